From an optimization exercise on the open Yosys and OpenROAD flow, aimed at a short achievable clock period and few clock cycles per item; shortcuts taken in it are not production practice.
In this exercise RTL edits were held to simulation tests only and were not proved equivalent to the original.
Order is by start time. A run may have started before the one above it ended, and the first run may already hold edits.
Not every run is shown, and edits may drop behaviour that the tests do not exercise.

==> design/flow/design.v <==
`default_nettype none
package mips_pkg;
    typedef logic [31:0] word_t;
    typedef logic [4:0]  reg_idx_t;
    localparam int NUM_REGS   = 32;
    localparam int DMEM_WORDS = 64;
    localparam int DMEM_AW    = $clog2(DMEM_WORDS);
    localparam logic [5:0] OPC_RTYPE = 6'h00;
    localparam logic [5:0] OPC_ADDI  = 6'h08;
    localparam logic [5:0] OPC_LW    = 6'h23;
    localparam logic [5:0] OPC_SW    = 6'h2B;
    localparam logic [5:0] FN_ADD  = 6'h20;
    localparam logic [5:0] FN_SUB  = 6'h22;
    localparam logic [5:0] FN_MULT = 6'h18;
    localparam logic [5:0] FN_AND  = 6'h24;
    localparam logic [5:0] FN_OR   = 6'h25;
    localparam logic [5:0] FN_SLT  = 6'h2A;
    typedef enum logic [3:0] {
        op_add,
        op_sub,
        op_mul,
        op_and,
        op_or,
        op_slt,
        op_addi,
        op_lw,
        op_sw,
        op_nop
    } op_e;
    typedef struct packed {
        op_e      op;
        word_t    rs_val;
        word_t    rt_val;
        word_t    imm;
        reg_idx_t dest;
    } issue_t;
    typedef struct packed {
        op_e      op;
        reg_idx_t dest;
        word_t    value;
    } alu_res_t;
    typedef struct packed {
        word_t value;
    } mem_res_t;
endpackage
`default_nettype wire
`default_nettype none
module reg_file (
    input  wire                     clk,
    input  wire                     rst_n,
    input  wire mips_pkg::reg_idx_t rd_addr_a,
    input  wire mips_pkg::reg_idx_t rd_addr_b,
    input  wire                     wr_en,
    input  wire mips_pkg::reg_idx_t wr_addr,
    input  wire mips_pkg::word_t    wr_data,
    output mips_pkg::word_t         rd_data_a,
    output mips_pkg::word_t         rd_data_b
);
    mips_pkg::word_t regs [0:mips_pkg::NUM_REGS-1];
    always_ff @(posedge clk) begin
        if (!rst_n) begin
            for (int i = 0; i < mips_pkg::NUM_REGS; i++) begin
                regs[i] <= '0;
            end
        end else if (wr_en && wr_addr != '0) begin
            regs[wr_addr] <= wr_data;
        end
    end
    assign rd_data_a = (rd_addr_a == '0) ? '0 : regs[rd_addr_a];
    assign rd_data_b = (rd_addr_b == '0) ? '0 : regs[rd_addr_b];
endmodule
`default_nettype wire
`default_nettype none
module instr_decode (
    input  wire                     clk,
    input  wire                     rst_n,
    input  wire                     instr_valid,
    output logic                    instr_ready,
    input  wire mips_pkg::word_t    instr,
    input  wire                     wb_en,
    input  wire mips_pkg::reg_idx_t wb_dest,
    input  wire mips_pkg::word_t    wb_data,
    output logic                    issue_valid,
    output mips_pkg::issue_t        issue_data,
    input  wire                     issue_alu_ready,
    input  wire                     issue_mem_ready
);
    logic [5:0]          opcode;
    logic [5:0]          funct;
    mips_pkg::reg_idx_t  rs_idx;
    mips_pkg::reg_idx_t  rt_idx;
    mips_pkg::reg_idx_t  rd_idx;
    mips_pkg::op_e       dec_op;
    mips_pkg::reg_idx_t  dec_dest;
    mips_pkg::word_t     imm_ext;
    mips_pkg::word_t     rs_val;
    mips_pkg::word_t     rt_val;
    logic [mips_pkg::NUM_REGS-1:0] busy;
    logic                hazard;
    logic                issue_fire;
    logic                accept;
    assign opcode  = instr[31:26];
    assign rs_idx  = instr[25:21];
    assign rt_idx  = instr[20:16];
    assign rd_idx  = instr[15:11];
    assign funct   = instr[5:0];
    assign imm_ext = {{16{instr[15]}}, instr[15:0]};
    always_comb begin
        dec_op = mips_pkg::op_nop;
        case (opcode)
            mips_pkg::OPC_RTYPE: begin
                case (funct)
                    mips_pkg::FN_ADD:  dec_op = mips_pkg::op_add;
                    mips_pkg::FN_SUB:  dec_op = mips_pkg::op_sub;
                    mips_pkg::FN_MULT: dec_op = mips_pkg::op_mul;
                    mips_pkg::FN_AND:  dec_op = mips_pkg::op_and;
                    mips_pkg::FN_OR:   dec_op = mips_pkg::op_or;
                    mips_pkg::FN_SLT:  dec_op = mips_pkg::op_slt;
                    default:           dec_op = mips_pkg::op_nop;
                endcase
            end
            mips_pkg::OPC_ADDI: dec_op = mips_pkg::op_addi;
            mips_pkg::OPC_LW:   dec_op = mips_pkg::op_lw;
            mips_pkg::OPC_SW:   dec_op = mips_pkg::op_sw;
            default:            dec_op = mips_pkg::op_nop;
        endcase
    end
    always_comb begin
        case (dec_op)
            mips_pkg::op_addi, mips_pkg::op_lw: dec_dest = rt_idx;
            mips_pkg::op_sw, mips_pkg::op_nop:  dec_dest = '0;
            default:                            dec_dest = rd_idx;
        endcase
    end
    reg_file u_regs (
        .clk       (clk),
        .rst_n     (rst_n),
        .rd_addr_a (rs_idx),
        .rd_addr_b (rt_idx),
        .wr_en     (wb_en),
        .wr_addr   (wb_dest),
        .wr_data   (wb_data),
        .rd_data_a (rs_val),
        .rd_data_b (rt_val)
    );
    assign hazard      = busy[rs_idx] | busy[rt_idx] | busy[dec_dest];
    assign issue_fire  = issue_valid & issue_alu_ready & issue_mem_ready;
    assign instr_ready = !(issue_valid && !issue_fire) && !hazard;
    assign accept      = instr_valid & instr_ready;
    always_ff @(posedge clk) begin
        if (!rst_n) begin
            busy <= '0;
        end else begin
            if (wb_en) begin
                busy[wb_dest] <= 1'b0;
            end
            if (accept && dec_dest != '0) begin
                busy[dec_dest] <= 1'b1;
            end
        end
    end
    always_ff @(posedge clk) begin
        if (!rst_n) begin
            issue_valid <= 1'b0;
        end else if (accept) begin
            issue_valid <= 1'b1;
        end else if (issue_fire) begin
            issue_valid <= 1'b0;
        end
    end
    always_ff @(posedge clk) begin
        if (accept) begin
            issue_data.op     <= dec_op;
            issue_data.rs_val <= rs_val;
            issue_data.rt_val <= rt_val;
            issue_data.imm    <= imm_ext;
            issue_data.dest   <= dec_dest;
        end
    end
endmodule
`default_nettype wire
`default_nettype none
module alu_unit (
    input  wire                clk,
    input  wire                rst_n,
    input  wire                issue_valid,
    input  wire mips_pkg::issue_t issue_data,
    output logic               issue_alu_ready,
    input  wire                issue_mem_ready,
    output logic               alu_valid,
    input  wire                alu_ready,
    output mips_pkg::alu_res_t alu_res
);
    mips_pkg::word_t rs_val;
    mips_pkg::word_t rt_val;
    mips_pkg::word_t result;
    logic            take;
    assign rs_val = issue_data.rs_val;
    assign rt_val = issue_data.rt_val;
    assign issue_alu_ready = !alu_valid || alu_ready;
    assign take = issue_valid & issue_alu_ready & issue_mem_ready;
    always_comb begin
        case (issue_data.op)
            mips_pkg::op_add:  result = rs_val + rt_val;
            mips_pkg::op_sub:  result = rs_val - rt_val;
            mips_pkg::op_mul:  result = rs_val * rt_val;
            mips_pkg::op_and:  result = rs_val & rt_val;
            mips_pkg::op_or:   result = rs_val | rt_val;
            mips_pkg::op_slt:  result = ($signed(rs_val) < $signed(rt_val)) ? 32'd1 : 32'd0;
            mips_pkg::op_addi: result = rs_val + issue_data.imm;
            default:           result = '0;
        endcase
    end
    always_ff @(posedge clk) begin
        if (!rst_n) begin
            alu_valid <= 1'b0;
        end else if (take) begin
            alu_valid <= 1'b1;
        end else if (alu_ready) begin
            alu_valid <= 1'b0;
        end
    end
    always_ff @(posedge clk) begin
        if (take) begin
            alu_res.op    <= issue_data.op;
            alu_res.dest  <= issue_data.dest;
            alu_res.value <= result;
        end
    end
endmodule
`default_nettype wire
`default_nettype none
module data_mem_unit (
    input  wire                clk,
    input  wire                rst_n,
    input  wire                issue_valid,
    input  wire mips_pkg::issue_t issue_data,
    input  wire                issue_alu_ready,
    output logic               issue_mem_ready,
    output logic               mem_valid,
    input  wire                mem_ready,
    output mips_pkg::mem_res_t mem_res
);
    mips_pkg::word_t    dmem [0:mips_pkg::DMEM_WORDS-1];
    mips_pkg::word_t    mem_addr;
    logic [mips_pkg::DMEM_AW-1:0] word_idx;
    logic               take;
    assign mem_addr = issue_data.rs_val + issue_data.imm;
    assign word_idx = mem_addr[mips_pkg::DMEM_AW+1:2];
    assign issue_mem_ready = !mem_valid || mem_ready;
    assign take = issue_valid & issue_alu_ready & issue_mem_ready;
    always_ff @(posedge clk) begin
        if (!rst_n) begin
            mem_valid <= 1'b0;
        end else if (take) begin
            mem_valid <= 1'b1;
        end else if (mem_ready) begin
            mem_valid <= 1'b0;
        end
    end
    always_ff @(posedge clk) begin
        if (take && issue_data.op == mips_pkg::op_sw) begin
            dmem[word_idx] <= issue_data.rt_val;
        end
    end
    always_ff @(posedge clk) begin
        if (take) begin
            if (issue_data.op == mips_pkg::op_lw) begin
                mem_res.value <= dmem[word_idx];
            end else begin
                mem_res.value <= issue_data.rt_val;
            end
        end
    end
endmodule
`default_nettype wire
`default_nettype none
module retire_merge (
    input  wire                         clk,
    input  wire                         rst_n,
    input  wire                         alu_valid,
    output logic                        alu_ready,
    input  wire mips_pkg::alu_res_t     alu_res,
    input  wire                         mem_valid,
    output logic                        mem_ready,
    input  wire mips_pkg::mem_res_t     mem_res,
    output logic                        retire_valid,
    input  wire                         retire_ready,
    output mips_pkg::reg_idx_t          retire_dest,
    output mips_pkg::word_t             retire_data,
    output logic                        retire_wr_en,
    output logic                        wb_en,
    output mips_pkg::reg_idx_t          wb_dest,
    output mips_pkg::word_t             wb_data
);
    logic            slot_free;
    logic            take;
    mips_pkg::word_t sel_value;
    assign slot_free = !retire_valid || retire_ready;
    assign alu_ready = slot_free && mem_valid;
    assign mem_ready = slot_free && alu_valid;
    assign take      = alu_valid && alu_ready;
    assign sel_value = (alu_res.op == mips_pkg::op_lw || alu_res.op == mips_pkg::op_sw)
                       ? mem_res.value : alu_res.value;
    always_ff @(posedge clk) begin
        if (!rst_n) begin
            retire_valid <= 1'b0;
        end else if (take) begin
            retire_valid <= 1'b1;
        end else if (retire_ready) begin
            retire_valid <= 1'b0;
        end
    end
    always_ff @(posedge clk) begin
        if (take) begin
            retire_dest  <= alu_res.dest;
            retire_data  <= sel_value;
            retire_wr_en <= (alu_res.dest != '0);
        end
    end
    assign wb_en   = retire_valid && retire_ready && retire_wr_en;
    assign wb_dest = retire_dest;
    assign wb_data = retire_data;
endmodule
`default_nettype wire
`default_nettype none
module mips_exec_top (
    input  wire         clk,
    input  wire         rst_n,
    input  wire         instr_valid,
    output logic        instr_ready,
    input  wire  [31:0] instr,
    output logic        retire_valid,
    input  wire         retire_ready,
    output logic [4:0]  retire_dest,
    output logic [31:0] retire_data,
    output logic        retire_wr_en
);
    logic               alu_valid;
    logic               alu_ready;
    mips_pkg::alu_res_t alu_res;
    logic               mem_valid;
    logic               mem_ready;
    mips_pkg::mem_res_t mem_res;
    logic               wb_en;
    mips_pkg::reg_idx_t wb_dest;
    mips_pkg::word_t    wb_data;
    logic               issue_valid;
    mips_pkg::issue_t   issue_data;
    logic               issue_alu_ready;
    logic               issue_mem_ready;
    instr_decode u_decode (
        .clk             (clk),
        .rst_n           (rst_n),
        .instr_valid     (instr_valid),
        .instr_ready     (instr_ready),
        .instr           (instr),
        .wb_en           (wb_en),
        .wb_dest         (wb_dest),
        .wb_data         (wb_data),
        .issue_valid     (issue_valid),
        .issue_data      (issue_data),
        .issue_alu_ready (issue_alu_ready),
        .issue_mem_ready (issue_mem_ready)
    );
    alu_unit u_alu (
        .clk             (clk),
        .rst_n           (rst_n),
        .issue_valid     (issue_valid),
        .issue_data      (issue_data),
        .issue_alu_ready (issue_alu_ready),
        .issue_mem_ready (issue_mem_ready),
        .alu_valid       (alu_valid),
        .alu_ready       (alu_ready),
        .alu_res         (alu_res)
    );
    data_mem_unit u_dmem (
        .clk             (clk),
        .rst_n           (rst_n),
        .issue_valid     (issue_valid),
        .issue_data      (issue_data),
        .issue_alu_ready (issue_alu_ready),
        .issue_mem_ready (issue_mem_ready),
        .mem_valid       (mem_valid),
        .mem_ready       (mem_ready),
        .mem_res         (mem_res)
    );
    retire_merge u_retire (
        .clk          (clk),
        .rst_n        (rst_n),
        .alu_valid    (alu_valid),
        .alu_ready    (alu_ready),
        .alu_res      (alu_res),
        .mem_valid    (mem_valid),
        .mem_ready    (mem_ready),
        .mem_res      (mem_res),
        .retire_valid (retire_valid),
        .retire_ready (retire_ready),
        .retire_dest  (retire_dest),
        .retire_data  (retire_data),
        .retire_wr_en (retire_wr_en),
        .wb_en        (wb_en),
        .wb_dest      (wb_dest),
        .wb_data      (wb_data)
    );
endmodule
`default_nettype wire
==> design/flow/run.sh <==
#!/bin/bash
# synth_recipe.tcl (not shown) runs the flow's synth.tcl, then flattens the netlist and writes it again
# the make line also repeats each setting of config.mk as NAME=value (left out here)
make -C /OpenROAD-flow-scripts/flow DESIGN_CONFIG=/design/flow/config.mk WORK_HOME=/design/flow/orfs CLKGATE_MAP_FILE= SYNTH_SCRIPT=/design/flow/synth_recipe.tcl finish
==> design/flow/config.mk <==
export PLATFORM = sky130hd
export DESIGN_NAME = mips_exec_top
export DESIGN_NICKNAME = mips_exec_top
export VERILOG_FILES = /design/flow/design.v
export SDC_FILE = /design/flow/constraint.sdc
export NUM_CORES = 4
export LEC_CHECK = 0
export CAP_MARGIN = 20
export CORE_MARGIN = 2
export CORE_UTILIZATION = 40
export SLEW_MARGIN = 20
==> design/flow/constraint.sdc <==
create_clock -name core_clock -period 10.0 [get_ports {clk}]
set_input_delay 2.0000 -clock core_clock [delete_from_list [all_inputs] [get_ports {clk}]]
set_output_delay 2.0000 -clock core_clock [all_outputs]
set_load 0.01 [all_outputs]
==> flow_summary.ini, run 1 <==
[grt]
grt_pass1_wl_um = 832900
grt_pass1_vias = 105500
overflow = 0
grt_max_degree = 123
antenna_found_initial = 50
grt.total_usage = 0.2900

[logic_synthesis]
synth_top_area_cell = edfxtp_1
synth_nets = 11930
synth_top_area_share = 0.6092
synthCells = 11230
synth_cell_types = 91
synth_edf_count = 3272
syn_area_um2 = 161300
synth_area_per_cell_um2 = 14.37
ys_ff_latch = 3308
synth_flop_cell = edfxtp_1
synth.area.top_cells = edfxtp_1, mux4_2, fa_1, and2_1, ha_1
yosysSeqAreaShare = 0.6137
async_flop_share = 0
yosys_warnings = 5

[worst_hold_path]
hold_path.class = flop to flop

[timing]
relSlewSlack = 0.1152
tns_ns = 0
clock_skew_ns = 0.08831
tightest_slew_ns = 1.313
fin_crit_sh = 0.8617
hold_slack_ns = 0.4275
clock.fmax_ghz = 0.1160
setup_viol = 0
drv_slew = 0
hold_violations = 0
post-route-min-period_ns = 8.617
grt_setup_unrepaired = no

[finish]
syn2layout_area_growth_pct = 12.75
mostFrequentLayoutCells = edfxtp_1, and2_1, nand2_1, mux4_2, nor2_1
layout_commonest_cell = edfxtp_1
final_core_util = 0.4524
nets = 11950
drive_gt1_frac = 0.1585

[floorplanning]
rows = 233
core_um2 = 402000
die_w_um = 639.0
start_util = 0.4012
die_area_um2 = 408300
top_level_ports = 76
die_y_um = 639.0

[critical_path]
crit_path_cell_trace = clkdlybuf4s50_1 > nand2b_1 > nor4_2 > o211ai_2 > nand2_1 > mux4_2 > o2bb2ai_1 > a2111oi_2 > nand4_1 > buf_4 > inv_1 > clkdlybuf4s50_1
start_kind = input port
cp_common_cell = clkdlybuf4s50_1
r2r_cells = 23
crit_fanout = 14
path_class = input port to output pin
cp_data_arrival_time_ns = 6.62
crit_end = instr_ready
slowest_delay_ns = 0.76
reg2reg_to = u_alu.alu_res[28]
cp_data_required_time_ns = 8.00
cp-startpoint = instr[2]
regToRegStartpoint = u_decode.issue_data[41]
critPathCaptureType = output pin
r2r_slack_ns = 1.52
crit_slowest_cell = nand2_1

[detailed_routing]
vias_per_cell = 6.382
dr_total_vias = 107600
ant_nets = 0
remaining_drc_errors = 0
wl_per_cell_um = 35.85
wirelength_um = 604400
drt_first_pass_iters = 9
drt_iter0_drc = 17700

[clocking]
cts_setup_buffers = 0
clock-root-buffer = clkbuf_16
numCtsBuffers = 353
cts_sinks = 3308
insertion_delay_ns = 0.99
cts.htree.levels = 5
clockBufferDepth = 4
cts_tree = done
cts_resized = 0
clk_pin_slew_worst_paths_ns = 0.06
ctsHoldBuffers = 0

[placed_design]
globalplace.congestion = 0.9812
place_hpwl_um = 367200
port_buffers = 75

[outcome]
status = complete, no violations

[job]
maxCapViolCount = 0
-- worst max-delay path: cells and delay by family --
| kind | cells | cell delay (ns) |
|---|---|---|
| and+or+nand+nor | 4 | 1.75 |
| buffers and inverters | 4 | 1.35 |
| AOI/OAI and AO/OA | 3 | 0.88 |
| muxes | 1 | 0.61 |
-- final cells by class --
class	count	area, µm²
clock buffer	447	9430
tap	5287	6615
multi-input combinational	6556	58580
antenna	45	112.6
sequential	3308	98970
clock inverter	189	1772
fill	35040	220200
inverter	507	1904
timing repair buffer	519	4466
-- cells in the mapped netlist (15+ instances only) --
master / n
and2_1: 1034
nor2b_1: 15
clkbuf_1: 636
xnor2_1: 110
o22ai_1: 88
nand2_1: 834
a21o_1: 30
a22oi_1: 144
o31ai_1: 21
nor2_1: 671
o221ai_1: 54
a221oi_1: 175
ha_1: 260
a2111oi_0: 15
a21oi_1: 531
o21bai_1: 19
buf_2: 80
nor3_1: 68
fa_1: 411
mux2i_1: 187
a31oi_1: 24
a211o_1: 24
o21ai_1: 18
a222oi_1: 233
nand2b_1: 34
o21ai_0: 255
nand4_1: 18
mux4_2: 590
buf_1: 137
a22o_1: 56
mux2_2: 78
dfxtp_1: 36
xor2_1: 38
inv_1: 486
nand3_1: 96
a211oi_1: 109
edfxtp_1: 3272
o211ai_1: 103
-- logic make-up (layout without fill, tap and decap cells) --
| kind of cell | count (synthesis) | count (layout) | synth area share |
|---|---|---|---|
| AOI/OAI and AO/OA | 2048 | 2048 | 0.08973 |
| xor gates and xnor gates | 148 | 148 | 0.008037 |
| adders and majority gates | 671 | 671 | 0.07118 |
| buffers and inverters | 1362 | 1662 | 0.03239 |
| DFF | 3308 | 3308 | 0.6137 |
| muxes | 855 | 855 | 0.09944 |
| other | 0 | 45 | 0 |
| and+or+nand+nor | 2834 | 2834 | 0.08557 |
-- through the flow --
stage | cell area (µm²) | instances | worst slack, ns
floorplan | 161300 | 11230 | 1.391
global placement | 170400 | 16170 | 1.437
detailed placement | 170500 | 16180 | 1.391
CTS | 181700 | 16810 | 1.355
global route | 181800 | 16840 | 1.034
finish | 181900 | 16860 | 1.383
-- flip-flops by register name, indices dropped and copies added, names as in the netlist --
signal	cells
u_alu.alu_res	41
u_alu.alu_valid	1
u_decode.busy	32
u_decode.issue_data	89
u_decode.issue_valid	1
u_decode.u_regs.regs	1024
u_dmem.dmem	2048
u_dmem.mem_res	32
u_dmem.mem_valid	1
u_retire.retire_data	32
u_retire.retire_dest	5
u_retire.retire_valid	1
u_retire.retire_wr_en	1
-- worst min-delay path by stage --
| stage | from | end | slack, ns | depth (start not counted) |
|---|---|---|---|---|
| 2_1_floorplan | u_decode.issue_data[0] | u_alu.alu_res[32] | 0.40 | 0 |
| 3_3_place_gp | u_decode.issue_data[0] | u_alu.alu_res[32] | 0.40 | 0 |
| 3_5_place_dp | u_decode.issue_data[3] | u_alu.alu_res[35] | 0.41 | 0 |
| 4_1_cts | u_decode.issue_data[0] | u_alu.alu_res[32] | 0.43 | 0 |
| 5_1_grt | u_decode.issue_data[4] | u_alu.alu_res[36] | 0.45 | 0 |
| 6_report | u_decode.issue_data[0] | u_alu.alu_res[32] | 0.43 | 0 |
-- metal layers --
layer  GRT usage  vias to the layer above  routed length (µm)
met1      0.3697                    55620              216200
met2      0.4531                     7620              275300
met5           0                        -                  88
met3     0.06637                     1511               70920
li1            -                    42820                   -
met4      0.1722                       14               41880
Testbench counts, summed over its fixed seeds: cycles 37,666, items 20,000.
Power of run 1 is not shown: the default activity estimate is doubtful for this run.
## Run 2: large edit since run 1, in outline
design/flow/design.v: 407 -> 1630 lines; modules unchanged: 0
  reg_file: edited, 24 -> 32 lines
  instr_decode: edited, 107 -> 36 lines
  alu_unit: edited, 48 -> 29 lines
  mul_stage1: new, 859 lines, shown in part
  mul_stage2: new, 294 lines
  data_mem_unit: edited, 43 -> 16 lines
  retire_merge: edited, 47 -> 62 lines
  mips_exec_top: edited, 80 -> 244 lines
==> module reg_file as of run 2 <==
module reg_file (
    input  wire        clk,
    input  wire        rst_n,
    input  wire [4:0]  rd_addr_a,
    input  wire [4:0]  rd_addr_b,
    input  wire        wr_en,
    input  wire [4:0]  wr_addr,
    input  wire [31:0] wr_data,
    output logic [31:0] rd_data_a,
    output logic [31:0] rd_data_b
);
    logic [31:0] regs [1:31];
    always_ff @(posedge clk) begin
        if (!rst_n) begin
            for (int i = 1; i < 32; i++) begin
                regs[i] <= '0;
            end
        end else if (wr_en) begin
            for (int i = 1; i < 32; i++) begin
                if (wr_addr == 5'(i)) regs[i] <= wr_data;
            end
        end
    end
    always_comb begin
        rd_data_a = '0;
        rd_data_b = '0;
        for (int i = 1; i < 32; i++) begin
            if (rd_addr_a == 5'(i)) rd_data_a = regs[i];
            if (rd_addr_b == 5'(i)) rd_data_b = regs[i];
        end
    end
endmodule
==> module instr_decode as of run 2 <==
module instr_decode (
    input  wire [31:0] instr,
    output logic       is_add,
    output logic       is_sub,
    output logic       is_mul,
    output logic       is_and,
    output logic       is_or,
    output logic       is_slt,
    output logic       is_addi,
    output logic       is_lw,
    output logic       is_sw,
    output logic       use_rs,
    output logic       use_rt,
    output logic [4:0] dest
);
    logic [5:0] opcode;
    logic [5:0] funct;
    logic       rtype;
    logic       rop;
    assign opcode = instr[31:26];
    assign funct  = instr[5:0];
    assign rtype  = (opcode == mips_pkg::OPC_RTYPE);
    assign is_add  = rtype && funct == mips_pkg::FN_ADD;
    assign is_sub  = rtype && funct == mips_pkg::FN_SUB;
    assign is_mul  = rtype && funct == mips_pkg::FN_MULT;
    assign is_and  = rtype && funct == mips_pkg::FN_AND;
    assign is_or   = rtype && funct == mips_pkg::FN_OR;
    assign is_slt  = rtype && funct == mips_pkg::FN_SLT;
    assign is_addi = (opcode == mips_pkg::OPC_ADDI);
    assign is_lw   = (opcode == mips_pkg::OPC_LW);
    assign is_sw   = (opcode == mips_pkg::OPC_SW);
    assign rop    = is_add | is_sub | is_mul | is_and | is_or | is_slt;
    assign use_rs = rop | is_addi | is_lw | is_sw;
    assign use_rt = rop | is_sw;
    assign dest   = rop ? instr[15:11] : (is_addi | is_lw) ? instr[20:16] : 5'd0;
endmodule
==> module alu_unit as of run 2 <==
module alu_unit (
    input  wire  [31:0] a,
    input  wire  [31:0] b,
    input  wire  [7:0]  imm8,
    input  wire         op_add,      
    input  wire         op_sub,
    input  wire         op_and,
    input  wire         op_or,
    input  wire         op_slt,
    input  wire         op_sw,
    output logic [31:0] result,
    output logic [5:0]  word_idx
);
    logic [31:0] sum;
    logic [31:0] diff;
    logic        lt;
    logic [7:0]  addr;
    assign sum  = a + b;
    assign diff = a - b;
    assign lt   = (a[31] != b[31]) ? a[31] : diff[31];
    assign result = ({32{op_add}} & sum)
                  | ({32{op_sub}} & diff)
                  | ({32{op_and}} & (a & b))
                  | ({32{op_or}}  & (a | b))
                  | ({32{op_sw}}  & b)
                  | {31'd0, op_slt & lt};
    assign addr     = a[7:0] + imm8;
    assign word_idx = addr[7:2];
endmodule
==> module mul_stage1 as of run 2, first 28 of 859 lines <==
module mul_stage1 (
    input  wire [31:0] a,
    input  wire [31:0] b,
    output wire [176:0] cols
);
    wire m1_1 = (a[0] & b[28]) ^ (a[1] & b[27]);
    wire m1_2 = (a[0] & b[28]) & (a[1] & b[27]);
    wire m1_3 = (a[0] & b[29]) ^ (a[1] & b[28]) ^ (a[2] & b[27]);
    wire m1_4 = ((a[0] & b[29]) & (a[1] & b[28])) | ((a[0] & b[29]) & (a[2] & b[27])) | ((a[1] & b[28]) & (a[2] & b[27]));
    wire m1_5 = (a[3] & b[26]) ^ (a[4] & b[25]);
    wire m1_6 = (a[3] & b[26]) & (a[4] & b[25]);
    wire m1_7 = (a[0] & b[30]) ^ (a[1] & b[29]) ^ (a[2] & b[28]);
    wire m1_8 = ((a[0] & b[30]) & (a[1] & b[29])) | ((a[0] & b[30]) & (a[2] & b[28])) | ((a[1] & b[29]) & (a[2] & b[28]));
    wire m1_9 = (a[3] & b[27]) ^ (a[4] & b[26]) ^ (a[5] & b[25]);
    wire m1_10 = ((a[3] & b[27]) & (a[4] & b[26])) | ((a[3] & b[27]) & (a[5] & b[25])) | ((a[4] & b[26]) & (a[5] & b[25]));
    wire m1_11 = (a[6] & b[24]) ^ (a[7] & b[23]);
    wire m1_12 = (a[6] & b[24]) & (a[7] & b[23]);
    wire m1_13 = (a[0] & b[31]) ^ (a[1] & b[30]) ^ (a[2] & b[29]);
    wire m1_14 = (a[3] & b[28]) ^ (a[4] & b[27]) ^ (a[5] & b[26]);
    wire m1_15 = (a[6] & b[25]) ^ (a[7] & b[24]) ^ (a[8] & b[23]);
    wire m1_16 = (a[9] & b[22]) ^ (a[10] & b[21]);
    wire m1_17 = (a[0] & b[19]) ^ (a[1] & b[18]);
    wire m1_18 = (a[0] & b[19]) & (a[1] & b[18]);
    wire m1_19 = (a[0] & b[20]) ^ (a[1] & b[19]) ^ (a[2] & b[18]);
    wire m1_20 = ((a[0] & b[20]) & (a[1] & b[19])) | ((a[0] & b[20]) & (a[2] & b[18])) | ((a[1] & b[19]) & (a[2] & b[18]));
    wire m1_21 = (a[3] & b[17]) ^ (a[4] & b[16]);
    wire m1_22 = (a[3] & b[17]) & (a[4] & b[16]);
    wire m1_23 = (a[0] & b[21]) ^ (a[1] & b[20]) ^ (a[2] & b[19]);
==> module mul_stage2 as of run 2 <==
module mul_stage2 (
    input  wire [176:0] cols,
    output wire [31:0] row0,
    output wire [31:0] row1
);
    wire m2_1 = cols[10] ^ cols[11];
    wire m2_2 = cols[10] & cols[11];
    wire m2_3 = cols[15] ^ cols[16] ^ cols[17];
    wire m2_4 = (cols[15] & cols[16]) | (cols[15] & cols[17]) | (cols[16] & cols[17]);
    wire m2_5 = cols[18] ^ cols[19];
    wire m2_6 = cols[18] & cols[19];
    wire m2_7 = cols[21] ^ cols[22] ^ cols[23];
    wire m2_8 = (cols[21] & cols[22]) | (cols[21] & cols[23]) | (cols[22] & cols[23]);
    wire m2_9 = cols[24] ^ cols[25] ^ cols[26];
    wire m2_10 = (cols[24] & cols[25]) | (cols[24] & cols[26]) | (cols[25] & cols[26]);
    wire m2_11 = cols[27] ^ cols[28] ^ cols[29];
    wire m2_12 = (cols[27] & cols[28]) | (cols[27] & cols[29]) | (cols[28] & cols[29]);
    wire m2_13 = cols[30] ^ cols[31] ^ cols[32];
    wire m2_14 = (cols[30] & cols[31]) | (cols[30] & cols[32]) | (cols[31] & cols[32]);
    wire m2_15 = cols[33] ^ cols[34] ^ cols[35];
    wire m2_16 = (cols[33] & cols[34]) | (cols[33] & cols[35]) | (cols[34] & cols[35]);
    wire m2_17 = cols[36] ^ cols[37] ^ cols[38];
    wire m2_18 = (cols[36] & cols[37]) | (cols[36] & cols[38]) | (cols[37] & cols[38]);
    wire m2_19 = cols[39] ^ cols[40] ^ cols[41];
    wire m2_20 = (cols[39] & cols[40]) | (cols[39] & cols[41]) | (cols[40] & cols[41]);
    wire m2_21 = cols[42] ^ cols[43] ^ cols[44];
    wire m2_22 = (cols[42] & cols[43]) | (cols[42] & cols[44]) | (cols[43] & cols[44]);
    wire m2_23 = cols[45] ^ cols[46] ^ cols[47];
    wire m2_24 = (cols[45] & cols[46]) | (cols[45] & cols[47]) | (cols[46] & cols[47]);
    wire m2_25 = cols[48] ^ cols[49] ^ cols[50];
    wire m2_26 = (cols[48] & cols[49]) | (cols[48] & cols[50]) | (cols[49] & cols[50]);
    wire m2_27 = cols[51] ^ cols[52] ^ cols[53];
    wire m2_28 = (cols[51] & cols[52]) | (cols[51] & cols[53]) | (cols[52] & cols[53]);
    wire m2_29 = cols[54] ^ cols[55] ^ cols[56];
    wire m2_30 = (cols[54] & cols[55]) | (cols[54] & cols[56]) | (cols[55] & cols[56]);
    wire m2_31 = cols[57] ^ cols[58] ^ cols[59];
    wire m2_32 = (cols[57] & cols[58]) | (cols[57] & cols[59]) | (cols[58] & cols[59]);
    wire m2_33 = cols[60] ^ cols[61] ^ cols[62];
    wire m2_34 = (cols[60] & cols[61]) | (cols[60] & cols[62]) | (cols[61] & cols[62]);
    wire m2_35 = cols[63] ^ cols[64] ^ cols[65];
    wire m2_36 = (cols[63] & cols[64]) | (cols[63] & cols[65]) | (cols[64] & cols[65]);
    wire m2_37 = cols[66] ^ cols[67] ^ cols[68];
    wire m2_38 = (cols[66] & cols[67]) | (cols[66] & cols[68]) | (cols[67] & cols[68]);
    wire m2_39 = cols[69] ^ cols[70] ^ cols[71];
    wire m2_40 = (cols[69] & cols[70]) | (cols[69] & cols[71]) | (cols[70] & cols[71]);
    wire m2_41 = cols[72] ^ cols[73] ^ cols[74];
    wire m2_42 = (cols[72] & cols[73]) | (cols[72] & cols[74]) | (cols[73] & cols[74]);
    wire m2_43 = cols[75] ^ cols[76] ^ cols[77];
    wire m2_44 = (cols[75] & cols[76]) | (cols[75] & cols[77]) | (cols[76] & cols[77]);
    wire m2_45 = cols[78] ^ cols[79] ^ cols[80];
    wire m2_46 = (cols[78] & cols[79]) | (cols[78] & cols[80]) | (cols[79] & cols[80]);
    wire m2_47 = cols[81] ^ cols[82] ^ cols[83];
    wire m2_48 = (cols[81] & cols[82]) | (cols[81] & cols[83]) | (cols[82] & cols[83]);
    wire m2_49 = cols[84] ^ cols[85] ^ cols[86];
    wire m2_50 = (cols[84] & cols[85]) | (cols[84] & cols[86]) | (cols[85] & cols[86]);
    wire m2_51 = cols[87] ^ cols[88] ^ cols[89];
    wire m2_52 = (cols[87] & cols[88]) | (cols[87] & cols[89]) | (cols[88] & cols[89]);
    wire m2_53 = cols[90] ^ cols[91] ^ cols[92];
    wire m2_54 = (cols[90] & cols[91]) | (cols[90] & cols[92]) | (cols[91] & cols[92]);
    wire m2_55 = cols[93] ^ cols[94] ^ cols[95];
    wire m2_56 = (cols[93] & cols[94]) | (cols[93] & cols[95]) | (cols[94] & cols[95]);
    wire m2_57 = cols[96] ^ cols[97] ^ cols[98];
    wire m2_58 = (cols[96] & cols[97]) | (cols[96] & cols[98]) | (cols[97] & cols[98]);
    wire m2_59 = cols[99] ^ cols[100] ^ cols[101];
    wire m2_60 = (cols[99] & cols[100]) | (cols[99] & cols[101]) | (cols[100] & cols[101]);
    wire m2_61 = cols[102] ^ cols[103] ^ cols[104];
    wire m2_62 = (cols[102] & cols[103]) | (cols[102] & cols[104]) | (cols[103] & cols[104]);
    wire m2_63 = cols[105] ^ cols[106] ^ cols[107];
    wire m2_64 = (cols[105] & cols[106]) | (cols[105] & cols[107]) | (cols[106] & cols[107]);
    wire m2_65 = cols[108] ^ cols[109] ^ cols[110];
    wire m2_66 = (cols[108] & cols[109]) | (cols[108] & cols[110]) | (cols[109] & cols[110]);
    wire m2_67 = cols[111] ^ cols[112] ^ cols[113];
    wire m2_68 = (cols[111] & cols[112]) | (cols[111] & cols[113]) | (cols[112] & cols[113]);
    wire m2_69 = cols[114] ^ cols[115] ^ cols[116];
    wire m2_70 = (cols[114] & cols[115]) | (cols[114] & cols[116]) | (cols[115] & cols[116]);
    wire m2_71 = cols[117] ^ cols[118] ^ cols[119];
    wire m2_72 = (cols[117] & cols[118]) | (cols[117] & cols[119]) | (cols[118] & cols[119]);
    wire m2_73 = cols[120] ^ cols[121] ^ cols[122];
    wire m2_74 = (cols[120] & cols[121]) | (cols[120] & cols[122]) | (cols[121] & cols[122]);
    wire m2_75 = cols[123] ^ cols[124] ^ cols[125];
    wire m2_76 = (cols[123] & cols[124]) | (cols[123] & cols[125]) | (cols[124] & cols[125]);
    wire m2_77 = cols[126] ^ cols[127] ^ cols[128];
    wire m2_78 = (cols[126] & cols[127]) | (cols[126] & cols[128]) | (cols[127] & cols[128]);
    wire m2_79 = cols[129] ^ cols[130] ^ cols[131];
    wire m2_80 = (cols[129] & cols[130]) | (cols[129] & cols[131]) | (cols[130] & cols[131]);
    wire m2_81 = cols[132] ^ cols[133] ^ cols[134];
    wire m2_82 = (cols[132] & cols[133]) | (cols[132] & cols[134]) | (cols[133] & cols[134]);
    wire m2_83 = cols[135] ^ cols[136] ^ cols[137];
    wire m2_84 = (cols[135] & cols[136]) | (cols[135] & cols[137]) | (cols[136] & cols[137]);
    wire m2_85 = cols[138] ^ cols[139] ^ cols[140];
    wire m2_86 = (cols[138] & cols[139]) | (cols[138] & cols[140]) | (cols[139] & cols[140]);
    wire m2_87 = cols[141] ^ cols[142] ^ cols[143];
    wire m2_88 = (cols[141] & cols[142]) | (cols[141] & cols[143]) | (cols[142] & cols[143]);
    wire m2_89 = cols[144] ^ cols[145] ^ cols[146];
    wire m2_90 = (cols[144] & cols[145]) | (cols[144] & cols[146]) | (cols[145] & cols[146]);
    wire m2_91 = cols[147] ^ cols[148] ^ cols[149];
    wire m2_92 = (cols[147] & cols[148]) | (cols[147] & cols[149]) | (cols[148] & cols[149]);
    wire m2_93 = cols[150] ^ cols[151] ^ cols[152];
    wire m2_94 = (cols[150] & cols[151]) | (cols[150] & cols[152]) | (cols[151] & cols[152]);
    wire m2_95 = cols[153] ^ cols[154] ^ cols[155];
    wire m2_96 = (cols[153] & cols[154]) | (cols[153] & cols[155]) | (cols[154] & cols[155]);
    wire m2_97 = cols[156] ^ cols[157] ^ cols[158];
    wire m2_98 = (cols[156] & cols[157]) | (cols[156] & cols[158]) | (cols[157] & cols[158]);
    wire m2_99 = cols[159] ^ cols[160] ^ cols[161];
    wire m2_100 = (cols[159] & cols[160]) | (cols[159] & cols[161]) | (cols[160] & cols[161]);
    wire m2_101 = cols[162] ^ cols[163] ^ cols[164];
    wire m2_102 = (cols[162] & cols[163]) | (cols[162] & cols[164]) | (cols[163] & cols[164]);
    wire m2_103 = cols[165] ^ cols[166] ^ cols[167];
    wire m2_104 = (cols[165] & cols[166]) | (cols[165] & cols[167]) | (cols[166] & cols[167]);
    wire m2_105 = cols[168] ^ cols[169] ^ cols[170];
    wire m2_106 = (cols[168] & cols[169]) | (cols[168] & cols[170]) | (cols[169] & cols[170]);
    wire m2_107 = cols[171] ^ cols[172] ^ cols[173];
    wire m2_108 = cols[174] ^ cols[175] ^ cols[176];
    wire m2_109 = cols[6] ^ cols[7];
    wire m2_110 = cols[6] & cols[7];
    wire m2_111 = cols[12] ^ cols[13] ^ cols[14];
    wire m2_112 = (cols[12] & cols[13]) | (cols[12] & cols[14]) | (cols[13] & cols[14]);
    wire m2_113 = cols[20] ^ m2_3 ^ m2_5;
    wire m2_114 = (cols[20] & m2_3) | (cols[20] & m2_5) | (m2_3 & m2_5);
    wire m2_115 = m2_7 ^ m2_9 ^ m2_4;
    wire m2_116 = (m2_7 & m2_9) | (m2_7 & m2_4) | (m2_9 & m2_4);
    wire m2_117 = m2_11 ^ m2_13 ^ m2_8;
    wire m2_118 = (m2_11 & m2_13) | (m2_11 & m2_8) | (m2_13 & m2_8);
    wire m2_119 = m2_15 ^ m2_17 ^ m2_12;
    wire m2_120 = (m2_15 & m2_17) | (m2_15 & m2_12) | (m2_17 & m2_12);
    wire m2_121 = m2_19 ^ m2_21 ^ m2_16;
    wire m2_122 = (m2_19 & m2_21) | (m2_19 & m2_16) | (m2_21 & m2_16);
    wire m2_123 = m2_23 ^ m2_25 ^ m2_20;
    wire m2_124 = (m2_23 & m2_25) | (m2_23 & m2_20) | (m2_25 & m2_20);
    wire m2_125 = m2_27 ^ m2_29 ^ m2_24;
    wire m2_126 = (m2_27 & m2_29) | (m2_27 & m2_24) | (m2_29 & m2_24);
    wire m2_127 = m2_31 ^ m2_33 ^ m2_28;
    wire m2_128 = (m2_31 & m2_33) | (m2_31 & m2_28) | (m2_33 & m2_28);
    wire m2_129 = m2_35 ^ m2_37 ^ m2_32;
    wire m2_130 = (m2_35 & m2_37) | (m2_35 & m2_32) | (m2_37 & m2_32);
    wire m2_131 = m2_39 ^ m2_41 ^ m2_36;
    wire m2_132 = (m2_39 & m2_41) | (m2_39 & m2_36) | (m2_41 & m2_36);
    wire m2_133 = m2_43 ^ m2_45 ^ m2_40;
    wire m2_134 = (m2_43 & m2_45) | (m2_43 & m2_40) | (m2_45 & m2_40);
    wire m2_135 = m2_47 ^ m2_49 ^ m2_44;
    wire m2_136 = (m2_47 & m2_49) | (m2_47 & m2_44) | (m2_49 & m2_44);
    wire m2_137 = m2_51 ^ m2_53 ^ m2_48;
    wire m2_138 = (m2_51 & m2_53) | (m2_51 & m2_48) | (m2_53 & m2_48);
    wire m2_139 = m2_55 ^ m2_57 ^ m2_52;
    wire m2_140 = (m2_55 & m2_57) | (m2_55 & m2_52) | (m2_57 & m2_52);
    wire m2_141 = m2_59 ^ m2_61 ^ m2_56;
    wire m2_142 = (m2_59 & m2_61) | (m2_59 & m2_56) | (m2_61 & m2_56);
    wire m2_143 = m2_63 ^ m2_65 ^ m2_60;
    wire m2_144 = (m2_63 & m2_65) | (m2_63 & m2_60) | (m2_65 & m2_60);
    wire m2_145 = m2_67 ^ m2_69 ^ m2_64;
    wire m2_146 = (m2_67 & m2_69) | (m2_67 & m2_64) | (m2_69 & m2_64);
    wire m2_147 = m2_71 ^ m2_73 ^ m2_68;
    wire m2_148 = (m2_71 & m2_73) | (m2_71 & m2_68) | (m2_73 & m2_68);
    wire m2_149 = m2_75 ^ m2_77 ^ m2_72;
    wire m2_150 = (m2_75 & m2_77) | (m2_75 & m2_72) | (m2_77 & m2_72);
    wire m2_151 = m2_79 ^ m2_81 ^ m2_76;
    wire m2_152 = (m2_79 & m2_81) | (m2_79 & m2_76) | (m2_81 & m2_76);
    wire m2_153 = m2_83 ^ m2_85 ^ m2_80;
    wire m2_154 = (m2_83 & m2_85) | (m2_83 & m2_80) | (m2_85 & m2_80);
    wire m2_155 = m2_87 ^ m2_89 ^ m2_84;
    wire m2_156 = (m2_87 & m2_89) | (m2_87 & m2_84) | (m2_89 & m2_84);
    wire m2_157 = m2_91 ^ m2_93 ^ m2_88;
    wire m2_158 = (m2_91 & m2_93) | (m2_91 & m2_88) | (m2_93 & m2_88);
    wire m2_159 = m2_95 ^ m2_97 ^ m2_92;
    wire m2_160 = (m2_95 & m2_97) | (m2_95 & m2_92) | (m2_97 & m2_92);
    wire m2_161 = m2_99 ^ m2_101 ^ m2_96;
    wire m2_162 = (m2_99 & m2_101) | (m2_99 & m2_96) | (m2_101 & m2_96);
    wire m2_163 = m2_103 ^ m2_105 ^ m2_100;
    wire m2_164 = (m2_103 & m2_105) | (m2_103 & m2_100) | (m2_105 & m2_100);
    wire m2_165 = m2_107 ^ m2_108 ^ m2_104;
    wire m2_166 = cols[3] ^ cols[4];
    wire m2_167 = cols[3] & cols[4];
    wire m2_168 = cols[8] ^ cols[9] ^ m2_109;
    wire m2_169 = (cols[8] & cols[9]) | (cols[8] & m2_109) | (cols[9] & m2_109);
    wire m2_170 = m2_1 ^ m2_111 ^ m2_110;
    wire m2_171 = (m2_1 & m2_111) | (m2_1 & m2_110) | (m2_111 & m2_110);
    wire m2_172 = m2_2 ^ m2_113 ^ m2_112;
    wire m2_173 = (m2_2 & m2_113) | (m2_2 & m2_112) | (m2_113 & m2_112);
    wire m2_174 = m2_6 ^ m2_115 ^ m2_114;
    wire m2_175 = (m2_6 & m2_115) | (m2_6 & m2_114) | (m2_115 & m2_114);
    wire m2_176 = m2_10 ^ m2_117 ^ m2_116;
    wire m2_177 = (m2_10 & m2_117) | (m2_10 & m2_116) | (m2_117 & m2_116);
    wire m2_178 = m2_14 ^ m2_119 ^ m2_118;
    wire m2_179 = (m2_14 & m2_119) | (m2_14 & m2_118) | (m2_119 & m2_118);
    wire m2_180 = m2_18 ^ m2_121 ^ m2_120;
    wire m2_181 = (m2_18 & m2_121) | (m2_18 & m2_120) | (m2_121 & m2_120);
    wire m2_182 = m2_22 ^ m2_123 ^ m2_122;
    wire m2_183 = (m2_22 & m2_123) | (m2_22 & m2_122) | (m2_123 & m2_122);
    wire m2_184 = m2_26 ^ m2_125 ^ m2_124;
    wire m2_185 = (m2_26 & m2_125) | (m2_26 & m2_124) | (m2_125 & m2_124);
    wire m2_186 = m2_30 ^ m2_127 ^ m2_126;
    wire m2_187 = (m2_30 & m2_127) | (m2_30 & m2_126) | (m2_127 & m2_126);
    wire m2_188 = m2_34 ^ m2_129 ^ m2_128;
    wire m2_189 = (m2_34 & m2_129) | (m2_34 & m2_128) | (m2_129 & m2_128);
    wire m2_190 = m2_38 ^ m2_131 ^ m2_130;
    wire m2_191 = (m2_38 & m2_131) | (m2_38 & m2_130) | (m2_131 & m2_130);
    wire m2_192 = m2_42 ^ m2_133 ^ m2_132;
    wire m2_193 = (m2_42 & m2_133) | (m2_42 & m2_132) | (m2_133 & m2_132);
    wire m2_194 = m2_46 ^ m2_135 ^ m2_134;
    wire m2_195 = (m2_46 & m2_135) | (m2_46 & m2_134) | (m2_135 & m2_134);
    wire m2_196 = m2_50 ^ m2_137 ^ m2_136;
    wire m2_197 = (m2_50 & m2_137) | (m2_50 & m2_136) | (m2_137 & m2_136);
    wire m2_198 = m2_54 ^ m2_139 ^ m2_138;
    wire m2_199 = (m2_54 & m2_139) | (m2_54 & m2_138) | (m2_139 & m2_138);
    wire m2_200 = m2_58 ^ m2_141 ^ m2_140;
    wire m2_201 = (m2_58 & m2_141) | (m2_58 & m2_140) | (m2_141 & m2_140);
    wire m2_202 = m2_62 ^ m2_143 ^ m2_142;
    wire m2_203 = (m2_62 & m2_143) | (m2_62 & m2_142) | (m2_143 & m2_142);
    wire m2_204 = m2_66 ^ m2_145 ^ m2_144;
    wire m2_205 = (m2_66 & m2_145) | (m2_66 & m2_144) | (m2_145 & m2_144);
    wire m2_206 = m2_70 ^ m2_147 ^ m2_146;
    wire m2_207 = (m2_70 & m2_147) | (m2_70 & m2_146) | (m2_147 & m2_146);
    wire m2_208 = m2_74 ^ m2_149 ^ m2_148;
    wire m2_209 = (m2_74 & m2_149) | (m2_74 & m2_148) | (m2_149 & m2_148);
    wire m2_210 = m2_78 ^ m2_151 ^ m2_150;
    wire m2_211 = (m2_78 & m2_151) | (m2_78 & m2_150) | (m2_151 & m2_150);
    wire m2_212 = m2_82 ^ m2_153 ^ m2_152;
    wire m2_213 = (m2_82 & m2_153) | (m2_82 & m2_152) | (m2_153 & m2_152);
    wire m2_214 = m2_86 ^ m2_155 ^ m2_154;
    wire m2_215 = (m2_86 & m2_155) | (m2_86 & m2_154) | (m2_155 & m2_154);
    wire m2_216 = m2_90 ^ m2_157 ^ m2_156;
    wire m2_217 = (m2_90 & m2_157) | (m2_90 & m2_156) | (m2_157 & m2_156);
    wire m2_218 = m2_94 ^ m2_159 ^ m2_158;
    wire m2_219 = (m2_94 & m2_159) | (m2_94 & m2_158) | (m2_159 & m2_158);
    wire m2_220 = m2_98 ^ m2_161 ^ m2_160;
    wire m2_221 = (m2_98 & m2_161) | (m2_98 & m2_160) | (m2_161 & m2_160);
    wire m2_222 = m2_102 ^ m2_163 ^ m2_162;
    wire m2_223 = (m2_102 & m2_163) | (m2_102 & m2_162) | (m2_163 & m2_162);
    wire m2_224 = m2_106 ^ m2_165 ^ m2_164;
    assign row0[0] = cols[0];
    assign row1[0] = 1'b0;
    assign row0[1] = cols[1];
    assign row1[1] = cols[2];
    assign row0[2] = cols[5];
    assign row1[2] = m2_166;
    assign row0[3] = m2_168;
    assign row1[3] = m2_167;
    assign row0[4] = m2_170;
    assign row1[4] = m2_169;
    assign row0[5] = m2_172;
    assign row1[5] = m2_171;
    assign row0[6] = m2_174;
    assign row1[6] = m2_173;
    assign row0[7] = m2_176;
    assign row1[7] = m2_175;
    assign row0[8] = m2_178;
    assign row1[8] = m2_177;
    assign row0[9] = m2_180;
    assign row1[9] = m2_179;
    assign row0[10] = m2_182;
    assign row1[10] = m2_181;
    assign row0[11] = m2_184;
    assign row1[11] = m2_183;
    assign row0[12] = m2_186;
    assign row1[12] = m2_185;
    assign row0[13] = m2_188;
    assign row1[13] = m2_187;
    assign row0[14] = m2_190;
    assign row1[14] = m2_189;
    assign row0[15] = m2_192;
    assign row1[15] = m2_191;
    assign row0[16] = m2_194;
    assign row1[16] = m2_193;
    assign row0[17] = m2_196;
    assign row1[17] = m2_195;
    assign row0[18] = m2_198;
    assign row1[18] = m2_197;
    assign row0[19] = m2_200;
    assign row1[19] = m2_199;
    assign row0[20] = m2_202;
    assign row1[20] = m2_201;
    assign row0[21] = m2_204;
    assign row1[21] = m2_203;
    assign row0[22] = m2_206;
    assign row1[22] = m2_205;
    assign row0[23] = m2_208;
    assign row1[23] = m2_207;
    assign row0[24] = m2_210;
    assign row1[24] = m2_209;
    assign row0[25] = m2_212;
    assign row1[25] = m2_211;
    assign row0[26] = m2_214;
    assign row1[26] = m2_213;
    assign row0[27] = m2_216;
    assign row1[27] = m2_215;
    assign row0[28] = m2_218;
    assign row1[28] = m2_217;
    assign row0[29] = m2_220;
    assign row1[29] = m2_219;
    assign row0[30] = m2_222;
    assign row1[30] = m2_221;
    assign row0[31] = m2_224;
    assign row1[31] = m2_223;
endmodule
==> module data_mem_unit as of run 2 <==
module data_mem_unit (
    input  wire        clk,
    input  wire        wr_en,
    input  wire [5:0]  wr_idx,
    input  wire [31:0] wr_data,
    input  wire [5:0]  rd_idx,
    output logic [31:0] rd_data
);
    logic [31:0] dmem [0:63];
    always_ff @(posedge clk) begin
        if (wr_en) begin
            dmem[wr_idx] <= wr_data;
        end
    end
    assign rd_data = dmem[rd_idx];
endmodule
==> module retire_merge as of run 2 <==
module retire_merge #(
    parameter int DEPTH = 8
) (
    input  wire         clk,
    input  wire         rst_n,
    input  wire         in_valid,
    input  wire  [4:0]  in_dest,
    input  wire  [31:0] in_data,
    input  wire         in_wr_en,
    output logic        retire_valid,
    input  wire         retire_ready,
    output logic [4:0]  retire_dest,
    output logic [31:0] retire_data,
    output logic        retire_wr_en
);
    localparam int AW = $clog2(DEPTH);
    logic [37:0]   q [0:DEPTH-1];
    logic [AW-1:0] wp;
    logic [AW-1:0] rp;
    logic [AW:0]   cnt;
    logic          head_free;
    logic          q_ne;
    logic          push_q;
    logic          pop_q;
    logic [37:0]   in_rec;
    logic [37:0]   q_head;
    assign in_rec    = {in_wr_en, in_dest, in_data};
    assign q_head    = q[rp];
    assign q_ne      = (cnt != '0);
    assign head_free = !retire_valid || retire_ready;
    assign push_q    = in_valid && (q_ne || !head_free);
    assign pop_q     = q_ne && head_free;
    always_ff @(posedge clk) begin
        if (!rst_n) begin
            retire_valid <= 1'b0;
            wp           <= '0;
            rp           <= '0;
            cnt          <= '0;
        end else begin
            if (head_free) begin
                retire_valid <= q_ne || in_valid;
            end
            if (push_q) begin
                wp <= wp + 1'b1;
            end
            if (pop_q) begin
                rp <= rp + 1'b1;
            end
            cnt <= cnt + (AW+1)'(push_q) - (AW+1)'(pop_q);
        end
    end
    always_ff @(posedge clk) begin
        if (head_free) begin
            {retire_wr_en, retire_dest, retire_data} <= q_ne ? q_head : in_rec;
        end
    end
    always_ff @(posedge clk) begin
        if (push_q) begin
            q[wp] <= in_rec;
        end
    end
endmodule
==> module mips_exec_top as of run 2 <==
module mips_exec_top (
    input  wire         clk,
    input  wire         rst_n,
    input  wire         instr_valid,
    output logic        instr_ready,
    input  wire  [31:0] instr,
    output logic        retire_valid,
    input  wire         retire_ready,
    output logic [4:0]  retire_dest,
    output logic [31:0] retire_data,
    output logic        retire_wr_en
);
    localparam int RQ_DEPTH = 8;
    localparam int CAP      = RQ_DEPTH + 1;
    localparam int MW       = 177;
    logic        rdy_q;
    logic        m_valid;
    logic        s_valid;
    logic [31:0] m_ins;
    logic [31:0] s_ins;
    logic [3:0]  inflight;
    logic        accept;
    logic        pop;
    logic        stall;
    logic        issue;
    logic        s_valid_n;
    logic [3:0]  inflight_n;
    assign instr_ready = rdy_q;
    assign accept      = instr_valid && rdy_q;
    assign pop         = retire_valid && retire_ready;
    assign issue       = m_valid && !stall;
    assign s_valid_n   = stall && (s_valid || accept);
    assign inflight_n  = inflight + 4'(accept) - 4'(pop);
    always_ff @(posedge clk) begin
        if (!rst_n) begin
            rdy_q    <= 1'b1;
            m_valid  <= 1'b0;
            s_valid  <= 1'b0;
            inflight <= '0;
        end else begin
            rdy_q    <= !s_valid_n && (inflight_n < 4'(CAP));
            s_valid  <= s_valid_n;
            inflight <= inflight_n;
            if (!stall) begin
                m_valid <= s_valid || accept;
            end
        end
    end
    always_ff @(posedge clk) begin
        if (!stall) begin
            m_ins <= s_valid ? s_ins : instr;
        end
        if (stall && accept) begin
            s_ins <= instr;
        end
    end
    logic       d_add, d_sub, d_mul, d_and, d_or, d_slt, d_addi, d_lw, d_sw;
    logic       d_use_rs, d_use_rt;
    logic [4:0] d_dest;
    logic [4:0] rs;
    logic [4:0] rt;
    assign rs = m_ins[25:21];
    assign rt = m_ins[20:16];
    instr_decode u_decode (
        .instr   (m_ins),
        .is_add  (d_add),
        .is_sub  (d_sub),
        .is_mul  (d_mul),
        .is_and  (d_and),
        .is_or   (d_or),
        .is_slt  (d_slt),
        .is_addi (d_addi),
        .is_lw   (d_lw),
        .is_sw   (d_sw),
        .use_rs  (d_use_rs),
        .use_rt  (d_use_rt),
        .dest    (d_dest)
    );
    logic        x_valid;
    logic        x_add, x_sub, x_mul, x_and, x_or, x_slt, x_lw, x_sw;
    logic [4:0]  x_dest;
    logic        x_wr;       
    logic        x_fw;       
    logic        x_long;     
    logic [31:0] x_a;
    logic [31:0] x_b;
    logic [7:0]  x_imm8;
    logic        x_fa1, x_fa2, x_fb1, x_fb2;
    logic        s2_valid;
    logic        s2_mul, s2_lw;
    logic [4:0]  s2_dest;
    logic        s2_wr;
    logic [31:0] r1;
    logic [5:0]  s2_idx;
    logic [MW-1:0] s2_mcols;
    logic        s3_valid;
    logic [4:0]  s3_dest;
    logic        s3_wr;
    logic [31:0] r2;
    logic [31:0] rf_a;
    logic [31:0] rf_b;
    reg_file u_regs (
        .clk       (clk),
        .rst_n     (rst_n),
        .rd_addr_a (rs),
        .rd_addr_b (rt),
        .wr_en     (s3_wr),
        .wr_addr   (s3_dest),
        .wr_data   (r2),
        .rd_data_a (rf_a),
        .rd_data_b (rf_b)
    );
    logic        hz;
    logic        fa1, fa2, fb1, fb2;
    logic [31:0] d_a;
    logic [31:0] d_b;
    assign hz    = x_long && ((d_use_rs && rs == x_dest) || (d_use_rt && rt == x_dest));
    assign stall = m_valid && hz;
    assign fa1 = x_fw && rs == x_dest;
    assign fa2 = !fa1 && s2_wr && rs == s2_dest;
    assign fb1 = !d_addi && x_fw && rt == x_dest;
    assign fb2 = !d_addi && !fb1 && s2_wr && rt == s2_dest;
    assign d_a = (s3_wr && rs == s3_dest) ? r2 : rf_a;
    assign d_b = d_addi ? {{16{m_ins[15]}}, m_ins[15:0]}
               : (s3_wr && rt == s3_dest) ? r2 : rf_b;
    always_ff @(posedge clk) begin
        if (!rst_n) begin
            x_valid <= 1'b0;
            x_wr    <= 1'b0;
            x_fw    <= 1'b0;
            x_long  <= 1'b0;
            x_sw    <= 1'b0;
        end else begin
            x_valid <= issue;
            x_wr    <= issue && d_dest != 5'd0;
            x_fw    <= issue && d_dest != 5'd0 && !(d_mul || d_lw);
            x_long  <= issue && d_dest != 5'd0 && (d_mul || d_lw);
            x_sw    <= issue && d_sw;
        end
    end
    always_ff @(posedge clk) begin
        x_add  <= d_add || d_addi;
        x_sub  <= d_sub;
        x_mul  <= d_mul;
        x_and  <= d_and;
        x_or   <= d_or;
        x_slt  <= d_slt;
        x_lw   <= d_lw;
        x_dest <= d_dest;
        x_a    <= d_a;
        x_b    <= d_b;
        x_imm8 <= m_ins[7:0];
        x_fa1  <= fa1;
        x_fa2  <= fa2;
        x_fb1  <= fb1;
        x_fb2  <= fb2;
    end
    logic [31:0]   a;
    logic [31:0]   b;
    logic [31:0]   x_res;
    logic [5:0]    x_idx;
    logic [MW-1:0] x_mcols;
    assign a = x_fa1 ? r1 : x_fa2 ? r2 : x_a;
    assign b = x_fb1 ? r1 : x_fb2 ? r2 : x_b;
    alu_unit u_alu (
        .a        (a),
        .b        (b),
        .imm8     (x_imm8),
        .op_add   (x_add),
        .op_sub   (x_sub),
        .op_and   (x_and),
        .op_or    (x_or),
        .op_slt   (x_slt),
        .op_sw    (x_sw),
        .result   (x_res),
        .word_idx (x_idx)
    );
    mul_stage1 u_mul1 (
        .a    (a),
        .b    (b),
        .cols (x_mcols)
    );
    logic [31:0] mem_rd;
    data_mem_unit u_dmem (
        .clk     (clk),
        .wr_en   (x_valid && x_sw),
        .wr_idx  (x_idx),
        .wr_data (b),
        .rd_idx  (s2_idx),
        .rd_data (mem_rd)
    );
    always_ff @(posedge clk) begin
        if (!rst_n) begin
            s2_valid <= 1'b0;
            s2_wr    <= 1'b0;
        end else begin
            s2_valid <= x_valid;
            s2_wr    <= x_wr;
        end
    end
    always_ff @(posedge clk) begin
        s2_mul   <= x_mul;
        s2_lw    <= x_lw;
        s2_dest  <= x_dest;
        r1       <= x_res;
        s2_idx   <= x_idx;
        s2_mcols <= x_mcols;
    end
    logic [31:0] mrow0;
    logic [31:0] mrow1;
    mul_stage2 u_mul2 (
        .cols (s2_mcols),
        .row0 (mrow0),
        .row1 (mrow1)
    );
    always_ff @(posedge clk) begin
        if (!rst_n) begin
            s3_valid <= 1'b0;
            s3_wr    <= 1'b0;
        end else begin
            s3_valid <= s2_valid;
            s3_wr    <= s2_wr;
        end
    end
    always_ff @(posedge clk) begin
        s3_dest <= s2_dest;
        r2      <= s2_mul ? (mrow0 + mrow1) : s2_lw ? mem_rd : r1;
    end
    retire_merge #(
        .DEPTH (RQ_DEPTH)
    ) u_retire (
        .clk          (clk),
        .rst_n        (rst_n),
        .in_valid     (s3_valid),
        .in_dest      (s3_dest),
        .in_data      (r2),
        .in_wr_en     (s3_wr),
        .retire_valid (retire_valid),
        .retire_ready (retire_ready),
        .retire_dest  (retire_dest),
        .retire_data  (retire_data),
        .retire_wr_en (retire_wr_en)
    );
endmodule
--- a/design/flow/config.mk
+++ b/design/flow/config.mk
@@ -7,2 +7,3 @@
 export LEC_CHECK = 0
+export ABC_CLOCK_PERIOD_IN_PS = 2500
 export CAP_MARGIN = 20
@@ -10,2 +11,3 @@
 export CORE_UTILIZATION = 40
+export SETUP_SLACK_MARGIN = 5
 export SLEW_MARGIN = 20
==> flow_summary.ini, run 2 <==
[logic_synthesis]
synthCells = 14100
synth.area.top_cells = edfxtp_1, dfxtp_1, mux4_2, nand2_1, fa_1
async_flop_share = 0
synth_top_area_share = 0.4259
synth_flop_cell = edfxtp_1
synth_edf_count = 2454
synth_commonest_cells = nand2_1, edfxtp_1, dfxtp_1
synth_area_per_cell_um2 = 12.28
synth_cell_types = 93
syn_area_um2 = 173000
synth_most_common_cell = nand2_1
yosysSeqAreaShare = 0.5842
yosys_warnings = 5
synth_nets = 14720
ys_ff_latch = 3823
synth_top_area_cell = edfxtp_1

[clocking]
clock-root-buffer = clkbuf_16
cts_sinks = 3823
numCtsBuffers = 404
cts.htree.levels = 5
clockBufferDepth = 4
ctsHoldBuffers = 0

[outcome]
lastStage = detailed routing
error = Error: net1081 9 pin not visited #guides = 150
status = did not finish

[placed_design]
place_hpwl_um = 411300
dp_cells = 19280
globalplace.congestion = 1.055
dpl-instance-area_um2 = 181400
port_buffers = 75

[floorplanning]
die_w_um = 661.7
top_level_ports = 76
start_util = 0.4016
rows = 241
die_y_um = 661.7

[grt]
grt_pass1_vias = 117300
grt_pass1_wl_um = 917400
antenna_found_initial = 52
grt_max_degree = 204
overflow = 0
grt.total_usage = 0.2939

[timing]
grt-worst-endpoint = x_a[31]$_DFF_P_/D
worst-ep-kind = sequential cell input
==> run 2: cell count changes after synthesis, sizes merged, moves of 87 or more <==
cell and delta:
a221oi -87, ha -89, a21oi +824, dfxtp +1333
nor2 +265, mux4 +174, nand2 +1712, o21ai +152
and2 -1004, o22ai +126, clkbuf +176, a222oi -148
edfxtp -818
==> run 2: through the flow <==
stage	hold WS, ns	worst slack, ns
global route	0.3324	4.912
CTS	0.3257	5.001
detailed placement	0.3120	4.073
global placement	0.3140	4.079
floorplan	0.3096	4.392
==> run 2: routing by layer <==
metal,track usage
met4,0.1803
met5,0
met2,0.4298
met3,0.08809
met1,0.3837
==> run 2: cell families after synthesis <==
group,share of synthesized area
DFF,0.5842
xor gates and xnor gates,0.008756
buffers and inverters,0.03629
AOI/OAI and AO/OA,0.09956
muxes,0.1194
and+or+nand+nor,0.09176
adders and majority gates,0.06003
==> run 2: worst max-delay path by stage <==
stage / end / depth (start not counted)
after detailed placement: u_dmem.dmem[14][7] / 16
after CTS: s2_mcols[123] / 12
after global placement: r1[31] / 21
after floorplan: u_retire.q[6][0] / 6
after global routing: x_a[31] / 12
==> run 2: what timing repair did <==
| action | in CTS | in global routing |
|---|---|---|
| setup buffers | 71 | 40 |
| pin swaps | 36 | 25 |
| cloned | 26 | 12 |
| gates resized for setup | 96 | 119 |
| setup endpoints to repair | 1813 | 706 |
Testbench counts for the RTL of run 2, summed over its fixed seeds: cycles 21,297, items 20,000.
==> run 3: changes to the inputs <==
--- a/design/flow/design.v
+++ b/design/flow/design.v
@@ -48,9 +48,8 @@
 module reg_file (
-    input  wire        clk,
-    input  wire        rst_n,
-    input  wire [4:0]  rd_addr_a,
-    input  wire [4:0]  rd_addr_b,
-    input  wire        wr_en,
-    input  wire [4:0]  wr_addr,
-    input  wire [31:0] wr_data,
+    input  wire         clk,
+    input  wire         rst_n,
+    input  wire  [31:1] rd_oh_a,
+    input  wire  [31:1] rd_oh_b,
+    input  wire  [31:1] wr_oh,
+    input  wire  [31:0] wr_data,
     output logic [31:0] rd_data_a,
@@ -64,5 +63,5 @@
             end
-        end else if (wr_en) begin
+        end else begin
             for (int i = 1; i < 32; i++) begin
-                if (wr_addr == 5'(i)) regs[i] <= wr_data;
+                if (wr_oh[i]) regs[i] <= wr_data;
             end
@@ -74,4 +73,4 @@
         for (int i = 1; i < 32; i++) begin
-            if (rd_addr_a == 5'(i)) rd_data_a = regs[i];
-            if (rd_addr_b == 5'(i)) rd_data_b = regs[i];
+            rd_data_a = rd_data_a | ({32{rd_oh_a[i]}} & regs[i]);
+            rd_data_b = rd_data_b | ({32{rd_oh_b[i]}} & regs[i]);
         end
@@ -122,2 +121,4 @@
     input  wire  [31:0] b,
+    input  wire  [31:0] sd,      
+    input  wire  [7:0]  aa,      
     input  wire  [7:0]  imm8,
@@ -143,5 +144,5 @@
                   | ({32{op_or}}  & (a | b))
-                  | ({32{op_sw}}  & b)
+                  | ({32{op_sw}}  & sd)
                   | {31'd0, op_slt & lt};
-    assign addr     = a[7:0] + imm8;
+    assign addr     = aa + imm8;
     assign word_idx = addr[7:2];
@@ -151,3 +152,3 @@
     input  wire [31:0] b,
-    output wire [176:0] cols
+    output wire [251:0] cols
 );
@@ -682,149 +683,2 @@
     wire m1_529 = m1_349 ^ m1_351 ^ m1_353;
-    wire m1_530 = (a[0] & b[6]) ^ (a[1] & b[5]);
-    wire m1_531 = (a[0] & b[6]) & (a[1] & b[5]);
-    wire m1_532 = (a[0] & b[7]) ^ (a[1] & b[6]) ^ (a[2] & b[5]);
-    wire m1_533 = ((a[0] & b[7]) & (a[1] & b[6])) | ((a[0] & b[7]) & (a[2] & b[5])) | ((a[1] & b[6]) & (a[2] & b[5]));
-    wire m1_534 = (a[3] & b[4]) ^ (a[4] & b[3]);
-    wire m1_535 = (a[3] & b[4]) & (a[4] & b[3]);
-    wire m1_536 = (a[0] & b[8]) ^ (a[1] & b[7]) ^ (a[2] & b[6]);
-    wire m1_537 = ((a[0] & b[8]) & (a[1] & b[7])) | ((a[0] & b[8]) & (a[2] & b[6])) | ((a[1] & b[7]) & (a[2] & b[6]));
-    wire m1_538 = (a[3] & b[5]) ^ (a[4] & b[4]) ^ (a[5] & b[3]);
-    wire m1_539 = ((a[3] & b[5]) & (a[4] & b[4])) | ((a[3] & b[5]) & (a[5] & b[3])) | ((a[4] & b[4]) & (a[5] & b[3]));
-    wire m1_540 = (a[6] & b[2]) ^ (a[7] & b[1]);
-    wire m1_541 = (a[6] & b[2]) & (a[7] & b[1]);
-    wire m1_542 = (a[2] & b[7]) ^ (a[3] & b[6]) ^ (a[4] & b[5]);
-    wire m1_543 = ((a[2] & b[7]) & (a[3] & b[6])) | ((a[2] & b[7]) & (a[4] & b[5])) | ((a[3] & b[6]) & (a[4] & b[5]));
-    wire m1_544 = (a[5] & b[4]) ^ (a[6] & b[3]) ^ (a[7] & b[2]);
-    wire m1_545 = ((a[5] & b[4]) & (a[6] & b[3])) | ((a[5] & b[4]) & (a[7] & b[2])) | ((a[6] & b[3]) & (a[7] & b[2]));
-    wire m1_546 = (a[8] & b[1]) ^ (a[9] & b[0]) ^ m1_362;
-    wire m1_547 = ((a[8] & b[1]) & (a[9] & b[0])) | ((a[8] & b[1]) & m1_362) | ((a[9] & b[0]) & m1_362);
-    wire m1_548 = (a[5] & b[5]) ^ (a[6] & b[4]) ^ (a[7] & b[3]);
-    wire m1_549 = ((a[5] & b[5]) & (a[6] & b[4])) | ((a[5] & b[5]) & (a[7] & b[3])) | ((a[6] & b[4]) & (a[7] & b[3]));
-    wire m1_550 = (a[8] & b[2]) ^ (a[9] & b[1]) ^ (a[10] & b[0]);
-    wire m1_551 = ((a[8] & b[2]) & (a[9] & b[1])) | ((a[8] & b[2]) & (a[10] & b[0])) | ((a[9] & b[1]) & (a[10] & b[0]));
-    wire m1_552 = m1_364 ^ m1_366 ^ m1_363;
-    wire m1_553 = (m1_364 & m1_366) | (m1_364 & m1_363) | (m1_366 & m1_363);
-    wire m1_554 = (a[8] & b[3]) ^ (a[9] & b[2]) ^ (a[10] & b[1]);
-    wire m1_555 = ((a[8] & b[3]) & (a[9] & b[2])) | ((a[8] & b[3]) & (a[10] & b[1])) | ((a[9] & b[2]) & (a[10] & b[1]));
-    wire m1_556 = (a[11] & b[0]) ^ m1_368 ^ m1_370;
-    wire m1_557 = ((a[11] & b[0]) & m1_368) | ((a[11] & b[0]) & m1_370) | (m1_368 & m1_370);
-    wire m1_558 = m1_372 ^ m1_365 ^ m1_367;
-    wire m1_559 = (m1_372 & m1_365) | (m1_372 & m1_367) | (m1_365 & m1_367);
-    wire m1_560 = (a[11] & b[1]) ^ (a[12] & b[0]) ^ m1_374;
-    wire m1_561 = ((a[11] & b[1]) & (a[12] & b[0])) | ((a[11] & b[1]) & m1_374) | ((a[12] & b[0]) & m1_374);
-    wire m1_562 = m1_376 ^ m1_378 ^ m1_380;
-    wire m1_563 = (m1_376 & m1_378) | (m1_376 & m1_380) | (m1_378 & m1_380);
-    wire m1_564 = m1_369 ^ m1_371 ^ m1_373;
-    wire m1_565 = (m1_369 & m1_371) | (m1_369 & m1_373) | (m1_371 & m1_373);
-    wire m1_566 = m1_170 ^ m1_382 ^ m1_384;
-    wire m1_567 = (m1_170 & m1_382) | (m1_170 & m1_384) | (m1_382 & m1_384);
-    wire m1_568 = m1_386 ^ m1_388 ^ m1_375;
-    wire m1_569 = (m1_386 & m1_388) | (m1_386 & m1_375) | (m1_388 & m1_375);
-    wire m1_570 = m1_377 ^ m1_379 ^ m1_381;
-    wire m1_571 = (m1_377 & m1_379) | (m1_377 & m1_381) | (m1_379 & m1_381);
-    wire m1_572 = m1_171 ^ m1_390 ^ m1_392;
-    wire m1_573 = (m1_171 & m1_390) | (m1_171 & m1_392) | (m1_390 & m1_392);
-    wire m1_574 = m1_394 ^ m1_396 ^ m1_383;
-    wire m1_575 = (m1_394 & m1_396) | (m1_394 & m1_383) | (m1_396 & m1_383);
-    wire m1_576 = m1_385 ^ m1_387 ^ m1_389;
-    wire m1_577 = (m1_385 & m1_387) | (m1_385 & m1_389) | (m1_387 & m1_389);
-    wire m1_578 = m1_175 ^ m1_398 ^ m1_400;
-    wire m1_579 = (m1_175 & m1_398) | (m1_175 & m1_400) | (m1_398 & m1_400);
-    wire m1_580 = m1_402 ^ m1_404 ^ m1_391;
-    wire m1_581 = (m1_402 & m1_404) | (m1_402 & m1_391) | (m1_404 & m1_391);
-    wire m1_582 = m1_393 ^ m1_395 ^ m1_397;
-    wire m1_583 = (m1_393 & m1_395) | (m1_393 & m1_397) | (m1_395 & m1_397);
-    wire m1_584 = m1_181 ^ m1_406 ^ m1_408;
-    wire m1_585 = (m1_181 & m1_406) | (m1_181 & m1_408) | (m1_406 & m1_408);
-    wire m1_586 = m1_410 ^ m1_412 ^ m1_399;
-    wire m1_587 = (m1_410 & m1_412) | (m1_410 & m1_399) | (m1_412 & m1_399);
-    wire m1_588 = m1_401 ^ m1_403 ^ m1_405;
-    wire m1_589 = (m1_401 & m1_403) | (m1_401 & m1_405) | (m1_403 & m1_405);
-    wire m1_590 = m1_189 ^ m1_414 ^ m1_416;
-    wire m1_591 = (m1_189 & m1_414) | (m1_189 & m1_416) | (m1_414 & m1_416);
-    wire m1_592 = m1_418 ^ m1_420 ^ m1_407;
-    wire m1_593 = (m1_418 & m1_420) | (m1_418 & m1_407) | (m1_420 & m1_407);
-    wire m1_594 = m1_409 ^ m1_411 ^ m1_413;
-    wire m1_595 = (m1_409 & m1_411) | (m1_409 & m1_413) | (m1_411 & m1_413);
-    wire m1_596 = m1_199 ^ m1_422 ^ m1_424;
-    wire m1_597 = (m1_199 & m1_422) | (m1_199 & m1_424) | (m1_422 & m1_424);
-    wire m1_598 = m1_426 ^ m1_428 ^ m1_415;
-    wire m1_599 = (m1_426 & m1_428) | (m1_426 & m1_415) | (m1_428 & m1_415);
-    wire m1_600 = m1_417 ^ m1_419 ^ m1_421;
-    wire m1_601 = (m1_417 & m1_419) | (m1_417 & m1_421) | (m1_419 & m1_421);
-    wire m1_602 = m1_211 ^ m1_430 ^ m1_432;
-    wire m1_603 = (m1_211 & m1_430) | (m1_211 & m1_432) | (m1_430 & m1_432);
-    wire m1_604 = m1_434 ^ m1_436 ^ m1_423;
-    wire m1_605 = (m1_434 & m1_436) | (m1_434 & m1_423) | (m1_436 & m1_423);
-    wire m1_606 = m1_425 ^ m1_427 ^ m1_429;
-    wire m1_607 = (m1_425 & m1_427) | (m1_425 & m1_429) | (m1_427 & m1_429);
-    wire m1_608 = m1_223 ^ m1_438 ^ m1_440;
-    wire m1_609 = (m1_223 & m1_438) | (m1_223 & m1_440) | (m1_438 & m1_440);
-    wire m1_610 = m1_442 ^ m1_444 ^ m1_431;
-    wire m1_611 = (m1_442 & m1_444) | (m1_442 & m1_431) | (m1_444 & m1_431);
-    wire m1_612 = m1_433 ^ m1_435 ^ m1_437;
-    wire m1_613 = (m1_433 & m1_435) | (m1_433 & m1_437) | (m1_435 & m1_437);
-    wire m1_614 = m1_235 ^ m1_446 ^ m1_448;
-    wire m1_615 = (m1_235 & m1_446) | (m1_235 & m1_448) | (m1_446 & m1_448);
-    wire m1_616 = m1_450 ^ m1_452 ^ m1_439;
-    wire m1_617 = (m1_450 & m1_452) | (m1_450 & m1_439) | (m1_452 & m1_439);
-    wire m1_618 = m1_441 ^ m1_443 ^ m1_445;
-    wire m1_619 = (m1_441 & m1_443) | (m1_441 & m1_445) | (m1_443 & m1_445);
-    wire m1_620 = m1_247 ^ m1_454 ^ m1_456;
-    wire m1_621 = (m1_247 & m1_454) | (m1_247 & m1_456) | (m1_454 & m1_456);
-    wire m1_622 = m1_458 ^ m1_460 ^ m1_447;
-    wire m1_623 = (m1_458 & m1_460) | (m1_458 & m1_447) | (m1_460 & m1_447);
-    wire m1_624 = m1_449 ^ m1_451 ^ m1_453;
-    wire m1_625 = (m1_449 & m1_451) | (m1_449 & m1_453) | (m1_451 & m1_453);
-    wire m1_626 = m1_259 ^ m1_462 ^ m1_464;
-    wire m1_627 = (m1_259 & m1_462) | (m1_259 & m1_464) | (m1_462 & m1_464);
-    wire m1_628 = m1_466 ^ m1_468 ^ m1_455;
-    wire m1_629 = (m1_466 & m1_468) | (m1_466 & m1_455) | (m1_468 & m1_455);
-    wire m1_630 = m1_457 ^ m1_459 ^ m1_461;
-    wire m1_631 = (m1_457 & m1_459) | (m1_457 & m1_461) | (m1_459 & m1_461);
-    wire m1_632 = m1_271 ^ m1_470 ^ m1_472;
-    wire m1_633 = (m1_271 & m1_470) | (m1_271 & m1_472) | (m1_470 & m1_472);
-    wire m1_634 = m1_474 ^ m1_476 ^ m1_463;
-    wire m1_635 = (m1_474 & m1_476) | (m1_474 & m1_463) | (m1_476 & m1_463);
-    wire m1_636 = m1_465 ^ m1_467 ^ m1_469;
-    wire m1_637 = (m1_465 & m1_467) | (m1_465 & m1_469) | (m1_467 & m1_469);
-    wire m1_638 = m1_283 ^ m1_478 ^ m1_480;
-    wire m1_639 = (m1_283 & m1_478) | (m1_283 & m1_480) | (m1_478 & m1_480);
-    wire m1_640 = m1_482 ^ m1_484 ^ m1_471;
-    wire m1_641 = (m1_482 & m1_484) | (m1_482 & m1_471) | (m1_484 & m1_471);
-    wire m1_642 = m1_473 ^ m1_475 ^ m1_477;
-    wire m1_643 = (m1_473 & m1_475) | (m1_473 & m1_477) | (m1_475 & m1_477);
-    wire m1_644 = m1_295 ^ m1_486 ^ m1_488;
-    wire m1_645 = (m1_295 & m1_486) | (m1_295 & m1_488) | (m1_486 & m1_488);
-    wire m1_646 = m1_490 ^ m1_492 ^ m1_479;
-    wire m1_647 = (m1_490 & m1_492) | (m1_490 & m1_479) | (m1_492 & m1_479);
-    wire m1_648 = m1_481 ^ m1_483 ^ m1_485;
-    wire m1_649 = (m1_481 & m1_483) | (m1_481 & m1_485) | (m1_483 & m1_485);
-    wire m1_650 = m1_307 ^ m1_494 ^ m1_496;
-    wire m1_651 = (m1_307 & m1_494) | (m1_307 & m1_496) | (m1_494 & m1_496);
-    wire m1_652 = m1_498 ^ m1_500 ^ m1_487;
-    wire m1_653 = (m1_498 & m1_500) | (m1_498 & m1_487) | (m1_500 & m1_487);
-    wire m1_654 = m1_489 ^ m1_491 ^ m1_493;
-    wire m1_655 = (m1_489 & m1_491) | (m1_489 & m1_493) | (m1_491 & m1_493);
-    wire m1_656 = m1_319 ^ m1_502 ^ m1_504;
-    wire m1_657 = (m1_319 & m1_502) | (m1_319 & m1_504) | (m1_502 & m1_504);
-    wire m1_658 = m1_506 ^ m1_508 ^ m1_495;
-    wire m1_659 = (m1_506 & m1_508) | (m1_506 & m1_495) | (m1_508 & m1_495);
-    wire m1_660 = m1_497 ^ m1_499 ^ m1_501;
-    wire m1_661 = (m1_497 & m1_499) | (m1_497 & m1_501) | (m1_499 & m1_501);
-    wire m1_662 = m1_331 ^ m1_510 ^ m1_512;
-    wire m1_663 = (m1_331 & m1_510) | (m1_331 & m1_512) | (m1_510 & m1_512);
-    wire m1_664 = m1_514 ^ m1_516 ^ m1_503;
-    wire m1_665 = (m1_514 & m1_516) | (m1_514 & m1_503) | (m1_516 & m1_503);
-    wire m1_666 = m1_505 ^ m1_507 ^ m1_509;
-    wire m1_667 = (m1_505 & m1_507) | (m1_505 & m1_509) | (m1_507 & m1_509);
-    wire m1_668 = m1_343 ^ m1_518 ^ m1_520;
-    wire m1_669 = (m1_343 & m1_518) | (m1_343 & m1_520) | (m1_518 & m1_520);
-    wire m1_670 = m1_522 ^ m1_524 ^ m1_511;
-    wire m1_671 = (m1_522 & m1_524) | (m1_522 & m1_511) | (m1_524 & m1_511);
-    wire m1_672 = m1_513 ^ m1_515 ^ m1_517;
-    wire m1_673 = (m1_513 & m1_515) | (m1_513 & m1_517) | (m1_515 & m1_517);
-    wire m1_674 = m1_355 ^ m1_526 ^ m1_527;
-    wire m1_675 = m1_528 ^ m1_529 ^ m1_519;
-    wire m1_676 = m1_521 ^ m1_523 ^ m1_525;
     assign cols[0] = (a[0] & b[0]);
@@ -850,161 +704,236 @@
     assign cols[20] = (a[5] & b[0]);
-    assign cols[21] = (a[2] & b[4]);
-    assign cols[22] = (a[3] & b[3]);
-    assign cols[23] = (a[4] & b[2]);
-    assign cols[24] = (a[5] & b[1]);
-    assign cols[25] = (a[6] & b[0]);
-    assign cols[26] = m1_530;
-    assign cols[27] = (a[5] & b[2]);
-    assign cols[28] = (a[6] & b[1]);
-    assign cols[29] = (a[7] & b[0]);
-    assign cols[30] = m1_532;
-    assign cols[31] = m1_534;
-    assign cols[32] = m1_531;
-    assign cols[33] = (a[8] & b[0]);
-    assign cols[34] = m1_536;
-    assign cols[35] = m1_538;
-    assign cols[36] = m1_540;
-    assign cols[37] = m1_533;
-    assign cols[38] = m1_535;
-    assign cols[39] = m1_542;
-    assign cols[40] = m1_544;
-    assign cols[41] = m1_546;
-    assign cols[42] = m1_537;
-    assign cols[43] = m1_539;
-    assign cols[44] = m1_541;
-    assign cols[45] = m1_548;
-    assign cols[46] = m1_550;
-    assign cols[47] = m1_552;
-    assign cols[48] = m1_543;
-    assign cols[49] = m1_545;
-    assign cols[50] = m1_547;
-    assign cols[51] = m1_554;
-    assign cols[52] = m1_556;
-    assign cols[53] = m1_558;
-    assign cols[54] = m1_549;
-    assign cols[55] = m1_551;
-    assign cols[56] = m1_553;
-    assign cols[57] = m1_560;
-    assign cols[58] = m1_562;
-    assign cols[59] = m1_564;
-    assign cols[60] = m1_555;
-    assign cols[61] = m1_557;
-    assign cols[62] = m1_559;
-    assign cols[63] = m1_566;
-    assign cols[64] = m1_568;
-    assign cols[65] = m1_570;
-    assign cols[66] = m1_561;
-    assign cols[67] = m1_563;
-    assign cols[68] = m1_565;
-    assign cols[69] = m1_572;
-    assign cols[70] = m1_574;
-    assign cols[71] = m1_576;
-    assign cols[72] = m1_567;
-    assign cols[73] = m1_569;
-    assign cols[74] = m1_571;
-    assign cols[75] = m1_578;
-    assign cols[76] = m1_580;
-    assign cols[77] = m1_582;
-    assign cols[78] = m1_573;
-    assign cols[79] = m1_575;
-    assign cols[80] = m1_577;
-    assign cols[81] = m1_584;
-    assign cols[82] = m1_586;
-    assign cols[83] = m1_588;
-    assign cols[84] = m1_579;
-    assign cols[85] = m1_581;
-    assign cols[86] = m1_583;
-    assign cols[87] = m1_590;
-    assign cols[88] = m1_592;
-    assign cols[89] = m1_594;
-    assign cols[90] = m1_585;
-    assign cols[91] = m1_587;
-    assign cols[92] = m1_589;
-    assign cols[93] = m1_596;
-    assign cols[94] = m1_598;
-    assign cols[95] = m1_600;
-    assign cols[96] = m1_591;
-    assign cols[97] = m1_593;
-    assign cols[98] = m1_595;
-    assign cols[99] = m1_602;
-    assign cols[100] = m1_604;
-    assign cols[101] = m1_606;
-    assign cols[102] = m1_597;
-    assign cols[103] = m1_599;
-    assign cols[104] = m1_601;
-    assign cols[105] = m1_608;
-    assign cols[106] = m1_610;
-    assign cols[107] = m1_612;
-    assign cols[108] = m1_603;
-    assign cols[109] = m1_605;
-    assign cols[110] = m1_607;
-    assign cols[111] = m1_614;
-    assign cols[112] = m1_616;
-    assign cols[113] = m1_618;
-    assign cols[114] = m1_609;
-    assign cols[115] = m1_611;
-    assign cols[116] = m1_613;
-    assign cols[117] = m1_620;
-    assign cols[118] = m1_622;
-    assign cols[119] = m1_624;
-    assign cols[120] = m1_615;
-    assign cols[121] = m1_617;
-    assign cols[122] = m1_619;
-    assign cols[123] = m1_626;
-    assign cols[124] = m1_628;
-    assign cols[125] = m1_630;
-    assign cols[126] = m1_621;
-    assign cols[127] = m1_623;
-    assign cols[128] = m1_625;
-    assign cols[129] = m1_632;
-    assign cols[130] = m1_634;
-    assign cols[131] = m1_636;
-    assign cols[132] = m1_627;
-    assign cols[133] = m1_629;
-    assign cols[134] = m1_631;
-    assign cols[135] = m1_638;
-    assign cols[136] = m1_640;
-    assign cols[137] = m1_642;
-    assign cols[138] = m1_633;
-    assign cols[139] = m1_635;
-    assign cols[140] = m1_637;
-    assign cols[141] = m1_644;
-    assign cols[142] = m1_646;
-    assign cols[143] = m1_648;
-    assign cols[144] = m1_639;
-    assign cols[145] = m1_641;
-    assign cols[146] = m1_643;
-    assign cols[147] = m1_650;
-    assign cols[148] = m1_652;
-    assign cols[149] = m1_654;
-    assign cols[150] = m1_645;
-    assign cols[151] = m1_647;
-    assign cols[152] = m1_649;
-    assign cols[153] = m1_656;
-    assign cols[154] = m1_658;
-    assign cols[155] = m1_660;
-    assign cols[156] = m1_651;
-    assign cols[157] = m1_653;
-    assign cols[158] = m1_655;
-    assign cols[159] = m1_662;
-    assign cols[160] = m1_664;
-    assign cols[161] = m1_666;
-    assign cols[162] = m1_657;
-    assign cols[163] = m1_659;
-    assign cols[164] = m1_661;
-    assign cols[165] = m1_668;
-    assign cols[166] = m1_670;
-    assign cols[167] = m1_672;
-    assign cols[168] = m1_663;
-    assign cols[169] = m1_665;
-    assign cols[170] = m1_667;
-    assign cols[171] = m1_674;
-    assign cols[172] = m1_675;
-    assign cols[173] = m1_676;
-    assign cols[174] = m1_669;
-    assign cols[175] = m1_671;
-    assign cols[176] = m1_673;
+    assign cols[21] = (a[0] & b[6]);
+    assign cols[22] = (a[1] & b[5]);
+    assign cols[23] = (a[2] & b[4]);
+    assign cols[24] = (a[3] & b[3]);
+    assign cols[25] = (a[4] & b[2]);
+    assign cols[26] = (a[5] & b[1]);
+    assign cols[27] = (a[6] & b[0]);
+    assign cols[28] = (a[0] & b[7]);
+    assign cols[29] = (a[1] & b[6]);
+    assign cols[30] = (a[2] & b[5]);
+    assign cols[31] = (a[3] & b[4]);
+    assign cols[32] = (a[4] & b[3]);
+    assign cols[33] = (a[5] & b[2]);
+    assign cols[34] = (a[6] & b[1]);
+    assign cols[35] = (a[7] & b[0]);
+    assign cols[36] = (a[0] & b[8]);
+    assign cols[37] = (a[1] & b[7]);
+    assign cols[38] = (a[2] & b[6]);
+    assign cols[39] = (a[3] & b[5]);
+    assign cols[40] = (a[4] & b[4]);
+    assign cols[41] = (a[5] & b[3]);
+    assign cols[42] = (a[6] & b[2]);
+    assign cols[43] = (a[7] & b[1]);
+    assign cols[44] = (a[8] & b[0]);
+    assign cols[45] = (a[2] & b[7]);
+    assign cols[46] = (a[3] & b[6]);
+    assign cols[47] = (a[4] & b[5]);
+    assign cols[48] = (a[5] & b[4]);
+    assign cols[49] = (a[6] & b[3]);
+    assign cols[50] = (a[7] & b[2]);
+    assign cols[51] = (a[8] & b[1]);
+    assign cols[52] = (a[9] & b[0]);
+    assign cols[53] = m1_362;
+    assign cols[54] = (a[5] & b[5]);
+    assign cols[55] = (a[6] & b[4]);
+    assign cols[56] = (a[7] & b[3]);
+    assign cols[57] = (a[8] & b[2]);
+    assign cols[58] = (a[9] & b[1]);
+    assign cols[59] = (a[10] & b[0]);
+    assign cols[60] = m1_364;
+    assign cols[61] = m1_366;
+    assign cols[62] = m1_363;
+    assign cols[63] = (a[8] & b[3]);
+    assign cols[64] = (a[9] & b[2]);
+    assign cols[65] = (a[10] & b[1]);
+    assign cols[66] = (a[11] & b[0]);
+    assign cols[67] = m1_368;
+    assign cols[68] = m1_370;
+    assign cols[69] = m1_372;
+    assign cols[70] = m1_365;
+    assign cols[71] = m1_367;
+    assign cols[72] = (a[11] & b[1]);
+    assign cols[73] = (a[12] & b[0]);
+    assign cols[74] = m1_374;
+    assign cols[75] = m1_376;
+    assign cols[76] = m1_378;
+    assign cols[77] = m1_380;
+    assign cols[78] = m1_369;
+    assign cols[79] = m1_371;
+    assign cols[80] = m1_373;
+    assign cols[81] = m1_170;
+    assign cols[82] = m1_382;
+    assign cols[83] = m1_384;
+    assign cols[84] = m1_386;
+    assign cols[85] = m1_388;
+    assign cols[86] = m1_375;
+    assign cols[87] = m1_377;
+    assign cols[88] = m1_379;
+    assign cols[89] = m1_381;
+    assign cols[90] = m1_171;
+    assign cols[91] = m1_390;
+    assign cols[92] = m1_392;
+    assign cols[93] = m1_394;
+    assign cols[94] = m1_396;
+    assign cols[95] = m1_383;
+    assign cols[96] = m1_385;
+    assign cols[97] = m1_387;
+    assign cols[98] = m1_389;
+    assign cols[99] = m1_175;
+    assign cols[100] = m1_398;
+    assign cols[101] = m1_400;
+    assign cols[102] = m1_402;
+    assign cols[103] = m1_404;
+    assign cols[104] = m1_391;
+    assign cols[105] = m1_393;
+    assign cols[106] = m1_395;
+    assign cols[107] = m1_397;
+    assign cols[108] = m1_181;
+    assign cols[109] = m1_406;
+    assign cols[110] = m1_408;
+    assign cols[111] = m1_410;
+    assign cols[112] = m1_412;
+    assign cols[113] = m1_399;
+    assign cols[114] = m1_401;
+    assign cols[115] = m1_403;
+    assign cols[116] = m1_405;
+    assign cols[117] = m1_189;
+    assign cols[118] = m1_414;
+    assign cols[119] = m1_416;
+    assign cols[120] = m1_418;
+    assign cols[121] = m1_420;
+    assign cols[122] = m1_407;
+    assign cols[123] = m1_409;
+    assign cols[124] = m1_411;
+    assign cols[125] = m1_413;
+    assign cols[126] = m1_199;
+    assign cols[127] = m1_422;
+    assign cols[128] = m1_424;
+    assign cols[129] = m1_426;
+    assign cols[130] = m1_428;
+    assign cols[131] = m1_415;
+    assign cols[132] = m1_417;
+    assign cols[133] = m1_419;
+    assign cols[134] = m1_421;
+    assign cols[135] = m1_211;
+    assign cols[136] = m1_430;
+    assign cols[137] = m1_432;
+    assign cols[138] = m1_434;
+    assign cols[139] = m1_436;
+    assign cols[140] = m1_423;
+    assign cols[141] = m1_425;
+    assign cols[142] = m1_427;
+    assign cols[143] = m1_429;
+    assign cols[144] = m1_223;
+    assign cols[145] = m1_438;
+    assign cols[146] = m1_440;
+    assign cols[147] = m1_442;
+    assign cols[148] = m1_444;
+    assign cols[149] = m1_431;
+    assign cols[150] = m1_433;
+    assign cols[151] = m1_435;
+    assign cols[152] = m1_437;
+    assign cols[153] = m1_235;
+    assign cols[154] = m1_446;
+    assign cols[155] = m1_448;
+    assign cols[156] = m1_450;
+    assign cols[157] = m1_452;
+    assign cols[158] = m1_439;
+    assign cols[159] = m1_441;
+    assign cols[160] = m1_443;
+    assign cols[161] = m1_445;
+    assign cols[162] = m1_247;
+    assign cols[163] = m1_454;
+    assign cols[164] = m1_456;
+    assign cols[165] = m1_458;
+    assign cols[166] = m1_460;
+    assign cols[167] = m1_447;
+    assign cols[168] = m1_449;
+    assign cols[169] = m1_451;
+    assign cols[170] = m1_453;
+    assign cols[171] = m1_259;
+    assign cols[172] = m1_462;
+    assign cols[173] = m1_464;
+    assign cols[174] = m1_466;
+    assign cols[175] = m1_468;
+    assign cols[176] = m1_455;
+    assign cols[177] = m1_457;
+    assign cols[178] = m1_459;
+    assign cols[179] = m1_461;
+    assign cols[180] = m1_271;
+    assign cols[181] = m1_470;
+    assign cols[182] = m1_472;
+    assign cols[183] = m1_474;
+    assign cols[184] = m1_476;
+    assign cols[185] = m1_463;
+    assign cols[186] = m1_465;
+    assign cols[187] = m1_467;
+    assign cols[188] = m1_469;
+    assign cols[189] = m1_283;
+    assign cols[190] = m1_478;
+    assign cols[191] = m1_480;
+    assign cols[192] = m1_482;
+    assign cols[193] = m1_484;
+    assign cols[194] = m1_471;
+    assign cols[195] = m1_473;
+    assign cols[196] = m1_475;
+    assign cols[197] = m1_477;
+    assign cols[198] = m1_295;
+    assign cols[199] = m1_486;
+    assign cols[200] = m1_488;
+    assign cols[201] = m1_490;
+    assign cols[202] = m1_492;
+    assign cols[203] = m1_479;
+    assign cols[204] = m1_481;
+    assign cols[205] = m1_483;
+    assign cols[206] = m1_485;
+    assign cols[207] = m1_307;
+    assign cols[208] = m1_494;
+    assign cols[209] = m1_496;
+    assign cols[210] = m1_498;
+    assign cols[211] = m1_500;
+    assign cols[212] = m1_487;
+    assign cols[213] = m1_489;
+    assign cols[214] = m1_491;
+    assign cols[215] = m1_493;
+    assign cols[216] = m1_319;
+    assign cols[217] = m1_502;
+    assign cols[218] = m1_504;
+    assign cols[219] = m1_506;
+    assign cols[220] = m1_508;
+    assign cols[221] = m1_495;
+    assign cols[222] = m1_497;
+    assign cols[223] = m1_499;
+    assign cols[224] = m1_501;
+    assign cols[225] = m1_331;
+    assign cols[226] = m1_510;
+    assign cols[227] = m1_512;
+    assign cols[228] = m1_514;
+    assign cols[229] = m1_516;
+    assign cols[230] = m1_503;
+    assign cols[231] = m1_505;
+    assign cols[232] = m1_507;
+    assign cols[233] = m1_509;
+    assign cols[234] = m1_343;
+    assign cols[235] = m1_518;
+    assign cols[236] = m1_520;
+    assign cols[237] = m1_522;
+    assign cols[238] = m1_524;
+    assign cols[239] = m1_511;
+    assign cols[240] = m1_513;
+    assign cols[241] = m1_515;
+    assign cols[242] = m1_517;
+    assign cols[243] = m1_355;
+    assign cols[244] = m1_526;
+    assign cols[245] = m1_527;
+    assign cols[246] = m1_528;
+    assign cols[247] = m1_529;
+    assign cols[248] = m1_519;
+    assign cols[249] = m1_521;
+    assign cols[250] = m1_523;
+    assign cols[251] = m1_525;
 endmodule
 module mul_stage2 (
-    input  wire [176:0] cols,
+    input  wire [251:0] cols,
     output wire [31:0] row0,
@@ -1012,226 +941,373 @@
 );
-    wire m2_1 = cols[10] ^ cols[11];
-    wire m2_2 = cols[10] & cols[11];
-    wire m2_3 = cols[15] ^ cols[16] ^ cols[17];
-    wire m2_4 = (cols[15] & cols[16]) | (cols[15] & cols[17]) | (cols[16] & cols[17]);
-    wire m2_5 = cols[18] ^ cols[19];
-    wire m2_6 = cols[18] & cols[19];
-    wire m2_7 = cols[21] ^ cols[22] ^ cols[23];
-    wire m2_8 = (cols[21] & cols[22]) | (cols[21] & cols[23]) | (cols[22] & cols[23]);
-    wire m2_9 = cols[24] ^ cols[25] ^ cols[26];
-    wire m2_10 = (cols[24] & cols[25]) | (cols[24] & cols[26]) | (cols[25] & cols[26]);
-    wire m2_11 = cols[27] ^ cols[28] ^ cols[29];
-    wire m2_12 = (cols[27] & cols[28]) | (cols[27] & cols[29]) | (cols[28] & cols[29]);
-    wire m2_13 = cols[30] ^ cols[31] ^ cols[32];
-    wire m2_14 = (cols[30] & cols[31]) | (cols[30] & cols[32]) | (cols[31] & cols[32]);
-    wire m2_15 = cols[33] ^ cols[34] ^ cols[35];
-    wire m2_16 = (cols[33] & cols[34]) | (cols[33] & cols[35]) | (cols[34] & cols[35]);
-    wire m2_17 = cols[36] ^ cols[37] ^ cols[38];
-    wire m2_18 = (cols[36] & cols[37]) | (cols[36] & cols[38]) | (cols[37] & cols[38]);
-    wire m2_19 = cols[39] ^ cols[40] ^ cols[41];
-    wire m2_20 = (cols[39] & cols[40]) | (cols[39] & cols[41]) | (cols[40] & cols[41]);
-    wire m2_21 = cols[42] ^ cols[43] ^ cols[44];
-    wire m2_22 = (cols[42] & cols[43]) | (cols[42] & cols[44]) | (cols[43] & cols[44]);
-    wire m2_23 = cols[45] ^ cols[46] ^ cols[47];
-    wire m2_24 = (cols[45] & cols[46]) | (cols[45] & cols[47]) | (cols[46] & cols[47]);
-    wire m2_25 = cols[48] ^ cols[49] ^ cols[50];
-    wire m2_26 = (cols[48] & cols[49]) | (cols[48] & cols[50]) | (cols[49] & cols[50]);
-    wire m2_27 = cols[51] ^ cols[52] ^ cols[53];
-    wire m2_28 = (cols[51] & cols[52]) | (cols[51] & cols[53]) | (cols[52] & cols[53]);
-    wire m2_29 = cols[54] ^ cols[55] ^ cols[56];
-    wire m2_30 = (cols[54] & cols[55]) | (cols[54] & cols[56]) | (cols[55] & cols[56]);
-    wire m2_31 = cols[57] ^ cols[58] ^ cols[59];
-    wire m2_32 = (cols[57] & cols[58]) | (cols[57] & cols[59]) | (cols[58] & cols[59]);
-    wire m2_33 = cols[60] ^ cols[61] ^ cols[62];
-    wire m2_34 = (cols[60] & cols[61]) | (cols[60] & cols[62]) | (cols[61] & cols[62]);
-    wire m2_35 = cols[63] ^ cols[64] ^ cols[65];
-    wire m2_36 = (cols[63] & cols[64]) | (cols[63] & cols[65]) | (cols[64] & cols[65]);
-    wire m2_37 = cols[66] ^ cols[67] ^ cols[68];
-    wire m2_38 = (cols[66] & cols[67]) | (cols[66] & cols[68]) | (cols[67] & cols[68]);
-    wire m2_39 = cols[69] ^ cols[70] ^ cols[71];
-    wire m2_40 = (cols[69] & cols[70]) | (cols[69] & cols[71]) | (cols[70] & cols[71]);
-    wire m2_41 = cols[72] ^ cols[73] ^ cols[74];
-    wire m2_42 = (cols[72] & cols[73]) | (cols[72] & cols[74]) | (cols[73] & cols[74]);
-    wire m2_43 = cols[75] ^ cols[76] ^ cols[77];
-    wire m2_44 = (cols[75] & cols[76]) | (cols[75] & cols[77]) | (cols[76] & cols[77]);
-    wire m2_45 = cols[78] ^ cols[79] ^ cols[80];
-    wire m2_46 = (cols[78] & cols[79]) | (cols[78] & cols[80]) | (cols[79] & cols[80]);
-    wire m2_47 = cols[81] ^ cols[82] ^ cols[83];
-    wire m2_48 = (cols[81] & cols[82]) | (cols[81] & cols[83]) | (cols[82] & cols[83]);
-    wire m2_49 = cols[84] ^ cols[85] ^ cols[86];
-    wire m2_50 = (cols[84] & cols[85]) | (cols[84] & cols[86]) | (cols[85] & cols[86]);
-    wire m2_51 = cols[87] ^ cols[88] ^ cols[89];
-    wire m2_52 = (cols[87] & cols[88]) | (cols[87] & cols[89]) | (cols[88] & cols[89]);
-    wire m2_53 = cols[90] ^ cols[91] ^ cols[92];
-    wire m2_54 = (cols[90] & cols[91]) | (cols[90] & cols[92]) | (cols[91] & cols[92]);
-    wire m2_55 = cols[93] ^ cols[94] ^ cols[95];
-    wire m2_56 = (cols[93] & cols[94]) | (cols[93] & cols[95]) | (cols[94] & cols[95]);
-    wire m2_57 = cols[96] ^ cols[97] ^ cols[98];
-    wire m2_58 = (cols[96] & cols[97]) | (cols[96] & cols[98]) | (cols[97] & cols[98]);
-    wire m2_59 = cols[99] ^ cols[100] ^ cols[101];
-    wire m2_60 = (cols[99] & cols[100]) | (cols[99] & cols[101]) | (cols[100] & cols[101]);
-    wire m2_61 = cols[102] ^ cols[103] ^ cols[104];
-    wire m2_62 = (cols[102] & cols[103]) | (cols[102] & cols[104]) | (cols[103] & cols[104]);
-    wire m2_63 = cols[105] ^ cols[106] ^ cols[107];
-    wire m2_64 = (cols[105] & cols[106]) | (cols[105] & cols[107]) | (cols[106] & cols[107]);
-    wire m2_65 = cols[108] ^ cols[109] ^ cols[110];
-    wire m2_66 = (cols[108] & cols[109]) | (cols[108] & cols[110]) | (cols[109] & cols[110]);
-    wire m2_67 = cols[111] ^ cols[112] ^ cols[113];
-    wire m2_68 = (cols[111] & cols[112]) | (cols[111] & cols[113]) | (cols[112] & cols[113]);
-    wire m2_69 = cols[114] ^ cols[115] ^ cols[116];
-    wire m2_70 = (cols[114] & cols[115]) | (cols[114] & cols[116]) | (cols[115] & cols[116]);
-    wire m2_71 = cols[117] ^ cols[118] ^ cols[119];
-    wire m2_72 = (cols[117] & cols[118]) | (cols[117] & cols[119]) | (cols[118] & cols[119]);
-    wire m2_73 = cols[120] ^ cols[121] ^ cols[122];
-    wire m2_74 = (cols[120] & cols[121]) | (cols[120] & cols[122]) | (cols[121] & cols[122]);
-    wire m2_75 = cols[123] ^ cols[124] ^ cols[125];
-    wire m2_76 = (cols[123] & cols[124]) | (cols[123] & cols[125]) | (cols[124] & cols[125]);
-    wire m2_77 = cols[126] ^ cols[127] ^ cols[128];
-    wire m2_78 = (cols[126] & cols[127]) | (cols[126] & cols[128]) | (cols[127] & cols[128]);
-    wire m2_79 = cols[129] ^ cols[130] ^ cols[131];
-    wire m2_80 = (cols[129] & cols[130]) | (cols[129] & cols[131]) | (cols[130] & cols[131]);
-    wire m2_81 = cols[132] ^ cols[133] ^ cols[134];
-    wire m2_82 = (cols[132] & cols[133]) | (cols[132] & cols[134]) | (cols[133] & cols[134]);
-    wire m2_83 = cols[135] ^ cols[136] ^ cols[137];
-    wire m2_84 = (cols[135] & cols[136]) | (cols[135] & cols[137]) | (cols[136] & cols[137]);
-    wire m2_85 = cols[138] ^ cols[139] ^ cols[140];
-    wire m2_86 = (cols[138] & cols[139]) | (cols[138] & cols[140]) | (cols[139] & cols[140]);
-    wire m2_87 = cols[141] ^ cols[142] ^ cols[143];
-    wire m2_88 = (cols[141] & cols[142]) | (cols[141] & cols[143]) | (cols[142] & cols[143]);
-    wire m2_89 = cols[144] ^ cols[145] ^ cols[146];
-    wire m2_90 = (cols[144] & cols[145]) | (cols[144] & cols[146]) | (cols[145] & cols[146]);
-    wire m2_91 = cols[147] ^ cols[148] ^ cols[149];
-    wire m2_92 = (cols[147] & cols[148]) | (cols[147] & cols[149]) | (cols[148] & cols[149]);
-    wire m2_93 = cols[150] ^ cols[151] ^ cols[152];
-    wire m2_94 = (cols[150] & cols[151]) | (cols[150] & cols[152]) | (cols[151] & cols[152]);
-    wire m2_95 = cols[153] ^ cols[154] ^ cols[155];
-    wire m2_96 = (cols[153] & cols[154]) | (cols[153] & cols[155]) | (cols[154] & cols[155]);
-    wire m2_97 = cols[156] ^ cols[157] ^ cols[158];
-    wire m2_98 = (cols[156] & cols[157]) | (cols[156] & cols[158]) | (cols[157] & cols[158]);
-    wire m2_99 = cols[159] ^ cols[160] ^ cols[161];
-    wire m2_100 = (cols[159] & cols[160]) | (cols[159] & cols[161]) | (cols[160] & cols[161]);
-    wire m2_101 = cols[162] ^ cols[163] ^ cols[164];
-    wire m2_102 = (cols[162] & cols[163]) | (cols[162] & cols[164]) | (cols[163] & cols[164]);
-    wire m2_103 = cols[165] ^ cols[166] ^ cols[167];
-    wire m2_104 = (cols[165] & cols[166]) | (cols[165] & cols[167]) | (cols[166] & cols[167]);
-    wire m2_105 = cols[168] ^ cols[169] ^ cols[170];
-    wire m2_106 = (cols[168] & cols[169]) | (cols[168] & cols[170]) | (cols[169] & cols[170]);
-    wire m2_107 = cols[171] ^ cols[172] ^ cols[173];
-    wire m2_108 = cols[174] ^ cols[175] ^ cols[176];
-    wire m2_109 = cols[6] ^ cols[7];
-    wire m2_110 = cols[6] & cols[7];
-    wire m2_111 = cols[12] ^ cols[13] ^ cols[14];
-    wire m2_112 = (cols[12] & cols[13]) | (cols[12] & cols[14]) | (cols[13] & cols[14]);
-    wire m2_113 = cols[20] ^ m2_3 ^ m2_5;
-    wire m2_114 = (cols[20] & m2_3) | (cols[20] & m2_5) | (m2_3 & m2_5);
-    wire m2_115 = m2_7 ^ m2_9 ^ m2_4;
-    wire m2_116 = (m2_7 & m2_9) | (m2_7 & m2_4) | (m2_9 & m2_4);
-    wire m2_117 = m2_11 ^ m2_13 ^ m2_8;
-    wire m2_118 = (m2_11 & m2_13) | (m2_11 & m2_8) | (m2_13 & m2_8);
-    wire m2_119 = m2_15 ^ m2_17 ^ m2_12;
-    wire m2_120 = (m2_15 & m2_17) | (m2_15 & m2_12) | (m2_17 & m2_12);
-    wire m2_121 = m2_19 ^ m2_21 ^ m2_16;
-    wire m2_122 = (m2_19 & m2_21) | (m2_19 & m2_16) | (m2_21 & m2_16);
-    wire m2_123 = m2_23 ^ m2_25 ^ m2_20;
-    wire m2_124 = (m2_23 & m2_25) | (m2_23 & m2_20) | (m2_25 & m2_20);
-    wire m2_125 = m2_27 ^ m2_29 ^ m2_24;
-    wire m2_126 = (m2_27 & m2_29) | (m2_27 & m2_24) | (m2_29 & m2_24);
-    wire m2_127 = m2_31 ^ m2_33 ^ m2_28;
-    wire m2_128 = (m2_31 & m2_33) | (m2_31 & m2_28) | (m2_33 & m2_28);
-    wire m2_129 = m2_35 ^ m2_37 ^ m2_32;
-    wire m2_130 = (m2_35 & m2_37) | (m2_35 & m2_32) | (m2_37 & m2_32);
-    wire m2_131 = m2_39 ^ m2_41 ^ m2_36;
-    wire m2_132 = (m2_39 & m2_41) | (m2_39 & m2_36) | (m2_41 & m2_36);
-    wire m2_133 = m2_43 ^ m2_45 ^ m2_40;
-    wire m2_134 = (m2_43 & m2_45) | (m2_43 & m2_40) | (m2_45 & m2_40);
-    wire m2_135 = m2_47 ^ m2_49 ^ m2_44;
-    wire m2_136 = (m2_47 & m2_49) | (m2_47 & m2_44) | (m2_49 & m2_44);
-    wire m2_137 = m2_51 ^ m2_53 ^ m2_48;
-    wire m2_138 = (m2_51 & m2_53) | (m2_51 & m2_48) | (m2_53 & m2_48);
-    wire m2_139 = m2_55 ^ m2_57 ^ m2_52;
-    wire m2_140 = (m2_55 & m2_57) | (m2_55 & m2_52) | (m2_57 & m2_52);
-    wire m2_141 = m2_59 ^ m2_61 ^ m2_56;
-    wire m2_142 = (m2_59 & m2_61) | (m2_59 & m2_56) | (m2_61 & m2_56);
-    wire m2_143 = m2_63 ^ m2_65 ^ m2_60;
-    wire m2_144 = (m2_63 & m2_65) | (m2_63 & m2_60) | (m2_65 & m2_60);
-    wire m2_145 = m2_67 ^ m2_69 ^ m2_64;
-    wire m2_146 = (m2_67 & m2_69) | (m2_67 & m2_64) | (m2_69 & m2_64);
-    wire m2_147 = m2_71 ^ m2_73 ^ m2_68;
-    wire m2_148 = (m2_71 & m2_73) | (m2_71 & m2_68) | (m2_73 & m2_68);
-    wire m2_149 = m2_75 ^ m2_77 ^ m2_72;
-    wire m2_150 = (m2_75 & m2_77) | (m2_75 & m2_72) | (m2_77 & m2_72);
-    wire m2_151 = m2_79 ^ m2_81 ^ m2_76;
-    wire m2_152 = (m2_79 & m2_81) | (m2_79 & m2_76) | (m2_81 & m2_76);
-    wire m2_153 = m2_83 ^ m2_85 ^ m2_80;
-    wire m2_154 = (m2_83 & m2_85) | (m2_83 & m2_80) | (m2_85 & m2_80);
-    wire m2_155 = m2_87 ^ m2_89 ^ m2_84;
-    wire m2_156 = (m2_87 & m2_89) | (m2_87 & m2_84) | (m2_89 & m2_84);
-    wire m2_157 = m2_91 ^ m2_93 ^ m2_88;
-    wire m2_158 = (m2_91 & m2_93) | (m2_91 & m2_88) | (m2_93 & m2_88);
-    wire m2_159 = m2_95 ^ m2_97 ^ m2_92;
-    wire m2_160 = (m2_95 & m2_97) | (m2_95 & m2_92) | (m2_97 & m2_92);
-    wire m2_161 = m2_99 ^ m2_101 ^ m2_96;
-    wire m2_162 = (m2_99 & m2_101) | (m2_99 & m2_96) | (m2_101 & m2_96);
-    wire m2_163 = m2_103 ^ m2_105 ^ m2_100;
-    wire m2_164 = (m2_103 & m2_105) | (m2_103 & m2_100) | (m2_105 & m2_100);
-    wire m2_165 = m2_107 ^ m2_108 ^ m2_104;
-    wire m2_166 = cols[3] ^ cols[4];
-    wire m2_167 = cols[3] & cols[4];
-    wire m2_168 = cols[8] ^ cols[9] ^ m2_109;
-    wire m2_169 = (cols[8] & cols[9]) | (cols[8] & m2_109) | (cols[9] & m2_109);
-    wire m2_170 = m2_1 ^ m2_111 ^ m2_110;
-    wire m2_171 = (m2_1 & m2_111) | (m2_1 & m2_110) | (m2_111 & m2_110);
-    wire m2_172 = m2_2 ^ m2_113 ^ m2_112;
-    wire m2_173 = (m2_2 & m2_113) | (m2_2 & m2_112) | (m2_113 & m2_112);
-    wire m2_174 = m2_6 ^ m2_115 ^ m2_114;
-    wire m2_175 = (m2_6 & m2_115) | (m2_6 & m2_114) | (m2_115 & m2_114);
-    wire m2_176 = m2_10 ^ m2_117 ^ m2_116;
-    wire m2_177 = (m2_10 & m2_117) | (m2_10 & m2_116) | (m2_117 & m2_116);
-    wire m2_178 = m2_14 ^ m2_119 ^ m2_118;
-    wire m2_179 = (m2_14 & m2_119) | (m2_14 & m2_118) | (m2_119 & m2_118);
-    wire m2_180 = m2_18 ^ m2_121 ^ m2_120;
-    wire m2_181 = (m2_18 & m2_121) | (m2_18 & m2_120) | (m2_121 & m2_120);
-    wire m2_182 = m2_22 ^ m2_123 ^ m2_122;
-    wire m2_183 = (m2_22 & m2_123) | (m2_22 & m2_122) | (m2_123 & m2_122);
-    wire m2_184 = m2_26 ^ m2_125 ^ m2_124;
-    wire m2_185 = (m2_26 & m2_125) | (m2_26 & m2_124) | (m2_125 & m2_124);
-    wire m2_186 = m2_30 ^ m2_127 ^ m2_126;
-    wire m2_187 = (m2_30 & m2_127) | (m2_30 & m2_126) | (m2_127 & m2_126);
-    wire m2_188 = m2_34 ^ m2_129 ^ m2_128;
-    wire m2_189 = (m2_34 & m2_129) | (m2_34 & m2_128) | (m2_129 & m2_128);
-    wire m2_190 = m2_38 ^ m2_131 ^ m2_130;
-    wire m2_191 = (m2_38 & m2_131) | (m2_38 & m2_130) | (m2_131 & m2_130);
-    wire m2_192 = m2_42 ^ m2_133 ^ m2_132;
-    wire m2_193 = (m2_42 & m2_133) | (m2_42 & m2_132) | (m2_133 & m2_132);
-    wire m2_194 = m2_46 ^ m2_135 ^ m2_134;
-    wire m2_195 = (m2_46 & m2_135) | (m2_46 & m2_134) | (m2_135 & m2_134);
-    wire m2_196 = m2_50 ^ m2_137 ^ m2_136;
-    wire m2_197 = (m2_50 & m2_137) | (m2_50 & m2_136) | (m2_137 & m2_136);
-    wire m2_198 = m2_54 ^ m2_139 ^ m2_138;
-    wire m2_199 = (m2_54 & m2_139) | (m2_54 & m2_138) | (m2_139 & m2_138);
-    wire m2_200 = m2_58 ^ m2_141 ^ m2_140;
-    wire m2_201 = (m2_58 & m2_141) | (m2_58 & m2_140) | (m2_141 & m2_140);
-    wire m2_202 = m2_62 ^ m2_143 ^ m2_142;
-    wire m2_203 = (m2_62 & m2_143) | (m2_62 & m2_142) | (m2_143 & m2_142);
-    wire m2_204 = m2_66 ^ m2_145 ^ m2_144;
-    wire m2_205 = (m2_66 & m2_145) | (m2_66 & m2_144) | (m2_145 & m2_144);
-    wire m2_206 = m2_70 ^ m2_147 ^ m2_146;
-    wire m2_207 = (m2_70 & m2_147) | (m2_70 & m2_146) | (m2_147 & m2_146);
-    wire m2_208 = m2_74 ^ m2_149 ^ m2_148;
-    wire m2_209 = (m2_74 & m2_149) | (m2_74 & m2_148) | (m2_149 & m2_148);
-    wire m2_210 = m2_78 ^ m2_151 ^ m2_150;
-    wire m2_211 = (m2_78 & m2_151) | (m2_78 & m2_150) | (m2_151 & m2_150);
-    wire m2_212 = m2_82 ^ m2_153 ^ m2_152;
-    wire m2_213 = (m2_82 & m2_153) | (m2_82 & m2_152) | (m2_153 & m2_152);
-    wire m2_214 = m2_86 ^ m2_155 ^ m2_154;
-    wire m2_215 = (m2_86 & m2_155) | (m2_86 & m2_154) | (m2_155 & m2_154);
-    wire m2_216 = m2_90 ^ m2_157 ^ m2_156;
-    wire m2_217 = (m2_90 & m2_157) | (m2_90 & m2_156) | (m2_157 & m2_156);
-    wire m2_218 = m2_94 ^ m2_159 ^ m2_158;
-    wire m2_219 = (m2_94 & m2_159) | (m2_94 & m2_158) | (m2_159 & m2_158);
-    wire m2_220 = m2_98 ^ m2_161 ^ m2_160;
-    wire m2_221 = (m2_98 & m2_161) | (m2_98 & m2_160) | (m2_161 & m2_160);
-    wire m2_222 = m2_102 ^ m2_163 ^ m2_162;
-    wire m2_223 = (m2_102 & m2_163) | (m2_102 & m2_162) | (m2_163 & m2_162);
-    wire m2_224 = m2_106 ^ m2_165 ^ m2_164;
+    wire m2_1 = cols[21] ^ cols[22];
+    wire m2_2 = cols[21] & cols[22];
+    wire m2_3 = cols[28] ^ cols[29] ^ cols[30];
+    wire m2_4 = (cols[28] & cols[29]) | (cols[28] & cols[30]) | (cols[29] & cols[30]);
+    wire m2_5 = cols[31] ^ cols[32];
+    wire m2_6 = cols[31] & cols[32];
+    wire m2_7 = cols[36] ^ cols[37] ^ cols[38];
+    wire m2_8 = (cols[36] & cols[37]) | (cols[36] & cols[38]) | (cols[37] & cols[38]);
+    wire m2_9 = cols[39] ^ cols[40] ^ cols[41];
+    wire m2_10 = (cols[39] & cols[40]) | (cols[39] & cols[41]) | (cols[40] & cols[41]);
+    wire m2_11 = cols[42] ^ cols[43];
+    wire m2_12 = cols[42] & cols[43];
+    wire m2_13 = cols[45] ^ cols[46] ^ cols[47];
+    wire m2_14 = (cols[45] & cols[46]) | (cols[45] & cols[47]) | (cols[46] & cols[47]);
+    wire m2_15 = cols[48] ^ cols[49] ^ cols[50];
+    wire m2_16 = (cols[48] & cols[49]) | (cols[48] & cols[50]) | (cols[49] & cols[50]);
+    wire m2_17 = cols[51] ^ cols[52] ^ cols[53];
+    wire m2_18 = (cols[51] & cols[52]) | (cols[51] & cols[53]) | (cols[52] & cols[53]);
+    wire m2_19 = cols[54] ^ cols[55] ^ cols[56];
+    wire m2_20 = (cols[54] & cols[55]) | (cols[54] & cols[56]) | (cols[55] & cols[56]);
+    wire m2_21 = cols[57] ^ cols[58] ^ cols[59];
+    wire m2_22 = (cols[57] & cols[58]) | (cols[57] & cols[59]) | (cols[58] & cols[59]);
+    wire m2_23 = cols[60] ^ cols[61] ^ cols[62];
+    wire m2_24 = (cols[60] & cols[61]) | (cols[60] & cols[62]) | (cols[61] & cols[62]);
+    wire m2_25 = cols[63] ^ cols[64] ^ cols[65];
+    wire m2_26 = (cols[63] & cols[64]) | (cols[63] & cols[65]) | (cols[64] & cols[65]);
+    wire m2_27 = cols[66] ^ cols[67] ^ cols[68];
+    wire m2_28 = (cols[66] & cols[67]) | (cols[66] & cols[68]) | (cols[67] & cols[68]);
+    wire m2_29 = cols[69] ^ cols[70] ^ cols[71];
+    wire m2_30 = (cols[69] & cols[70]) | (cols[69] & cols[71]) | (cols[70] & cols[71]);
+    wire m2_31 = cols[72] ^ cols[73] ^ cols[74];
+    wire m2_32 = (cols[72] & cols[73]) | (cols[72] & cols[74]) | (cols[73] & cols[74]);
+    wire m2_33 = cols[75] ^ cols[76] ^ cols[77];
+    wire m2_34 = (cols[75] & cols[76]) | (cols[75] & cols[77]) | (cols[76] & cols[77]);
+    wire m2_35 = cols[78] ^ cols[79] ^ cols[80];
+    wire m2_36 = (cols[78] & cols[79]) | (cols[78] & cols[80]) | (cols[79] & cols[80]);
+    wire m2_37 = cols[81] ^ cols[82] ^ cols[83];
+    wire m2_38 = (cols[81] & cols[82]) | (cols[81] & cols[83]) | (cols[82] & cols[83]);
+    wire m2_39 = cols[84] ^ cols[85] ^ cols[86];
+    wire m2_40 = (cols[84] & cols[85]) | (cols[84] & cols[86]) | (cols[85] & cols[86]);
+    wire m2_41 = cols[87] ^ cols[88] ^ cols[89];
+    wire m2_42 = (cols[87] & cols[88]) | (cols[87] & cols[89]) | (cols[88] & cols[89]);
+    wire m2_43 = cols[90] ^ cols[91] ^ cols[92];
+    wire m2_44 = (cols[90] & cols[91]) | (cols[90] & cols[92]) | (cols[91] & cols[92]);
+    wire m2_45 = cols[93] ^ cols[94] ^ cols[95];
+    wire m2_46 = (cols[93] & cols[94]) | (cols[93] & cols[95]) | (cols[94] & cols[95]);
+    wire m2_47 = cols[96] ^ cols[97] ^ cols[98];
+    wire m2_48 = (cols[96] & cols[97]) | (cols[96] & cols[98]) | (cols[97] & cols[98]);
+    wire m2_49 = cols[99] ^ cols[100] ^ cols[101];
+    wire m2_50 = (cols[99] & cols[100]) | (cols[99] & cols[101]) | (cols[100] & cols[101]);
+    wire m2_51 = cols[102] ^ cols[103] ^ cols[104];
+    wire m2_52 = (cols[102] & cols[103]) | (cols[102] & cols[104]) | (cols[103] & cols[104]);
+    wire m2_53 = cols[105] ^ cols[106] ^ cols[107];
+    wire m2_54 = (cols[105] & cols[106]) | (cols[105] & cols[107]) | (cols[106] & cols[107]);
+    wire m2_55 = cols[108] ^ cols[109] ^ cols[110];
+    wire m2_56 = (cols[108] & cols[109]) | (cols[108] & cols[110]) | (cols[109] & cols[110]);
+    wire m2_57 = cols[111] ^ cols[112] ^ cols[113];
+    wire m2_58 = (cols[111] & cols[112]) | (cols[111] & cols[113]) | (cols[112] & cols[113]);
+    wire m2_59 = cols[114] ^ cols[115] ^ cols[116];
+    wire m2_60 = (cols[114] & cols[115]) | (cols[114] & cols[116]) | (cols[115] & cols[116]);
+    wire m2_61 = cols[117] ^ cols[118] ^ cols[119];
+    wire m2_62 = (cols[117] & cols[118]) | (cols[117] & cols[119]) | (cols[118] & cols[119]);
+    wire m2_63 = cols[120] ^ cols[121] ^ cols[122];
+    wire m2_64 = (cols[120] & cols[121]) | (cols[120] & cols[122]) | (cols[121] & cols[122]);
+    wire m2_65 = cols[123] ^ cols[124] ^ cols[125];
+    wire m2_66 = (cols[123] & cols[124]) | (cols[123] & cols[125]) | (cols[124] & cols[125]);
+    wire m2_67 = cols[126] ^ cols[127] ^ cols[128];
+    wire m2_68 = (cols[126] & cols[127]) | (cols[126] & cols[128]) | (cols[127] & cols[128]);
+    wire m2_69 = cols[129] ^ cols[130] ^ cols[131];
+    wire m2_70 = (cols[129] & cols[130]) | (cols[129] & cols[131]) | (cols[130] & cols[131]);
+    wire m2_71 = cols[132] ^ cols[133] ^ cols[134];
+    wire m2_72 = (cols[132] & cols[133]) | (cols[132] & cols[134]) | (cols[133] & cols[134]);
+    wire m2_73 = cols[135] ^ cols[136] ^ cols[137];
+    wire m2_74 = (cols[135] & cols[136]) | (cols[135] & cols[137]) | (cols[136] & cols[137]);
+    wire m2_75 = cols[138] ^ cols[139] ^ cols[140];
+    wire m2_76 = (cols[138] & cols[139]) | (cols[138] & cols[140]) | (cols[139] & cols[140]);
+    wire m2_77 = cols[141] ^ cols[142] ^ cols[143];
+    wire m2_78 = (cols[141] & cols[142]) | (cols[141] & cols[143]) | (cols[142] & cols[143]);
+    wire m2_79 = cols[144] ^ cols[145] ^ cols[146];
+    wire m2_80 = (cols[144] & cols[145]) | (cols[144] & cols[146]) | (cols[145] & cols[146]);
+    wire m2_81 = cols[147] ^ cols[148] ^ cols[149];
+    wire m2_82 = (cols[147] & cols[148]) | (cols[147] & cols[149]) | (cols[148] & cols[149]);
+    wire m2_83 = cols[150] ^ cols[151] ^ cols[152];
+    wire m2_84 = (cols[150] & cols[151]) | (cols[150] & cols[152]) | (cols[151] & cols[152]);
+    wire m2_85 = cols[153] ^ cols[154] ^ cols[155];
+    wire m2_86 = (cols[153] & cols[154]) | (cols[153] & cols[155]) | (cols[154] & cols[155]);
+    wire m2_87 = cols[156] ^ cols[157] ^ cols[158];
+    wire m2_88 = (cols[156] & cols[157]) | (cols[156] & cols[158]) | (cols[157] & cols[158]);
+    wire m2_89 = cols[159] ^ cols[160] ^ cols[161];
+    wire m2_90 = (cols[159] & cols[160]) | (cols[159] & cols[161]) | (cols[160] & cols[161]);
+    wire m2_91 = cols[162] ^ cols[163] ^ cols[164];
+    wire m2_92 = (cols[162] & cols[163]) | (cols[162] & cols[164]) | (cols[163] & cols[164]);
+    wire m2_93 = cols[165] ^ cols[166] ^ cols[167];
+    wire m2_94 = (cols[165] & cols[166]) | (cols[165] & cols[167]) | (cols[166] & cols[167]);
+    wire m2_95 = cols[168] ^ cols[169] ^ cols[170];
+    wire m2_96 = (cols[168] & cols[169]) | (cols[168] & cols[170]) | (cols[169] & cols[170]);
+    wire m2_97 = cols[171] ^ cols[172] ^ cols[173];
+    wire m2_98 = (cols[171] & cols[172]) | (cols[171] & cols[173]) | (cols[172] & cols[173]);
+    wire m2_99 = cols[174] ^ cols[175] ^ cols[176];
+    wire m2_100 = (cols[174] & cols[175]) | (cols[174] & cols[176]) | (cols[175] & cols[176]);
+    wire m2_101 = cols[177] ^ cols[178] ^ cols[179];
+    wire m2_102 = (cols[177] & cols[178]) | (cols[177] & cols[179]) | (cols[178] & cols[179]);
+    wire m2_103 = cols[180] ^ cols[181] ^ cols[182];
+    wire m2_104 = (cols[180] & cols[181]) | (cols[180] & cols[182]) | (cols[181] & cols[182]);
+    wire m2_105 = cols[183] ^ cols[184] ^ cols[185];
+    wire m2_106 = (cols[183] & cols[184]) | (cols[183] & cols[185]) | (cols[184] & cols[185]);
+    wire m2_107 = cols[186] ^ cols[187] ^ cols[188];
+    wire m2_108 = (cols[186] & cols[187]) | (cols[186] & cols[188]) | (cols[187] & cols[188]);
+    wire m2_109 = cols[189] ^ cols[190] ^ cols[191];
+    wire m2_110 = (cols[189] & cols[190]) | (cols[189] & cols[191]) | (cols[190] & cols[191]);
+    wire m2_111 = cols[192] ^ cols[193] ^ cols[194];
+    wire m2_112 = (cols[192] & cols[193]) | (cols[192] & cols[194]) | (cols[193] & cols[194]);
+    wire m2_113 = cols[195] ^ cols[196] ^ cols[197];
+    wire m2_114 = (cols[195] & cols[196]) | (cols[195] & cols[197]) | (cols[196] & cols[197]);
+    wire m2_115 = cols[198] ^ cols[199] ^ cols[200];
+    wire m2_116 = (cols[198] & cols[199]) | (cols[198] & cols[200]) | (cols[199] & cols[200]);
+    wire m2_117 = cols[201] ^ cols[202] ^ cols[203];
+    wire m2_118 = (cols[201] & cols[202]) | (cols[201] & cols[203]) | (cols[202] & cols[203]);
+    wire m2_119 = cols[204] ^ cols[205] ^ cols[206];
+    wire m2_120 = (cols[204] & cols[205]) | (cols[204] & cols[206]) | (cols[205] & cols[206]);
+    wire m2_121 = cols[207] ^ cols[208] ^ cols[209];
+    wire m2_122 = (cols[207] & cols[208]) | (cols[207] & cols[209]) | (cols[208] & cols[209]);
+    wire m2_123 = cols[210] ^ cols[211] ^ cols[212];
+    wire m2_124 = (cols[210] & cols[211]) | (cols[210] & cols[212]) | (cols[211] & cols[212]);
+    wire m2_125 = cols[213] ^ cols[214] ^ cols[215];
+    wire m2_126 = (cols[213] & cols[214]) | (cols[213] & cols[215]) | (cols[214] & cols[215]);
+    wire m2_127 = cols[216] ^ cols[217] ^ cols[218];
+    wire m2_128 = (cols[216] & cols[217]) | (cols[216] & cols[218]) | (cols[217] & cols[218]);
+    wire m2_129 = cols[219] ^ cols[220] ^ cols[221];
+    wire m2_130 = (cols[219] & cols[220]) | (cols[219] & cols[221]) | (cols[220] & cols[221]);
+    wire m2_131 = cols[222] ^ cols[223] ^ cols[224];
+    wire m2_132 = (cols[222] & cols[223]) | (cols[222] & cols[224]) | (cols[223] & cols[224]);
+    wire m2_133 = cols[225] ^ cols[226] ^ cols[227];
+    wire m2_134 = (cols[225] & cols[226]) | (cols[225] & cols[227]) | (cols[226] & cols[227]);
+    wire m2_135 = cols[228] ^ cols[229] ^ cols[230];
+    wire m2_136 = (cols[228] & cols[229]) | (cols[228] & cols[230]) | (cols[229] & cols[230]);
+    wire m2_137 = cols[231] ^ cols[232] ^ cols[233];
+    wire m2_138 = (cols[231] & cols[232]) | (cols[231] & cols[233]) | (cols[232] & cols[233]);
+    wire m2_139 = cols[234] ^ cols[235] ^ cols[236];
+    wire m2_140 = (cols[234] & cols[235]) | (cols[234] & cols[236]) | (cols[235] & cols[236]);
+    wire m2_141 = cols[237] ^ cols[238] ^ cols[239];
+    wire m2_142 = (cols[237] & cols[238]) | (cols[237] & cols[239]) | (cols[238] & cols[239]);
+    wire m2_143 = cols[240] ^ cols[241] ^ cols[242];
+    wire m2_144 = (cols[240] & cols[241]) | (cols[240] & cols[242]) | (cols[241] & cols[242]);
+    wire m2_145 = cols[243] ^ cols[244] ^ cols[245];
+    wire m2_146 = cols[246] ^ cols[247] ^ cols[248];
+    wire m2_147 = cols[249] ^ cols[250] ^ cols[251];
+    wire m2_148 = cols[10] ^ cols[11];
+    wire m2_149 = cols[10] & cols[11];
+    wire m2_150 = cols[15] ^ cols[16] ^ cols[17];
+    wire m2_151 = (cols[15] & cols[16]) | (cols[15] & cols[17]) | (cols[16] & cols[17]);
+    wire m2_152 = cols[18] ^ cols[19];
+    wire m2_153 = cols[18] & cols[19];
+    wire m2_154 = cols[23] ^ cols[24] ^ cols[25];
+    wire m2_155 = (cols[23] & cols[24]) | (cols[23] & cols[25]) | (cols[24] & cols[25]);
+    wire m2_156 = cols[26] ^ cols[27] ^ m2_1;
+    wire m2_157 = (cols[26] & cols[27]) | (cols[26] & m2_1) | (cols[27] & m2_1);
+    wire m2_158 = cols[33] ^ cols[34] ^ cols[35];
+    wire m2_159 = (cols[33] & cols[34]) | (cols[33] & cols[35]) | (cols[34] & cols[35]);
+    wire m2_160 = m2_3 ^ m2_5 ^ m2_2;
+    wire m2_161 = (m2_3 & m2_5) | (m2_3 & m2_2) | (m2_5 & m2_2);
+    wire m2_162 = cols[44] ^ m2_7 ^ m2_9;
+    wire m2_163 = (cols[44] & m2_7) | (cols[44] & m2_9) | (m2_7 & m2_9);
+    wire m2_164 = m2_11 ^ m2_4 ^ m2_6;
+    wire m2_165 = (m2_11 & m2_4) | (m2_11 & m2_6) | (m2_4 & m2_6);
+    wire m2_166 = m2_13 ^ m2_15 ^ m2_17;
+    wire m2_167 = (m2_13 & m2_15) | (m2_13 & m2_17) | (m2_15 & m2_17);
+    wire m2_168 = m2_8 ^ m2_10 ^ m2_12;
+    wire m2_169 = (m2_8 & m2_10) | (m2_8 & m2_12) | (m2_10 & m2_12);
+    wire m2_170 = m2_19 ^ m2_21 ^ m2_23;
+    wire m2_171 = (m2_19 & m2_21) | (m2_19 & m2_23) | (m2_21 & m2_23);
+    wire m2_172 = m2_14 ^ m2_16 ^ m2_18;
+    wire m2_173 = (m2_14 & m2_16) | (m2_14 & m2_18) | (m2_16 & m2_18);
+    wire m2_174 = m2_25 ^ m2_27 ^ m2_29;
+    wire m2_175 = (m2_25 & m2_27) | (m2_25 & m2_29) | (m2_27 & m2_29);
+    wire m2_176 = m2_20 ^ m2_22 ^ m2_24;
+    wire m2_177 = (m2_20 & m2_22) | (m2_20 & m2_24) | (m2_22 & m2_24);
+    wire m2_178 = m2_31 ^ m2_33 ^ m2_35;
+    wire m2_179 = (m2_31 & m2_33) | (m2_31 & m2_35) | (m2_33 & m2_35);
+    wire m2_180 = m2_26 ^ m2_28 ^ m2_30;
+    wire m2_181 = (m2_26 & m2_28) | (m2_26 & m2_30) | (m2_28 & m2_30);
+    wire m2_182 = m2_37 ^ m2_39 ^ m2_41;
+    wire m2_183 = (m2_37 & m2_39) | (m2_37 & m2_41) | (m2_39 & m2_41);
+    wire m2_184 = m2_32 ^ m2_34 ^ m2_36;
+    wire m2_185 = (m2_32 & m2_34) | (m2_32 & m2_36) | (m2_34 & m2_36);
+    wire m2_186 = m2_43 ^ m2_45 ^ m2_47;
+    wire m2_187 = (m2_43 & m2_45) | (m2_43 & m2_47) | (m2_45 & m2_47);
+    wire m2_188 = m2_38 ^ m2_40 ^ m2_42;
+    wire m2_189 = (m2_38 & m2_40) | (m2_38 & m2_42) | (m2_40 & m2_42);
+    wire m2_190 = m2_49 ^ m2_51 ^ m2_53;
+    wire m2_191 = (m2_49 & m2_51) | (m2_49 & m2_53) | (m2_51 & m2_53);
+    wire m2_192 = m2_44 ^ m2_46 ^ m2_48;
+    wire m2_193 = (m2_44 & m2_46) | (m2_44 & m2_48) | (m2_46 & m2_48);
+    wire m2_194 = m2_55 ^ m2_57 ^ m2_59;
+    wire m2_195 = (m2_55 & m2_57) | (m2_55 & m2_59) | (m2_57 & m2_59);
+    wire m2_196 = m2_50 ^ m2_52 ^ m2_54;
+    wire m2_197 = (m2_50 & m2_52) | (m2_50 & m2_54) | (m2_52 & m2_54);
+    wire m2_198 = m2_61 ^ m2_63 ^ m2_65;
+    wire m2_199 = (m2_61 & m2_63) | (m2_61 & m2_65) | (m2_63 & m2_65);
+    wire m2_200 = m2_56 ^ m2_58 ^ m2_60;
+    wire m2_201 = (m2_56 & m2_58) | (m2_56 & m2_60) | (m2_58 & m2_60);
+    wire m2_202 = m2_67 ^ m2_69 ^ m2_71;
+    wire m2_203 = (m2_67 & m2_69) | (m2_67 & m2_71) | (m2_69 & m2_71);
+    wire m2_204 = m2_62 ^ m2_64 ^ m2_66;
+    wire m2_205 = (m2_62 & m2_64) | (m2_62 & m2_66) | (m2_64 & m2_66);
+    wire m2_206 = m2_73 ^ m2_75 ^ m2_77;
+    wire m2_207 = (m2_73 & m2_75) | (m2_73 & m2_77) | (m2_75 & m2_77);
+    wire m2_208 = m2_68 ^ m2_70 ^ m2_72;
+    wire m2_209 = (m2_68 & m2_70) | (m2_68 & m2_72) | (m2_70 & m2_72);
+    wire m2_210 = m2_79 ^ m2_81 ^ m2_83;
+    wire m2_211 = (m2_79 & m2_81) | (m2_79 & m2_83) | (m2_81 & m2_83);
+    wire m2_212 = m2_74 ^ m2_76 ^ m2_78;
+    wire m2_213 = (m2_74 & m2_76) | (m2_74 & m2_78) | (m2_76 & m2_78);
+    wire m2_214 = m2_85 ^ m2_87 ^ m2_89;
+    wire m2_215 = (m2_85 & m2_87) | (m2_85 & m2_89) | (m2_87 & m2_89);
+    wire m2_216 = m2_80 ^ m2_82 ^ m2_84;
+    wire m2_217 = (m2_80 & m2_82) | (m2_80 & m2_84) | (m2_82 & m2_84);
+    wire m2_218 = m2_91 ^ m2_93 ^ m2_95;
+    wire m2_219 = (m2_91 & m2_93) | (m2_91 & m2_95) | (m2_93 & m2_95);
+    wire m2_220 = m2_86 ^ m2_88 ^ m2_90;
+    wire m2_221 = (m2_86 & m2_88) | (m2_86 & m2_90) | (m2_88 & m2_90);
+    wire m2_222 = m2_97 ^ m2_99 ^ m2_101;
+    wire m2_223 = (m2_97 & m2_99) | (m2_97 & m2_101) | (m2_99 & m2_101);
+    wire m2_224 = m2_92 ^ m2_94 ^ m2_96;
+    wire m2_225 = (m2_92 & m2_94) | (m2_92 & m2_96) | (m2_94 & m2_96);
+    wire m2_226 = m2_103 ^ m2_105 ^ m2_107;
+    wire m2_227 = (m2_103 & m2_105) | (m2_103 & m2_107) | (m2_105 & m2_107);
+    wire m2_228 = m2_98 ^ m2_100 ^ m2_102;
+    wire m2_229 = (m2_98 & m2_100) | (m2_98 & m2_102) | (m2_100 & m2_102);
+    wire m2_230 = m2_109 ^ m2_111 ^ m2_113;
+    wire m2_231 = (m2_109 & m2_111) | (m2_109 & m2_113) | (m2_111 & m2_113);
+    wire m2_232 = m2_104 ^ m2_106 ^ m2_108;
+    wire m2_233 = (m2_104 & m2_106) | (m2_104 & m2_108) | (m2_106 & m2_108);
+    wire m2_234 = m2_115 ^ m2_117 ^ m2_119;
+    wire m2_235 = (m2_115 & m2_117) | (m2_115 & m2_119) | (m2_117 & m2_119);
+    wire m2_236 = m2_110 ^ m2_112 ^ m2_114;
+    wire m2_237 = (m2_110 & m2_112) | (m2_110 & m2_114) | (m2_112 & m2_114);
+    wire m2_238 = m2_121 ^ m2_123 ^ m2_125;
+    wire m2_239 = (m2_121 & m2_123) | (m2_121 & m2_125) | (m2_123 & m2_125);
+    wire m2_240 = m2_116 ^ m2_118 ^ m2_120;
+    wire m2_241 = (m2_116 & m2_118) | (m2_116 & m2_120) | (m2_118 & m2_120);
+    wire m2_242 = m2_127 ^ m2_129 ^ m2_131;
+    wire m2_243 = (m2_127 & m2_129) | (m2_127 & m2_131) | (m2_129 & m2_131);
+    wire m2_244 = m2_122 ^ m2_124 ^ m2_126;
+    wire m2_245 = (m2_122 & m2_124) | (m2_122 & m2_126) | (m2_124 & m2_126);
+    wire m2_246 = m2_133 ^ m2_135 ^ m2_137;
+    wire m2_247 = (m2_133 & m2_135) | (m2_133 & m2_137) | (m2_135 & m2_137);
+    wire m2_248 = m2_128 ^ m2_130 ^ m2_132;
+    wire m2_249 = (m2_128 & m2_130) | (m2_128 & m2_132) | (m2_130 & m2_132);
+    wire m2_250 = m2_139 ^ m2_141 ^ m2_143;
+    wire m2_251 = (m2_139 & m2_141) | (m2_139 & m2_143) | (m2_141 & m2_143);
+    wire m2_252 = m2_134 ^ m2_136 ^ m2_138;
+    wire m2_253 = (m2_134 & m2_136) | (m2_134 & m2_138) | (m2_136 & m2_138);
+    wire m2_254 = m2_145 ^ m2_146 ^ m2_147;
+    wire m2_255 = m2_140 ^ m2_142 ^ m2_144;
+    wire m2_256 = cols[6] ^ cols[7];
+    wire m2_257 = cols[6] & cols[7];
+    wire m2_258 = cols[12] ^ cols[13] ^ cols[14];
+    wire m2_259 = (cols[12] & cols[13]) | (cols[12] & cols[14]) | (cols[13] & cols[14]);
+    wire m2_260 = cols[20] ^ m2_150 ^ m2_152;
+    wire m2_261 = (cols[20] & m2_150) | (cols[20] & m2_152) | (m2_150 & m2_152);
+    wire m2_262 = m2_154 ^ m2_156 ^ m2_151;
+    wire m2_263 = (m2_154 & m2_156) | (m2_154 & m2_151) | (m2_156 & m2_151);
+    wire m2_264 = m2_158 ^ m2_160 ^ m2_155;
+    wire m2_265 = (m2_158 & m2_160) | (m2_158 & m2_155) | (m2_160 & m2_155);
+    wire m2_266 = m2_162 ^ m2_164 ^ m2_159;
+    wire m2_267 = (m2_162 & m2_164) | (m2_162 & m2_159) | (m2_164 & m2_159);
+    wire m2_268 = m2_166 ^ m2_168 ^ m2_163;
+    wire m2_269 = (m2_166 & m2_168) | (m2_166 & m2_163) | (m2_168 & m2_163);
+    wire m2_270 = m2_170 ^ m2_172 ^ m2_167;
+    wire m2_271 = (m2_170 & m2_172) | (m2_170 & m2_167) | (m2_172 & m2_167);
+    wire m2_272 = m2_174 ^ m2_176 ^ m2_171;
+    wire m2_273 = (m2_174 & m2_176) | (m2_174 & m2_171) | (m2_176 & m2_171);
+    wire m2_274 = m2_178 ^ m2_180 ^ m2_175;
+    wire m2_275 = (m2_178 & m2_180) | (m2_178 & m2_175) | (m2_180 & m2_175);
+    wire m2_276 = m2_182 ^ m2_184 ^ m2_179;
+    wire m2_277 = (m2_182 & m2_184) | (m2_182 & m2_179) | (m2_184 & m2_179);
+    wire m2_278 = m2_186 ^ m2_188 ^ m2_183;
+    wire m2_279 = (m2_186 & m2_188) | (m2_186 & m2_183) | (m2_188 & m2_183);
+    wire m2_280 = m2_190 ^ m2_192 ^ m2_187;
+    wire m2_281 = (m2_190 & m2_192) | (m2_190 & m2_187) | (m2_192 & m2_187);
+    wire m2_282 = m2_194 ^ m2_196 ^ m2_191;
+    wire m2_283 = (m2_194 & m2_196) | (m2_194 & m2_191) | (m2_196 & m2_191);
+    wire m2_284 = m2_198 ^ m2_200 ^ m2_195;
+    wire m2_285 = (m2_198 & m2_200) | (m2_198 & m2_195) | (m2_200 & m2_195);
+    wire m2_286 = m2_202 ^ m2_204 ^ m2_199;
+    wire m2_287 = (m2_202 & m2_204) | (m2_202 & m2_199) | (m2_204 & m2_199);
+    wire m2_288 = m2_206 ^ m2_208 ^ m2_203;
+    wire m2_289 = (m2_206 & m2_208) | (m2_206 & m2_203) | (m2_208 & m2_203);
+    wire m2_290 = m2_210 ^ m2_212 ^ m2_207;
+    wire m2_291 = (m2_210 & m2_212) | (m2_210 & m2_207) | (m2_212 & m2_207);
+    wire m2_292 = m2_214 ^ m2_216 ^ m2_211;
+    wire m2_293 = (m2_214 & m2_216) | (m2_214 & m2_211) | (m2_216 & m2_211);
+    wire m2_294 = m2_218 ^ m2_220 ^ m2_215;
+    wire m2_295 = (m2_218 & m2_220) | (m2_218 & m2_215) | (m2_220 & m2_215);
+    wire m2_296 = m2_222 ^ m2_224 ^ m2_219;
+    wire m2_297 = (m2_222 & m2_224) | (m2_222 & m2_219) | (m2_224 & m2_219);
+    wire m2_298 = m2_226 ^ m2_228 ^ m2_223;
+    wire m2_299 = (m2_226 & m2_228) | (m2_226 & m2_223) | (m2_228 & m2_223);
+    wire m2_300 = m2_230 ^ m2_232 ^ m2_227;
+    wire m2_301 = (m2_230 & m2_232) | (m2_230 & m2_227) | (m2_232 & m2_227);
+    wire m2_302 = m2_234 ^ m2_236 ^ m2_231;
+    wire m2_303 = (m2_234 & m2_236) | (m2_234 & m2_231) | (m2_236 & m2_231);
+    wire m2_304 = m2_238 ^ m2_240 ^ m2_235;
+    wire m2_305 = (m2_238 & m2_240) | (m2_238 & m2_235) | (m2_240 & m2_235);
+    wire m2_306 = m2_242 ^ m2_244 ^ m2_239;
+    wire m2_307 = (m2_242 & m2_244) | (m2_242 & m2_239) | (m2_244 & m2_239);
+    wire m2_308 = m2_246 ^ m2_248 ^ m2_243;
+    wire m2_309 = (m2_246 & m2_248) | (m2_246 & m2_243) | (m2_248 & m2_243);
+    wire m2_310 = m2_250 ^ m2_252 ^ m2_247;
+    wire m2_311 = (m2_250 & m2_252) | (m2_250 & m2_247) | (m2_252 & m2_247);
+    wire m2_312 = m2_254 ^ m2_255 ^ m2_251;
+    wire m2_313 = cols[3] ^ cols[4];
+    wire m2_314 = cols[3] & cols[4];
+    wire m2_315 = cols[8] ^ cols[9] ^ m2_256;
+    wire m2_316 = (cols[8] & cols[9]) | (cols[8] & m2_256) | (cols[9] & m2_256);
+    wire m2_317 = m2_148 ^ m2_258 ^ m2_257;
+    wire m2_318 = (m2_148 & m2_258) | (m2_148 & m2_257) | (m2_258 & m2_257);
+    wire m2_319 = m2_149 ^ m2_260 ^ m2_259;
+    wire m2_320 = (m2_149 & m2_260) | (m2_149 & m2_259) | (m2_260 & m2_259);
+    wire m2_321 = m2_153 ^ m2_262 ^ m2_261;
+    wire m2_322 = (m2_153 & m2_262) | (m2_153 & m2_261) | (m2_262 & m2_261);
+    wire m2_323 = m2_157 ^ m2_264 ^ m2_263;
+    wire m2_324 = (m2_157 & m2_264) | (m2_157 & m2_263) | (m2_264 & m2_263);
+    wire m2_325 = m2_161 ^ m2_266 ^ m2_265;
+    wire m2_326 = (m2_161 & m2_266) | (m2_161 & m2_265) | (m2_266 & m2_265);
+    wire m2_327 = m2_165 ^ m2_268 ^ m2_267;
+    wire m2_328 = (m2_165 & m2_268) | (m2_165 & m2_267) | (m2_268 & m2_267);
+    wire m2_329 = m2_169 ^ m2_270 ^ m2_269;
+    wire m2_330 = (m2_169 & m2_270) | (m2_169 & m2_269) | (m2_270 & m2_269);
+    wire m2_331 = m2_173 ^ m2_272 ^ m2_271;
+    wire m2_332 = (m2_173 & m2_272) | (m2_173 & m2_271) | (m2_272 & m2_271);
+    wire m2_333 = m2_177 ^ m2_274 ^ m2_273;
+    wire m2_334 = (m2_177 & m2_274) | (m2_177 & m2_273) | (m2_274 & m2_273);
+    wire m2_335 = m2_181 ^ m2_276 ^ m2_275;
+    wire m2_336 = (m2_181 & m2_276) | (m2_181 & m2_275) | (m2_276 & m2_275);
+    wire m2_337 = m2_185 ^ m2_278 ^ m2_277;
+    wire m2_338 = (m2_185 & m2_278) | (m2_185 & m2_277) | (m2_278 & m2_277);
+    wire m2_339 = m2_189 ^ m2_280 ^ m2_279;
+    wire m2_340 = (m2_189 & m2_280) | (m2_189 & m2_279) | (m2_280 & m2_279);
+    wire m2_341 = m2_193 ^ m2_282 ^ m2_281;
+    wire m2_342 = (m2_193 & m2_282) | (m2_193 & m2_281) | (m2_282 & m2_281);
+    wire m2_343 = m2_197 ^ m2_284 ^ m2_283;
+    wire m2_344 = (m2_197 & m2_284) | (m2_197 & m2_283) | (m2_284 & m2_283);
+    wire m2_345 = m2_201 ^ m2_286 ^ m2_285;
+    wire m2_346 = (m2_201 & m2_286) | (m2_201 & m2_285) | (m2_286 & m2_285);
+    wire m2_347 = m2_205 ^ m2_288 ^ m2_287;
+    wire m2_348 = (m2_205 & m2_288) | (m2_205 & m2_287) | (m2_288 & m2_287);
+    wire m2_349 = m2_209 ^ m2_290 ^ m2_289;
+    wire m2_350 = (m2_209 & m2_290) | (m2_209 & m2_289) | (m2_290 & m2_289);
+    wire m2_351 = m2_213 ^ m2_292 ^ m2_291;
+    wire m2_352 = (m2_213 & m2_292) | (m2_213 & m2_291) | (m2_292 & m2_291);
+    wire m2_353 = m2_217 ^ m2_294 ^ m2_293;
+    wire m2_354 = (m2_217 & m2_294) | (m2_217 & m2_293) | (m2_294 & m2_293);
+    wire m2_355 = m2_221 ^ m2_296 ^ m2_295;
+    wire m2_356 = (m2_221 & m2_296) | (m2_221 & m2_295) | (m2_296 & m2_295);
+    wire m2_357 = m2_225 ^ m2_298 ^ m2_297;
+    wire m2_358 = (m2_225 & m2_298) | (m2_225 & m2_297) | (m2_298 & m2_297);
+    wire m2_359 = m2_229 ^ m2_300 ^ m2_299;
+    wire m2_360 = (m2_229 & m2_300) | (m2_229 & m2_299) | (m2_300 & m2_299);
+    wire m2_361 = m2_233 ^ m2_302 ^ m2_301;
+    wire m2_362 = (m2_233 & m2_302) | (m2_233 & m2_301) | (m2_302 & m2_301);
+    wire m2_363 = m2_237 ^ m2_304 ^ m2_303;
+    wire m2_364 = (m2_237 & m2_304) | (m2_237 & m2_303) | (m2_304 & m2_303);
+    wire m2_365 = m2_241 ^ m2_306 ^ m2_305;
+    wire m2_366 = (m2_241 & m2_306) | (m2_241 & m2_305) | (m2_306 & m2_305);
+    wire m2_367 = m2_245 ^ m2_308 ^ m2_307;
+    wire m2_368 = (m2_245 & m2_308) | (m2_245 & m2_307) | (m2_308 & m2_307);
+    wire m2_369 = m2_249 ^ m2_310 ^ m2_309;
+    wire m2_370 = (m2_249 & m2_310) | (m2_249 & m2_309) | (m2_310 & m2_309);
+    wire m2_371 = m2_253 ^ m2_312 ^ m2_311;
     assign row0[0] = cols[0];
@@ -1241,61 +1317,61 @@
     assign row0[2] = cols[5];
-    assign row1[2] = m2_166;
-    assign row0[3] = m2_168;
-    assign row1[3] = m2_167;
-    assign row0[4] = m2_170;
-    assign row1[4] = m2_169;
-    assign row0[5] = m2_172;
-    assign row1[5] = m2_171;
-    assign row0[6] = m2_174;
-    assign row1[6] = m2_173;
-    assign row0[7] = m2_176;
-    assign row1[7] = m2_175;
-    assign row0[8] = m2_178;
-    assign row1[8] = m2_177;
-    assign row0[9] = m2_180;
-    assign row1[9] = m2_179;
-    assign row0[10] = m2_182;
-    assign row1[10] = m2_181;
-    assign row0[11] = m2_184;
-    assign row1[11] = m2_183;
-    assign row0[12] = m2_186;
-    assign row1[12] = m2_185;
-    assign row0[13] = m2_188;
-    assign row1[13] = m2_187;
-    assign row0[14] = m2_190;
-    assign row1[14] = m2_189;
-    assign row0[15] = m2_192;
-    assign row1[15] = m2_191;
-    assign row0[16] = m2_194;
-    assign row1[16] = m2_193;
-    assign row0[17] = m2_196;
-    assign row1[17] = m2_195;
-    assign row0[18] = m2_198;
-    assign row1[18] = m2_197;
-    assign row0[19] = m2_200;
-    assign row1[19] = m2_199;
-    assign row0[20] = m2_202;
-    assign row1[20] = m2_201;
-    assign row0[21] = m2_204;
-    assign row1[21] = m2_203;
-    assign row0[22] = m2_206;
-    assign row1[22] = m2_205;
-    assign row0[23] = m2_208;
-    assign row1[23] = m2_207;
-    assign row0[24] = m2_210;
-    assign row1[24] = m2_209;
-    assign row0[25] = m2_212;
-    assign row1[25] = m2_211;
-    assign row0[26] = m2_214;
-    assign row1[26] = m2_213;
-    assign row0[27] = m2_216;
-    assign row1[27] = m2_215;
-    assign row0[28] = m2_218;
-    assign row1[28] = m2_217;
-    assign row0[29] = m2_220;
-    assign row1[29] = m2_219;
-    assign row0[30] = m2_222;
-    assign row1[30] = m2_221;
-    assign row0[31] = m2_224;
-    assign row1[31] = m2_223;
+    assign row1[2] = m2_313;
+    assign row0[3] = m2_315;
+    assign row1[3] = m2_314;
+    assign row0[4] = m2_317;
+    assign row1[4] = m2_316;
+    assign row0[5] = m2_319;
+    assign row1[5] = m2_318;
+    assign row0[6] = m2_321;
+    assign row1[6] = m2_320;
+    assign row0[7] = m2_323;
+    assign row1[7] = m2_322;
+    assign row0[8] = m2_325;
+    assign row1[8] = m2_324;
+    assign row0[9] = m2_327;
+    assign row1[9] = m2_326;
+    assign row0[10] = m2_329;
+    assign row1[10] = m2_328;
+    assign row0[11] = m2_331;
+    assign row1[11] = m2_330;
+    assign row0[12] = m2_333;
+    assign row1[12] = m2_332;
+    assign row0[13] = m2_335;
+    assign row1[13] = m2_334;
+    assign row0[14] = m2_337;
+    assign row1[14] = m2_336;
+    assign row0[15] = m2_339;
+    assign row1[15] = m2_338;
+    assign row0[16] = m2_341;
+    assign row1[16] = m2_340;
+    assign row0[17] = m2_343;
+    assign row1[17] = m2_342;
+    assign row0[18] = m2_345;
+    assign row1[18] = m2_344;
+    assign row0[19] = m2_347;
+    assign row1[19] = m2_346;
+    assign row0[20] = m2_349;
+    assign row1[20] = m2_348;
+    assign row0[21] = m2_351;
+    assign row1[21] = m2_350;
+    assign row0[22] = m2_353;
+    assign row1[22] = m2_352;
+    assign row0[23] = m2_355;
+    assign row1[23] = m2_354;
+    assign row0[24] = m2_357;
+    assign row1[24] = m2_356;
+    assign row0[25] = m2_359;
+    assign row1[25] = m2_358;
+    assign row0[26] = m2_361;
+    assign row1[26] = m2_360;
+    assign row0[27] = m2_363;
+    assign row1[27] = m2_362;
+    assign row0[28] = m2_365;
+    assign row1[28] = m2_364;
+    assign row0[29] = m2_367;
+    assign row1[29] = m2_366;
+    assign row0[30] = m2_369;
+    assign row1[30] = m2_368;
+    assign row0[31] = m2_371;
+    assign row1[31] = m2_370;
 endmodule
@@ -1304,7 +1380,6 @@
 module data_mem_unit (
-    input  wire        clk,
-    input  wire        wr_en,
-    input  wire [5:0]  wr_idx,
-    input  wire [31:0] wr_data,
-    input  wire [5:0]  rd_idx,
+    input  wire         clk,
+    input  wire         wr_en,
+    input  wire  [63:0] word_oh,
+    input  wire  [31:0] wr_data,
     output logic [31:0] rd_data
@@ -1313,7 +1388,12 @@
     always_ff @(posedge clk) begin
-        if (wr_en) begin
-            dmem[wr_idx] <= wr_data;
+        for (int i = 0; i < 64; i++) begin
+            if (wr_en && word_oh[i]) dmem[i] <= wr_data;
+        end
+    end
+    always_comb begin
+        rd_data = '0;
+        for (int i = 0; i < 64; i++) begin
+            rd_data = rd_data | ({32{word_oh[i]}} & dmem[i]);
         end
     end
-    assign rd_data = dmem[rd_idx];
 endmodule
@@ -1378,3 +1458,3 @@
     always_ff @(posedge clk) begin
-        if (push_q) begin
+        if (in_valid) begin
             q[wp] <= in_rec;
@@ -1399,21 +1479,52 @@
     localparam int CAP      = RQ_DEPTH + 1;
-    localparam int MW       = 177;
-    logic        rdy_q;
-    logic        m_valid;
-    logic        s_valid;
-    logic [31:0] m_ins;
-    logic [31:0] s_ins;
-    logic [3:0]  inflight;
-    logic        accept;
-    logic        pop;
-    logic        stall;
-    logic        issue;
-    logic        s_valid_n;
-    logic [3:0]  inflight_n;
-    assign instr_ready = rdy_q;
-    assign accept      = instr_valid && rdy_q;
-    assign pop         = retire_valid && retire_ready;
-    assign issue       = m_valid && !stall;
-    assign s_valid_n   = stall && (s_valid || accept);
-    assign inflight_n  = inflight + 4'(accept) - 4'(pop);
+    localparam int MW       = 252;
+    localparam int DW       = 16 + 31 + 31 + 5 + 5 + 5 + 2 + 9;
+    logic          i_add, i_sub, i_mul, i_and, i_or, i_slt, i_addi, i_lw, i_sw;
+    logic          i_use_rs, i_use_rt;
+    logic [4:0]    i_dest;
+    logic [31:0]   i_rs_oh;
+    logic [31:0]   i_rt_oh;
+    logic [DW-1:0] i_dec;
+    instr_decode u_decode (
+        .instr   (instr),
+        .is_add  (i_add),
+        .is_sub  (i_sub),
+        .is_mul  (i_mul),
+        .is_and  (i_and),
+        .is_or   (i_or),
+        .is_slt  (i_slt),
+        .is_addi (i_addi),
+        .is_lw   (i_lw),
+        .is_sw   (i_sw),
+        .use_rs  (i_use_rs),
+        .use_rt  (i_use_rt),
+        .dest    (i_dest)
+    );
+    assign i_rs_oh = 32'd1 << instr[25:21];
+    assign i_rt_oh = 32'd1 << instr[20:16];
+    assign i_dec = {instr[15:0], i_rt_oh[31:1], i_rs_oh[31:1], instr[20:16], instr[25:21],
+                    i_dest, i_use_rt, i_use_rs,
+                    i_sw, i_lw, i_addi, i_slt, i_or, i_and, i_mul, i_sub, i_add};
+    logic          rdy_q;
+    logic          m_valid;
+    logic          s_valid;
+    logic [DW-1:0] m_dec;
+    logic [DW-1:0] s_dec;
+    logic [3:0]    inflight;
+    logic          accept;
+    logic          pop;
+    logic          stall;
+    logic          issue;
+    logic          s_valid_n;
+    logic [3:0]    inflight_acc;
+    logic          room_pop;
+    logic          room_nopop;
+    assign instr_ready  = rdy_q;
+    assign accept       = instr_valid && rdy_q;
+    assign pop          = retire_valid && retire_ready;
+    assign issue        = m_valid && !stall;
+    assign s_valid_n    = stall && (s_valid || accept);
+    assign inflight_acc = inflight + 4'(accept);
+    assign room_nopop   = (inflight_acc < 4'(CAP));
+    assign room_pop     = (inflight_acc < 4'(CAP + 1));
     always_ff @(posedge clk) begin
@@ -1425,5 +1536,5 @@
         end else begin
-            rdy_q    <= !s_valid_n && (inflight_n < 4'(CAP));
+            rdy_q    <= !s_valid_n && (pop ? room_pop : room_nopop);
             s_valid  <= s_valid_n;
-            inflight <= inflight_n;
+            inflight <= inflight_acc - 4'(pop);
             if (!stall) begin
@@ -1435,30 +1546,18 @@
         if (!stall) begin
-            m_ins <= s_valid ? s_ins : instr;
+            m_dec <= s_valid ? s_dec : i_dec;
         end
-        if (stall && accept) begin
-            s_ins <= instr;
+        if (!s_valid) begin
+            s_dec <= i_dec;
         end
     end
-    logic       d_add, d_sub, d_mul, d_and, d_or, d_slt, d_addi, d_lw, d_sw;
-    logic       d_use_rs, d_use_rt;
-    logic [4:0] d_dest;
-    logic [4:0] rs;
-    logic [4:0] rt;
-    assign rs = m_ins[25:21];
-    assign rt = m_ins[20:16];
-    instr_decode u_decode (
-        .instr   (m_ins),
-        .is_add  (d_add),
-        .is_sub  (d_sub),
-        .is_mul  (d_mul),
-        .is_and  (d_and),
-        .is_or   (d_or),
-        .is_slt  (d_slt),
-        .is_addi (d_addi),
-        .is_lw   (d_lw),
-        .is_sw   (d_sw),
-        .use_rs  (d_use_rs),
-        .use_rt  (d_use_rt),
-        .dest    (d_dest)
-    );
+    logic        d_add, d_sub, d_mul, d_and, d_or, d_slt, d_addi, d_lw, d_sw;
+    logic        d_use_rs, d_use_rt;
+    logic [4:0]  d_dest;
+    logic [4:0]  rs;
+    logic [4:0]  rt;
+    logic [31:1] rs_oh;
+    logic [31:1] rt_oh;
+    logic [15:0] d_imm;
+    assign {d_imm, rt_oh, rs_oh, rt, rs, d_dest, d_use_rt, d_use_rs,
+            d_sw, d_lw, d_addi, d_slt, d_or, d_and, d_mul, d_sub, d_add} = m_dec;
     logic        x_valid;
@@ -1472,11 +1571,20 @@
     logic [7:0]  x_imm8;
-    logic        x_fa1, x_fa2, x_fb1, x_fb2;
+    logic        x_fa1, x_fa2, x_fa3, x_fb1, x_fb2, x_fb3;
+    logic [31:0] x_ma;
+    logic [31:0] x_mb;
+    logic        x_mfa1, x_mfa2, x_mfa3, x_mfb1, x_mfb2, x_mfb3;
+    logic [7:0]  x_aa;
+    logic        x_afa1, x_afa2, x_afa3;
+    logic [31:0] x_sd;
+    logic        x_sfb1, x_sfb2, x_sfb3;
     logic        s2_valid;
-    logic        s2_mul, s2_lw;
+    logic        s2_mul, s2_lw, s2_sw;
     logic [4:0]  s2_dest;
     logic        s2_wr;
+    logic        s2_mwr;     
     logic [31:0] r1;
-    logic [5:0]  s2_idx;
+    logic [63:0] s2_woh;     
     logic [MW-1:0] s2_mcols;
     logic        s3_valid;
+    logic        s3_mul;
     logic [4:0]  s3_dest;
@@ -1484,2 +1592,9 @@
     logic [31:0] r2;
+    logic [31:0] s3_row0;
+    logic [31:0] s3_row1;
+    logic        s4_valid;
+    logic [4:0]  s4_dest;
+    logic        s4_wr;
+    logic [31:1] s4_wr_oh;
+    logic [31:0] r3;
     logic [31:0] rf_a;
@@ -1489,7 +1604,6 @@
         .rst_n     (rst_n),
-        .rd_addr_a (rs),
-        .rd_addr_b (rt),
-        .wr_en     (s3_wr),
-        .wr_addr   (s3_dest),
-        .wr_data   (r2),
+        .rd_oh_a   (rs_oh),
+        .rd_oh_b   (rt_oh),
+        .wr_oh     (s4_wr_oh),
+        .wr_data   (r3),
         .rd_data_a (rf_a),
@@ -1498,14 +1612,19 @@
     logic        hz;
-    logic        fa1, fa2, fb1, fb2;
+    logic        fa1, fa2, fa3, fb1, fb2, fb3;
+    logic        ma_rs, ma_rt;
     logic [31:0] d_a;
     logic [31:0] d_b;
-    assign hz    = x_long && ((d_use_rs && rs == x_dest) || (d_use_rt && rt == x_dest));
+    assign hz    = (x_long && ((d_use_rs && rs == x_dest) || (d_use_rt && rt == x_dest)))
+                || (s2_mwr && ((d_use_rs && rs == s2_dest) || (d_use_rt && rt == s2_dest)));
     assign stall = m_valid && hz;
-    assign fa1 = x_fw && rs == x_dest;
-    assign fa2 = !fa1 && s2_wr && rs == s2_dest;
-    assign fb1 = !d_addi && x_fw && rt == x_dest;
-    assign fb2 = !d_addi && !fb1 && s2_wr && rt == s2_dest;
-    assign d_a = (s3_wr && rs == s3_dest) ? r2 : rf_a;
-    assign d_b = d_addi ? {{16{m_ins[15]}}, m_ins[15:0]}
-               : (s3_wr && rt == s3_dest) ? r2 : rf_b;
+    assign fa1   = x_fw && rs == x_dest;
+    assign fa2   = !fa1 && s2_wr && rs == s2_dest;
+    assign fa3   = !fa1 && !fa2 && s3_wr && rs == s3_dest;
+    assign fb1   = !d_addi && x_fw && rt == x_dest;
+    assign fb2   = !d_addi && !fb1 && s2_wr && rt == s2_dest;
+    assign fb3   = !d_addi && !fb1 && !fb2 && s3_wr && rt == s3_dest;
+    assign ma_rs = s4_wr && rs == s4_dest;
+    assign ma_rt = s4_wr && rt == s4_dest;
+    assign d_a   = ma_rs ? r3 : rf_a;
+    assign d_b   = d_addi ? {{16{d_imm[15]}}, d_imm} : ma_rt ? r3 : rf_b;
     always_ff @(posedge clk) begin
@@ -1517,2 +1636,3 @@
             x_sw    <= 1'b0;
+            x_mul   <= 1'b0;
         end else begin
@@ -1523,2 +1643,3 @@
             x_sw    <= issue && d_sw;
+            x_mul   <= issue && d_mul;
         end
@@ -1528,3 +1649,2 @@
         x_sub  <= d_sub;
-        x_mul  <= d_mul;
         x_and  <= d_and;
@@ -1536,7 +1656,48 @@
         x_b    <= d_b;
-        x_imm8 <= m_ins[7:0];
+        x_imm8 <= d_imm[7:0];
         x_fa1  <= fa1;
         x_fa2  <= fa2;
+        x_fa3  <= fa3;
         x_fb1  <= fb1;
         x_fb2  <= fb2;
+        x_fb3  <= fb3;
+        if (issue && d_mul) begin
+            x_ma   <= d_a;
+            x_mb   <= d_b;
+        end
+        if (issue && (d_lw || d_sw)) begin
+            x_aa   <= d_a[7:0];
+        end
+        if (issue && d_sw) begin
+            x_sd   <= d_b;
+        end
+    end
+    always_ff @(posedge clk) begin
+        if (!rst_n) begin
+            x_mfa1 <= 1'b0;
+            x_mfa2 <= 1'b0;
+            x_mfa3 <= 1'b0;
+            x_mfb1 <= 1'b0;
+            x_mfb2 <= 1'b0;
+            x_mfb3 <= 1'b0;
+            x_afa1 <= 1'b0;
+            x_afa2 <= 1'b0;
+            x_afa3 <= 1'b0;
+            x_sfb1 <= 1'b0;
+            x_sfb2 <= 1'b0;
+            x_sfb3 <= 1'b0;
+        end else if (issue) begin
+            x_mfa1 <= d_mul && fa1;
+            x_mfa2 <= d_mul && fa2;
+            x_mfa3 <= d_mul && fa3;
+            x_mfb1 <= d_mul && fb1;
+            x_mfb2 <= d_mul && fb2;
+            x_mfb3 <= d_mul && fb3;
+            x_afa1 <= (d_lw || d_sw) && fa1;
+            x_afa2 <= (d_lw || d_sw) && fa2;
+            x_afa3 <= (d_lw || d_sw) && fa3;
+            x_sfb1 <= d_sw && fb1;
+            x_sfb2 <= d_sw && fb2;
+            x_sfb3 <= d_sw && fb3;
+        end
     end
@@ -1544,7 +1705,16 @@
     logic [31:0]   b;
+    logic [31:0]   ma;
+    logic [31:0]   mb;
+    logic [7:0]    aa;
+    logic [31:0]   sd;
     logic [31:0]   x_res;
     logic [5:0]    x_idx;
+    logic [63:0]   x_woh;
     logic [MW-1:0] x_mcols;
-    assign a = x_fa1 ? r1 : x_fa2 ? r2 : x_a;
-    assign b = x_fb1 ? r1 : x_fb2 ? r2 : x_b;
+    assign a  = x_fa1  ? r1 : x_fa2  ? r2 : x_fa3  ? r3 : x_a;
+    assign b  = x_fb1  ? r1 : x_fb2  ? r2 : x_fb3  ? r3 : x_b;
+    assign ma = x_mfa1 ? r1 : x_mfa2 ? r2 : x_mfa3 ? r3 : x_ma;
+    assign mb = x_mfb1 ? r1 : x_mfb2 ? r2 : x_mfb3 ? r3 : x_mb;
+    assign aa = x_afa1 ? r1[7:0] : x_afa2 ? r2[7:0] : x_afa3 ? r3[7:0] : x_aa;
+    assign sd = x_sfb1 ? r1 : x_sfb2 ? r2 : x_sfb3 ? r3 : x_sd;
     alu_unit u_alu (
@@ -1552,2 +1722,4 @@
         .b        (b),
+        .sd       (sd),
+        .aa       (aa),
         .imm8     (x_imm8),
@@ -1562,16 +1734,8 @@
     );
+    assign x_woh = 64'd1 << x_idx;
     mul_stage1 u_mul1 (
-        .a    (a),
-        .b    (b),
+        .a    (ma),
+        .b    (mb),
         .cols (x_mcols)
     );
-    logic [31:0] mem_rd;
-    data_mem_unit u_dmem (
-        .clk     (clk),
-        .wr_en   (x_valid && x_sw),
-        .wr_idx  (x_idx),
-        .wr_data (b),
-        .rd_idx  (s2_idx),
-        .rd_data (mem_rd)
-    );
     always_ff @(posedge clk) begin
@@ -1580,2 +1744,4 @@
             s2_wr    <= 1'b0;
+            s2_mwr   <= 1'b0;
+            s2_sw    <= 1'b0;
         end else begin
@@ -1583,2 +1749,4 @@
             s2_wr    <= x_wr;
+            s2_mwr   <= x_wr && x_mul;
+            s2_sw    <= x_valid && x_sw;
         end
@@ -1586,11 +1754,21 @@
     always_ff @(posedge clk) begin
-        s2_mul   <= x_mul;
-        s2_lw    <= x_lw;
-        s2_dest  <= x_dest;
-        r1       <= x_res;
-        s2_idx   <= x_idx;
-        s2_mcols <= x_mcols;
+        s2_mul  <= x_mul;
+        s2_lw   <= x_lw;
+        s2_dest <= x_dest;
+        r1      <= x_res;
+        s2_woh  <= x_woh;
+        if (x_mul) begin
+            s2_mcols <= x_mcols;
+        end
     end
+    logic [31:0] mem_rd;
     logic [31:0] mrow0;
     logic [31:0] mrow1;
+    data_mem_unit u_dmem (
+        .clk     (clk),
+        .wr_en   (s2_sw),
+        .word_oh (s2_woh),
+        .wr_data (r1),
+        .rd_data (mem_rd)
+    );
     mul_stage2 u_mul2 (
@@ -1610,4 +1788,26 @@
     always_ff @(posedge clk) begin
+        s3_mul  <= s2_mul;
         s3_dest <= s2_dest;
-        r2      <= s2_mul ? (mrow0 + mrow1) : s2_lw ? mem_rd : r1;
+        r2      <= s2_lw ? mem_rd : r1;
+        if (s2_mul) begin
+            s3_row0 <= mrow0;
+            s3_row1 <= mrow1;
+        end
+    end
+    logic [31:0] s3_wr_oh;
+    assign s3_wr_oh = s3_wr ? (32'd1 << s3_dest) : 32'd0;
+    always_ff @(posedge clk) begin
+        if (!rst_n) begin
+            s4_valid <= 1'b0;
+            s4_wr    <= 1'b0;
+            s4_wr_oh <= '0;
+        end else begin
+            s4_valid <= s3_valid;
+            s4_wr    <= s3_wr;
+            s4_wr_oh <= s3_wr_oh[31:1];
+        end
+    end
+    always_ff @(posedge clk) begin
+        s4_dest <= s3_dest;
+        r3      <= s3_mul ? (s3_row0 + s3_row1) : r2;
     end
@@ -1618,6 +1818,6 @@
         .rst_n        (rst_n),
-        .in_valid     (s3_valid),
-        .in_dest      (s3_dest),
-        .in_data      (r2),
-        .in_wr_en     (s3_wr),
+        .in_valid     (s4_valid),
+        .in_dest      (s4_dest),
+        .in_data      (r3),
+        .in_wr_en     (s4_wr),
         .retire_valid (retire_valid),
--- a/design/flow/config.mk
+++ b/design/flow/config.mk
@@ -7,6 +7,5 @@
 export LEC_CHECK = 0
-export ABC_CLOCK_PERIOD_IN_PS = 2500
 export CAP_MARGIN = 20
 export CORE_MARGIN = 2
-export CORE_UTILIZATION = 40
+export CORE_UTILIZATION = 35
 export SETUP_SLACK_MARGIN = 5
==> flow_summary.ini, run 3 <==
[logic_synthesis]
syn_area_um2 = 187400
synth_edf_count = 2913
yosys_warnings = 6
yosysSeqAreaShare = 0.6206
synth_top_area_share = 0.4667
synth_nets = 14810
synth_top_area_cell = edfxtp_1
synth_cell_types = 76
synth_flop_cell = edfxtp_1
synth_most_common_cell = edfxtp_1
synth.area.top_cells = edfxtp_1, dfxtp_1, mux2i_1, fa_1, nor2b_1
async_flop_share = 0
ys_ff_latch = 4354
synth_commonest_cells = edfxtp_1, dfxtp_1, nor2b_1
synth_area_per_cell_um2 = 13.21
synthCells = 14190

[finish]
drive_gt1_frac = 0.1201
regMostFlops = u_dmem.dmem
layout_commonest_cell = edfxtp_1
n_fill_cell = 49670
largest_reg_flops = 2048
nets = 14740
reg_top3 = u_dmem.dmem x2048, u_regs.regs x992, u_retire.q x304
final_core_util = 0.3979
mostFrequentLayoutCells = edfxtp_1, dfxtp_1, nor2b_1, mux2i_1, a22oi_1
syn2layout_area_growth_pct = 13.18

[timing]
clock_skew_ns = 0.1854
drv_slew = 0
tns_ns = 0
tightest_slew_ns = 1.403
grt_setup_unrepaired = yes
setup_ws_ns = 5.146
hold_violations = 0
clock.fmax_ghz = 0.2060
fin_crit_sh = 0.4855
setup_viol = 0
relSlewSlack = 0.06446
post-route-min-period_ns = 4.855

[detailed_routing]
wirelength_um = 796900
dr_total_vias = 135500
drt_first_pass_iters = 13
drt_iter0_drc = 25670
wl_per_cell_um = 36.87
ant_nets = 0
vias_per_cell = 6.269
remaining_drc_errors = 0

[critical_path]
cp_data_required_time_ns = 10.91
cp-startpoint = r3[2]
regToRegStartpoint = r3[2]
start_kind = flop
cp_data_arrival_time_ns = 5.77
critPathCaptureType = flop
crit_fanout = 48
path_class = flop to flop

[clocking]
cts_sinks = 4354
cts.htree.levels = 5
cts_tree = done
ctsHoldBuffers = 0
clockBufferDepth = 4
clk_pin_slew_worst_paths_ns = 0.07
numCtsBuffers = 441
insertion_delay_ns = 1.14
clock-root-buffer = clkbuf_16

[grt]
grt_pass1_vias = 126700
grt_max_degree = 286
grt.total_usage = 0.2823
grt_pass1_wl_um = 1069000
antenna_found_initial = 61
overflow = 0

[floorplanning]
start_util = 0.3516
top_level_ports = 76
die_w_um = 735.8
rows = 268
die_y_um = 735.8
die_area_um2 = 541400
core_um2 = 533200

[job]
maxCapViolCount = 0

[placed_design]
port_buffers = 75
globalplace.congestion = 0.9461
post-place-ws_ns = 4.712
place_hpwl_um = 454100

[worst_hold_path]
hp-start = m_dec[5]
hold_path.class = flop to flop

[outcome]
status = complete, no violations
==> run 3: path summary, 6_finish.rpt <==
kind / end / slack [ns] / depth (start not counted)
max reg2reg: r1[31] / 5.15 / 17
min: x_slt / 0.34 / 0
min reg2reg: x_slt / 0.34 / 0
max: r1[31] / 5.15 / 17
==> run 3: worst max-delay path, cell delays in order (launching register included) <==
cell,delay (ns)
dfxtp_4,0.72
a211oi_1,0.16
o31a_1,0.30
ha_1,0.41
inv_1,0.10
o221ai_1,0.21
a221oi_2,0.41
a211oi_1,0.13
buf_4,0.19
nor3_2,0.24
o21ai_0,0.14
o311ai_1,0.22
a211oi_1,0.17
nor2_1,0.25
nor2_1,0.10
fa_1,0.54
o221ai_1,0.13
a221o_1,0.29
==> run 3: final cells by class <==
| type | instances | area, µm² | share of cell area |
|---|---|---|---|
| clock inverter | 208 | 1994 | 0.009402 |
| inverter | 529 | 1986 | 0.009360 |
| timing repair buffer | 579 | 4733 | 0.02231 |
| multi-input combinational | 8215 | 65460 | 0.3086 |
| tap | 7020 | 8783 | 0.04140 |
| clock buffer | 612 | 12280 | 0.05787 |
| sequential | 4354 | 116700 | 0.5499 |
| antenna | 98 | 245.2 | 0.001156 |
==> run 3: kinds of logic after synthesis <==
kind of cell / count (synthesis) / share of synthesized area
compound gates: 2884 / 0.1167
xor+xnor: 190 / 0.008952
fa+ha+maj: 582 / 0.05531
buf+inv: 1624 / 0.03271
flops: 4354 / 0.6206
mux: 1271 / 0.07331
simple gates: 3288 / 0.09246
==> run 3: per-stage QoR <==
stage | instance area [µm²] | hold WS, ns | std cells
after global placement | 197300 | 0.3323 | 20690
after detailed placement | 197400 | 0.3299 | 20690
after global routing | 212100 | 0.3584 | 21590
after CTS | 211700 | 0.3445 | 21510
after floorplan | 187400 | 0.3096 | 14190
final | 212100 | 0.3438 | 21620
==> run 3: timing repair <==
item | in CTS | in global routing
cloned | 0 | 1
setup buffers | 1 | 2
setup endpoints to repair | 2 | 5
resized for setup | 17 | 21
pin swaps | 0 | 3
==> run 3: routing by layer <==
layer,wire (µm),GRT usage,vias to the layer above
met5,388,0.002205,-
met4,59620,0.1683,32
met3,114000,0.08886,2952
met2,332300,0.4115,11520
met1,290500,0.3675,67920
li1,-,-,53070
Testbench counts for the RTL of run 3, summed over its fixed seeds: cycles 22,021, items 20,000.
Power of run 3 is not shown: the default activity estimate is doubtful for this run.
## Run 4: large edit since run 3, in outline
design/flow/design.v: 1830 -> 1916 lines; modules unchanged: 4
  add32: new, 8 lines
  alu_unit: edited, 31 -> 31 lines
  mul_stage1: edited, 787 -> 705 lines, shown in part
  mul_stage2: edited, 441 -> 609 lines, not shown
  mips_exec_top: edited, 364 -> 356 lines
==> module add32 as of run 4 <==
module add32 (
    input  wire  [31:0] a,
    input  wire  [31:0] b,
    input  wire         cin,
    output logic [31:0] y
);
    assign y = a + b + {31'd0, cin};
endmodule
==> module alu_unit, changes in run 4 <==
@@ -19,4 +19,4 @@
     logic [7:0]  addr;
-    assign sum  = a + b;
-    assign diff = a - b;
+    add32 u_add (.a(a), .b(b),  .cin(1'b0), .y(sum));
+    add32 u_sub (.a(a), .b(~b), .cin(1'b1), .y(diff));
     assign lt   = (a[31] != b[31]) ? a[31] : diff[31];
==> module mul_stage1 as of run 4, first 28 of 705 lines <==
module mul_stage1 (
    input  wire [31:0] a,
    input  wire [31:0] b,
    output wire [337:0] cols
);
    wire m1_1 = (a[0] & b[28]) ^ (a[1] & b[27]);
    wire m1_2 = (a[0] & b[28]) & (a[1] & b[27]);
    wire m1_3 = (a[0] & b[29]) ^ (a[1] & b[28]) ^ (a[2] & b[27]);
    wire m1_4 = ((a[0] & b[29]) & (a[1] & b[28])) | ((a[0] & b[29]) & (a[2] & b[27])) | ((a[1] & b[28]) & (a[2] & b[27]));
    wire m1_5 = (a[3] & b[26]) ^ (a[4] & b[25]);
    wire m1_6 = (a[3] & b[26]) & (a[4] & b[25]);
    wire m1_7 = (a[0] & b[30]) ^ (a[1] & b[29]) ^ (a[2] & b[28]);
    wire m1_8 = ((a[0] & b[30]) & (a[1] & b[29])) | ((a[0] & b[30]) & (a[2] & b[28])) | ((a[1] & b[29]) & (a[2] & b[28]));
    wire m1_9 = (a[3] & b[27]) ^ (a[4] & b[26]) ^ (a[5] & b[25]);
    wire m1_10 = ((a[3] & b[27]) & (a[4] & b[26])) | ((a[3] & b[27]) & (a[5] & b[25])) | ((a[4] & b[26]) & (a[5] & b[25]));
    wire m1_11 = (a[6] & b[24]) ^ (a[7] & b[23]);
    wire m1_12 = (a[6] & b[24]) & (a[7] & b[23]);
    wire m1_13 = (a[0] & b[31]) ^ (a[1] & b[30]) ^ (a[2] & b[29]);
    wire m1_14 = (a[3] & b[28]) ^ (a[4] & b[27]) ^ (a[5] & b[26]);
    wire m1_15 = (a[6] & b[25]) ^ (a[7] & b[24]) ^ (a[8] & b[23]);
    wire m1_16 = (a[9] & b[22]) ^ (a[10] & b[21]);
    wire m1_17 = (a[0] & b[19]) ^ (a[1] & b[18]);
    wire m1_18 = (a[0] & b[19]) & (a[1] & b[18]);
    wire m1_19 = (a[0] & b[20]) ^ (a[1] & b[19]) ^ (a[2] & b[18]);
    wire m1_20 = ((a[0] & b[20]) & (a[1] & b[19])) | ((a[0] & b[20]) & (a[2] & b[18])) | ((a[1] & b[19]) & (a[2] & b[18]));
    wire m1_21 = (a[3] & b[17]) ^ (a[4] & b[16]);
    wire m1_22 = (a[3] & b[17]) & (a[4] & b[16]);
    wire m1_23 = (a[0] & b[21]) ^ (a[1] & b[20]) ^ (a[2] & b[19]);
==> module mips_exec_top, changes in run 4 <==
@@ -14,3 +14,3 @@
     localparam int CAP      = RQ_DEPTH + 1;
-    localparam int MW       = 252;
+    localparam int MW       = 338;
     localparam int DW       = 16 + 31 + 31 + 5 + 5 + 5 + 2 + 9;
@@ -106,10 +106,10 @@
     logic [7:0]  x_imm8;
-    logic        x_fa1, x_fa2, x_fa3, x_fb1, x_fb2, x_fb3;
+    logic        x_fa1, x_fb1;
     logic [31:0] x_ma;
     logic [31:0] x_mb;
-    logic        x_mfa1, x_mfa2, x_mfa3, x_mfb1, x_mfb2, x_mfb3;
+    logic        x_mfa1, x_mfb1;
     logic [7:0]  x_aa;
-    logic        x_afa1, x_afa2, x_afa3;
+    logic        x_afa1;
     logic [31:0] x_sd;
-    logic        x_sfb1, x_sfb2, x_sfb3;
+    logic        x_sfb1;
     logic        s2_valid;
@@ -134,2 +134,4 @@
     logic [31:0] r3;
+    logic [31:0] r2_n;       
+    logic [31:0] r3_n;       
     logic [31:0] rf_a;
@@ -155,11 +157,12 @@
     assign fa1   = x_fw && rs == x_dest;
-    assign fa2   = !fa1 && s2_wr && rs == s2_dest;
-    assign fa3   = !fa1 && !fa2 && s3_wr && rs == s3_dest;
+    assign fa2   = s2_wr && rs == s2_dest;
+    assign fa3   = s3_wr && rs == s3_dest;
     assign fb1   = !d_addi && x_fw && rt == x_dest;
-    assign fb2   = !d_addi && !fb1 && s2_wr && rt == s2_dest;
-    assign fb3   = !d_addi && !fb1 && !fb2 && s3_wr && rt == s3_dest;
+    assign fb2   = s2_wr && rt == s2_dest;
+    assign fb3   = s3_wr && rt == s3_dest;
     assign ma_rs = s4_wr && rs == s4_dest;
     assign ma_rt = s4_wr && rt == s4_dest;
-    assign d_a   = ma_rs ? r3 : rf_a;
-    assign d_b   = d_addi ? {{16{d_imm[15]}}, d_imm} : ma_rt ? r3 : rf_b;
+    assign d_a   = fa2 ? r2_n : fa3 ? r3_n : ma_rs ? r3 : rf_a;
+    assign d_b   = d_addi ? {{16{d_imm[15]}}, d_imm}
+                 : fb2 ? r2_n : fb3 ? r3_n : ma_rt ? r3 : rf_b;
     always_ff @(posedge clk) begin
@@ -193,7 +196,3 @@
         x_fa1  <= fa1;
-        x_fa2  <= fa2;
-        x_fa3  <= fa3;
         x_fb1  <= fb1;
-        x_fb2  <= fb2;
-        x_fb3  <= fb3;
         if (issue && d_mul) begin
@@ -212,26 +211,10 @@
             x_mfa1 <= 1'b0;
-            x_mfa2 <= 1'b0;
-            x_mfa3 <= 1'b0;
             x_mfb1 <= 1'b0;
-            x_mfb2 <= 1'b0;
-            x_mfb3 <= 1'b0;
             x_afa1 <= 1'b0;
-            x_afa2 <= 1'b0;
-            x_afa3 <= 1'b0;
             x_sfb1 <= 1'b0;
-            x_sfb2 <= 1'b0;
-            x_sfb3 <= 1'b0;
         end else if (issue) begin
             x_mfa1 <= d_mul && fa1;
-            x_mfa2 <= d_mul && fa2;
-            x_mfa3 <= d_mul && fa3;
             x_mfb1 <= d_mul && fb1;
-            x_mfb2 <= d_mul && fb2;
-            x_mfb3 <= d_mul && fb3;
             x_afa1 <= (d_lw || d_sw) && fa1;
-            x_afa2 <= (d_lw || d_sw) && fa2;
-            x_afa3 <= (d_lw || d_sw) && fa3;
             x_sfb1 <= d_sw && fb1;
-            x_sfb2 <= d_sw && fb2;
-            x_sfb3 <= d_sw && fb3;
         end
@@ -248,8 +231,8 @@
     logic [MW-1:0] x_mcols;
-    assign a  = x_fa1  ? r1 : x_fa2  ? r2 : x_fa3  ? r3 : x_a;
-    assign b  = x_fb1  ? r1 : x_fb2  ? r2 : x_fb3  ? r3 : x_b;
-    assign ma = x_mfa1 ? r1 : x_mfa2 ? r2 : x_mfa3 ? r3 : x_ma;
-    assign mb = x_mfb1 ? r1 : x_mfb2 ? r2 : x_mfb3 ? r3 : x_mb;
-    assign aa = x_afa1 ? r1[7:0] : x_afa2 ? r2[7:0] : x_afa3 ? r3[7:0] : x_aa;
-    assign sd = x_sfb1 ? r1 : x_sfb2 ? r2 : x_sfb3 ? r3 : x_sd;
+    assign a  = x_fa1  ? r1 : x_a;
+    assign b  = x_fb1  ? r1 : x_b;
+    assign ma = x_mfa1 ? r1 : x_ma;
+    assign mb = x_mfb1 ? r1 : x_mb;
+    assign aa = x_afa1 ? r1[7:0] : x_aa;
+    assign sd = x_sfb1 ? r1 : x_sd;
     alu_unit u_alu (
@@ -308,2 +291,3 @@
     );
+    assign r2_n = s2_lw ? mem_rd : r1;
     mul_stage2 u_mul2 (
@@ -325,3 +309,3 @@
         s3_dest <= s2_dest;
-        r2      <= s2_lw ? mem_rd : r1;
+        r2      <= r2_n;
         if (s2_mul) begin
@@ -333,2 +317,10 @@
     assign s3_wr_oh = s3_wr ? (32'd1 << s3_dest) : 32'd0;
+    logic [31:0] s3_prod;
+    add32 u_mul_add (
+        .a   (s3_row0),
+        .b   (s3_row1),
+        .cin (1'b0),
+        .y   (s3_prod)
+    );
+    assign r3_n     = s3_mul ? s3_prod : r2;
     always_ff @(posedge clk) begin
@@ -346,3 +338,3 @@
         s4_dest <= s3_dest;
-        r3      <= s3_mul ? (s3_row0 + s3_row1) : r2;
+        r3      <= r3_n;
     end
--- a/design/flow/config.mk
+++ b/design/flow/config.mk
@@ -12 +12,3 @@
 export SLEW_MARGIN = 20
+export SYNTH_HIERARCHICAL = 1
+export SYNTH_MINIMUM_KEEP_SIZE = 0
==> flow_summary.ini, run 4 <==
[outcome]
status = complete, no violations

[detailed_routing]
wl_per_cell_um = 29.88
wirelength_um = 633700
remaining_drc_errors = 0
drt_iter0_drc = 15760
dr_total_vias = 121300
vias_per_cell = 5.719
ant_nets = 0
drt_first_pass_iters = 9

[timing]
clock.fmax_ghz = 0.2317
tns_ns = 0
post-route-min-period_ns = 4.316
tightest_slew_ns = 1.199
relSlewSlack = 0.1948
fin_crit_sh = 0.4316
hold_violations = 0
grt_setup_unrepaired = no
clock_skew_ns = 0.08795
setup_viol = 0
drv_slew = 0

[logic_synthesis]
synth_top_area_share = 0.4676
async_flop_share = 0
synth_commonest_cells = edfxtp_1, dfxtp_1, mux2i_1
synthCells = 13980
synth_top_area_cell = edfxtp_1
synth_cell_types = 90
yosysSeqAreaShare = 0.6161
yosys_warnings = 12
synth_nets = 14570
ys_ff_latch = 4429
synth_flop_cell = edfxtp_1
synth_most_common_cell = edfxtp_1
synth_edf_count = 3000
synth_area_per_cell_um2 = 13.78
syn_area_um2 = 192700
synth.area.top_cells = edfxtp_1, dfxtp_1, mux2i_1, fa_1, nor2b_1

[critical_path]
crit_path_cell_trace = fa_1 > inv_1 > fa_1 > nor2b_1 > o31a_1 > a21oi_4 > nor3_2 > nor3_4 > o21ai_1 > xor2_1 > mux2i_1 > mux2i_1 > mux2_2
cp_data_required_time_ns = 10.79
crit_slowest_cell = mux2i_1
crit_fanout = 6
path_class = flop to flop
start_kind = flop
cp_data_arrival_time_ns = 5.10
r2r_slack_ns = 5.68
crit_buf_inv = 1
cp_top_family = multiplexers
critPathCaptureType = flop
slowest_delay_ns = 0.62

[finish]
multiInputGateArea_um2 = 65440
regMostFlops = u_dmem.dmem
n_fill_cell = 51130
ff_latch_area_um2 = 119000
syn2layout_area_growth_pct = 10.58
reg_top3 = u_dmem.dmem x2048, u_regs.regs x992, s2_mcols x338
drive_gt1_frac = 0.1097
nets = 14100
layout_commonest_cell = edfxtp_1
largest_reg_flops = 2048
mostFrequentLayoutCells = edfxtp_1, dfxtp_1, mux2i_1, nor2b_1, a22oi_1

[floorplanning]
die_y_um = 745.9
die_w_um = 745.9
start_util = 0.3512
die_area_um2 = 556400
rows = 272
top_level_ports = 76
core_um2 = 548600

[clocking]
clock-root-buffer = clkbuf_16
cts_sinks = 4429
ctsHoldBuffers = 0
clk_pin_slew_worst_paths_ns = 0.06
insertion_delay_ns = 1.05
numCtsBuffers = 448
cts_resized = 0
cts.htree.levels = 5
cts_setup_buffers = 0
clockBufferDepth = 4
cts_tree = done

[grt]
overflow = 0
antenna_found_initial = 84
grt.total_usage = 0.2186
grt_pass1_wl_um = 890700
grt_max_degree = 243
grt_pass1_vias = 117700

[worst_hold_path]
hold_path.class = flop to flop

[placed_design]
globalplace.congestion = 0.9041
place_hpwl_um = 375600
port_buffers = 75

[job]
maxCapViolCount = 0
[run 4: final timing paths]
kind         endpoint  cells past startpoint        from
max          x_ma[18]                     13  s3_row0[0]
min             s2_lw                      0        x_lw
max reg2reg  x_ma[18]                     13  s3_row0[0]
min reg2reg     s2_lw                      0        x_lw
[run 4: per-layer routing]
layer	global-route usage	wire length, µm
met1	0.2936	258000
met2	0.3410	286100
met3	0.05141	61900
met4	0.08792	27730
met5	0	56
[run 4: layout make-up]
class	instances	area share
flip-flops and latches	4429	0.5584
diodes	50	0.0005873
well taps	7261	0.04264
multi-input cells	7756	0.3072
inverters	492	0.008669
clock inverters	204	0.008980
repair buffers	390	0.01494
clock buffers	625	0.05865
[run 4: per-stage QoR]
stage / instance area, µm² / instances / setup WS, ns / util / hold slack (ns)
4_1_cts: 212900 / 21160 / 5.796 / 0.3881 / 0.3324
3_3_place_gp: 198500 / 20330 / 5.459 / 0.3618 / 0.3123
3_5_place_dp: 198500 / 20330 / 5.464 / 0.3618 / 0.3157
2_1_floorplan: 192700 / 13980 / 5.180 / - / 0.3096
6_report: 213000 / 21210 / 5.684 / 0.3883 / 0.3280
5_1_grt: 212900 / 21160 / 5.589 / 0.3881 / 0.3305
[run 4: cell families (layout without fill, tap and decap cells)]
group | after synthesis | in the layout | synth area share
AO/OA/AOI/OAI | 2570 | 2570 | 0.1093
XOR/XNOR | 189 | 189 | 0.008950
adder cells (fa/ha/maj) | 551 | 551 | 0.05188
buffers and inverters | 1796 | 1711 | 0.04482
flip-flops | 4429 | 4429 | 0.6161
multiplexers | 1556 | 1556 | 0.08272
other | 4 | 54 | 0.00007791
AND/OR/NAND/NOR | 2886 | 2886 | 0.08618
[run 4: Yosys stat by module (local to each module, per instance), a selection]
module         times used  flops+latches  cells  area [µm²]
mul_stage1              1              0   1074        8673
mips_exec_top           1           1033   2101       34830
add32                   3              0    250        1777
reg_file                1            992   4772       47830
instr_decode            1              0     36       249.0
alu_unit                1              0    215        1318
mul_stage2              1              0    671        7089
data_mem_unit           1           2048   3559       73550
Testbench counts for the RTL of run 4, summed over its fixed seeds: cycles 22,021, items 20,000.
Power of run 4 is not shown: the default activity estimate is doubtful for this run.
==> run 5: changes to the inputs <==
==> design/flow/flow/run.sh (new file) <==
#!/bin/bash
# The standard layout (standard.sh, standard synthesis included),
# with ORFS's timing repair aimed at a 3.5 ns clock: SETUP_SLACK_MARGIN is
# the setup slack the repair steps aim for at the design's 10 ns period.
# The SDC, the clock period and every other setting are the standard flow's.
set -o pipefail
export SETUP_SLACK_MARGIN=6.5
bash standard.sh > standard.log 2>&1
status=$?
tail -20 standard.log
exit $status
==> design/flow/standard.sh (new file) <==
#!/bin/bash
# synth_recipe.tcl (not shown) runs the flow's synth.tcl, then flattens the netlist and writes it again
# the make line also repeats each setting of config.mk as NAME=value (left out here)
make -C /OpenROAD-flow-scripts/flow DESIGN_CONFIG=/design/flow/config.mk WORK_HOME=/design/flow/orfs CLKGATE_MAP_FILE= SYNTH_SCRIPT=/design/flow/synth_recipe.tcl "${@:-finish}"
--- a/design/flow/config.mk
+++ b/design/flow/config.mk
@@ -10,3 +10,2 @@
 export CORE_UTILIZATION = 35
-export SETUP_SLACK_MARGIN = 5
 export SLEW_MARGIN = 20
removed: design/flow/run.sh
==> flow_summary.ini, run 5 <==
[grt]
grt_max_degree = 260
overflow = 0
grt_pass1_wl_um = 898000
grt_pass1_vias = 118200
grt.total_usage = 0.2213
antenna_found_initial = 81

[finish]
n_fill_cell = 50830
syn2layout_area_growth_pct = 12.50
layout_commonest_cell = edfxtp_1
largest_reg_flops = 2048
mostFrequentLayoutCells = edfxtp_1, dfxtp_1, mux2i_1, nor2b_1, a22oi_1
drive_gt1_frac = 0.1409
regMostFlops = u_dmem.dmem
nets = 14220
reg_top3 = u_dmem.dmem x2048, u_regs.regs x992, s2_mcols x338

[timing]
grt_setup_unrepaired = yes
clock.fmax_ghz = 0.2718
fin_crit_sh = 0.3679
tightest_slew_ns = 1.193
hold_violations = 0
clock_skew_ns = 0.09105
setup_ws_ns = 6.321
tns_ns = 0
relSlewSlack = 0.2044
post-route-min-period_ns = 3.679
drv_slew = 0
setup_viol = 0

[clocking]
cts.htree.levels = 5
cts_sinks = 4429
insertion_delay_ns = 1.07
cts_tree = done
clockBufferDepth = 4
clock-root-buffer = clkbuf_16
numCtsBuffers = 445
clk_pin_slew_worst_paths_ns = 0.06

[critical_path]
start_kind = flop
crit_fanout = 8
cp_top_family = simple AND/OR/NAND/NOR gates
cp_data_arrival_time_ns = 4.39
crit_buf_inv = 2
critPathCaptureType = flop
path_class = flop to flop
crit_path_cell_trace = buf_6 > clkbuf_16 > a22o_1 > a221oi_2 > nand4_1 > or4_4 > mux2_2 > a221o_1
crit_slowest_cell = or4_4
slowest_delay_ns = 0.84
cp_data_required_time_ns = 10.71

[logic_synthesis]
synth_flop_cell = edfxtp_1
synthCells = 13980
synth_most_common_cell = edfxtp_1
syn_area_um2 = 192700
yosysSeqAreaShare = 0.6161
async_flop_share = 0
synth_edf_count = 3000
synth_top_area_cell = edfxtp_1
yosys_warnings = 12
synth_cell_types = 90
synth.area.top_cells = edfxtp_1, dfxtp_1, mux2i_1, fa_1, nor2b_1
synth_area_per_cell_um2 = 13.78
ys_ff_latch = 4429
synth_top_area_share = 0.4676
synth_nets = 14570
synth_commonest_cells = edfxtp_1, dfxtp_1, mux2i_1

[floorplanning]
die_area_um2 = 556400
core_um2 = 548600
top_level_ports = 76
start_util = 0.3512
die_w_um = 745.9
die_y_um = 745.9
rows = 272

[detailed_routing]
top_layer = met5
wl_met3_um = 65800
vias_per_cell = 5.748
ant_nets = 0
drt_first_pass_iters = 8
wirelength_um = 647300
dr_total_vias = 122500
drt_iter0_drc = 17960
remaining_drc_errors = 0
route.met2.wl_um = 287900
wl_met1_um = 261100
wl_per_cell_um = 30.38

[outcome]
status = complete, no violations

[placed_design]
place_hpwl_um = 368400
post-place-ws_ns = 5.413
globalplace.congestion = 0.9222
port_buffers = 75

[worst_hold_path]
hold_path.class = flop to flop

[job]
maxCapViolCount = 0
run 5: what timing repair did:
action                     4_1_cts  5_1_grt
setup buffers                   75       40
pin swaps                      103       94
hold buffers                     0        0
setup endpoints to repair      271      235
gates resized for setup        410      160
gates cloned                     6        4
run 5: area by class of cell:
cell class,instances,area (µm²),area share
repair buffers,509,4888,0.02255
inverters,492,1847,0.008521
clock buffers,586,12230,0.05644
diodes,32,80.08,0.0003695
well taps,7261,9085,0.04192
multi-input cells,7756,67170,0.3099
clock inverters,243,2435,0.01123
flip-flops and latches,4429,119000,0.5491
run 5: cells by family (layout without fill, tap and decap cells):
| kind of cell | after synthesis | count (layout) | share of synthesized area |
|---|---|---|---|
| multiplexers | 1556 | 1556 | 0.08272 |
| flip-flops | 4429 | 4429 | 0.6161 |
| buffers and inverters | 1796 | 1830 | 0.04482 |
| other | 4 | 36 | 0.00007791 |
| XOR/XNOR | 189 | 189 | 0.008950 |
| adder cells (fa/ha/maj) | 551 | 551 | 0.05188 |
| AO/OA/AOI/OAI | 2570 | 2570 | 0.1093 |
| AND/OR/NAND/NOR | 2886 | 2886 | 0.08618 |
run 5: Yosys stat by module, one instance, submodules excluded, a selection:
module	cells inside	copies in the design
reg_file	4772	1
mul_stage1	1074	1
add32	250	3
mul_stage2	671	1
alu_unit	215	1
data_mem_unit	3559	1
mips_exec_top	2101	1
run 5: path summary, 6_finish.rpt:
| path | endpoint | slack (ns) | start | depth (start not counted) |
|---|---|---|---|---|
| worst min-delay path | x_sub | 0.33 | m_dec[1] | 0 |
| worst max-delay path | x_mb[24] | 6.32 | s2_woh[20] | 8 |
| worst min register to register | x_sub | 0.33 | m_dec[1] | 0 |
| worst max register to register | x_mb[24] | 6.32 | s2_woh[20] | 8 |
run 5: metal layers:
metal / GRT usage / vias up
met5: 0 / -
li1: - / 51830
met1: 0.2966 / 62640
met3: 0.05185 / 1388
met2: 0.3435 / 6618
met4: 0.09485 / 12
run 5: per-stage QoR:
stage / area, µm² / instances / utilization / hold slack (ns)
floorplan: 192700 / 13980 / - / 0.3096
global placement: 198500 / 20320 / 0.3618 / 0.3137
detailed placement: 198500 / 20320 / 0.3618 / 0.3167
CTS: 215300 / 21230 / 0.3925 / 0.3172
global route: 216700 / 21280 / 0.3950 / 0.3318
finish: 216700 / 21310 / 0.3951 / 0.3253
Power of run 5 is not shown: the default activity estimate is doubtful for this run.
==> run 6: changes to the inputs <==
--- a/design/flow/design.v
+++ b/design/flow/design.v
@@ -1680,2 +1680,3 @@
     logic [63:0] s2_woh;     
+    logic [31:0] s2_sd;      
     logic [MW-1:0] s2_mcols;
@@ -1693,2 +1694,3 @@
     logic [31:0] r3;
+    logic [31:0] s4_wd;      
     logic [31:0] r2_n;       
@@ -1703,3 +1705,3 @@
         .wr_oh     (s4_wr_oh),
-        .wr_data   (r3),
+        .wr_data   (s4_wd),
         .rd_data_a (rf_a),
@@ -1751,4 +1753,4 @@
         x_dest <= d_dest;
-        x_a    <= d_a;
-        x_b    <= d_b;
+        x_a    <= fa1 ? 32'd0 : d_a;
+        x_b    <= fb1 ? 32'd0 : d_b;
         x_imm8 <= d_imm[7:0];
@@ -1757,10 +1759,10 @@
         if (issue && d_mul) begin
-            x_ma   <= d_a;
-            x_mb   <= d_b;
+            x_ma   <= fa1 ? 32'd0 : d_a;
+            x_mb   <= fb1 ? 32'd0 : d_b;
         end
         if (issue && (d_lw || d_sw)) begin
-            x_aa   <= d_a[7:0];
+            x_aa   <= fa1 ? 8'd0 : d_a[7:0];
         end
         if (issue && d_sw) begin
-            x_sd   <= d_b;
+            x_sd   <= fb1 ? 32'd0 : d_b;
         end
@@ -1790,8 +1792,8 @@
     logic [MW-1:0] x_mcols;
-    assign a  = x_fa1  ? r1 : x_a;
-    assign b  = x_fb1  ? r1 : x_b;
-    assign ma = x_mfa1 ? r1 : x_ma;
-    assign mb = x_mfb1 ? r1 : x_mb;
-    assign aa = x_afa1 ? r1[7:0] : x_aa;
-    assign sd = x_sfb1 ? r1 : x_sd;
+    assign a  = ({32{x_fa1}}  & r1)      | x_a;
+    assign b  = ({32{x_fb1}}  & r1)      | x_b;
+    assign ma = ({32{x_mfa1}} & r1)      | x_ma;
+    assign mb = ({32{x_mfb1}} & r1)      | x_mb;
+    assign aa = ({8{x_afa1}}  & r1[7:0]) | x_aa;
+    assign sd = ({32{x_sfb1}} & r1)      | x_sd;
     alu_unit u_alu (
@@ -1836,2 +1838,5 @@
         s2_woh  <= x_woh;
+        if (x_sw) begin
+            s2_sd <= sd;
+        end
         if (x_mul) begin
@@ -1847,3 +1852,3 @@
         .word_oh (s2_woh),
-        .wr_data (r1),
+        .wr_data (s2_sd),
         .rd_data (mem_rd)
@@ -1898,2 +1903,5 @@
         r3      <= r3_n;
+        if (s3_wr) begin
+            s4_wd <= r3_n;
+        end
     end
==> design/flow/flow/run.sh (replaced) <==
#!/bin/bash
# The standard layout (standard.sh, standard synthesis included),
# with ORFS's timing repair aimed at a 3 ns clock: SETUP_SLACK_MARGIN is
# the setup slack the repair steps aim for at the design's 10 ns period.
# The SDC, the clock period and every other setting are the standard flow's.
set -o pipefail
export SETUP_SLACK_MARGIN=7.0
bash standard.sh > standard.log 2>&1
status=$?
tail -20 standard.log
exit $status
==> flow_summary.ini, run 6 <==
[outcome]
status = complete, no violations

[critical_path]
cp_top_family = simple AND/OR/NAND/NOR gates
slowest_delay_ns = 0.78
start_kind = flop
crit_buf_inv = 4
critPathCaptureType = flop
path_class = flop to flop
cp_data_arrival_time_ns = 4.42
crit_fanout = 6
crit_slowest_cell = or4_4
cp_data_required_time_ns = 10.77
crit_path_cell_trace = buf_12 > buf_16 > buf_12 > buf_6 > a22o_1 > a221oi_2 > nand4_1 > or4_4 > mux2_4 > a21oi_2 > a21oi_2

[placed_design]
dpl-instance-area_um2 = 200200
port_buffers = 75
globalplace.congestion = 0.9052
place_hpwl_um = 380600

[logic_synthesis]
synth_edf_count = 3064
synth_commonest_cells = edfxtp_1, dfxtp_1, mux2i_1
synth_top_area_cell = edfxtp_1
synth_nets = 14640
async_flop_share = 0
synth_area_per_cell_um2 = 13.80
synth_cell_types = 91
synthCells = 14050
ys_ff_latch = 4493
synth.area.top_cells = edfxtp_1, dfxtp_1, mux2i_1, fa_1, a22oi_1
yosysSeqAreaShare = 0.6222
yosys_warnings = 12
syn_area_um2 = 193800
synth_flop_cell = edfxtp_1
synth_top_area_share = 0.4747
synth_most_common_cell = edfxtp_1

[finish]
final_area_um2 = 221500
drive_gt1_frac = 0.1601
layout_commonest_cell = edfxtp_1
regMostFlops = u_dmem.dmem
final_core_util = 0.4010
nets = 14440
n_fill_cell = 50740
mostFrequentLayoutCells = edfxtp_1, dfxtp_1, mux2i_1, nor2b_1, a22oi_1
largest_reg_flops = 2048
syn2layout_area_growth_pct = 14.25
reg_top3 = u_dmem.dmem x2048, u_regs.regs x992, s2_mcols x338

[clocking]
numCtsBuffers = 453
cts_tree = done
clk_pin_slew_worst_paths_ns = 0.07
cts.htree.levels = 5
insertion_delay_ns = 1.08
ctsHoldBuffers = 0
clock-root-buffer = clkbuf_16
cts_sinks = 4493
clockBufferDepth = 4

[detailed_routing]
remaining_drc_errors = 0
dr_total_vias = 124600
vias_per_cell = 5.787
drt_first_pass_iters = 11
wirelength_um = 652700
drt_iter0_drc = 18530
ant_nets = 0
wl_per_cell_um = 30.30

[job]
maxCapViolCount = 0

[timing]
setup_viol = 0
grt_setup_unrepaired = yes
clock.fmax_ghz = 0.2740
fin_crit_sh = 0.3650
tns_ns = 0
clock_skew_ns = 0.1105
drv_slew = 0
hold_violations = 0
relSlewSlack = 0.2086
tightest_slew_ns = 1.187
post-route-min-period_ns = 3.650

[floorplanning]
die_w_um = 748.2
core_um2 = 552300
die_y_um = 748.2
start_util = 0.3510
rows = 273
top_level_ports = 76
die_area_um2 = 559800

[grt]
grt_pass1_wl_um = 908700
grt_max_degree = 223
grt_pass1_vias = 119800
grt.total_usage = 0.2231
antenna_found_initial = 55
overflow = 0

[worst_hold_path]
hold_path.class = flop to flop
## run 6: cell count changes after synthesis, sizes merged, moves of 17 or more
cell    before   now
mux2       288   105
a21o        38   207
edfxtp    3000  3064
nor2       157   221
mux2i     1268  1219
nand2      397   352
a22o       608   651
a21oi      123   163
inv        492   463
a211o        0    17
a221o       23     6
## run 6: area by class of cell
class	instances	area [µm²]	share of cell area
clock buffers	609	12570	0.05675
inverters	464	1748	0.007893
well taps	7287	9117	0.04117
clock inverters	226	2092	0.009446
repair inverters	1	5.005	0.00002260
multi-input cells	7786	68930	0.3113
repair buffers	651	6186	0.02793
diodes	21	52.55	0.0002373
flip-flops and latches	4493	120800	0.5453
## run 6: per-module statistics from Yosys (local to each module, per instance), a selection
module | flip-flops and latches | cells inside | copies in the design | area (µm²)
alu_unit | 0 | 215 | 1 | 1318
mips_exec_top | 1097 | 2170 | 1 | 36020
mul_stage2 | 0 | 671 | 1 | 7089
reg_file | 992 | 4772 | 1 | 47830
add32 | 0 | 250 | 3 | 1777
data_mem_unit | 2048 | 3559 | 1 | 73550
mul_stage1 | 0 | 1074 | 1 | 8673
instr_decode | 0 | 36 | 1 | 249.0
## run 6: repair_timing
item | CTS | global route
gates resized for setup | 864 | 246
gates cloned | 12 | 5
setup buffers | 121 | 80
endpoints found under the setup margin | 1273 | 641
pin swaps | 295 | 234
## run 6: worst register-to-register path: stages (launching register included)
cell	delay, ns
dfxtp_4	0.38
buf_12	0.14
buf_16	0.14
buf_12	0.12
buf_6	0.10
a22o_1	0.20
a221oi_2	0.31
nand4_1	0.60
or4_4	0.78
mux2_4	0.32
a21oi_2	0.15
a21oi_2	0.09
## run 6: worst paths after layout
check | start | slack (ns) | endpoint | depth (start not counted)
max | s2_woh[25] | 6.35 | x_sd[16] | 11
min | x_lw | 0.34 | s2_lw | 0
max reg2reg | s2_woh[25] | 6.35 | x_sd[16] | 11
min reg2reg | x_lw | 0.34 | s2_lw | 0
## run 6: layer usage
layer | global-route usage | vias to the layer above | wire length (µm)
met3 | 0.04284 | 1393 | 65220
met2 | 0.3417 | 7016 | 288800
met5 | 0.0004248 | - | 128
met1 | 0.3063 | 63700 | 263700
met4 | 0.1027 | 16 | 34910
li1 | - | 52510 | -
## run 6: kinds of logic (layout without fill, tap and decap cells)
| kind of cell | after synthesis | in the layout | share of synthesized area |
|---|---|---|---|
| AO/OA/AOI/OAI | 2823 | 2823 | 0.1185 |
| XOR/XNOR | 189 | 189 | 0.008895 |
| adder cells (fa/ha/maj) | 551 | 551 | 0.05156 |
| buffers and inverters | 1771 | 1951 | 0.04403 |
| flip-flops | 4493 | 4493 | 0.6222 |
| multiplexers | 1324 | 1324 | 0.06905 |
| other | 4 | 25 | 0.00007743 |
| AND/OR/NAND/NOR | 2895 | 2895 | 0.08566 |
## run 6: stage by stage
| stage | worst slack [ns] | hold slack [ns] | instances |
|---|---|---|---|
| after global placement | 5.729 | 0.3189 | 20460 |
| after global routing | 6.333 | 0.3542 | 21520 |
| after floorplan | 6.542 | 0.3096 | 14050 |
| after CTS | 6.354 | 0.3453 | 21430 |
| final | 6.350 | 0.3438 | 21540 |
| after detailed placement | 5.731 | 0.3293 | 20460 |
Testbench counts for the RTL of run 6, summed over its fixed seeds: cycles 22,021, items 20,000.
Power of run 6 is not shown: the default activity estimate is doubtful for this run.
==> run 7: changes to the inputs <==
--- a/design/flow/design.v
+++ b/design/flow/design.v
@@ -1758,12 +1758,6 @@
         x_fb1  <= fb1;
-        if (issue && d_mul) begin
-            x_ma   <= fa1 ? 32'd0 : d_a;
-            x_mb   <= fb1 ? 32'd0 : d_b;
-        end
-        if (issue && (d_lw || d_sw)) begin
-            x_aa   <= fa1 ? 8'd0 : d_a[7:0];
-        end
-        if (issue && d_sw) begin
-            x_sd   <= fb1 ? 32'd0 : d_b;
-        end
+        x_ma   <= (d_mul && !fa1) ? d_a : 32'd0;
+        x_mb   <= (d_mul && !fb1) ? d_b : 32'd0;
+        x_aa   <= ((d_lw || d_sw) && !fa1) ? d_a[7:0] : 8'd0;
+        x_sd   <= (d_sw && !fb1) ? d_b : 32'd0;
     end
@@ -1838,8 +1832,4 @@
         s2_woh  <= x_woh;
-        if (x_sw) begin
-            s2_sd <= sd;
-        end
-        if (x_mul) begin
-            s2_mcols <= x_mcols;
-        end
+        s2_sd   <= sd;
+        s2_mcols <= x_mcols;
     end
@@ -1874,6 +1864,4 @@
         r2      <= r2_n;
-        if (s2_mul) begin
-            s3_row0 <= mrow0;
-            s3_row1 <= mrow1;
-        end
+        s3_row0 <= mrow0;
+        s3_row1 <= mrow1;
     end
==> flow_summary.ini, run 7 <==
[critical_path]
crit_buf_inv = 1
start_kind = flop
cp_top_family = flip-flops
path_class = flop to output pin
crit_fanout = 1
cp_data_arrival_time_ns = 1.67
cp_data_required_time_ns = 8.00
critPathCaptureType = output pin
crit_slowest_cell = edfxtp_1
slowest_delay_ns = 0.44
crit_path_cell_trace = buf_2

[clocking]
cts_tree = done
insertion_delay_ns = 1.06
numCtsBuffers = 462
cts_sinks = 4493
ctsHoldBuffers = 0
clk_pin_slew_worst_paths_ns = 0.06
clock-root-buffer = clkbuf_16
cts.htree.levels = 5
clockBufferDepth = 4

[logic_synthesis]
ys_ff_latch = 4493
synth_nets = 14840
synth_most_common_cell = edfxtp_1
async_flop_share = 0
synthCells = 14250
synth_cell_types = 95
synth_area_per_cell_um2 = 13.30
synth_edf_count = 2526
synth_top_area_share = 0.4001
yosys_warnings = 12
synth_commonest_cells = edfxtp_1, dfxtp_1, mux2i_1
yosysSeqAreaShare = 0.6078
syn_area_um2 = 189600
synth.area.top_cells = edfxtp_1, dfxtp_1, mux2i_1, fa_1, a22oi_1
synth_top_area_cell = edfxtp_1
synth_flop_cell = edfxtp_1

[timing]
clock_skew_ns = 0.08840
post-route-min-period_ns = 3.672
hold_violations = 0
tns_ns = 0
fin_crit_sh = 0.3672
relSlewSlack = 0.2021
grt_setup_unrepaired = yes
clock.fmax_ghz = 0.2723
setup_viol = 0
setup_ws_ns = 6.328
tightest_slew_ns = 1.197
drv_slew = 0

[finish]
layout_commonest_cell = edfxtp_1
regMostFlops = u_dmem.dmem
nets = 14740
drive_gt1_frac = 0.1759
largest_reg_flops = 2048
final_area_um2 = 219800
reg_top3 = u_dmem.dmem x2048, u_regs.regs x992, s2_mcols x338
instances_no_fill = 21780
syn2layout_area_growth_pct = 15.94
mostFrequentLayoutCells = edfxtp_1, dfxtp_1, mux2i_1, nor2b_1, a22oi_1

[detailed_routing]
drt_first_pass_iters = 10
wirelength_um = 656300
drt_iter0_drc = 17120
dr_total_vias = 124700
ant_nets = 0
vias_per_cell = 5.724
remaining_drc_errors = 0
wl_per_cell_um = 30.14

[floorplanning]
rows = 270
die_area_um2 = 547500
top_level_ports = 76
start_util = 0.3509
die_w_um = 740.0
die_y_um = 740.0
core_um2 = 540200

[worst_hold_path]
hold_path.class = flop to flop

[grt]
grt_max_degree = 288
grt_pass1_vias = 120000
overflow = 0
antenna_found_initial = 58
grt.total_usage = 0.2278
grt_pass1_wl_um = 907300

[job]
maxCapViolCount = 0

[placed_design]
port_buffers = 75
globalplace.congestion = 0.9155
place_hpwl_um = 381900
dp_cells = 20580
post-place-ws_ns = 5.919
dpl-instance-area_um2 = 195800

[outcome]
status = complete, no violations
==> run 7: cell types whose count changed after synthesis, moves of 30 or more <==
cell	delta
a211oi_1	+30
a21oi_1	-56
a22o_1	-40
and2_1	+37
dfxtp_1	+538
edfxtp_1	-538
inv_1	+34
mux2_2	-31
o21ai_0	+38
o22ai_1	+32
==> run 7: final cells by class <==
| cell class | instances | area (µm²) |
|---|---|---|
| Sequential cell | 4493 | 115400 |
| Timing Repair Buffer | 766 | 7780 |
| Fill cell | 49510 | 320400 |
| Clock inverter | 225 | 2364 |
| Multi-Input combinational cell | 7934 | 70330 |
| Tap cell | 7208 | 9019 |
| Antenna cell | 23 | 57.56 |
| Inverter | 497 | 1882 |
| Clock buffer | 631 | 12920 |
==> run 7: cell families after synthesis <==
logic type | synth area share
compound gates | 0.1233
xor+xnor | 0.009293
other cells | 0.00007918
mux | 0.06870
buf+inv | 0.04641
simple gates | 0.09166
fa+ha+maj | 0.05272
flops | 0.6078
==> run 7: worst paths after layout <==
kind	startpoint	slack, ns	depth (start not counted)	to
hold / removal	s2_mcols[1]	0.32	0	s3_row0[1]
setup / recovery	u_retire.retire_data[25]	6.33	1	retire_data[25]
hold reg to reg	s2_mcols[1]	0.32	0	s3_row0[1]
setup reg to reg	s2_woh[25]	6.61	10	x_sd[7]
==> run 7: metrics by stage <==
stage               hold WS [ns]  utilization
finish                    0.3237       0.4069
global route              0.3273       0.4068
CTS                       0.3211       0.4009
detailed placement        0.3121       0.3625
global placement          0.3110       0.3622
floorplan                 0.3096            -
==> run 7: repair_timing <==
action,4_1_cts,5_1_grt
endpoints found under the hold margin,0,0
cloned,11,14
endpoints found under the setup margin,532,1080
setup buffers,164,112
gates resized for setup,1033,415
pin swaps,341,243
==> run 7: modules after synthesis (local to each module, per instance), a selection <==
module,cells,flops+latches,cell area [µm²]
data_mem_unit,3559,2048,73550
reg_file,4772,992,47830
mips_exec_top,2373,1097,31750
mul_stage1,1074,0,8673
mul_stage2,671,0,7089
add32,250,0,1777
alu_unit,215,0,1318
instr_decode,36,0,249.0
==> run 7: layer usage <==
metal	wire length [µm]	part of all wire	up-vias	global-route usage
met5	138	0.00021	-	0
met4	35470	0.054	24	0.1075
met3	67670	0.10	1621	0.05624
met2	286800	0.44	6781	0.3453
met1	266300	0.41	63340	0.3062
li1	-	-	52890	-
Testbench counts for the RTL of run 7, summed over its fixed seeds: cycles 22,021, items 20,000.
Power of run 7 is not shown: the default activity estimate is doubtful for this run.
==> run 8: changes to the inputs <==
--- a/design/flow/config.mk
+++ b/design/flow/config.mk
@@ -9,3 +9,3 @@
 export CORE_MARGIN = 2
-export CORE_UTILIZATION = 35
+export CORE_UTILIZATION = 42
 export SLEW_MARGIN = 20
==> flow_summary.ini, run 8 <==
[floorplanning]
die_w_um = 675.8
die_area_um2 = 456800
start_util = 0.4221
rows = 246
top_level_ports = 76
core_um2 = 449100
die_y_um = 675.8

[timing]
tightest_slew_ns = 1.348
drv_slew = 0
tns_ns = 0
grt_setup_unrepaired = yes
post-route-min-period_ns = 3.546
clock_skew_ns = 0.1241
fin_crit_sh = 0.3546
clock.fmax_ghz = 0.2820
setup_viol = 0
hold_violations = 0
relSlewSlack = 0.09510

[critical_path]
crit_fanout = 1
cp-startpoint = u_retire.retire_data[10]
crit_buf_inv = 1
cp_data_required_time_ns = 8.00
r2r_slack_ns = 6.59
path_class = flop to output pin
cp_data_arrival_time_ns = 1.55
start_kind = flop
crit_slowest_cell = edfxtp_1
regToRegStartpoint = s2_woh[15]
critPathCaptureType = output pin
cp_top_family = flip-flops
slowest_delay_ns = 0.39
crit_path_cell_trace = buf_2

[grt]
grt_pass1_vias = 118500
overflow = 0
antenna_found_initial = 53
grt_max_degree = 213
grt_pass1_wl_um = 891200
grt.total_usage = 0.2708

[finish]
drive_gt1_frac = 0.1749
regMostFlops = u_dmem.dmem
largest_reg_flops = 2048
nets = 14690
syn2layout_area_growth_pct = 14.69
mostFrequentLayoutCells = edfxtp_1, dfxtp_1, mux2i_1, nor2b_1, a22oi_1
reg_top3 = u_dmem.dmem x2048, u_regs.regs x992, s2_mcols x338
layout_commonest_cell = edfxtp_1

[clocking]
cts_sinks = 4493
numCtsBuffers = 457
clock-root-buffer = clkbuf_16
clockBufferDepth = 4
insertion_delay_ns = 1.04
clk_pin_slew_worst_paths_ns = 0.06
ctsHoldBuffers = 0
cts.htree.levels = 5
cts_tree = done

[detailed_routing]
drt_iter0_drc = 16090
remaining_drc_errors = 0
drt_first_pass_iters = 9
wirelength_um = 639600
dr_total_vias = 122900
vias_per_cell = 6.005
ant_nets = 0
wl_per_cell_um = 31.24

[placed_design]
port_buffers = 75
place_hpwl_um = 378000
globalplace.congestion = 0.9032

[logic_synthesis]
synth_most_common_cell = edfxtp_1
synth_top_area_cell = edfxtp_1
yosysSeqAreaShare = 0.6078
synth_top_area_share = 0.4001
async_flop_share = 0
synth.area.top_cells = edfxtp_1, dfxtp_1, mux2i_1, fa_1, a22oi_1
synth_commonest_cells = edfxtp_1, dfxtp_1, mux2i_1
synth_area_per_cell_um2 = 13.30
synth_flop_cell = edfxtp_1
syn_area_um2 = 189600
synth_nets = 14840
synth_cell_types = 95
synthCells = 14250
synth_edf_count = 2526
yosys_warnings = 12
ys_ff_latch = 4493

[job]
maxCapViolCount = 0

[outcome]
status = complete, no violations

[worst_hold_path]
hp-start = s2_mcols[1]
hold_path.class = flop to flop
==> run 8: final timing paths <==
check	depth (start not counted)	end
worst min register to register	0	s3_row0[1]
worst max register to register	11	x_sd[31]
worst max-delay path	1	retire_data[10]
worst min-delay path	0	s3_row0[1]
==> run 8: cell families (layout without fill, tap and decap cells) <==
kind of cell               count (synthesis)  after routing  share of synthesized area
xor gates and xnor gates                 189            189                   0.009293
DFF                                     4493           4493                     0.6078
buffers and inverters                   1826           2067                    0.04641
adders and majority gates                551            551                    0.05272
AOI/OAI and AO/OA                       2860           2860                     0.1233
other                                      4             30                 0.00007918
muxes                                   1292           1292                    0.06870
and+or+nand+nor                         3038           3039                    0.09166
==> run 8: Yosys stat by module, one instance, submodules excluded, a selection <==
| module | times used | cells | flops+latches | area [µm²] |
|---|---|---|---|---|
| add32 | 3 | 250 | 0 | 1777 |
| mul_stage1 | 1 | 1074 | 0 | 8673 |
| instr_decode | 1 | 36 | 0 | 249.0 |
| mul_stage2 | 1 | 671 | 0 | 7089 |
| mips_exec_top | 1 | 2373 | 1097 | 31750 |
| alu_unit | 1 | 215 | 0 | 1318 |
| reg_file | 1 | 4772 | 992 | 47830 |
| data_mem_unit | 1 | 3559 | 2048 | 73550 |
==> run 8: repair_timing <==
action / CTS / global route
pin swaps: 374 / 236
gates cloned: 12 / 2
resized for setup: 1106 / 331
setup buffers: 176 / 79
endpoints found under the hold margin: 0 / 0
setup endpoints to repair: 1184 / 649
==> run 8: layout make-up <==
class | count | area, µm²
flip-flops and latches | 4493 | 115400
repair buffers | 723 | 6792
inverters | 497 | 1882
diodes | 26 | 65.06
well taps | 5952 | 7447
multi-input cells | 7935 | 70820
clock buffers | 648 | 12990
fillers | 38730 | 231600
clock inverters | 199 | 2036
==> run 8: through the flow <==
stage               hold slack (ns)  setup slack, ns    util  cell area (µm²)  instances
global route                 0.3300            6.407  0.4841           217400      20460
global placement             0.3105            5.306  0.4323           194100      19320
CTS                          0.3248            6.370  0.4795           215300      20360
finish                       0.3253            6.454  0.4842           217400      20470
detailed placement           0.3120            5.318  0.4324           194200      19330
floorplan                    0.3096            6.569       -           189700      14250
==> run 8: metal layers <==
layer | share of wire | GRT usage
met4 | 0.060 | 0.1398
met3 | 0.091 | 0.04809
met5 | 0.000067 | 0
met2 | 0.45 | 0.4233
met1 | 0.40 | 0.3615
Power of run 8 is not shown: the default activity estimate is doubtful for this run.
==> run 9: changes to the inputs <==
--- a/design/flow/design.v
+++ b/design/flow/design.v
@@ -1514,15 +1514,13 @@
     logic [AW-1:0] rp;
+    logic [AW-1:0] rp1;
     logic [AW:0]   cnt;
-    logic          head_free;
-    logic          q_ne;
-    logic          push_q;
-    logic          pop_q;
+    logic          take;
+    logic          left_empty;   
     logic [37:0]   in_rec;
-    logic [37:0]   q_head;
-    assign in_rec    = {in_wr_en, in_dest, in_data};
-    assign q_head    = q[rp];
-    assign q_ne      = (cnt != '0);
-    assign head_free = !retire_valid || retire_ready;
-    assign push_q    = in_valid && (q_ne || !head_free);
-    assign pop_q     = q_ne && head_free;
+    logic [37:0]   next_head;
+    assign in_rec     = {in_wr_en, in_dest, in_data};
+    assign rp1        = rp + 1'b1;
+    assign take       = retire_valid && retire_ready;
+    assign left_empty = (cnt == '0) || (cnt == (AW+1)'(1) && retire_ready);
+    assign next_head  = left_empty ? in_rec : retire_ready ? q[rp1] : q[rp];
     always_ff @(posedge clk) begin
@@ -1534,12 +1532,10 @@
         end else begin
-            if (head_free) begin
-                retire_valid <= q_ne || in_valid;
-            end
-            if (push_q) begin
+            retire_valid <= !left_empty || in_valid;
+            if (in_valid) begin
                 wp <= wp + 1'b1;
             end
-            if (pop_q) begin
-                rp <= rp + 1'b1;
+            if (take) begin
+                rp <= rp1;
             end
-            cnt <= cnt + (AW+1)'(push_q) - (AW+1)'(pop_q);
+            cnt <= cnt + (AW+1)'(in_valid) - (AW+1)'(take);
         end
@@ -1547,5 +1543,3 @@
     always_ff @(posedge clk) begin
-        if (head_free) begin
-            {retire_wr_en, retire_dest, retire_data} <= q_ne ? q_head : in_rec;
-        end
+        {retire_wr_en, retire_dest, retire_data} <= next_head;
     end
@@ -1572,3 +1566,3 @@
     localparam int RQ_DEPTH = 8;
-    localparam int CAP      = RQ_DEPTH + 1;
+    localparam int CAP      = RQ_DEPTH;
     localparam int MW       = 338;
@@ -1696,2 +1690,4 @@
     logic [31:0] r2_n;       
+    logic [31:0] mem_rd;     
+    logic [31:0] s3_prod;    
     logic [31:0] r3_n;       
@@ -1725,5 +1721,9 @@
     assign ma_rt = s4_wr && rt == s4_dest;
-    assign d_a   = fa2 ? r2_n : fa3 ? r3_n : ma_rs ? r3 : rf_a;
+    assign d_a   = (fa2 && s2_lw)  ? mem_rd  : fa2 ? r1
+                 : (fa3 && s3_mul) ? s3_prod : fa3 ? r2
+                 : ma_rs ? r3 : rf_a;
     assign d_b   = d_addi ? {{16{d_imm[15]}}, d_imm}
-                 : fb2 ? r2_n : fb3 ? r3_n : ma_rt ? r3 : rf_b;
+                 : (fb2 && s2_lw)  ? mem_rd  : fb2 ? r1
+                 : (fb3 && s3_mul) ? s3_prod : fb3 ? r2
+                 : ma_rt ? r3 : rf_b;
     always_ff @(posedge clk) begin
@@ -1835,3 +1835,2 @@
     end
-    logic [31:0] mem_rd;
     logic [31:0] mrow0;
@@ -1869,3 +1868,2 @@
     assign s3_wr_oh = s3_wr ? (32'd1 << s3_dest) : 32'd0;
-    logic [31:0] s3_prod;
     add32 u_mul_add (
==> flow_summary.ini, run 9 <==
[outcome]
status = complete, no violations

[logic_synthesis]
synth_flop_cell = edfxtp_1
yosys_warnings = 12
ys_ff_latch = 4493
async_flop_share = 0
synth_nets = 15210
synth_most_common_cell = edfxtp_1
synth_cell_types = 109
synthCells = 14620
synth_edf_count = 2488
synth.area.top_cells = edfxtp_1, dfxtp_1, mux2i_1, fa_1, nor2b_1
synth_top_area_cell = edfxtp_1
synth_area_per_cell_um2 = 13.17
synth_top_area_share = 0.3878
syn_area_um2 = 192600
yosysSeqAreaShare = 0.5962
synth_commonest_cells = edfxtp_1, dfxtp_1, nor2b_1

[timing]
clock.fmax_ghz = 0.2801
post-route-min-period_ns = 3.570
clock_skew_ns = 0.09308
relSlewSlack = 0.2372
drv_slew = 0
grt_setup_unrepaired = yes
fin_crit_sh = 0.3570
tns_ns = 0
tightest_slew_ns = 1.144
setup_viol = 0
hold_violations = 0

[clocking]
clockBufferDepth = 4
clock-root-buffer = clkbuf_16
insertion_delay_ns = 1.08
numCtsBuffers = 456
cts_tree = done
cts_sinks = 4493
clk_pin_slew_worst_paths_ns = 0.06
cts.htree.levels = 5

[finish]
final_area_um2 = 221600
n_fill_cell = 39260
reg_top3 = u_dmem.dmem x2048, u_regs.regs x992, s2_mcols x338
largest_reg_flops = 2048
nets = 15060
drive_gt1_frac = 0.1885
mostFrequentLayoutCells = edfxtp_1, dfxtp_1, nor2b_1, mux2i_1, a22oi_1
regMostFlops = u_dmem.dmem
layout_commonest_cell = edfxtp_1
syn2layout_area_growth_pct = 15.02

[floorplanning]
die_y_um = 681.2
start_util = 0.4220
die_w_um = 681.2
core_um2 = 456400
die_area_um2 = 464100
rows = 248
top_level_ports = 76

[critical_path]
crit_path_cell_trace = buf_4 > a22o_1 > a221oi_2 > nand3_1 > or4_4 > o21ai_2 > nand3_1 > a221oi_2 > nor2_1
cp_data_arrival_time_ns = 4.47
slowest_delay_ns = 0.72
crit_fanout = 32
critPathCaptureType = flop
path_class = flop to flop
cp_data_required_time_ns = 10.90
crit_slowest_cell = or4_4
start_kind = flop

[placed_design]
dpl-instance-area_um2 = 197300
port_buffers = 75
globalplace.congestion = 0.9554
place_hpwl_um = 387300

[worst_hold_path]
hold_path.class = flop to flop

[detailed_routing]
wl_per_cell_um = 31.58
dr_total_vias = 127900
remaining_drc_errors = 0
ant_nets = 0
drt_first_pass_iters = 9
vias_per_cell = 6.089
drt_iter0_drc = 17010
wirelength_um = 663300

[job]
maxCapViolCount = 0

[grt]
grt_max_degree = 250
grt_pass1_vias = 122200
grt.total_usage = 0.2751
overflow = 0
antenna_found_initial = 39
grt_pass1_wl_um = 921800
==> run 9: what timing repair did <==
action	in CTS	in global routing
hold buffers	0	0
pin swaps	363	222
setup endpoints to repair	858	680
resized for setup	1218	326
setup buffers	210	80
cloned	24	6
==> run 9: kinds of logic (layout without fill, tap and decap cells) <==
logic type / after synthesis / count (layout) / synth area share
flops: 4493 / 4493 / 0.5962
simple gates: 3240 / 3242 / 0.09671
compound gates: 2983 / 2983 / 0.1278
buf+inv: 1904 / 2142 / 0.04740
mux: 1259 / 1259 / 0.07078
fa+ha+maj: 550 / 550 / 0.05182
xor+xnor: 191 / 191 / 0.009197
other cells: 4 / 22 / 0.00007792
==> run 9: per-layer routing <==
layer | global-route usage | wire length (µm)
met4 | 0.1321 | 36760
met2 | 0.4268 | 296900
met1 | 0.3707 | 264700
met3 | 0.05403 | 64900
met5 | 0 | 109
==> run 9: stage by stage <==
stage / util / setup WS (ns) / hold WS, ns / cells
3_3_place_gp: 0.4322 / 5.688 / 0.3106 / 19810
3_5_place_dp: 0.4322 / 5.681 / 0.3146 / 19810
4_1_cts: 0.4808 / 6.433 / 0.3305 / 20900
2_1_floorplan: - / 6.475 / 0.3096 / 14620
6_report: 0.4854 / 6.430 / 0.3294 / 21010
5_1_grt: 0.4854 / 6.428 / 0.3356 / 21000
==> run 9: layout make-up <==
cell class	instances	area (µm²)	share of cell area
inverters	513	1963	0.008860
flip-flops and latches	4493	115100	0.5197
multi-input cells	8229	73570	0.3321
diodes	18	45.04	0.0002033
clock inverters	238	2633	0.01188
clock buffers	611	12560	0.05667
repair buffers	780	7981	0.03602
well taps	6125	7664	0.03459
==> run 9: final timing paths <==
check | from | end | slack [ns] | cells past startpoint
worst max register to register | m_dec[61] | x_sd[16] | 6.43 | 9
worst max-delay path | m_dec[61] | x_sd[16] | 6.43 | 9
worst min register to register | s2_mcols[5] | s3_row0[2] | 0.33 | 0
worst min-delay path | s2_mcols[5] | s3_row0[2] | 0.33 | 0
==> run 9: Yosys stat by module (local to each module, per instance), excerpt <==
| module | cells inside | copies in the design | area, µm² | flip-flops and latches |
|---|---|---|---|---|
| reg_file | 4772 | 1 | 47830 | 992 |
| mul_stage2 | 671 | 1 | 7089 | 0 |
| alu_unit | 215 | 1 | 1318 | 0 |
| mips_exec_top | 2458 | 1 | 31890 | 1097 |
| add32 | 250 | 3 | 1777 | 0 |
| data_mem_unit | 3559 | 1 | 73550 | 2048 |
| instr_decode | 36 | 1 | 249.0 | 0 |
| mul_stage1 | 1074 | 1 | 8673 | 0 |
==> run 9: critical path, delay by kind of cell (launching register included) <==
| family | cells | cell delay (ns) |
|---|---|---|
| simple gates | 4 | 1.44 |
| compound gates | 4 | 1.19 |
| buf+inv | 1 | 0.40 |
| flops | 1 | 0.35 |
Testbench counts for the RTL of run 9, summed over its fixed seeds: cycles 22,021, items 20,000.
Power of run 9 is not shown: the default activity estimate is doubtful for this run.
==> run 10: changes to the inputs <==
--- a/design/flow/config.mk
+++ b/design/flow/config.mk
@@ -9,3 +9,3 @@
 export CORE_MARGIN = 2
-export CORE_UTILIZATION = 42
+export CORE_UTILIZATION = 50
 export SLEW_MARGIN = 20
==> flow_summary.ini, run 10 <==
[logic_synthesis]
synth_area_per_cell_um2 = 13.17
synthCells = 14620
yosysSeqAreaShare = 0.5962
synth_flop_cell = edfxtp_1
synth_top_area_cell = edfxtp_1
async_flop_share = 0
synth_nets = 15210
synth_edf_count = 2488
synth_most_common_cell = edfxtp_1
yosys_warnings = 12
synth_cell_types = 109
synth.area.top_cells = edfxtp_1, dfxtp_1, mux2i_1, fa_1, nor2b_1
ys_ff_latch = 4493
synth_commonest_cells = edfxtp_1, dfxtp_1, nor2b_1
synth_top_area_share = 0.3878
syn_area_um2 = 192600

[clocking]
cts_tree = done
ctsHoldBuffers = 0
cts_sinks = 4493
clk_pin_slew_worst_paths_ns = 0.06
numCtsBuffers = 458
insertion_delay_ns = 1.05
clock-root-buffer = clkbuf_16
cts.htree.levels = 5
clockBufferDepth = 4

[critical_path]
start_kind = flop
slowest_delay_ns = 0.72
crit_buf_inv = 4
cp_data_required_time_ns = 10.90
crit_slowest_cell = or4_4
crit_fanout = 4
critPathCaptureType = flop
cp_top_family = simple AND/OR/NAND/NOR gates
crit_path_cell_trace = buf_12 > buf_16 > buf_6 > a22o_4 > a221oi_4 > nand4_1 > or4_4 > mux2_4 > a222oi_1 > buf_4 > nor2_1
path_class = flop to flop
cp_data_arrival_time_ns = 4.52

[timing]
relSlewSlack = 0.1534
fin_crit_sh = 0.3615
drv_slew = 0
grt_setup_unrepaired = yes
setup_ws_ns = 6.385
hold_violations = 0
tns_ns = 0
post-route-min-period_ns = 3.615
setup_viol = 0
tightest_slew_ns = 1.261
clock_skew_ns = 0.08259
clock.fmax_ghz = 0.2766

[floorplanning]
die_area_um2 = 390300
start_util = 0.5031
die_y_um = 624.7
top_level_ports = 76
rows = 227
die_w_um = 624.7
core_um2 = 382900

[placed_design]
dpl-instance-area_um2 = 195700
post-place-ws_ns = 5.285
port_buffers = 75
globalplace.congestion = 0.9830
place_hpwl_um = 406500

[finish]
syn2layout_area_growth_pct = 14.93
final_area_um2 = 221400
final_core_util = 0.5783
layout_commonest_cell = edfxtp_1
drive_gt1_frac = 0.1911
mostFrequentLayoutCells = edfxtp_1, dfxtp_1, nor2b_1, mux2i_1, a22oi_1
regMostFlops = u_dmem.dmem
reg_top3 = u_dmem.dmem x2048, u_regs.regs x992, s2_mcols x338
largest_reg_flops = 2048
nets = 15040

[grt]
overflow = 0
grt.total_usage = 0.3378
grt_max_degree = 147
grt_pass1_vias = 126800
grt_pass1_wl_um = 946800
antenna_found_initial = 33

[detailed_routing]
wl_per_cell_um = 34.15
drt_first_pass_iters = 12
wirelength_um = 679800
drt_iter0_drc = 16990
vias_per_cell = 6.486
ant_nets = 0
remaining_drc_errors = 0
dr_total_vias = 129100

[outcome]
status = complete, no violations

[worst_hold_path]
hold_path.class = flop to flop

[job]
maxCapViolCount = 0
-- run 10: cell types whose count changed in the layout (fill, tap and decap cells not counted), moves of 15 or more --
cell | previous run | this run
a221oi_4 | 17 | 68
o21ai_2 | 35 | 20
buf_4 | 466 | 449
clkinv_2 | 77 | 95
a22o_1 | 613 | 596
a22o_4 | 3 | 19
a221oi_1 | 345 | 306
-- run 10: per-module statistics from Yosys, one instance, submodules excluded, excerpt --
| module | flops+latches | cells inside | area (µm²) |
|---|---|---|---|
| alu_unit | 0 | 215 | 1318 |
| mul_stage2 | 0 | 671 | 7089 |
| data_mem_unit | 2048 | 3559 | 73550 |
| mips_exec_top | 1097 | 2458 | 31890 |
| reg_file | 992 | 4772 | 47830 |
| add32 | 0 | 250 | 1777 |
| instr_decode | 0 | 36 | 249.0 |
| mul_stage1 | 0 | 1074 | 8673 |
-- run 10: worst reg2reg max path, cell delays in order, from the launching register on --
cell,delay (ns)
dfxtp_4,0.37
buf_12,0.14
buf_16,0.13
buf_6,0.11
a22o_4,0.24
a221oi_4,0.27
nand4_1,0.63
or4_4,0.73
mux2_4,0.30
a222oi_1,0.33
buf_4,0.21
nor2_1,0.05
-- run 10: metal layers --
layer	part of all wire	track usage
met5	0.00014	0
met2	0.46	0.5298
met1	0.37	0.4256
met4	0.082	0.2346
met3	0.089	0.06167
-- run 10: what timing repair did --
item | CTS | global route
setup buffers | 174 | 114
gates resized for setup | 1182 | 464
pin swaps | 266 | 303
endpoints found under the setup margin | 1270 | 658
gates cloned | 19 | 8
-- run 10: logic make-up (layout without fill, tap and decap cells) --
logic type      Yosys count  in the layout  share of synthesized area
mux                    1259           1259                    0.07078
other cells               4             18                 0.00007792
xor+xnor                191            191                   0.009197
fa+ha+maj               550            550                    0.05182
flops                  4493           4493                     0.5962
compound gates         2983           2983                     0.1278
buf+inv                1904           2135                    0.04740
simple gates           3240           3241                    0.09671
-- run 10: final timing paths --
path	slack (ns)	start	depth (start not counted)	end
max reg2reg	6.38	s2_woh[24]	11	x_mb[14]
min reg2reg	0.32	x_lw	0	s2_lw
min	0.32	x_lw	0	s2_lw
max	6.38	s2_woh[24]	11	x_mb[14]
-- run 10: cell type report --
class	instances	area [µm²]
Antenna cell	14	35.03
Clock buffer	613	12760
Clock inverter	249	2754
Fill cell	29830	161500
Inverter	513	1956
Multi-Input combinational cell	8228	74640
Sequential cell	4493	115100
Tap cell	5038	6304
Timing Repair Buffer	760	7814
-- run 10: through the flow --
stage          hold slack (ns)  cells
3_3_place_gp            0.3145  18700
2_1_floorplan           0.3096  14620
5_1_grt                 0.3354  19900
6_report                0.3241  19910
3_5_place_dp            0.3132  18710
4_1_cts                 0.3278  19760
Power of run 10 is not shown: the default activity estimate is doubtful for this run.
==> run 11: changes to the inputs <==
--- a/design/flow/design.v
+++ b/design/flow/design.v
@@ -1690,4 +1690,2 @@
     logic [31:0] r2_n;       
-    logic [31:0] mem_rd;     
-    logic [31:0] s3_prod;    
     logic [31:0] r3_n;       
@@ -1721,9 +1719,5 @@
     assign ma_rt = s4_wr && rt == s4_dest;
-    assign d_a   = (fa2 && s2_lw)  ? mem_rd  : fa2 ? r1
-                 : (fa3 && s3_mul) ? s3_prod : fa3 ? r2
-                 : ma_rs ? r3 : rf_a;
+    assign d_a   = fa2 ? r2_n : fa3 ? r3_n : ma_rs ? r3 : rf_a;
     assign d_b   = d_addi ? {{16{d_imm[15]}}, d_imm}
-                 : (fb2 && s2_lw)  ? mem_rd  : fb2 ? r1
-                 : (fb3 && s3_mul) ? s3_prod : fb3 ? r2
-                 : ma_rt ? r3 : rf_b;
+                 : fb2 ? r2_n : fb3 ? r3_n : ma_rt ? r3 : rf_b;
     always_ff @(posedge clk) begin
@@ -1835,2 +1829,3 @@
     end
+    logic [31:0] mem_rd;
     logic [31:0] mrow0;
@@ -1868,2 +1863,3 @@
     assign s3_wr_oh = s3_wr ? (32'd1 << s3_dest) : 32'd0;
+    logic [31:0] s3_prod;
     add32 u_mul_add (
--- a/design/flow/config.mk
+++ b/design/flow/config.mk
@@ -9,3 +9,3 @@
 export CORE_MARGIN = 2
-export CORE_UTILIZATION = 50
+export CORE_UTILIZATION = 42
 export SLEW_MARGIN = 20
==> flow_summary.ini, run 11 <==
[floorplanning]
die_w_um = 681.0
rows = 248
die_area_um2 = 463700
die_y_um = 681.0
top_level_ports = 76
core_um2 = 456400
start_util = 0.4217

[logic_synthesis]
synthCells = 14590
synth_area_per_cell_um2 = 13.19
synth_nets = 15180
yosysSeqAreaShare = 0.5967
synth_edf_count = 2488
synth.area.top_cells = edfxtp_1, dfxtp_1, mux2i_1, fa_1, nor2b_1
synth_most_common_cell = edfxtp_1
synth_top_area_cell = edfxtp_1
yosys_warnings = 12
async_flop_share = 0
synth_flop_cell = edfxtp_1
synth_top_area_share = 0.3881
synth_commonest_cells = edfxtp_1, dfxtp_1, nor2b_1
synth_cell_types = 101
syn_area_um2 = 192500
ys_ff_latch = 4493

[finish]
largest_reg_flops = 2048
regMostFlops = u_dmem.dmem
nets = 15090
mostFrequentLayoutCells = edfxtp_1, dfxtp_1, nor2b_1, mux2i_1, a22oi_1
final_core_util = 0.4870
layout_commonest_cell = edfxtp_1
syn2layout_area_growth_pct = 15.49
reg_top3 = u_dmem.dmem x2048, u_regs.regs x992, s2_mcols x338
drive_gt1_frac = 0.1882
n_fill_cell = 39160

[critical_path]
r2r_slack_ns = 6.50
reg2reg_to = x_mb[22]
critPathCaptureType = flop
regToRegStartpoint = s2_woh[25]
cp_data_required_time_ns = 10.93
path_class = flop to flop
crit_fanout = 5
r2r_cells = 13
cp_data_arrival_time_ns = 4.43
start_kind = flop

[clocking]
cts_sinks = 4493
ctsHoldBuffers = 0
numCtsBuffers = 456
cts.htree.levels = 5
clk_pin_slew_worst_paths_ns = 0.06
insertion_delay_ns = 1.07
clock-root-buffer = clkbuf_16
clockBufferDepth = 4
cts_tree = done

[detailed_routing]
dr_total_vias = 127700
remaining_drc_errors = 0
wl_per_cell_um = 31.45
wirelength_um = 661900
drt_iter0_drc = 16590
vias_per_cell = 6.070
ant_nets = 0
drt_first_pass_iters = 8

[timing]
drv_slew = 0
fin_crit_sh = 0.3505
hold_slack_ns = 0.3269
tns_ns = 0
setup_viol = 0
relSlewSlack = 0.2256
hold_violations = 0
clock.fmax_ghz = 0.2853
grt_setup_unrepaired = yes
tightest_slew_ns = 1.162
post-route-min-period_ns = 3.505
clock_skew_ns = 0.09782

[outcome]
status = complete, no violations

[grt]
grt_pass1_wl_um = 924900
grt_pass1_vias = 122600
grt.total_usage = 0.2756
grt_max_degree = 198
antenna_found_initial = 43
overflow = 0

[placed_design]
port_buffers = 75
globalplace.congestion = 0.9185
place_hpwl_um = 389800

[worst_hold_path]
hp-start = s2_mcols[0]
min_to = s3_row0[0]
holdPathStages = 0
hold_path.class = flop to flop

[job]
maxCapViolCount = 0
run 11: cell type report:
| cell class | instances | area, µm² | area share |
|---|---|---|---|
| diodes | 30 | 75.07 | 0.0003377 |
| clock buffers | 624 | 12650 | 0.05691 |
| clock inverters | 221 | 2252 | 0.01013 |
| inverters | 544 | 2096 | 0.009428 |
| multi-input cells | 8165 | 73260 | 0.3296 |
| flip-flops and latches | 4493 | 115200 | 0.5180 |
| well taps | 6125 | 7664 | 0.03447 |
| repair buffers | 841 | 9139 | 0.04111 |
run 11: how the worst max path moves through the flow:
stage | from | endpoint | slack (ns) | cells past startpoint
floorplan | retire_ready | u_retire.cnt[2] | 6.48 | 10
global placement | rst_n | u_regs.regs[11][6] | 5.52 | 4
detailed placement | rst_n | u_regs.regs[8][4] | 5.50 | 4
CTS | u_retire.retire_data[7] | retire_data[7] | 6.46 | 1
global route | x_fb1 | r1[28] | 6.46 | 16
finish | s2_woh[25] | x_mb[22] | 6.50 | 13
run 11: kinds of logic (layout without fill, tap and decap cells):
kind of cell / after synthesis / in the layout / synth area share
AOI/OAI and AO/OA: 3020 / 3021 / 0.1288
xor gates and xnor gates: 188 / 188 / 0.008990
adders and majority gates: 550 / 550 / 0.05186
buffers and inverters: 1932 / 2230 / 0.04771
DFF: 4493 / 4493 / 0.5967
muxes: 1288 / 1288 / 0.07237
other: 4 / 34 / 0.00007798
and+or+nand+nor: 3114 / 3114 / 0.09356
run 11: critical path: stages, from the launching register on:
cell and delay, ns:
dfxtp_4 0.36, buf_12 0.13, buf_8 0.12, buf_16 0.14
buf_12 0.13, a22o_1 0.21, a221oi_2 0.18, nand4_1 0.58
or4_4 0.79, mux2i_4 0.24, o31ai_2 0.09, a31oi_2 0.20
buf_6 0.16, nor2_1 0.04
run 11: repair_timing:
action | in CTS | in global routing
cloned | 29 | 3
endpoints found under the setup margin | 944 | 649
hold endpoints to repair | 0 | 0
pin swaps | 337 | 250
setup buffers | 227 | 93
gates resized for setup | 1294 | 355
run 11: per-module statistics from Yosys (local to each module, per instance), a selection:
module	flip-flops and latches	area [µm²]	cells	copies in the design
data_mem_unit	2048	73550	3559	1
reg_file	992	47830	4772	1
mips_exec_top	1097	31740	2423	1
mul_stage2	0	7089	671	1
add32	0	1777	250	3
alu_unit	0	1318	215	1
instr_decode	0	249.0	36	1
run 11: metal layers:
layer / up-vias / track usage / share of wire
met5: - / 0 / 0.00015
met4: 14 / 0.1386 / 0.058
met3: 1365 / 0.05158 / 0.098
met2: 6859 / 0.4189 / 0.44
met1: 65130 / 0.3777 / 0.40
li1: 54370 / - / -
run 11: metrics by stage:
step                worst slack [ns]  instances  area, µm²
finish                         6.495      21040     222300
global route                   6.463      21030     222300
CTS                            6.457      20910     219900
detailed placement             5.505      19810     197400
global placement               5.517      19810     197400
floorplan                      6.475      14590     192800
Testbench counts for the RTL of run 11, summed over its fixed seeds: cycles 22,021, items 20,000.
Power of run 11 is not shown: the default activity estimate is doubtful for this run.

-- port drivers added, routing unchanged --
No port has a modelled driver above. Below, the same layouts with a new extraction and two added sets of constraints.
Step 1 (the two cells are an assumption about what drives the block):
set clk [get_ports {clk}]
set_driving_cell -lib_cell sky130_fd_sc_hd__clkbuf_16 $clk
set_driving_cell -lib_cell sky130_fd_sc_hd__buf_2 [delete_from_list [all_inputs] $clk]
Step 2 times the ports against the registers' clock, not the clock port: input delays grow and output delays shrink by t, the midpoint of the rising clock arrivals with the driver on.
Three values: no drivers, after step 1, after step 2; two values: the first two.
| run | shift t [ns] | setup WS [ns] | latest minus earliest clock arrival (ns) |
|---|---|---|---|
| run 1 | 1.050 | 1.383 / 1.361 / 1.361 | 0.097 / 0.097 |
| run 3 | 1.183 | 5.146 / 5.146 / 4.995 | 0.192 / 0.191 |
| run 4 | 1.129 | 5.684 / 5.684 / 5.405 | 0.093 / 0.093 |
| run 5 | 1.144 | 6.321 / 6.266 / 5.467 | 0.096 / 0.095 |
| run 6 | 1.149 | 6.350 / 6.320 / 5.981 | 0.128 / 0.129 |
| run 7 | 1.127 | 6.328 / 6.217 / 5.804 | 0.098 / 0.098 |
| run 8 | 1.122 | 6.454 / 6.324 / 5.966 | 0.147 / 0.147 |
| run 9 | 1.145 | 6.430 / 6.381 / 5.923 | 0.104 / 0.105 |
| run 10 | 1.122 | 6.385 / 6.379 / 5.911 | 0.085 / 0.086 |
| run 11 | 1.139 | 6.495 / 6.403 / 5.985 | 0.100 / 0.100 |
After both steps every run listed still meets setup and hold. For run 5, which loses most, drivers alone change the setup slack by -0.055 ns; drivers and shift together by -0.854 ns.
